Background: an optimization exercise with open tools, aiming at small area. Do not read the settings as production practice. Function was checked by simulation only, so behaviour that the tests miss may differ from the original. Runs are listed by start time; runs that overlapped did not see each other's results, and the first one shown may already differ from the original design. Some runs may be left out. An edit can pass the tests and still lose a function that they never use.

**design/flow/run.sh**
```bash
#!/bin/bash
# synth_recipe.tcl (not shown) runs the flow's synth.tcl, then flattens the netlist and writes it again
# the make line also repeats each setting of config.mk as NAME=value (left out here)
make -C /OpenROAD-flow-scripts/flow DESIGN_CONFIG=/design/flow/config.mk WORK_HOME=/design/flow/orfs CLKGATE_MAP_FILE= SYNTH_SCRIPT=/design/flow/synth_recipe.tcl finish
```
**design/flow/config.mk**
```make
export PLATFORM = sky130hd
export DESIGN_NAME = back_sub_top
export DESIGN_NICKNAME = back_sub_top
export VERILOG_FILES = /design/flow/design.v
export SDC_FILE = /design/flow/constraint.sdc
export NUM_CORES = 4
export LEC_CHECK = 0
export CAP_MARGIN = 20
export CORE_MARGIN = 2
export CORE_UTILIZATION = 40
export SLEW_MARGIN = 20
```
**design/flow/constraint.sdc**
```tcl
create_clock -name core_clock -period 12.0 [get_ports {clk}]
set_input_delay 2.4000 -clock core_clock [delete_from_list [all_inputs] [get_ports {clk}]]
set_output_delay 2.4000 -clock core_clock [all_outputs]
set_load 0.01 [all_outputs]
```
**design/flow/design.v**
```verilog
`timescale 1ns/1ps
`default_nettype none
module recip_divider #(
    parameter int IWL = 5,
    parameter int FWL = 15
) (
    input  wire                       clk,
    input  wire                       rst_n,
    input  wire signed [IWL+FWL-1:0]  divisor_in,
    output logic signed [IWL+FWL-1:0] recip_out
);
    localparam int RECIP_LATENCY = 6;
    localparam int WL    = IWL + FWL;
    localparam int QBITS = WL - 1;
    localparam int STEPS = RECIP_LATENCY + 1;
    localparam int BPS   = (QBITS + STEPS - 1) / STEPS;
    localparam logic [WL-1:0] SAT_LIMIT = WL'(1) << (FWL - IWL + 1);
    localparam logic [WL-1:0] REM_INIT  = WL'(1) << (FWL - IWL + 2);
    localparam logic signed [WL-1:0] MAX_POS = {1'b0, {(WL-1){1'b1}}};
    localparam logic signed [WL-1:0] MIN_NEG = {1'b1, {(WL-1){1'b0}}};
    logic [WL-1:0]                       mag;
    logic                                sign_in;
    logic                                sat_in;
    logic [STEPS-1:0][WL-1:0]            rem_in;
    logic [STEPS-1:0][WL-1:0]            rem_c;
    logic [STEPS-1:0][WL-1:0]            dvs_in;
    logic [STEPS-1:0][QBITS-1:0]         quo_in;
    logic [STEPS-1:0][QBITS-1:0]         quo_c;
    logic [RECIP_LATENCY-1:0][WL-1:0]    rem_q;
    logic [RECIP_LATENCY-1:0][WL-1:0]    dvs_q;
    logic [RECIP_LATENCY-1:0][QBITS-1:0] quo_q;
    logic [RECIP_LATENCY-1:0]            sign_q;
    logic [RECIP_LATENCY-1:0]            sat_q;
    logic signed [WL-1:0]                quo_ext;
    logic [WL-1:0]                       rem;
    logic [QBITS-1:0]                    quo;
    assign sign_in = divisor_in[WL-1];
    assign mag     = sign_in ? -divisor_in : divisor_in;
    assign sat_in  = (mag <= SAT_LIMIT);
    always_comb begin
        rem_in[0] = REM_INIT;
        quo_in[0] = '0;
        dvs_in[0] = mag;
        for (int s = 1; s < STEPS; s++) begin
            rem_in[s] = rem_q[s-1];
            quo_in[s] = quo_q[s-1];
            dvs_in[s] = dvs_q[s-1];
        end
        rem = '0;
        quo = '0;
        for (int s = 0; s < STEPS; s++) begin
            rem = rem_in[s];
            quo = quo_in[s];
            for (int b = QBITS - 1; b >= 0; b--) begin
                if ((QBITS - 1 - b) / BPS == s) begin
                    if (rem >= dvs_in[s]) begin
                        rem    = rem - dvs_in[s];
                        quo[b] = 1'b1;
                    end
                    rem = rem << 1;
                end
            end
            rem_c[s] = rem;
            quo_c[s] = quo;
        end
    end
    always_ff @(posedge clk or negedge rst_n) begin
        if (!rst_n) begin
            rem_q  <= '0;
            quo_q  <= '0;
            dvs_q  <= '0;
            sign_q <= '0;
            sat_q  <= '0;
        end else begin
            for (int s = 0; s < RECIP_LATENCY; s++) begin
                rem_q[s] <= rem_c[s];
                quo_q[s] <= quo_c[s];
                dvs_q[s] <= dvs_in[s];
            end
            sign_q <= {sign_q[RECIP_LATENCY-2:0], sign_in};
            sat_q  <= {sat_q[RECIP_LATENCY-2:0], sat_in};
        end
    end
    assign quo_ext = {1'b0, quo_c[STEPS-1]};
    always_comb begin
        case ({sat_q[RECIP_LATENCY-1], sign_q[RECIP_LATENCY-1]})
            2'b00:   recip_out = quo_ext;
            2'b01:   recip_out = -quo_ext;
            2'b10:   recip_out = MAX_POS;
            default: recip_out = MIN_NEG;
        endcase
    end
endmodule
`default_nettype wire
`timescale 1ns/1ps
`default_nettype none
module row_capture #(
    parameter int IWL = 5,
    parameter int FWL = 15
) (
    input  wire                             clk,
    input  wire                             rst_n,
    input  wire                             in_valid,
    input  wire signed [IWL+FWL-1:0]        row1_data,
    input  wire signed [IWL+FWL-1:0]        row2_data,
    input  wire signed [IWL+FWL-1:0]        row3_data,
    input  wire signed [IWL+FWL-1:0]        row4_data,
    output logic [3:0][IWL+FWL-1:0]         diag_recip,
    output logic [5:0][IWL+FWL-1:0]         off_diag,
    output logic [3:0][IWL+FWL-1:0]         z,
    output logic                            sys_valid
);
    localparam int RECIP_LATENCY = 6;
    localparam int WL  = IWL + FWL;
    localparam int TAP = RECIP_LATENCY - 1;
    localparam logic [3:0] BEAT_R11        = 4'd0;
    localparam logic [3:0] BEAT_R12        = 4'd1;
    localparam logic [3:0] BEAT_R13_R22    = 4'd2;
    localparam logic [3:0] BEAT_R14_R23    = 4'd3;
    localparam logic [3:0] BEAT_Z1_R24_R33 = 4'd4;
    localparam logic [3:0] BEAT_Z2_R34     = 4'd5;
    localparam logic [3:0] BEAT_Z3_R44     = 4'd6;
    localparam logic [3:0] BEAT_Z4         = 4'd7;
    localparam logic [3:0] BEAT_IDLE       = 4'd8;
    logic [3:0]                               beat_q;
    logic [3:0]                               beat_now;
    logic [3:0]                               beat_d;
    logic [RECIP_LATENCY-1:0][3:0]            beat_dly;
    logic [3:0][WL-1:0]                       lane_in;
    logic [RECIP_LATENCY-1:0][3:0][WL-1:0]    lane_dly;
    logic signed [WL-1:0]                     div_in;
    logic signed [WL-1:0]                     recip;
    logic [3:0][WL-1:0]                       recip_q;
    logic [5:0][WL-1:0]                       off_q;
    logic [2:0][WL-1:0]                       z_q;
    always_ff @(posedge clk or negedge rst_n) begin
        if (!rst_n) begin
            beat_q <= BEAT_IDLE;
        end else if (in_valid) begin
            beat_q <= BEAT_R12;
        end else if (beat_q == BEAT_Z4 || beat_q == BEAT_IDLE) begin
            beat_q <= BEAT_IDLE;
        end else begin
            beat_q <= beat_q + 4'd1;
        end
    end
    assign beat_now = in_valid ? BEAT_R11 : beat_q;
    assign lane_in = {row4_data, row3_data, row2_data, row1_data};
    always_comb begin
        case (beat_now)
            BEAT_R11:        div_in = lane_in[0];
            BEAT_R13_R22:    div_in = lane_in[1];
            BEAT_Z1_R24_R33: div_in = lane_in[2];
            BEAT_Z3_R44:     div_in = lane_in[3];
            default:         div_in = '0;
        endcase
    end
    recip_divider #(.IWL(IWL), .FWL(FWL)) u_recip (
        .clk        (clk),
        .rst_n      (rst_n),
        .divisor_in (div_in),
        .recip_out  (recip)
    );
    always_ff @(posedge clk or negedge rst_n) begin
        if (!rst_n) begin
            beat_dly <= {RECIP_LATENCY{BEAT_IDLE}};
            lane_dly <= '0;
        end else begin
            beat_dly[0] <= beat_now;
            lane_dly[0] <= lane_in;
            for (int i = 1; i < RECIP_LATENCY; i++) begin
                beat_dly[i] <= beat_dly[i-1];
                lane_dly[i] <= lane_dly[i-1];
            end
        end
    end
    assign beat_d = beat_dly[TAP];
    always_ff @(posedge clk or negedge rst_n) begin
        if (!rst_n) begin
            recip_q <= '0;
            off_q   <= '0;
            z_q     <= '0;
        end else begin
            case (beat_d)
                BEAT_R11:     recip_q[0] <= recip;
                BEAT_R12:     off_q[0] <= lane_dly[TAP][0];
                BEAT_R13_R22: begin
                    off_q[1]   <= lane_dly[TAP][0];
                    recip_q[1] <= recip;
                end
                BEAT_R14_R23: begin
                    off_q[2] <= lane_dly[TAP][0];
                    off_q[3] <= lane_dly[TAP][1];
                end
                BEAT_Z1_R24_R33: begin
                    z_q[0]     <= lane_dly[TAP][0];
                    off_q[4]   <= lane_dly[TAP][1];
                    recip_q[2] <= recip;
                end
                BEAT_Z2_R34: begin
                    z_q[1]   <= lane_dly[TAP][1];
                    off_q[5] <= lane_dly[TAP][2];
                end
                BEAT_Z3_R44: begin
                    z_q[2]     <= lane_dly[TAP][2];
                    recip_q[3] <= recip;
                end
                default: ;
            endcase
        end
    end
    assign diag_recip = recip_q;
    assign off_diag   = off_q;
    assign z          = {lane_dly[TAP][3], z_q[2], z_q[1], z_q[0]};
    assign sys_valid  = (beat_d == BEAT_Z4);
endmodule
`default_nettype wire
`timescale 1ns/1ps
`default_nettype none
module back_sub_pipeline #(
    parameter int IWL = 5,
    parameter int FWL = 15
) (
    input  wire                       clk,
    input  wire                       rst_n,
    input  wire [3:0][IWL+FWL-1:0]    sys_diag_recip,
    input  wire [5:0][IWL+FWL-1:0]    sys_off_diag,
    input  wire [3:0][IWL+FWL-1:0]    sys_z,
    input  wire                       sys_sys_valid,
    output logic                      out_valid,
    output logic signed [IWL+FWL-1:0] x1,
    output logic signed [IWL+FWL-1:0] x2,
    output logic signed [IWL+FWL-1:0] x3,
    output logic signed [IWL+FWL-1:0] x4
);
    localparam int SOLVE_LATENCY = 7;
    localparam int WL = IWL + FWL;
    function automatic logic signed [WL-1:0] fx_mul(input logic signed [WL-1:0] a,
                                                    input logic signed [WL-1:0] b);
        logic signed [2*WL-1:0] prod;
        prod = a * b;
        fx_mul = prod[WL+FWL-1:FWL];
    endfunction
    logic [SOLVE_LATENCY-1:0] valid_sr;
    logic signed [WL-1:0] s1_rc11, s1_rc22, s1_rc33, s1_r12, s1_r13, s1_r14, s1_r23;
    logic signed [WL-1:0] s1_r24, s1_r34, s1_z1, s1_z2, s1_z3, s1_x4;
    logic signed [WL-1:0] s2_rc11, s2_rc22, s2_rc33, s2_r12, s2_r13, s2_r23;
    logic signed [WL-1:0] s2_x4r14, s2_x4r24, s2_z1, s2_z2, s2_d3, s2_x4;
    logic signed [WL-1:0] s3_rc11, s3_rc22, s3_r12, s3_r13, s3_r23, s3_x4r14;
    logic signed [WL-1:0] s3_x4r24, s3_z1, s3_z2, s3_x4, s3_x3;
    logic signed [WL-1:0] s4_rc11, s4_rc22, s4_r12, s4_x4r14, s4_x4r24;
    logic signed [WL-1:0] s4_z1, s4_x3r13, s4_d2, s4_x4, s4_x3;
    logic signed [WL-1:0] s5_rc11, s5_r12, s5_x4r14, s5_z1, s5_x3r13, s5_x4, s5_x3, s5_x2;
    logic signed [WL-1:0] s6_rc11, s6_x4r14, s6_d1, s6_x4, s6_x3, s6_x2;
    always_ff @(posedge clk or negedge rst_n) begin
        if (!rst_n) begin
            valid_sr <= '0;
            {s1_rc11, s1_rc22, s1_rc33, s1_r12, s1_r13, s1_r14, s1_r23} <= '0;
            {s1_r24, s1_r34, s1_z1, s1_z2, s1_z3, s1_x4} <= '0;
            {s2_rc11, s2_rc22, s2_rc33, s2_r12, s2_r13, s2_r23} <= '0;
            {s2_x4r14, s2_x4r24, s2_z1, s2_z2, s2_d3, s2_x4} <= '0;
            {s3_rc11, s3_rc22, s3_r12, s3_r13, s3_r23, s3_x4r14} <= '0;
            {s3_x4r24, s3_z1, s3_z2, s3_x4, s3_x3} <= '0;
            {s4_rc11, s4_rc22, s4_r12, s4_x4r14, s4_x4r24} <= '0;
            {s4_z1, s4_x3r13, s4_d2, s4_x4, s4_x3} <= '0;
            {s5_rc11, s5_r12, s5_x4r14, s5_z1, s5_x3r13, s5_x4, s5_x3, s5_x2} <= '0;
            {s6_rc11, s6_x4r14, s6_d1, s6_x4, s6_x3, s6_x2} <= '0;
            {x1, x2, x3, x4} <= '0;
        end else begin
            valid_sr <= {valid_sr[SOLVE_LATENCY-2:0], sys_sys_valid};
            s1_rc11 <= sys_diag_recip[0];
            s1_rc22 <= sys_diag_recip[1];
            s1_rc33 <= sys_diag_recip[2];
            s1_r12  <= sys_off_diag[0];
            s1_r13  <= sys_off_diag[1];
            s1_r14  <= sys_off_diag[2];
            s1_r23  <= sys_off_diag[3];
            s1_r24  <= sys_off_diag[4];
            s1_r34  <= sys_off_diag[5];
            s1_z1   <= sys_z[0];
            s1_z2   <= sys_z[1];
            s1_z3   <= sys_z[2];
            s1_x4   <= fx_mul(sys_diag_recip[3], sys_z[3]);
            s2_rc11  <= s1_rc11;
            s2_rc22  <= s1_rc22;
            s2_rc33  <= s1_rc33;
            s2_r12   <= s1_r12;
            s2_r13   <= s1_r13;
            s2_r23   <= s1_r23;
            s2_x4r14 <= fx_mul(s1_x4, s1_r14);
            s2_x4r24 <= fx_mul(s1_x4, s1_r24);
            s2_z1    <= s1_z1;
            s2_z2    <= s1_z2;
            s2_d3    <= s1_z3 - fx_mul(s1_x4, s1_r34);
            s2_x4    <= s1_x4;
            s3_rc11  <= s2_rc11;
            s3_rc22  <= s2_rc22;
            s3_r12   <= s2_r12;
            s3_r13   <= s2_r13;
            s3_r23   <= s2_r23;
            s3_x4r14 <= s2_x4r14;
            s3_x4r24 <= s2_x4r24;
            s3_z1    <= s2_z1;
            s3_z2    <= s2_z2;
            s3_x4    <= s2_x4;
            s3_x3    <= fx_mul(s2_rc33, s2_d3);
            s4_rc11  <= s3_rc11;
            s4_rc22  <= s3_rc22;
            s4_r12   <= s3_r12;
            s4_x4r14 <= s3_x4r14;
            s4_x4r24 <= s3_x4r24;
            s4_z1    <= s3_z1;
            s4_x3r13 <= fx_mul(s3_x3, s3_r13);
            s4_d2    <= s3_z2 - fx_mul(s3_x3, s3_r23);
            s4_x4    <= s3_x4;
            s4_x3    <= s3_x3;
            s5_rc11  <= s4_rc11;
            s5_r12   <= s4_r12;
            s5_x4r14 <= s4_x4r14;
            s5_z1    <= s4_z1;
            s5_x3r13 <= s4_x3r13;
            s5_x4    <= s4_x4;
            s5_x3    <= s4_x3;
            s5_x2    <= fx_mul(s4_rc22, s4_d2 - s4_x4r24);
            s6_rc11  <= s5_rc11;
            s6_x4r14 <= s5_x4r14;
            s6_d1    <= s5_z1 - s5_x3r13 - fx_mul(s5_x2, s5_r12);
            s6_x4    <= s5_x4;
            s6_x3    <= s5_x3;
            s6_x2    <= s5_x2;
            if (valid_sr[SOLVE_LATENCY-2]) begin
                x1 <= fx_mul(s6_d1 - s6_x4r14, s6_rc11);
                x2 <= s6_x2;
                x3 <= s6_x3;
                x4 <= s6_x4;
            end
        end
    end
    assign out_valid = valid_sr[SOLVE_LATENCY-1];
endmodule
`default_nettype wire
`timescale 1ns/1ps
`default_nettype none
module back_sub_top #(
    parameter int IWL = 5,
    parameter int FWL = 15
) (
    input  wire                       clk,
    input  wire                       rst_n,
    input  wire                       in_valid,
    input  wire signed [IWL+FWL-1:0]  row1_data,
    input  wire signed [IWL+FWL-1:0]  row2_data,
    input  wire signed [IWL+FWL-1:0]  row3_data,
    input  wire signed [IWL+FWL-1:0]  row4_data,
    output logic                      out_valid,
    output logic signed [IWL+FWL-1:0] x1,
    output logic signed [IWL+FWL-1:0] x2,
    output logic signed [IWL+FWL-1:0] x3,
    output logic signed [IWL+FWL-1:0] x4
);
    localparam int WL = IWL + FWL;
    logic [3:0][WL-1:0] sys_diag_recip;
    logic [5:0][WL-1:0] sys_off_diag;
    logic [3:0][WL-1:0] sys_z;
    logic               sys_sys_valid;
    row_capture #(.IWL(IWL), .FWL(FWL)) u_capture (
        .clk       (clk),
        .rst_n     (rst_n),
        .in_valid  (in_valid),
        .row1_data (row1_data),
        .row2_data (row2_data),
        .row3_data (row3_data),
        .row4_data (row4_data),
        .diag_recip(sys_diag_recip),
        .off_diag  (sys_off_diag),
        .z         (sys_z),
        .sys_valid (sys_sys_valid)
    );
    back_sub_pipeline #(.IWL(IWL), .FWL(FWL)) u_solver (
        .clk       (clk),
        .rst_n     (rst_n),
        .sys_diag_recip(sys_diag_recip),
        .sys_off_diag  (sys_off_diag),
        .sys_z         (sys_z),
        .sys_sys_valid (sys_sys_valid),
        .out_valid (out_valid),
        .x1        (x1),
        .x2        (x2),
        .x3        (x3),
        .x4        (x4)
    );
endmodule
`default_nettype wire
```
==> results of run 1 <==
-- layout make-up --
type	instances	area, um2	share of cell area
Antenna cell	46	115	0.000483
Clock buffer	335	7210	0.0303
Clock inverter	133	1790	0.00750
Inverter	4083	15300	0.0644
Multi-Input combinational cell	13500	141000	0.592
Sequential cell	2364	59200	0.249
Tap cell	7234	9050	0.0380
Timing Repair Buffer	530	4580	0.0192
-- cell families (layout without fill, tap and decap cells) --
logic type / Yosys count / count (layout) / synth area share
AO/OA/AOI/OAI: 1498 / 1498 / 0.0445
XOR/XNOR: 720 / 720 / 0.0292
adder cells (fa/ha/maj): 5168 / 5168 / 0.424
buffers and inverters: 4969 / 5081 / 0.0857
flip-flops: 2364 / 2364 / 0.271
multiplexers: 440 / 440 / 0.0225
other: 1 / 49 / 0.0000172
AND/OR/NAND/NOR: 5638 / 5638 / 0.123
-- sequential cells by signal, summed over array words and instances (netlist names), 24 cells and up --
signal                   cells
u_capture.beat_dly          24
u_capture.lane_dly         480
u_capture.off_q            120
u_capture.recip_q           80
u_capture.u_recip.dvs_q    120
u_capture.u_recip.quo_q     63
u_capture.u_recip.rem_q    114
u_capture.z_q               60
-- through the flow --
step	area, um2	worst slack [ns]	hold slack (ns)	instances	util
final	238000	1.35	0.312	28200	0.438
after global routing	238000	0.370	0.321	28200	0.438
after CTS	238000	1.40	0.303	28100	0.437
after detailed placement	229000	0.554	0.335	27700	0.421
after global placement	229000	0.484	0.331	27700	0.421
after floorplan	218000	1.19	0.331	20800	-
-- per-layer routing --
| layer | up-vias | GRT usage | part of all wire |
|---|---|---|---|
| li1 | 62300 | - | - |
| met5 | - | 0 | 0.000019 |
| met1 | 73100 | 0.289 | 0.44 |
| met2 | 3836 | 0.345 | 0.47 |
| met4 | 2 | 0.0667 | 0.035 |
| met3 | 809 | 0.0293 | 0.057 |
-- path summary, 6_finish.rpt --
check / from / endpoint / slack (ns) / cells after the start
setup / recovery: u_capture.u_recip.dvs_q[60]$_DFF_PN0_ / u_capture.u_recip.rem_q[98]$_DFF_PN0_ / 1.35 / 36
hold / removal: u_solver.s1_rc33[1]$_DFF_PN0_ / u_solver.s2_rc33[1]$_DFF_PN0_ / 0.31 / 0
setup reg to reg: u_capture.u_recip.dvs_q[60]$_DFF_PN0_ / u_capture.u_recip.rem_q[98]$_DFF_PN0_ / 1.35 / 36
hold reg to reg: u_solver.s1_rc33[1]$_DFF_PN0_ / u_solver.s2_rc33[1]$_DFF_PN0_ / 0.31 / 0
max in group asynchronous: rst_n / u_solver.s4_x3[3]$_DFF_PN0_ / 8.04 / 4
min in group asynchronous: rst_n / u_solver.s5_x3r13[4]$_DFF_PN0_ / 1.40 / 1
-- synth_stat cells, types with 193 or more instances --
cell type  instances  area (um2)
inv_1           4079       15300
fa_1            3738       74800
nand2_1         2874       10800
dfrtp_1         2357       59000
ha_1            1430       17900
and2_1          1422        8900
clkbuf_1         846        3180
xnor2_1          519        4550
nor2_1           473        1780
mux2_2           405        4560
a21oi_1          391        1960
o21ai_0          355        1780
nand2b_1         214        1340
xor2_1           196        1720
a21o_1           193        1450
-- worst reg2reg max path, delay by kind of cell (launching register included) --
| family | cells | cell delay [ns] |
|---|---|---|
| buffers and inverters | 4 | 1.01 |
| AOI/OAI and AO/OA | 25 | 6.77 |
| adders and majority gates | 3 | 1.09 |
| and+or+nand+nor | 1 | 0.24 |
| DFF | 1 | 0.52 |
| muxes | 3 | 0.87 |
==> notes.md, run 1 <==
Pins Over Slew Limit=0; # setup viols final=0; total I/O pin count=164; slowest CP cell=o21ai_2; GPL Wtd Cong=0.890; RSZ-0062 raised after global routing=no; distinct cell type count after synthesis=between 100 and 150; Syn Inst Count=roughly 21000; Slew @ Worst Pin=1.25 ns; vias in the first global route=151000; DR iter-0 viols=9470; Routed WL=between 500000 and 600000 um; crit-path most repeated cell=o21ai_0; CTS root buf=clkbuf_16; row count=271; Async SR Flop Fraction=1.00; Port-buffer cells=163; Setup Fix Bufs, Post-CTS=0; Post-synth EDFFs=0; # fillers=51400; Die Width=between 700 and 800 um; core area=544000 um2; Synth Register Bits=between 2000 and 2500; via count normalized by instance count=around 5.0; Crit path required time=12.82 ns; Clock Sinks=2364; overall routing resource usage=0.210; drt pass-1 iters=7; worst-skew pair later-pin latency=0.97 ns; sequential area share after synthesis=0.271; class of the worst hold path=flip-flop to flip-flop; HPWL Detailed=between 400000 and 500000 um; setup TNS=0 ns; post_cts resized=0; Avg Cell Area, Syn=10.5 um2; Post-CTS Hold Buffers=0; Critical path buffers and inverters=4; grt total ovfl=0; initial antenna violation count=62; share of cells above drive strength 1=0.0660; Critical Path AT=between 10 and 15 ns; Worst setup SP type=flip-flop; clk slew on worst S/H paths=0.06 ns; status=finished clean; Synth warnings=3; max cap viols=0; Worst Setup End Kind=flip-flop; Clock Tree Buf Depth=4; CTS tree=built; CTS Buf Count=262; most common cell after layout, fill and taps aside=inv_1; DRT antenna net count=0; Period minus WS final=10.65 ns; full die area=552000 um2; Remaining DRCs=0; routed len/inst=20.1 um; initial core utilization=0.401; commonest cells after routing, fill and taps aside=4079 x inv_1, 3738 x fa_1, 2874 x nand2_1, 2336 x dfrtp_1, 1430 x ha_1; Layout Skew=0.0950 ns; Vias=140000; period utilization=0.887; Nets=26000; CP top delay family=compound AO/OA/AOI/OAI gates; Critical Path Max Stage Delay=0.81 ns; CP Class=flip-flop to flip-flop; pin count of the biggest net entering global routing=191; CP Max Fanout=22; Chip Height=approximately 740 um; FMAX=93.9 MHz; htree depth=5; Layout area overhead=9.01%; slew margin rel.=0.162; Cell Area, Synth=218000 um2; Final Hold Fails=0; Synth Flop Type=dfrtp_1; first-pass GRT wire length=approximately 900000 um
Power of run 1 is not shown: default switching activity piles up to over one toggle a cycle in this logic, so the estimate is an artifact.
==> run 2, diff against run 1 <==
==> design/flow/design.v (replaced) <==
`timescale 1ns/1ps
`default_nettype none
module recip_divider (
    input  wire        clk,
    input  wire        load,
    input  wire        done,
    input  wire [19:0] d_in,
    output wire [19:0] rec_word,    
    output wire        rec_neg      
);
    logic [19:0] rem, q;
    logic [20:0] negm;              
    logic        sign_cur, sat_cur, sign_done, sat_done;
    logic [19:0] r;
    logic [19:0] qq;
    wire sign_in = d_in[19];
    wire sat_in  = sign_in ? (&d_in[19:11])
                           : ((d_in[19:11] == 9'd0) || (d_in == 20'd2048));
    always_comb begin
        r  = rem;
        qq = q;
        for (int i = 0; i < 5; i++) begin
            logic [20:0] diff;
            diff = {1'b0, r} + negm;
            qq   = {qq[18:0], ~diff[20]};
            r    = (diff[20] ? r : diff[19:0]) << 1;
        end
    end
    always_ff @(posedge clk) begin
        q <= qq;
        if (load) begin
            rem      <= 20'd2048;
            negm     <= sign_in ? {1'b1, d_in} : -{1'b0, d_in};
            sign_cur <= sign_in;
            sat_cur  <= sat_in;
        end else begin
            rem <= r;
        end
        if (done) begin
            sign_done <= sign_cur;
            sat_done  <= sat_cur;
        end
    end
    assign rec_word = sat_done ? (sign_done ? 20'h80000 : 20'h7FFFF) : q;
    assign rec_neg  = ~sat_done & sign_done;
endmodule
`default_nettype wire
`timescale 1ns/1ps
`timescale 1ns/1ps
`default_nettype none
module bs_mul (
    input  wire [19:0] a,
    input  wire [19:0] b,
    input  wire        bneg,
    output wire [19:0] y
);
    localparam logic [34:0] C = 35'(40'h0 - 40'h5555500000);
    wire [20:0] bx = {b, 1'b0};
    logic [34:0] sum;
    logic [34:0] negs;
    logic [34:0] rows [10];
    always_comb begin
        negs = '0;
        for (int i = 0; i < 10; i++) begin
            logic [2:0]  d;
            logic [20:0] m, w;
            logic        one, two, neg;
            d   = bx[2*i +: 3];
            one = d[0] ^ d[1];
            two = (d == 3'b011) || (d == 3'b100);
            neg = (d[2] & ~(d[1] & d[0])) ^ bneg;
            m   = ({21{one}} & {a[19], a}) | ({21{two}} & {a, 1'b0});
            w   = m ^ {21{neg}};
            rows[i] = 35'({~w[20], w[19:0]}) << (2*i);
            negs[2*i] = neg;
        end
        sum = rows[0] + rows[1] + rows[2] + rows[3] + rows[4] + rows[5] + rows[6]
            + rows[7] + rows[8] + rows[9] + negs + C;
    end
    assign y = sum[34:15];
endmodule
`default_nettype wire
`timescale 1ns/1ps
`default_nettype none
module back_sub_top #(
    parameter int IWL = 5,
    parameter int FWL = 15
) (
    input  wire                       clk,
    input  wire                       rst_n,
    input  wire                       in_valid,
    input  wire signed [IWL+FWL-1:0]  row1_data,
    input  wire signed [IWL+FWL-1:0]  row2_data,
    input  wire signed [IWL+FWL-1:0]  row3_data,
    input  wire signed [IWL+FWL-1:0]  row4_data,
    output logic                      out_valid,
    output logic signed [IWL+FWL-1:0] x1,
    output logic signed [IWL+FWL-1:0] x2,
    output logic signed [IWL+FWL-1:0] x3,
    output logic signed [IWL+FWL-1:0] x4
);
    localparam int WL = IWL + FWL;
    logic [20:1] vq;
    wire  [20:0] v = {vq, in_valid};
    always_ff @(posedge clk or negedge rst_n) begin
        if (!rst_n) vq <= '0;
        else        vq <= v[19:0];
    end
    assign out_valid = vq[20];
    wire [WL-1:0] xw, yw;
    wire          xn, yn;
    logic [WL-1:0] r11;
    recip_divider u_divx (
        .clk(clk), .load(v[2] | v[6]), .done(v[6] | v[10]),
        .d_in(v[2] ? row2_data : row4_data), .rec_word(xw), .rec_neg(xn));
    recip_divider u_divy (
        .clk(clk), .load(v[4] | v[8]), .done(v[8] | v[12]),
        .d_in(v[4] ? row3_data : r11), .rec_word(yw), .rec_neg(yn));
    logic [WL-1:0] r12, r13, r14, r23, z1, r24, z2, r34q, z3q, z4q;
    logic [WL-1:0] s22, s, r12b, r13b, r23b, x4q, dq, t1q, x3q, x2q, x1q;
    logic          s22n, sn;
    logic [WL-1:0] ma, mb, pa, na, nb, pb;
    logic          mbn, nbn;
    always_comb begin
        ma = dq; mb = s; mbn = sn;
        if (v[11]) begin ma = z4q;  mb = xw;  mbn = xn;   end
        if (v[12]) begin ma = r34q; mb = x4q; mbn = 1'b0; end
        if (v[13]) begin ma = dq;   mb = s;   mbn = sn;   end
        if (v[14]) begin ma = r23b; mb = x3q; mbn = 1'b0; end
        if (v[15]) begin ma = dq;   mb = s22; mbn = s22n; end
        if (v[16]) begin ma = r12b; mb = x2q; mbn = 1'b0; end
        if (v[17]) begin ma = dq;   mb = s;   mbn = sn;   end
        na = r13b; nb = x3q;
        if (v[12]) begin na = z4q;  nb = x4q; end
        if (v[13]) begin na = r34q; nb = x4q; end
        nbn = 1'b0;
    end
    bs_mul u_mula (.a(ma), .b(mb), .bneg(mbn), .y(pa));
    bs_mul u_mulb (.a(na), .b(nb), .bneg(nbn), .y(pb));
    wire [WL-1:0] da = (v[16] ? t1q : z3q) - pa;
    wire [WL-1:0] db = (v[12] ? z1 : (v[13] ? z2 : t1q)) - pb;
    always_ff @(posedge clk) begin
        if (v[0])  r11 <= row1_data;
        if (v[1])  r12 <= row1_data;
        if (v[2])  r13 <= row1_data;
        if (v[3])  begin r14 <= row1_data; r23 <= row2_data; end
        if (v[4])  begin z1 <= row1_data; r24 <= row2_data; end
        if (v[5])  z2 <= row2_data;
        if (v[5])  r34q <= row3_data;
        else if (v[12]) r34q <= r24;           
        if (v[6])  z3q <= row3_data;
        else if (v[13]) z3q <= db;             
        if (v[7])  z4q <= row4_data;
        else if (v[11]) z4q <= r14;            
        if (v[7])  begin s22 <= xw; s22n <= xn; end
        if (v[9] | v[13]) begin s <= yw; sn <= yn; end
        if (v[9])  r12b <= r12;
        if (v[10]) r13b <= r13;
        if (v[11]) r23b <= r23;
        if (v[11]) x4q <= pa;
        if (v[12] | v[14] | v[16]) dq <= da;
        if (v[12] | v[14]) t1q <= db;
        else if (v[16]) t1q <= x4q;            
        if (v[13]) x3q <= pa;
        if (v[15]) x2q <= pa;
        if (v[17]) x1q <= pa;
    end
    assign x1 = x1q;
    assign x2 = x2q;
    assign x3 = x3q;
    assign x4 = t1q;
endmodule
`default_nettype wire
==> run 2 against run 1 <==
The layout now fails its checks (negative setup slack). Synthesized area shrank 75%. Core utilization rose by 5.4 points. Fmax decreased by 15%. Global-route usage up 7.0 points. Non-clock buffer count up 364. Routed wire length down 65%. Largest cell class unchanged.
==> notes.md, run 2 <==
Vias=45800 (-67%); Slew @ Worst Pin=1.22 ns (-0.0308 ns); Clock Sinks=590 (-75%); Critical Path Max Stage Delay=0.47 ns (-0.34 ns); count leader, synth=edfxtp_1; total I/O pin count=164 (unchanged); Critical Path AT=12.98 ns (+1.51 ns); final worst setup slack=-0.455 ns (-1.81 ns); Avg Cell Area, Syn=10.0 um2 (-4.8%); Crit path required time=12.52 ns (-0.30 ns); full die area=139000 um2 (-75%); Period minus WS final=12.46 ns (+1.81 ns); FMAX=80.3 MHz (-15%); GPL Wtd Cong=0.965 (+8.4%); Synth Flop Type=edfxtp_1; clk slew on worst S/H paths=0.06 ns (about the same); Worst setup SP type=flip-flop; via count normalized by instance count=5.78 (+16%); Syn Inst Count=5427 (-74%); HPWL Detailed=151000 um (-66%); core area=135000 um2 (-75%); Port-buffer cells=163 (unchanged); Layout area overhead=22.3%; CP Max Fanout=6 (-73%); commonest cells after routing, fill and taps aside=695 x buf_4, 492 x edfxtp_1, 429 x ha_1, 405 x inv_1, 368 x xnor2_1; status=complete, but fails checks; grt total ovfl=0 (unchanged); Cell Area, Synth=54300 um2 (-75%); Worst Setup End Kind=flip-flop; slowest CP cell=a2111o_1; CTS root buf=clkbuf_16; DR iter-0 viols=4602 (-51%); row count=135 (-50%); worst reg-to-reg setup slack=-0.46 ns (-1.81 ns); crit-path most repeated cell=a21oi_2; Async SR Flop Fraction=0.0339 (-0.966); max cap viols=0 (unchanged); Post-synth EDFFs=492 (+492); routed len/inst=24.9 um (+24%); CTS Buf Count=66 (-75%); top-area cell type share of the netlist area=0.272 (-0.0704); Synth Register Bits=590 (-75%); DRT antenna net count=0 (unchanged); Routed WL=197000 um (-65%); initial core utilization=0.402 (about the same); drt pass-1 iters=6 (-1); Die Width=372 um (-50%); setup TNS=-6.96 ns (-6.96 ns); pin count of the biggest net entering global routing=79 (-59%); vias in the first global route=44600 (-70%); area leader, netlist=edfxtp_1; first-pass GRT wire length=290000 um (-68%); Core Util, Final=0.491 (+0.0537); Remaining DRCs=0 (unchanged); SO Faults=negative setup slack; slew margin rel.=0.182 (+0.0196); RSZ-0062 raised after global routing=yes; Nets=6911 (-73%); hold slack=0.348 ns (+0.0357 ns); share of cells above drive strength 1=0.208 (+0.142); period utilization=1.04 (+0.151); initial antenna violation count=20 (-68%); Post-CTS Hold Buffers=0 (unchanged); CP Class=flip-flop to flip-flop; Final Hold Fails=0 (unchanged); most common cell after layout, fill and taps aside=buf_4; distinct cell type count after synthesis=96 (-13%); overall routing resource usage=0.280 (+0.0703); top cells by area, synth=edfxtp_1 27%, fa_1 11%, ha_1 10%; worst-skew pair later-pin latency=0.66 ns (-0.31 ns); Clock Tree Buf Depth=3 (-1); Synth warnings=4 (+1); CTS tree=built; Layout Skew=0.0485 ns (-0.0465 ns); class of the worst hold path=flip-flop to flip-flop; Chip Height=372 um (-50%); Post-synth top cells=492 x edfxtp_1, 452 x ha_1, 409 x inv_1; # setup viols final=20 (+20); htree depth=3 (-2); Pins Over Slew Limit=0 (unchanged); largest registers=u_divx.negm (21), u_divy.negm (21); sequential area share after synthesis=0.310 (+0.0393)
-- run 2: changes by cell type after synthesis, moves of 492 or more --
cell,change
and2_1,-1397
clkbuf_1,-603
dfrtp_1,-2337
edfxtp_1,+492
fa_1,-3440
ha_1,-978
inv_1,-3670
nand2_1,-2605
-- run 2: area by class of cell --
class                      instances  area (um2)
antenna                           12        30.0
clock buffer                      84        1790
clock inverter                    37         437
fill                           12500       68700
inverter                         421        1610
multi-input combinational       4105       36100
sequential                       590       16900
tap                             1781        2230
timing repair buffer             894        7290
-- run 2: routing by layer --
layer	share of wire	global-route usage
met3	0.087	0.0523
met1	0.41	0.378
met5	0.00012	0
met2	0.46	0.446
met4	0.043	0.107
-- run 2: worst max-delay path, delay by kind of cell, from the launching register on --
kind / cells / cell delay [ns]
AOI/OAI and AO/OA: 37 / 7.73
adders and majority gates: 5 / 1.26
buffers and inverters: 5 / 0.67
DFF: 1 / 0.39
muxes: 6 / 1.73
and+or+nand+nor: 4 / 0.56
-- run 2: logic make-up after synthesis --
kind of cell,count (synthesis),synth area share
buffers and inverters,732,0.0516
muxes,285,0.0561
xor gates and xnor gates,681,0.111
and+or+nand+nor,966,0.0839
DFF,590,0.310
adders and majority gates,750,0.214
AOI/OAI and AO/OA,1423,0.174
-- run 2: metrics by stage --
| step | worst slack [ns] | std cells | instance area, um2 |
|---|---|---|---|
| finish | -0.455 | 7924 | 66400 |
| CTS | -0.0760 | 7874 | 65200 |
| floorplan | -0.157 | 5427 | 54600 |
| global route | -1.04 | 7921 | 66400 |
| detailed placement | -0.841 | 7695 | 62100 |
| global placement | -0.583 | 7695 | 62100 |
-- run 2: worst paths after layout --
path,startpoint,depth (start not counted),end
max reg2reg,u_divy.negm[2]$_DFFE_PP_,57,u_divy.rem[4]$_SDFF_PP0_
min reg2reg,vq[18]$_DFF_PN0_,0,vq[19]$_DFF_PN0_
min,vq[18]$_DFF_PN0_,0,vq[19]$_DFF_PN0_
max,u_divy.negm[2]$_DFFE_PP_,57,u_divy.rem[4]$_SDFF_PP0_
min in group asynchronous,rst_n,2,vq[7]$_DFF_PN0_
max in group asynchronous,rst_n,2,vq[13]$_DFF_PN0_
-- run 2: repair_timing --
| item | in CTS | in global routing |
|---|---|---|
| cloned | 0 | 0 |
| pin swaps | 60 | 124 |
| resized for setup | 85 | 181 |
| endpoints found under the setup margin | 40 | 43 |
| hold endpoints to repair | 0 | 0 |
| setup buffers | 58 | 45 |
Power of run 2 is left out for the same reason.
==> run 3, diff against run 2 <==
--- a/design/flow/design.v
+++ b/design/flow/design.v
@@ -8,29 +8,45 @@
     output wire [19:0] rec_word,    
     output wire        rec_neg      
 );
-    logic [19:0] rem, q;
-    logic [20:0] negm;              
+    logic [19:0] rem, q;            
+    logic [22:0] nm1, nm3;          
     logic        sign_cur, sat_cur, sign_done, sat_done;
     logic [19:0] r;
-    logic [19:0] qq;
-    wire sign_in = d_in[19];
-    wire sat_in  = sign_in ? (&d_in[19:11])
-                           : ((d_in[19:11] == 9'd0) || (d_in == 20'd2048));
-    always_comb begin
-        r  = rem;
-        qq = q;
-        for (int i = 0; i < 5; i++) begin
-            logic [20:0] diff;
-            diff = {1'b0, r} + negm;
-            qq   = {qq[18:0], ~diff[20]};
-            r    = (diff[20] ? r : diff[19:0]) << 1;
-        end
+    logic [4:0]  qb;
+    wire        sign_in = d_in[19];
+    wire [22:0] nm_in   = sign_in ? {{3{1'b1}}, d_in} : -{3'b000, d_in};
+    wire        sat_in  = sign_in ? (&d_in[19:11])
+                                  : ((d_in[19:11] == 9'd0) || (d_in == 20'd2048));
+    function automatic logic [21:0] r4(input logic [19:0] rin, input logic [22:0] n1,
+                                       input logic [22:0] n3);
+        logic [22:0] t, e1, e2, e3;
+        logic [1:0]  v;
+        logic [19:0] rn;
+        t  = {2'b00, rin, 1'b0};
+        e1 = t + n1;
+        e2 = t + {n1[21:0], 1'b0};
+        e3 = t + n3;
+        if (!e3[22])      begin v = 2'd3; rn = e3[18:0] << 1; end
+        else if (!e2[22]) begin v = 2'd2; rn = e2[18:0] << 1; end
+        else if (!e1[22]) begin v = 2'd1; rn = e1[18:0] << 1; end
+        else              begin v = 2'd0; rn = t[18:0] << 1;  end
+        r4 = {v, rn};
+    endfunction
+    always_comb begin
+        logic [21:0] s1, s2;
+        logic [20:0] e;
+        s1 = r4(rem, nm1, nm3);
+        s2 = r4(s1[19:0], nm1, nm3);
+        e  = {1'b0, s2[19:0]} + nm1[20:0];
+        qb = {s1[21:20], s2[21:20], ~e[20]};
+        r  = (e[20] ? s2[18:0] : e[18:0]) << 1;
     end
     always_ff @(posedge clk) begin
-        q <= qq;
+        q <= {q[14:0], qb};
         if (load) begin
             rem      <= 20'd2048;
-            negm     <= sign_in ? {1'b1, d_in} : -{1'b0, d_in};
+            nm1      <= nm_in;
+            nm3      <= nm_in + {nm_in[21:0], 1'b0};
             sign_cur <= sign_in;
             sat_cur  <= sat_in;
         end else begin
@@ -78,6 +94,43 @@
             + rows[7] + rows[8] + rows[9] + negs + C;
     end
     assign y = sum[34:15];
+endmodule
+`default_nettype wire
+`default_nettype none
+module bs_mul_half (
+    input  wire        clk,
+    input  wire [19:0] a,
+    input  wire [10:0] bw,
+    input  wire        hi,
+    output wire [19:0] y
+);
+    localparam logic [29:0] C = 30'(32'h0 - 32'h15500000 - 32'h80000);
+    logic [19:0] acc;
+    logic [29:0] sum;
+    logic [29:0] negs;
+    logic [29:0] rows [5];
+    logic [19:0] accg;
+    always_comb begin
+        negs = '0;
+        for (int i = 0; i < 5; i++) begin
+            logic [2:0]  d;
+            logic [20:0] m, w;
+            logic        one, two, neg;
+            d   = bw[2*i +: 3];
+            one = d[0] ^ d[1];
+            two = (d == 3'b011) || (d == 3'b100);
+            neg = d[2] & ~(d[1] & d[0]);
+            m   = ({21{one}} & {a[19], a}) | ({21{two}} & {a, 1'b0});
+            w   = m ^ {21{neg}};
+            rows[i] = 30'({~w[20], w[19:0]}) << (2*i);
+            negs[2*i] = neg;
+        end
+        accg = hi ? acc : 20'd0;
+        sum = rows[0] + rows[1] + rows[2] + rows[3] + rows[4]
+            + 30'({~accg[19], accg[18:0]}) + negs + C;
+    end
+    always_ff @(posedge clk) acc <= sum[29:10];
+    assign y = sum[24:5];
 endmodule
 `default_nettype wire
 `timescale 1ns/1ps
@@ -119,27 +172,28 @@
     logic [WL-1:0] r12, r13, r14, r23, z1, r24, z2, r34q, z3q, z4q;
     logic [WL-1:0] s22, s, r12b, r13b, r23b, x4q, dq, t1q, x3q, x2q, x1q;
     logic          s22n, sn;
-    logic [WL-1:0] ma, mb, pa, na, nb, pb;
-    logic          mbn, nbn;
-    always_comb begin
-        ma = dq; mb = s; mbn = sn;
+    logic [WL-1:0] ma, mb, pa, na, pb, bsrc;
+    logic [10:0]   nbw;
+    logic          mbn, x4n;
+    always_comb begin
+        ma = dq; mb = x4q; mbn = x4n;
         if (v[11]) begin ma = z4q;  mb = xw;  mbn = xn;   end
         if (v[12]) begin ma = r34q; mb = x4q; mbn = 1'b0; end
         if (v[13]) begin ma = dq;   mb = s;   mbn = sn;   end
         if (v[14]) begin ma = r23b; mb = x3q; mbn = 1'b0; end
         if (v[15]) begin ma = dq;   mb = s22; mbn = s22n; end
         if (v[16]) begin ma = r12b; mb = x2q; mbn = 1'b0; end
-        if (v[17]) begin ma = dq;   mb = s;   mbn = sn;   end
-        na = r13b; nb = x3q;
-        if (v[12]) begin na = z4q;  nb = x4q; end
-        if (v[13]) begin na = r34q; nb = x4q; end
-        nbn = 1'b0;
-    end
-    bs_mul u_mula (.a(ma), .b(mb), .bneg(mbn), .y(pa));
-    bs_mul u_mulb (.a(na), .b(nb), .bneg(nbn), .y(pb));
+        na   = (v[16] | v[17]) ? x3q : x4q;
+        bsrc = (v[16] | v[17]) ? r13b : ((v[14] | v[15]) ? z4q : r24);
+        nbw  = (v[13] | v[15] | v[17]) ? bsrc[19:9] : {bsrc[9:0], 1'b0};
+        if (v[13]) nbw = r34q[10:0];
+    end
+    bs_mul      u_mula (.a(ma), .b(mb), .bneg(mbn), .y(pa));
+    bs_mul_half u_mulb (.clk(clk), .a(na), .bw(nbw), .hi(v[13] | v[15] | v[17]), .y(pb));
     wire [WL-1:0] da = (v[16] ? t1q : z3q) - pa;
-    wire [WL-1:0] db = (v[12] ? z1 : (v[13] ? z2 : t1q)) - pb;
+    wire [WL-1:0] db = (v[13] ? z2 : (v[15] ? t1q : dq)) - pb;
     always_ff @(posedge clk) begin
+        dq <= v[17] ? db : da;
         if (v[0])  r11 <= row1_data;
         if (v[1])  r12 <= row1_data;
         if (v[2])  r13 <= row1_data;
@@ -147,23 +201,24 @@
         if (v[4])  begin z1 <= row1_data; r24 <= row2_data; end
         if (v[5])  z2 <= row2_data;
         if (v[5])  r34q <= row3_data;
-        else if (v[12]) r34q <= r24;           
+        else if (v[12]) r34q[10:0] <= r24[19:9];    
         if (v[6])  z3q <= row3_data;
-        else if (v[13]) z3q <= db;             
+        else if (v[13]) z3q <= db;                  
         if (v[7])  z4q <= row4_data;
-        else if (v[11]) z4q <= r14;            
+        else if (v[11]) z4q <= r14;                 
         if (v[7])  begin s22 <= xw; s22n <= xn; end
         if (v[9] | v[13]) begin s <= yw; sn <= yn; end
         if (v[9])  r12b <= r12;
         if (v[10]) r13b <= r13;
         if (v[11]) r23b <= r23;
-        if (v[11]) x4q <= pa;
-        if (v[12] | v[14] | v[16]) dq <= da;
-        if (v[12] | v[14]) t1q <= db;
-        else if (v[16]) t1q <= x4q;            
+        if (v[11]) begin x4q <= pa; x4n <= 1'b0; end
+        else if (v[16]) begin x4q <= s; x4n <= sn; end    
+        if (v[12]) t1q <= z1;
+        else if (v[15]) t1q <= db;                  
+        else if (v[16]) t1q <= x4q;                 
         if (v[13]) x3q <= pa;
         if (v[15]) x2q <= pa;
-        if (v[17]) x1q <= pa;
+        if (v[18]) x1q <= pa;
     end
     assign x1 = x1q;
     assign x2 = x2q;
==> run 3 against run 2 <==
Critical endpoint is now dq[19]$_DFF_P_. Die area rose by 6.0%. Routed wire length rose by 0.36%. Critical path depth fell by 17. Hold slack barely moved. Synthesized cell count rose by 10%. Setup slack improved by 1.2 ns. The run now finishes clean. Clock-buffer cell count rose by 6. Final area fell by 2.2%. Global-route usage fell by 1.6 points. Core utilization fell by 3.8 points. Cell count rose by 2.2%.
==> notes.md, run 3 <==
status=finished clean; RSZ-0062 raised after global routing=no; initial antenna violation count=31 (+55%); Post-synth top cells=550 x ha_1, 520 x edfxtp_1, 451 x nand2_1; share of cells above drive strength 1=0.0807 (-0.127); Syn Inst Count=5979 (+10%); Setup Fix Bufs, Post-CTS=0 (-100%); Period minus WS final=11.27 ns (-1.18 ns); largest registers=u_divx.nm1 (23), u_divy.nm1 (23); Vias=46900 (+2.4%); CTS tree=built; RR Startpoint=vq[12]$_DFF_PN0_; Hold Crit Start=vq[19]$_DFF_PN0_; Worst setup SP type=flip-flop; Post-DP Area=62100 um2 (about the same); CTS root buf=clkbuf_16; Routed WL=198000 um (+0.36%); Cell Area, Synth=57600 um2 (+6.0%); max cap viols=0 (unchanged); Synth Register Bits=659 (+12%); clk slew on worst S/H paths=0.07 ns (about the same); via count normalized by instance count=5.79 (+0.13%); Pins Over Slew Limit=0 (unchanged); CP Class=flip-flop to flip-flop; Layout Skew=0.0340 ns (-0.0145 ns); CP Max Fanout=22 (+16); core area=143000 um2 (+6.1%); Layout area overhead=12.8%; Final Hold Fails=0 (unchanged); fin cells=8101 (+2.2%); pin count of the biggest net entering global routing=90 (+14%); total I/O pin count=164 (unchanged); Clock Tree Buf Depth=3 (unchanged); vias in the first global route=45000 (+0.78%); Worst Setup End Kind=flip-flop; Port-buffer cells=163 (unchanged); most common cell after layout, fill and taps aside=ha_1; Die Width=383 um (+2.9%); mux cell area share after synthesis=0.0439 (-0.0122); xor and xnor area share after synthesis=0.103 (-0.00755); distinct cell type count after synthesis=91 (-5.2%); Post-synth EDFFs=520 (+5.7%); Remaining DRCs=0 (unchanged); top cells by area, synth=edfxtp_1 27%, ha_1 12%, fa_1 7.6%; drt pass-1 iters=7 (+1); register area=18500 um2 (+9.8%); period utilization=0.939 (-0.0987); DRT antenna net count=0 (unchanged); multi-input logic area=36600 um2 (+1.3%); worst-skew pair later-pin latency=0.68 ns (+0.02 ns); design area=64900 um2 (-2.2%); setup TNS=0 ns (+6.96 ns); slew margin rel.=0.254 (+0.0726); Clock Sinks=659 (+12%); slowest CP cell=o21ai_2; DR iter-0 viols=4575 (-0.59%); first-pass GRT wire length=293000 um (+1.2%); top-area cell type share of the netlist area=0.271 (-0.000873); main combinational cell family by area after synthesis=adder cells; CTS Buf Count=76 (+15%); Nets=6974 (+0.91%); FMAX=88.7 MHz (+11%); full die area=147000 um2 (+6.0%); GPL Wtd Cong=0.942 (-2.4%); count leader, synth=ha_1; Critical Path AT=11.88 ns (-1.10 ns); Avg Cell Area, Syn=9.63 um2 (-3.8%); overall routing resource usage=0.265 (-0.0155); CP Launch Point=vq[12]$_DFF_PN0_; # setup viols final=0 (-100%); synthesized-area fraction occupied by and/or/nand/nor cells=0.105 (+0.0212); Synth Flop Type=edfxtp_1; Crit path required time=12.60 ns (+0.08 ns); area leader, netlist=edfxtp_1; Chip Height=383 um (+2.9%); post-synthesis adder-cell area fraction=0.195 (-0.0187); HPWL Detailed=156000 um (+3.0%); commonest cells after routing, fill and taps aside=550 x ha_1, 520 x edfxtp_1, 449 x nand2_1, 428 x inv_1, 379 x xnor2_1; Synth warnings=6 (+2); Slew @ Worst Pin=1.12 ns (-0.100 ns); row count=139 (+3.0%); htree depth=3 (unchanged); Async SR Flop Fraction=0.0303 (-0.00355); initial core utilization=0.402 (about the same); Critical Path Max Stage Delay=0.89 ns (+0.42 ns); dpl cells=7946 (+3.3%); hold slack=0.348 ns (-0.000391 ns); routed len/inst=24.4 um (-1.8%); sequential area share after synthesis=0.321 (+0.0112); post-synthesis compound-gate area fraction=0.184 (+0.0106); grt total ovfl=0 (unchanged); # fillers=13600 (+9.0%); class of the worst hold path=flip-flop to flip-flop
-- run 3: cell types whose count changed after synthesis, sizes merged, moves of 41 or more --
cell   change
a21oi     +56
a22oi     -63
dfxtp     +41
fa        -80
ha        +98
mux2      -66
nand2    +182
nand3     +58
o21ai     +68
-- run 3: kinds of logic (layout without fill, tap and decap cells) --
family | Yosys count | in the layout
AOI/OAI and AO/OA | 1619 | 1619
and+or+nand+nor | 1308 | 1309
adders and majority gates | 768 | 768
buffers and inverters | 714 | 921
xor gates and xnor gates | 672 | 672
DFF | 659 | 659
muxes | 239 | 239
other | 0 | 11
-- run 3: layout make-up --
cell class,count,area share
Multi-Input combinational cell,4607,0.564
Clock buffer,90,0.0309
Antenna cell,11,0.000424
Inverter,435,0.0252
Sequential cell,659,0.285
Clock inverter,52,0.0109
Timing Repair Buffer,344,0.0467
Tap cell,1903,0.0367
-- run 3: routing by layer --
metal,GRT usage,wire length [um],part of all wire,vias to the layer above
met5,0,126,0.00064,-
met1,0.369,87500,0.44,22800
met2,0.423,89700,0.45,1754
met3,0.0421,14300,0.072,315
met4,0.0797,6460,0.033,20
li1,-,-,-,21900
-- run 3: critical path: cells and delay by family (launching register included) --
kind / cells / cell delay [ns]
muxes: 1 / 0.13
xor gates and xnor gates: 3 / 0.69
AOI/OAI and AO/OA: 20 / 4.80
adders and majority gates: 7 / 2.86
DFF: 1 / 0.42
buffers and inverters: 3 / 0.58
and+or+nand+nor: 6 / 1.72
-- run 3: worst paths after layout --
check / endpoint / slack (ns) / cells past startpoint
worst max-delay path: dq[19]$_DFF_P_ / 0.73 / 40
min in group asynchronous: vq[20]$_DFF_PN0_ / 2.13 / 2
worst max register to register: dq[19]$_DFF_P_ / 0.73 / 40
max in group asynchronous: vq[15]$_DFF_PN0_ / 9.52 / 2
worst min-delay path: vq[20]$_DFF_PN0_ / 0.35 / 0
worst min register to register: vq[20]$_DFF_PN0_ / 0.35 / 0
-- run 3: timing repair --
action | 4_1_cts | 5_1_grt
hold buffers | 0 | 0
endpoints found under the setup margin | 0 | 4
gates resized for setup | 0 | 14
-- run 3: stage by stage --
stage,util,worst slack [ns]
after floorplan,-,0.473
after global placement,0.433,0.858
after detailed placement,0.433,0.774
after CTS,0.452,0.693
after global routing,0.453,0.0345
final,0.453,0.729
Power of run 3 is left out for the same reason.
==> run 4, diff against run 3 <==
--- a/design/flow/config.mk
+++ b/design/flow/config.mk
@@ -7,5 +7,6 @@
 export LEC_CHECK = 0
 export CAP_MARGIN = 20
 export CORE_MARGIN = 2
-export CORE_UTILIZATION = 40
+export CORE_UTILIZATION = 65
+export PLACE_DENSITY = 0.75
 export SLEW_MARGIN = 20
==> run 4 against run 3 <==
Clock skew down 0.0012 ns. Cell count down 9.3%. Routed wire length down 3.9%. Clock-buffer cell count up 7. Non-clock buffer count down 1. Core utilization up 27 points. Fmax about the same. Global-route usage up 15 points. First-iteration DRC count up 31%. Critical path depth unchanged. Critical endpoint unchanged. Largest cell class unchanged.
==> notes.md, run 4 <==
Die Width=302 um (-21%); drt pass-1 iters=8 (+1); full die area=91000 um2 (-38%); class of the worst hold path=flip-flop to flip-flop; hold slack=0.346 ns (-0.00184 ns); CP Class=flip-flop to flip-flop; RSZ-0062 raised after global routing=no; Synth Flop Type=edfxtp_1; HPWL Detailed=147000 um (-5.8%); # setup viols final=0 (unchanged); Async SR Flop Fraction=0.0303 (unchanged); htree depth=3 (unchanged); worst-skew pair later-pin latency=0.66 ns (-0.02 ns); slowest CP cell=fa_1; FMAX=88.7 MHz (about the same); dpl cells=7207 (-9.3%); Period minus WS final=11.27 ns (-0.00203 ns); Critical Path AT=11.84 ns (-0.04 ns); grt total ovfl=0 (unchanged); sequential area share after synthesis=0.321 (unchanged); Worst setup SP type=flip-flop; Final Hold Fails=0 (unchanged); area leader, netlist=edfxtp_1; Vias=48600 (+3.6%); Remaining DRCs=0 (unchanged); Synth Register Bits=659 (unchanged); distinct cell type count after synthesis=91 (unchanged); Clock Tree Buf Depth=3 (unchanged); Pins Over Slew Limit=0 (unchanged); GPL Wtd Cong=1.02 (+8.4%); row count=109 (-22%); design area=63700 um2 (-1.8%); max cap viols=0 (unchanged); count leader, synth=ha_1; first-pass GRT wire length=284000 um (-3.3%); core area=88100 um2 (-39%); vias in the first global route=46100 (+2.4%); overall routing resource usage=0.414 (+0.149); CTS root buf=clkbuf_16; Avg Cell Area, Syn=9.63 um2 (unchanged); Post-DP Area=61100 um2 (-1.6%); Post-synth EDFFs=520 (unchanged); Crit path required time=12.58 ns (-0.02 ns); Synth warnings=6 (unchanged); commonest cells after routing, fill and taps aside=550 x ha_1, 520 x edfxtp_1, 450 x nand2_1, 428 x inv_1, 378 x xnor2_1; initial core utilization=0.653 (+0.252); setup TNS=0 ns (unchanged); Slew @ Worst Pin=1.11 ns (-0.0120 ns); clk slew on worst S/H paths=0.06 ns (about the same); most common cell after layout, fill and taps aside=ha_1; Clock Sinks=659 (unchanged); pin count of the biggest net entering global routing=73 (-19%); CTS Buf Count=74 (-2.6%); Layout area overhead=10.7%; via count normalized by instance count=6.61 (+14%); Critical Path Max Stage Delay=0.58 ns (-0.31 ns); routed len/inst=25.9 um (+5.9%); Layout Skew=0.0328 ns (-0.00117 ns); largest registers=u_divx.nm1 (23), u_divy.nm1 (23); Nets=6970 (-0.057%); period utilization=0.939 (about the same); CTS tree=built; status=finished clean; Routed WL=190000 um (-3.9%); top cells by area, synth=edfxtp_1 27%, ha_1 12%, fa_1 7.6%; Post-CTS Hold Buffers=0 (unchanged); DR iter-0 viols=5995 (+31%); fin cells=7351 (-9.3%); Post-synth top cells=550 x ha_1, 520 x edfxtp_1, 451 x nand2_1; Cell Area, Synth=57600 um2 (unchanged); Chip Height=302 um (-21%); Port-buffer cells=163 (unchanged); share of cells above drive strength 1=0.0770 (-0.00364); total I/O pin count=164 (unchanged); slew margin rel.=0.255 (about the same); Worst Setup End Kind=flip-flop; CP Max Fanout=20 (-9.1%); DRT antenna net count=0 (unchanged); Syn Inst Count=5979 (unchanged); initial antenna violation count=14 (-55%); top-area cell type share of the netlist area=0.271 (unchanged)
==> run 4: logic make-up after synthesis <==
group                      synth area share
buffers and inverters                0.0470
muxes                                0.0439
DFF                                   0.321
adders and majority gates             0.195
and+or+nand+nor                       0.105
AOI/OAI and AO/OA                     0.184
xor gates and xnor gates              0.103
==> run 4: critical path, delay by kind of cell, from the launching register on <==
kind | cells | cell delay (ns)
muxes | 4 | 0.95
DFF | 1 | 0.42
AOI/OAI and AO/OA | 16 | 3.71
buffers and inverters | 3 | 0.27
adders and majority gates | 8 | 3.21
and+or+nand+nor | 6 | 1.75
xor gates and xnor gates | 3 | 0.87
==> run 4: final cells by class <==
| class | instances | area (um2) |
|---|---|---|
| fillers | 6606 | 24400 |
| repair buffers | 343 | 3020 |
| well taps | 1165 | 1460 |
| inverters | 435 | 1630 |
| clock buffers | 97 | 2000 |
| flip-flops and latches | 659 | 18500 |
| multi-input cells | 4606 | 36500 |
| clock inverters | 41 | 541 |
| diodes | 5 | 12.5 |
==> run 4: timing repair <==
| action | CTS | global route |
|---|---|---|
| setup endpoints to repair | 0 | 16 |
| gates resized for setup | 0 | 13 |
| setup buffers | 0 | 1 |
==> run 4: final timing paths <==
| kind | cells past startpoint | from | endpoint | slack (ns) |
|---|---|---|---|---|
| setup / recovery | 40 | vq[12]$_DFF_PN0_ | dq[19]$_DFF_P_ | 0.73 |
| hold / removal | 0 | u_divy.q[5]$_DFF_P_ | u_divy.q[10]$_DFF_P_ | 0.35 |
| setup reg to reg | 40 | vq[12]$_DFF_PN0_ | dq[19]$_DFF_P_ | 0.73 |
| hold reg to reg | 0 | u_divy.q[5]$_DFF_P_ | u_divy.q[10]$_DFF_P_ | 0.35 |
| max in group asynchronous | 2 | rst_n | vq[4]$_DFF_PN0_ | 9.46 |
| min in group asynchronous | 2 | rst_n | vq[18]$_DFF_PN0_ | 2.18 |
==> run 4: per-layer routing <==
layer / track usage / vias to the layer above / wire length, um
met3: 0.0841 / 518 / 21000
met2: 0.635 / 2878 / 83200
met5: 0 / - / 69
met1: 0.558 / 23300 / 74800
li1: - / 21900 / -
met4: 0.212 / 10 / 11300
==> run 4: metrics by stage <==
step,utilization,setup WS (ns)
floorplan,-,0.473
global placement,0.694,0.513
detailed placement,0.694,0.487
CTS,0.722,0.424
global route,0.723,0.00215
finish,0.723,0.731
Power of run 4 is left out for the same reason.
==> run 5, diff against run 4 <==
--- a/design/flow/config.mk
+++ b/design/flow/config.mk
@@ -8,5 +8,6 @@
 export CAP_MARGIN = 20
 export CORE_MARGIN = 2
 export CORE_UTILIZATION = 65
+export CTS_BUF_LIST = sky130_fd_sc_hd__clkbuf_8
 export PLACE_DENSITY = 0.75
 export SLEW_MARGIN = 20
==> run 5 against run 4 <==
Still clean on timing, DRC and antenna. Global-route usage barely moved. Clock-buffer cell count is 22 higher. Routed wire length hardly changed. Sequential cell count unchanged. Cell count increased by 0.87%. Synthesized area unchanged. First-iteration DRC count grew 0.85%. Critical path depth grew 8. Register-to-register slack got worse by 0.02 ns. Die area did not move. Largest cell class unchanged. Highest routed layer unchanged.
==> notes.md, run 5 <==
status=finished clean; Nets=7004 (+0.49%); max cap viols=0 (unchanged); pin count of the biggest net entering global routing=73 (unchanged); Critical Path AT=11.91 ns (+0.07 ns); Synth Register Bits=659 (unchanged); fin cells=7415 (+0.87%); vias in the first global route=46200 (+0.21%); slowest CP cell=dfrtp_4; Pins Over Slew Limit=0 (unchanged); Crit path required time=12.62 ns (+0.04 ns); Synth Flop Type=edfxtp_1; area leader, netlist=edfxtp_1; Final Hold Fails=0 (unchanged); initial core utilization=0.653 (unchanged); Chip Height=302 um (unchanged); grt total ovfl=0 (unchanged); initial antenna violation count=14 (unchanged); FF-to-FF End=t1q[19]$_DFFE_PP_; Slew @ Worst Pin=1.12 ns (+0.0130 ns); Critical Path Max Stage Delay=0.60 ns (+0.02 ns); CTS root buf=clkbuf_8; clk slew on worst S/H paths=0.07 ns (about the same); Cell Area, Synth=57600 um2 (unchanged); Layout area overhead=10.0%; Clock Sinks=659 (unchanged); Post-synth EDFFs=520 (unchanged); Hold Crit Start=u_divy.q[5]$_DFF_P_; CTS Buf Count=108 (+46%); routed len/inst=25.7 um (-0.94%); Worst R2R Path Depth=48 (+20%); DR WL met2=82500 um (-0.87%); CP Max Fanout=22 (+10%); DRT antenna net count=0 (unchanged); core area=88100 um2 (unchanged); setup TNS=0 ns (unchanged); Remaining DRCs=0 (unchanged); htree depth=3 (unchanged); Post-CTS Hold Buffers=0 (unchanged); period utilization=0.941 (+0.00192); Worst Setup EP=t1q[19]$_DFFE_PP_; DR iter-0 viols=6046 (+0.85%); slew margin rel.=0.253 (-0.00151); Die Width=302 um (unchanged); worst-skew pair later-pin latency=0.77 ns (+0.11 ns); share of cells above drive strength 1=0.0822 (+0.00515); total I/O pin count=164 (unchanged); worst reg-to-reg setup slack=0.71 ns (-0.02 ns); FMAX=88.6 MHz (-0.20%); Synth warnings=6 (unchanged); Post-synth top cells=550 x ha_1, 520 x edfxtp_1, 451 x nand2_1; HPWL Detailed=147000 um (unchanged); CP Launch Point=vq[15]$_DFF_PN0_; dpl cells=7207 (unchanged); # setup viols final=0 (unchanged); count leader, synth=ha_1; RR Startpoint=vq[15]$_DFF_PN0_; row count=109 (unchanged); Layout Skew=0.0624 ns (+0.0296 ns); Avg Cell Area, Syn=9.63 um2 (unchanged); Vias=48800 (+0.57%); Port-buffer cells=163 (unchanged); commonest cells after routing, fill and taps aside=550 x ha_1, 520 x edfxtp_1, 463 x inv_1, 451 x nand2_1, 380 x xnor2_1; Clock Tree Buf Depth=3 (unchanged); RSZ-0062 raised after global routing=no; drt pass-1 iters=6 (-2); most common cell after layout, fill and taps aside=ha_1; full die area=91000 um2 (unchanged); met3 WL=21400 um (+2.1%); class of the worst hold path=flip-flop to flip-flop; Syn Inst Count=5979 (unchanged); # fillers=6699 (+1.4%); Routed WL=190000 um (about the same); via count normalized by instance count=6.59 (-0.30%); first-pass GRT wire length=284000 um (about the same); CP Class=flip-flop to flip-flop; largest registers=u_divx.nm1 (23), u_divy.nm1 (23); Highest Signal Layer=met5; sequential area share after synthesis=0.321 (unchanged); Async SR Flop Fraction=0.0303 (unchanged); Worst setup SP type=flip-flop; GPL Wtd Cong=1.02 (unchanged); Period minus WS final=11.29 ns (+0.0231 ns); CTS tree=built; crit-path most repeated cell=a21oi_1; top cells by area, synth=edfxtp_1 27%, ha_1 12%, fa_1 7.6%; distinct cell type count after synthesis=91 (unchanged); overall routing resource usage=0.414 (about the same); Worst Setup End Kind=flip-flop; top-area cell type share of the netlist area=0.271 (unchanged); DRT met1 WL=74400 um (-0.52%)
[run 5: worst min-delay path by stage]
stage	end	slack, ns	depth (start not counted)
3_5_place_dp	u_divy.q[18]$_DFF_P_	0.34	0
2_1_floorplan	u_divx.q[10]$_DFF_P_	0.33	0
6_report	u_divy.q[10]$_DFF_P_	0.35	0
3_3_place_gp	vq[20]$_DFF_PN0_	0.33	0
4_1_cts	u_divy.q[10]$_DFF_P_	0.34	0
5_1_grt	u_divy.q[10]$_DFF_P_	0.36	0
[run 5: final cells by class]
class	instances	area, um2	share of cell area
clock buffer	119	1640	0.0259
clock inverter	82	512	0.00808
multi-input combinational	4606	36500	0.577
inverter	435	1630	0.0258
antenna	6	15.0	0.000237
tap	1165	1460	0.0230
timing repair buffer	343	3020	0.0478
sequential	659	18500	0.292
[run 5: critical path: cells and delay by family, from the launching register on]
| kind | cells | cell delay [ns] |
|---|---|---|
| adders and majority gates | 8 | 3.01 |
| and+or+nand+nor | 10 | 1.75 |
| buffers and inverters | 2 | 0.15 |
| AOI/OAI and AO/OA | 21 | 3.96 |
| DFF | 1 | 0.60 |
| muxes | 2 | 0.67 |
| xor gates and xnor gates | 5 | 1.02 |
[run 5: logic make-up after synthesis]
kind of cell / synth area share
DFF: 0.321
xor gates and xnor gates: 0.103
adders and majority gates: 0.195
muxes: 0.0439
AOI/OAI and AO/OA: 0.184
and+or+nand+nor: 0.105
buffers and inverters: 0.0470
[run 5: what timing repair did]
item | in CTS | in global routing
endpoints found under the setup margin | 0 | 15
gates resized for setup | 0 | 11
setup buffers | 0 | 1
[run 5: metrics by stage]
stage	utilization	instance area, um2	hold slack, ns	worst slack, ns
2_1_floorplan	-	57600	0.331	0.473
3_3_place_gp	0.694	61100	0.333	0.513
3_5_place_dp	0.694	61100	0.338	0.487
4_1_cts	0.718	63300	0.344	0.407
5_1_grt	0.719	63300	0.355	0.0135
6_report	0.719	63300	0.348	0.708
[run 5: metal layers]
layer | vias to the layer above | GRT usage
met5 | - | 0
met4 | 6 | 0.221
met3 | 525 | 0.0823
met2 | 2929 | 0.628
met1 | 23400 | 0.562
li1 | 22000 | -
Power of run 5 is left out for the same reason.
==> run 6, diff against run 5 <==
--- a/design/flow/design.v
+++ b/design/flow/design.v
@@ -4,7 +4,10 @@
     input  wire        clk,
     input  wire        load,
     input  wire        done,
-    input  wire [19:0] d_in,
+    input  wire [22:0] nm_in,       
+    input  wire [22:0] nm3_in,      
+    input  wire        sign_in,     
+    input  wire        sat_in,      
     output wire [19:0] rec_word,    
     output wire        rec_neg      
 );
@@ -13,10 +16,6 @@
     logic        sign_cur, sat_cur, sign_done, sat_done;
     logic [19:0] r;
     logic [4:0]  qb;
-    wire        sign_in = d_in[19];
-    wire [22:0] nm_in   = sign_in ? {{3{1'b1}}, d_in} : -{3'b000, d_in};
-    wire        sat_in  = sign_in ? (&d_in[19:11])
-                                  : ((d_in[19:11] == 9'd0) || (d_in == 20'd2048));
     function automatic logic [21:0] r4(input logic [19:0] rin, input logic [22:0] n1,
                                        input logic [22:0] n3);
         logic [22:0] t, e1, e2, e3;
@@ -46,7 +45,7 @@
         if (load) begin
             rem      <= 20'd2048;
             nm1      <= nm_in;
-            nm3      <= nm_in + {nm_in[21:0], 1'b0};
+            nm3      <= nm3_in;
             sign_cur <= sign_in;
             sat_cur  <= sat_in;
         end else begin
@@ -59,6 +58,20 @@
     end
     assign rec_word = sat_done ? (sign_done ? 20'h80000 : 20'h7FFFF) : q;
     assign rec_neg  = ~sat_done & sign_done;
+endmodule
+`default_nettype wire
+`default_nettype none
+module recip_prep (
+    input  wire [19:0] d_in,
+    output wire [22:0] nm,
+    output wire [22:0] nm3,
+    output wire        sign,
+    output wire        sat
+);
+    assign sign = d_in[19];
+    assign nm   = sign ? {{3{1'b1}}, d_in} : -{3'b000, d_in};
+    assign nm3  = nm + {nm[21:0], 1'b0};
+    assign sat  = sign ? (&d_in[19:11]) : ((d_in[19:11] == 9'd0) || (d_in == 20'd2048));
 endmodule
 `default_nettype wire
 `timescale 1ns/1ps
@@ -163,12 +176,24 @@
     wire [WL-1:0] xw, yw;
     wire          xn, yn;
     logic [WL-1:0] r11;
+    logic [WL-1:0] dsel;
+    wire  [22:0]   pnm, pnm3;
+    wire           psign, psat;
+    always_comb begin
+        dsel = r11;
+        if (v[2]) dsel = row2_data;
+        if (v[4]) dsel = row3_data;
+        if (v[6]) dsel = row4_data;
+    end
+    recip_prep u_prep (.d_in(dsel), .nm(pnm), .nm3(pnm3), .sign(psign), .sat(psat));
     recip_divider u_divx (
         .clk(clk), .load(v[2] | v[6]), .done(v[6] | v[10]),
-        .d_in(v[2] ? row2_data : row4_data), .rec_word(xw), .rec_neg(xn));
+        .nm_in(pnm), .nm3_in(pnm3), .sign_in(psign), .sat_in(psat),
+        .rec_word(xw), .rec_neg(xn));
     recip_divider u_divy (
         .clk(clk), .load(v[4] | v[8]), .done(v[8] | v[12]),
-        .d_in(v[4] ? row3_data : r11), .rec_word(yw), .rec_neg(yn));
+        .nm_in(pnm), .nm3_in(pnm3), .sign_in(psign), .sat_in(psat),
+        .rec_word(yw), .rec_neg(yn));
     logic [WL-1:0] r12, r13, r14, r23, z1, r24, z2, r34q, z3q, z4q;
     logic [WL-1:0] s22, s, r12b, r13b, r23b, x4q, dq, t1q, x3q, x2q, x1q;
     logic          s22n, sn;
==> run 6 against run 5 <==
Via count shrank 4.2%. Register-to-register slack lost 0.22 ns. Cell count shrank 4.5%. Critical path type unchanged. Die area shrank 3.0%. Sequential cell count is the same. Critical path depth shrank 9. Core utilization grew 0.30 points.
==> notes.md, run 6 <==
Critical path buffers and inverters=6 (+4); vias in the first global route=45500 (-1.5%); first-pass GRT wire length=280000 um (-1.2%); Slew @ Worst Pin=1.18 ns (+0.0573 ns); grt total ovfl=0 (unchanged); status=finished clean; Nets=6669 (-4.8%); RSZ-0062 raised after global routing=no; Hold Path Sink=vq[20]$_DFF_PN0_; Port-buffer cells=163 (unchanged); Period minus WS final=11.51 ns (+0.222 ns); Chip Height=297 um (-1.5%); top cells by area, synth=edfxtp_1 28%, ha_1 12%, fa_1 7.8%; GPL Wtd Cong=1.04 (+1.5%); via count normalized by instance count=6.61 (+0.32%); Post-synth EDFFs=520 (unchanged); commonest cells after routing, fill and taps aside=528 x ha_1, 520 x edfxtp_1, 462 x inv_1, 395 x xnor2_1, 376 x nand2_1; slowest CP cell=ha_1; hold slack=0.347 ns (-0.000980 ns); Worst Setup End Kind=flip-flop; worst reg-to-reg setup slack=0.49 ns (-0.22 ns); worst-skew pair later-pin latency=0.84 ns (+0.07 ns); top-area cell type share of the netlist area=0.280 (+0.00839); period utilization=0.960 (+0.0185); FMAX=86.9 MHz (-1.9%); crit-path most repeated cell=fa_1; core area=85100 um2 (-3.4%); DR iter-0 viols=5462 (-9.7%); CTS root buf=clkbuf_8; Async SR Flop Fraction=0.0303 (unchanged); Routed WL=188000 um (-1.4%); Clock Tree Buf Depth=3 (unchanged); Layout area overhead=10.1% (about the same); total I/O pin count=164 (unchanged); setup TNS=0 ns (unchanged); RR Startpoint=vq[12]$_DFF_PN0_; Post-CTS Hold Buffers=0 (unchanged); class of the worst hold path=flip-flop to flip-flop; max cap viols=0 (unchanged); Syn Inst Count=5697 (-4.7%); Synth Flop Type=edfxtp_1; pin count of the biggest net entering global routing=58 (-21%); Worst R2R Path Depth=39 (-19%); Vias=46800 (-4.2%); Layout Skew=0.0853 ns (+0.0229 ns); Die Width=297 um (-1.5%); clk slew on worst S/H paths=0.06 ns (about the same); Synth warnings=6 (unchanged); initial core utilization=0.656 (+0.00239); FF-to-FF End=dq[19]$_DFF_P_; drt pass-1 iters=6 (unchanged); Avg Cell Area, Syn=9.80 um2 (+1.8%); Critical Path AT=12.23 ns (+0.32 ns); CP top delay family=adder cells; distinct cell type count after synthesis=107 (+18%); initial antenna violation count=7 (-7); Crit path required time=12.71 ns (+0.09 ns); Synth Register Bits=659 (unchanged); hold depth=0 (unchanged); row count=107 (-1.8%); htree depth=3 (unchanged); share of cells above drive strength 1=0.0902 (+0.00800); # setup viols final=0 (unchanged); routed len/inst=26.5 um (+3.3%); area leader, netlist=edfxtp_1; count leader, synth=ha_1; CTS tree=built; sequential area share after synthesis=0.331 (+0.00994); DRT antenna net count=0 (unchanged); full die area=88300 um2 (-3.0%); Post-synth top cells=528 x ha_1, 520 x edfxtp_1, 431 x inv_1; Worst setup SP type=flip-flop; Final Hold Fails=0 (unchanged); Cell Area, Synth=55800 um2 (-3.0%); CTS Buf Count=109 (+0.93%); largest registers=u_divx.nm3 (23), u_divy.nm3 (23); Hold Crit Start=vq[19]$_DFF_PN0_; CP Max Fanout=21 (-4.5%); CP Class=flip-flop to flip-flop; Critical Path Max Stage Delay=0.69 ns (+0.09 ns); slew margin rel.=0.216 (-0.0375); Pins Over Slew Limit=0 (unchanged); HPWL Detailed=144000 um (-1.5%); Remaining DRCs=0 (unchanged); overall routing resource usage=0.418 (+0.00394); most common cell after layout, fill and taps aside=ha_1; Clock Sinks=659 (unchanged)
run 6: cell type report:
type	count	area, um2
repair buffers	305	2730
inverters	441	1660
clock buffers	111	1530
fillers	6381	23700
clock inverters	93	759
well taps	1144	1430
multi-input cells	4325	34800
diodes	4	10.0
flip-flops and latches	659	18500
run 6: worst max-delay path by stage:
stage | start | end | cells after the start
after CTS | vq[16]$_DFF_PN0_ | z3q[18]$_DFFE_PP_ | 43
after floorplan | vq[13]$_DFF_PN0_ | z3q[19]$_DFFE_PP_ | 47
after global placement | vq[11]$_DFF_PN0_ | dq[19]$_DFF_P_ | 43
final | vq[12]$_DFF_PN0_ | dq[19]$_DFF_P_ | 39
after detailed placement | vq[16]$_DFF_PN0_ | z3q[18]$_DFFE_PP_ | 43
after global routing | vq[13]$_DFF_PN0_ | dq[18]$_DFF_P_ | 44
run 6: stage by stage:
stage	util	cells	worst slack [ns]	area [um2]
floorplan	-	5697	0.807	55800
global placement	0.694	6873	0.823	59100
detailed placement	0.694	6874	0.681	59100
CTS	0.721	7078	0.608	61400
global route	0.722	7080	0.0155	61500
finish	0.722	7082	0.486	61500
run 6: timing repair:
item,CTS,global route
setup endpoints to repair,0,7
setup buffers,0,0
endpoints found under the hold margin,0,0
resized for setup,0,6
run 6: cells by family (layout without fill, tap and decap cells):
family | count (synthesis) | count (layout) | synth area share
muxes | 207 | 207 | 0.0402
adders and majority gates | 745 | 745 | 0.196
AOI/OAI and AO/OA | 1610 | 1610 | 0.189
DFF | 659 | 659 | 0.331
xor gates and xnor gates | 651 | 651 | 0.103
and+or+nand+nor | 1112 | 1112 | 0.0905
buffers and inverters | 713 | 950 | 0.0492
other | 0 | 4 | 0
run 6: layer usage:
layer	GRT usage	wire [um]
met1	0.538	69500
met2	0.658	83900
met3	0.0683	19800
met4	0.271	14300
met5	0	81
Power of run 6 is left out for the same reason.
==> run 7, diff against run 6 <==
--- a/design/flow/design.v
+++ b/design/flow/design.v
@@ -17,6 +17,25 @@
     logic [19:0] r;
     logic [4:0]  qb;
     function automatic logic [21:0] r4(input logic [19:0] rin, input logic [22:0] n1,
+                                       input logic [22:0] n3);
+        logic [22:0] t, sel, e;
+        logic        g1, g2, g3;
+        logic [1:0]  v;
+        t  = {2'b00, rin, 1'b0};
+        g1 = ~((t + n1) >> 22);
+        g2 = ~((t + {n1[21:0], 1'b0}) >> 22);
+        g3 = ~((t + n3) >> 22);
+        v  = g3 ? 2'd3 : (g2 ? 2'd2 : (g1 ? 2'd1 : 2'd0));
+        case (v)
+            2'd0: sel = 23'd0;
+            2'd1: sel = n1;
+            2'd2: sel = {n1[21:0], 1'b0};
+            default: sel = n3;
+        endcase
+        e  = t + sel;
+        r4 = {v, e[18:0], 1'b0};
+    endfunction
+    function automatic logic [21:0] r4s(input logic [19:0] rin, input logic [22:0] n1,
                                        input logic [22:0] n3);
         logic [22:0] t, e1, e2, e3;
         logic [1:0]  v;
@@ -29,13 +48,13 @@
         else if (!e2[22]) begin v = 2'd2; rn = e2[18:0] << 1; end
         else if (!e1[22]) begin v = 2'd1; rn = e1[18:0] << 1; end
         else              begin v = 2'd0; rn = t[18:0] << 1;  end
-        r4 = {v, rn};
+        r4s = {v, rn};
     endfunction
     always_comb begin
         logic [21:0] s1, s2;
         logic [20:0] e;
         s1 = r4(rem, nm1, nm3);
-        s2 = r4(s1[19:0], nm1, nm3);
+        s2 = r4s(s1[19:0], nm1, nm3);
         e  = {1'b0, s2[19:0]} + nm1[20:0];
         qb = {s1[21:20], s2[21:20], ~e[20]};
         r  = (e[20] ? s2[18:0] : e[18:0]) << 1;
==> run 7 against run 6 <==
Clock-buffer cell count rose by 8. Clock skew fell by 0.040 ns. Sequential cell count did not move. Fmax rose by 0.54%. Cell count fell by 1.2%. Highest routed layer unchanged. Critical path depth rose by 14. Critical endpoint is now u_divy.rem[7]$_SDFF_PP0_. Synthesized area fell by 1.7%. Hold slack got worse by 0.010 ns.
==> notes.md, run 7 <==
Synth Flop Type=edfxtp_1; Avg Cell Area, Syn=9.84 um2 (+0.39%); largest registers=u_divx.nm3 (23), u_divy.nm3 (23); overall routing resource usage=0.400 (-0.0184); sequential area share after synthesis=0.337 (+0.00563); grt total ovfl=0 (unchanged); Critical Path Max Stage Delay=0.45 ns (-0.24 ns); Post-synth EDFFs=520 (unchanged); GPL Wtd Cong=0.954 (-8.0%); Layout Skew=0.0452 ns (-0.0401 ns); M3 GR Usage=0.0753 (+0.00705); share of cells above drive strength 1=0.0948 (+0.00468); Die Width=295 um (-0.83%); row count=106 (-0.93%); initial antenna violation count=9 (+2); initial core utilization=0.656 (about the same); Async SR Flop Fraction=0.0303 (unchanged); FF-to-FF End=u_divy.rem[7]$_SDFF_PP0_; Clock Sinks=659 (unchanged); first-pass GRT wire length=262000 um (-6.5%); core area=83700 um2 (-1.7%); Syn Inst Count=5580 (-2.1%); drt pass-1 iters=8 (+2); total I/O pin count=164 (unchanged); Hold Path Sink=u_divx.q[12]$_DFF_P_; Worst Setup End Kind=flip-flop; status=finished clean; # fillers=6205 (-2.8%); most common cell after layout, fill and taps aside=ha_1; Hold Crit Start=u_divx.q[7]$_DFF_P_; DRT antenna net count=0 (unchanged); hold slack=0.337 ns (-0.0100 ns); Vias=44800 (-4.2%); crit-path most repeated cell=a21o_1; period utilization=0.954 (-0.00512); full die area=86800 um2 (-1.6%); htree depth=3 (unchanged); Remaining DRCs=0 (unchanged); commonest cells after routing, fill and taps aside=553 x ha_1, 520 x edfxtp_1, 517 x inv_1, 412 x nand2_1, 379 x xnor2_1; count leader, synth=ha_1; Period minus WS final=11.45 ns (-0.0615 ns); # setup viols final=0 (unchanged); Chip Height=295 um (-0.83%); Worst setup SP type=flip-flop; Nets=6606 (-0.94%); CP Class=flip-flop to flip-flop; pin count of the biggest net entering global routing=73 (+26%); Layout area overhead=10.9%; Routed WL=175000 um (-6.8%); design area=60900 um2 (-0.90%); Post-CTS Hold Buffers=0 (unchanged); Worst R2R Path Depth=53 (+36%); HPWL Detailed=134000 um (-7.3%); Synth Register Bits=659 (unchanged); Post-DP Area=58200 um2 (-1.5%); Synth warnings=6 (unchanged); gr busiest metal=met2; Post-synth top cells=554 x ha_1, 520 x edfxtp_1, 478 x inv_1; via count normalized by instance count=6.41 (-3.0%); CTS Buf Count=110 (+0.92%); Port-buffer cells=163 (unchanged); Clock Tree Buf Depth=3 (unchanged); top-area cell type share of the netlist area=0.284 (+0.00475); worst reg-to-reg setup slack=0.55 ns (+0.06 ns); Slew @ Worst Pin=1.15 ns (-0.0224 ns); GR Layer Usage met1=0.509 (-0.0288); Pins Over Slew Limit=0 (unchanged); top cells by area, synth=edfxtp_1 28%, ha_1 13%, fa_1 7.8%; CTS tree=built; slew margin rel.=0.231 (+0.0150); Core Util, Final=0.728 (+0.00595); hold depth=0 (unchanged); routed len/inst=25.0 um (-5.6%); FMAX=87.3 MHz (+0.54%); met2 Track Usage GR=0.651 (-0.00682); max cap viols=0 (unchanged); clk slew on worst S/H paths=0.06 ns (about the same); distinct cell type count after synthesis=101 (-5.6%); area leader, netlist=edfxtp_1; Critical Path AT=12.09 ns (-0.14 ns); Final Hold Fails=0 (unchanged); CTS root buf=clkbuf_8; Cell Area, Synth=54900 um2 (-1.7%); RR Startpoint=u_divy.nm1[2]$_DFFE_PP_; slowest CP cell=a2111o_1; class of the worst hold path=flip-flop to flip-flop; worst-skew pair later-pin latency=0.75 ns (-0.09 ns); vias in the first global route=43300 (-4.8%); Crit path required time=12.63 ns (-0.08 ns); DR iter-0 viols=4947 (-9.4%); CP Max Fanout=11 (-48%)
run 7: worst max-delay path: cells and delay by family (launching register included):
kind            cells  cell delay, ns
buf+inv             4            0.76
xor+xnor            2            0.38
mux                 3            0.88
flops               1            0.44
fa+ha+maj           4            1.17
simple gates        6            0.94
compound gates     34            6.75
run 7: cell type report:
type	count	area, um2	share of cell area
antenna	9	22.5	0.000370
clock buffer	119	1640	0.0269
clock inverter	89	722	0.0119
inverter	483	1820	0.0298
multi-input combinational	4180	33900	0.557
sequential	659	18500	0.304
tap	1134	1420	0.0233
timing repair buffer	321	2830	0.0464
timing repair inverter	1	7.51	0.000123
run 7: timing repair:
action	CTS	global route
endpoints found under the setup margin	0	47
gates resized for setup	0	43
setup buffers	0	13
hold endpoints to repair	0	0
run 7: kinds of logic (layout without fill, tap and decap cells):
group | after synthesis | count (layout) | synth area share
AO/OA/AOI/OAI | 1460 | 1460 | 0.175
AND/OR/NAND/NOR | 1128 | 1128 | 0.0928
adder cells (fa/ha/maj) | 767 | 767 | 0.204
buffers and inverters | 741 | 1013 | 0.0513
flip-flops | 659 | 659 | 0.337
XOR/XNOR | 562 | 562 | 0.0900
multiplexers | 263 | 263 | 0.0506
other | 0 | 9 | 0
run 7: worst max path at each step:
stage	startpoint	slack, ns	end	cells after the start
final	u_divy.nm1[2]$_DFFE_PP_	0.55	u_divy.rem[7]$_SDFF_PP0_	53
after global routing	u_divy.nm1[2]$_DFFE_PP_	-0.05	u_divy.rem[18]$_SDFF_PP0_	53
after CTS	u_divy.nm1[2]$_DFFE_PP_	0.11	u_divy.rem[7]$_SDFF_PP0_	53
after detailed placement	u_divy.nm1[2]$_DFFE_PP_	0.24	u_divy.rem[19]$_SDFF_PP0_	52
after global placement	u_divy.nm1[2]$_DFFE_PP_	0.46	u_divy.rem[7]$_SDFF_PP0_	53
after floorplan	vq[13]$_DFF_PN0_	0.93	t1q[19]$_DFFE_PP_	51
run 7: stage by stage:
| step | cells | setup slack [ns] | TNS, ns |
|---|---|---|---|
| CTS | 6972 | 0.105 | 0 |
| floorplan | 5580 | 0.929 | 0 |
| global route | 6990 | -0.0490 | -0.230 |
| detailed placement | 6764 | 0.237 | 0 |
| finish | 6995 | 0.547 | 0 |
| global placement | 6764 | 0.456 | 0 |
run 7: layer usage:
metal / wire length (um) / share of wire
met1: 66700 / 0.38
met2: 80400 / 0.46
met3: 17300 / 0.099
met4: 10500 / 0.060
met5: 29 / 0.00017
Power of run 7 is left out for the same reason.
==> run 8, diff against run 7 <==
--- a/design/flow/design.v
+++ b/design/flow/design.v
@@ -199,14 +199,14 @@
     wire  [22:0]   pnm, pnm3;
     wire           psign, psat;
     always_comb begin
-        dsel = r11;
-        if (v[2]) dsel = row2_data;
+        dsel = r22;
         if (v[4]) dsel = row3_data;
         if (v[6]) dsel = row4_data;
+        if (v[8]) dsel = r11;
     end
     recip_prep u_prep (.d_in(dsel), .nm(pnm), .nm3(pnm3), .sign(psign), .sat(psat));
     recip_divider u_divx (
-        .clk(clk), .load(v[2] | v[6]), .done(v[6] | v[10]),
+        .clk(clk), .load(v[6] | v[10]), .done(v[10] | v[14]),
         .nm_in(pnm), .nm3_in(pnm3), .sign_in(psign), .sat_in(psat),
         .rec_word(xw), .rec_neg(xn));
     recip_divider u_divy (
@@ -214,8 +214,8 @@
         .nm_in(pnm), .nm3_in(pnm3), .sign_in(psign), .sat_in(psat),
         .rec_word(yw), .rec_neg(yn));
     logic [WL-1:0] r12, r13, r14, r23, z1, r24, z2, r34q, z3q, z4q;
-    logic [WL-1:0] s22, s, r12b, r13b, r23b, x4q, dq, t1q, x3q, x2q, x1q;
-    logic          s22n, sn;
+    logic [WL-1:0] r22, s, r12b, r13b, r23b, x4q, dq, t1q, x3q, x2q, x1q;
+    logic          sn;
     logic [WL-1:0] ma, mb, pa, na, pb, bsrc;
     logic [10:0]   nbw;
     logic          mbn, x4n;
@@ -225,7 +225,7 @@
         if (v[12]) begin ma = r34q; mb = x4q; mbn = 1'b0; end
         if (v[13]) begin ma = dq;   mb = s;   mbn = sn;   end
         if (v[14]) begin ma = r23b; mb = x3q; mbn = 1'b0; end
-        if (v[15]) begin ma = dq;   mb = s22; mbn = s22n; end
+        if (v[15]) begin ma = dq;   mb = xw;  mbn = xn;   end
         if (v[16]) begin ma = r12b; mb = x2q; mbn = 1'b0; end
         na   = (v[16] | v[17]) ? x3q : x4q;
         bsrc = (v[16] | v[17]) ? r13b : ((v[14] | v[15]) ? z4q : r24);
@@ -240,7 +240,7 @@
         dq <= v[17] ? db : da;
         if (v[0])  r11 <= row1_data;
         if (v[1])  r12 <= row1_data;
-        if (v[2])  r13 <= row1_data;
+        if (v[2])  begin r13 <= row1_data; r22 <= row2_data; end
         if (v[3])  begin r14 <= row1_data; r23 <= row2_data; end
         if (v[4])  begin z1 <= row1_data; r24 <= row2_data; end
         if (v[5])  z2 <= row2_data;
@@ -250,7 +250,6 @@
         else if (v[13]) z3q <= db;                  
         if (v[7])  z4q <= row4_data;
         else if (v[11]) z4q <= r14;                 
-        if (v[7])  begin s22 <= xw; s22n <= xn; end
         if (v[9] | v[13]) begin s <= yw; sn <= yn; end
         if (v[9])  r12b <= r12;
         if (v[10]) r13b <= r13;
--- a/design/flow/config.mk
+++ b/design/flow/config.mk
@@ -9,5 +9,6 @@
 export CORE_MARGIN = 2
 export CORE_UTILIZATION = 65
 export CTS_BUF_LIST = sky130_fd_sc_hd__clkbuf_8
+export CTS_CLUSTER_SIZE = 20
 export PLACE_DENSITY = 0.75
 export SLEW_MARGIN = 20
==> run 8 against run 7 <==
Still clean on timing, DRC and antenna. Clock skew is 0.031 ns higher. Largest cell class unchanged. Sequential cell count down 1. Routed wire length rose by 5.2%. Synthesized area is 0.45% lower. Register-to-register slack worse by 0.07 ns. Highest routed layer unchanged.
==> notes.md, run 8 <==
status=finished clean; Cell Area, Synth=54700 um2 (-0.45%); Post-synth top cells=554 x ha_1, 519 x edfxtp_1, 474 x inv_1; gr busiest metal=met2; worst reg-to-reg setup slack=0.48 ns (-0.07 ns); mux cell area share after synthesis=0.0392 (-0.0113); Crit path required time=12.71 ns (+0.08 ns); Post-DP Area=58100 um2 (-0.22%); max cap viols=0 (unchanged); clk slew on worst S/H paths=0.06 ns (about the same); core area=83400 um2 (-0.32%); Async SR Flop Fraction=0.0304 (+0.0000461); post-synthesis adder-cell area fraction=0.205 (+0.000929); period utilization=0.960 (+0.00586); Period minus WS final=11.52 ns (+0.0703 ns); met2 Track Usage GR=0.659 (+0.00788); design area=60700 um2 (-0.35%); pin count of the biggest net entering global routing=74 (+1.4%); # setup viols final=0 (unchanged); xor and xnor area share after synthesis=0.0915 (+0.00155); Worst Setup End Kind=flip-flop; GR Layer Usage met1=0.531 (+0.0219); Synth warnings=6 (unchanged); htree depth=3 (unchanged); Clock Sinks=658 (-0.15%); top-area cell type share of the netlist area=0.285 (+0.000746); first-pass GRT wire length=274000 um (+4.5%); main combinational cell family by area after synthesis=adder cells; Layout Skew=0.0765 ns (+0.0313 ns); Chip Height=294 um (-0.22%); total I/O pin count=164 (unchanged); Remaining DRCs=0 (unchanged); Synth Register Bits=658 (-0.15%); CP Class=flip-flop to flip-flop; HPWL Detailed=142000 um (+6.2%); CP top delay family=compound AO/OA/AOI/OAI gates; most common cell after layout, fill and taps aside=ha_1; Vias=45500 (+1.5%); sequential area share after synthesis=0.338 (+0.000985); M3 GR Usage=0.111 (+0.0361); grt total ovfl=0 (unchanged); class of the worst hold path=flip-flop to flip-flop; CTS root buf=clkbuf_8; count leader, synth=ha_1; routed len/inst=26.5 um (+6.0%); Pins Over Slew Limit=0 (unchanged); CTS Buf Count=110 (unchanged); DR iter-0 viols=4976 (+0.59%); via count normalized by instance count=6.55 (+2.3%); Final Hold Fails=0 (unchanged); drt pass-1 iters=8 (unchanged); Die Width=294 um (-0.22%); CTS tree=built; Avg Cell Area, Syn=9.85 um2 (about the same); row count=106 (unchanged); distinct cell type count after synthesis=106 (+5.0%); vias in the first global route=44800 (+3.6%); worst-skew pair later-pin latency=0.82 ns (+0.07 ns); CP Max Fanout=20 (+9); FMAX=86.8 MHz (-0.61%); DRT antenna net count=0 (unchanged); Post-CTS Hold Buffers=0 (unchanged); Critical Path AT=12.23 ns (+0.14 ns); Syn Inst Count=5551 (-0.52%); Synth Flop Type=edfxtp_1; Clock Tree Buf Depth=3 (unchanged); largest registers=u_divx.nm3 (23), u_divy.nm3 (23); Layout area overhead=11.0%; Critical path buffers and inverters=6 (+2); full die area=86400 um2 (-0.45%); Critical Path Max Stage Delay=0.60 ns (+0.15 ns); share of cells above drive strength 1=0.0973 (+0.00243); GPL Wtd Cong=0.991 (+3.9%); Routed WL=184000 um (+5.2%); post-synthesis compound-gate area fraction=0.183 (+0.00860); Nets=6602 (-0.061%); area leader, netlist=edfxtp_1; initial core utilization=0.655 (-0.000899); commonest cells after routing, fill and taps aside=553 x ha_1, 519 x edfxtp_1, 511 x inv_1, 423 x nand2_1, 388 x xnor2_1; overall routing resource usage=0.424 (+0.0244); top cells by area, synth=edfxtp_1 29%, ha_1 13%, fa_1 7.8%; Core Util, Final=0.728 (about the same); Post-synth EDFFs=519 (-0.19%); initial antenna violation count=24 (+15); Worst setup SP type=flip-flop; Slew @ Worst Pin=1.17 ns (+0.0117 ns); slew margin rel.=0.213 (-0.0180); Port-buffer cells=163 (unchanged); slowest CP cell=a2111oi_0; synthesized-area fraction occupied by and/or/nand/nor cells=0.0921 (-0.000653)
[run 8: changes by cell type in the layout (fill, tap and decap cells not counted), sizes merged, moves of 14 or more]
| cell | before | now |
|---|---|---|
| buf | 159 | 182 |
| a2111oi | 6 | 24 |
| mux2i | 157 | 98 |
| nor3 | 76 | 62 |
| o21ai | 350 | 329 |
| a21oi | 297 | 342 |
[run 8: kinds of logic after synthesis]
family	count (synthesis)
and+or+nand+nor	1112
xor gates and xnor gates	565
AOI/OAI and AO/OA	1516
muxes	199
buffers and inverters	734
DFF	658
adders and majority gates	767
[run 8: per-stage QoR]
step	setup WS, ns	hold WS, ns	TNS, ns	std cells
after global routing	-0.0849	0.351	-0.0849	6937
after global placement	0.545	0.332	0	6711
final	0.477	0.350	0	6941
after CTS	0.173	0.350	0	6921
after floorplan	0.711	0.331	0	5551
after detailed placement	0.216	0.337	0	6711
[run 8: final timing paths]
check / start / endpoint / cells past startpoint
worst max register to register: u_divx.sat_done$_DFFE_PP_ / dq[19]$_DFF_P_ / 44
worst max-delay path: u_divx.sat_done$_DFFE_PP_ / dq[19]$_DFF_P_ / 44
min in group asynchronous: rst_n / vq[19]$_DFF_PN0_ / 2
worst min-delay path: u_divy.q[9]$_DFF_P_ / u_divy.q[14]$_DFF_P_ / 0
max in group asynchronous: rst_n / vq[16]$_DFF_PN0_ / 2
worst min register to register: u_divy.q[9]$_DFF_P_ / u_divy.q[14]$_DFF_P_ / 0
[run 8: layer usage]
| metal | vias up | share of wire |
|---|---|---|
| met3 | 618 | 0.12 |
| met4 | 18 | 0.068 |
| met1 | 21800 | 0.37 |
| met5 | - | 0.00061 |
| met2 | 2722 | 0.45 |
| li1 | 20300 | - |
[run 8: final cells by class]
cell class	instances	area, um2
Antenna cell	11	27.5
Multi-Input combinational cell	4159	33600
Inverter	479	1800
Clock buffer	124	1710
Fill cell	6169	22700
Timing Repair Buffer	344	3010
Clock inverter	86	686
Sequential cell	658	18500
Tap cell	1080	1350
[run 8: repair_timing]
action                     in CTS  in global routing
setup buffers                   0                  9
gates resized for setup         0                 26
setup endpoints to repair       0                 45
hold endpoints to repair        0                  0
[run 8: worst register-to-register path: cells and delay by family (launching register included)]
family / cells / cell delay, ns
fa+ha+maj: 8 / 3.43
mux: 2 / 0.57
buf+inv: 6 / 0.88
flops: 1 / 0.57
compound gates: 18 / 4.23
simple gates: 7 / 1.04
xor+xnor: 3 / 0.74
Power of run 8 is left out for the same reason.
==> run 9, diff against run 8 <==
--- a/design/flow/config.mk
+++ b/design/flow/config.mk
@@ -9,6 +9,6 @@
 export CORE_MARGIN = 2
 export CORE_UTILIZATION = 65
 export CTS_BUF_LIST = sky130_fd_sc_hd__clkbuf_8
-export CTS_CLUSTER_SIZE = 20
+export CTS_CLUSTER_SIZE = 14
 export PLACE_DENSITY = 0.75
 export SLEW_MARGIN = 20
==> run 9 against run 8 <==
Critical path depth unchanged. Global-route usage unchanged. Setup slack stayed put. Synthesized area unchanged. Core utilization is the same. Final area is the same. Register-to-register slack about the same. Sequential cell count did not move. Cell count is the same. Non-clock buffer count stayed put. Critical endpoint unchanged.
==> notes.md, run 9 <==
Slew @ Worst Pin=1.17 ns (unchanged); Routed WL=184000 um (unchanged); period utilization=0.960 (unchanged); Post-synth top cells=554 x ha_1, 519 x edfxtp_1, 474 x inv_1; DR WL met2=82000 um (unchanged); clk slew on worst S/H paths=0.06 ns (about the same); commonest cells after routing, fill and taps aside=553 x ha_1, 519 x edfxtp_1, 511 x inv_1, 423 x nand2_1, 388 x xnor2_1; share of cells above drive strength 1=0.0973 (unchanged); max cap viols=0 (unchanged); sequential area share after synthesis=0.338 (unchanged); Remaining DRCs=0 (unchanged); area leader, netlist=edfxtp_1; Async SR Flop Fraction=0.0304 (unchanged); Worst Setup EP=dq[19]$_DFF_P_; Vias=45500 (unchanged); # fillers=6169 (unchanged); Nets=6602 (unchanged); count leader, synth=ha_1; register area=18500 um2 (unchanged); Crit path required time=12.71 ns (about the same); top-area cell type share of the netlist area=0.285 (unchanged); core area=83400 um2 (unchanged); met3 WL=22000 um (unchanged); first-pass GRT wire length=274000 um (unchanged); initial antenna violation count=24 (unchanged); Chip Height=294 um (unchanged); DR iter-0 viols=4976 (unchanged); pin count of the biggest net entering global routing=74 (unchanged); DRT antenna net count=0 (unchanged); htree depth=3 (unchanged); DRT met1 WL=67300 um (unchanged); # setup viols final=0 (unchanged); Layout area overhead=11.0% (unchanged); Core Util, Final=0.728 (unchanged); most common cell after layout, fill and taps aside=ha_1; grt total ovfl=0 (unchanged); slowest CP cell=a2111oi_0; full die area=86400 um2 (unchanged); Period minus WS final=11.52 ns (unchanged); vias in the first global route=44800 (unchanged); worst reg-to-reg setup slack=0.48 ns (about the same); setup TNS=0 ns (unchanged); FF-to-FF End=dq[19]$_DFF_P_; Synth warnings=6 (unchanged); Final Hold Fails=0 (unchanged); Port-buffer cells=163 (unchanged); Die Width=294 um (unchanged); Cell Area, Synth=54700 um2 (unchanged); Worst Setup End Kind=flip-flop; Avg Cell Area, Syn=9.85 um2 (unchanged); Worst R2R Path Depth=44 (unchanged); Clock Tree Buf Depth=3 (unchanged); initial core utilization=0.655 (unchanged); slew margin rel.=0.213 (unchanged); RR Startpoint=u_divx.sat_done$_DFFE_PP_; CP Launch Point=u_divx.sat_done$_DFFE_PP_; CTS tree=built; distinct cell type count after synthesis=106 (unchanged); Syn Inst Count=5551 (unchanged); class of the worst hold path=flip-flop to flip-flop; Worst setup SP type=flip-flop; CP Class=flip-flop to flip-flop; Highest Signal Layer=met5; multi-input logic area=33600 um2 (unchanged); design area=60700 um2 (unchanged); HPWL Detailed=142000 um (unchanged); row count=106 (unchanged); drt pass-1 iters=8 (unchanged); largest registers=u_divx.nm3 (23), u_divy.nm3 (23); Post-synth EDFFs=519 (unchanged); fin cells=6941 (unchanged); Synth Register Bits=658 (unchanged); routed len/inst=26.5 um (unchanged); Post-DP Area=58100 um2 (unchanged); CTS root buf=clkbuf_8; CP Max Fanout=20 (unchanged); Critical Path Max Stage Delay=0.60 ns (about the same); GPL Wtd Cong=0.991 (unchanged); dpl cells=6711 (unchanged); top cells by area, synth=edfxtp_1 29%, ha_1 13%, fa_1 7.8%; FMAX=86.8 MHz (unchanged); via count normalized by instance count=6.55 (unchanged); CTS Buf Count=110 (unchanged); Layout Skew=0.0765 ns (unchanged); Synth Flop Type=edfxtp_1; Clock Sinks=658 (unchanged); worst-skew pair later-pin latency=0.82 ns (about the same); total I/O pin count=164 (unchanged); Pins Over Slew Limit=0 (unchanged); status=finished clean; overall routing resource usage=0.424 (unchanged); Critical Path AT=12.23 ns (about the same)
## run 9: cell counts in the layout (fill, tap and decap cells not counted)
No cell type changed its count.
## run 9: timing repair
action / 4_1_cts / 5_1_grt
hold buffers: 0 / 0
setup buffers: 0 / 9
gates resized for setup: 0 / 26
setup endpoints to repair: 0 / 45
## run 9: worst min path at each step
stage	start	end	slack [ns]	cells after the start
5_1_grt	vq[19]$_DFF_PN0_	vq[20]$_DFF_PN0_	0.35	0
4_1_cts	vq[19]$_DFF_PN0_	vq[20]$_DFF_PN0_	0.35	0
2_1_floorplan	u_divy.q[5]$_DFF_P_	u_divy.q[10]$_DFF_P_	0.33	0
3_3_place_gp	vq[19]$_DFF_PN0_	vq[20]$_DFF_PN0_	0.33	0
6_report	u_divy.q[9]$_DFF_P_	u_divy.q[14]$_DFF_P_	0.35	0
3_5_place_dp	vq[19]$_DFF_PN0_	vq[20]$_DFF_PN0_	0.34	0
## run 9: layout make-up
type | instances | area share
multi-input combinational | 4159 | 0.554
sequential | 658 | 0.305
timing repair buffer | 344 | 0.0497
inverter | 479 | 0.0297
clock buffer | 124 | 0.0281
tap | 1080 | 0.0223
clock inverter | 86 | 0.0113
antenna | 11 | 0.000454
## run 9: per-layer routing
| metal | track usage | vias to the layer above |
|---|---|---|
| li1 | - | 20300 |
| met1 | 0.531 | 21800 |
| met2 | 0.659 | 2722 |
| met3 | 0.111 | 618 |
| met4 | 0.258 | 18 |
| met5 | 0 | - |
## run 9: through the flow
step / setup slack [ns] / hold slack [ns]
finish: 0.477 / 0.350
CTS: 0.173 / 0.350
global route: -0.0849 / 0.351
floorplan: 0.711 / 0.331
global placement: 0.545 / 0.332
detailed placement: 0.216 / 0.337
## run 9: cells by family (layout without fill, tap and decap cells)
family                   after synthesis  after routing  share of synthesized area
buffers and inverters                734           1033                     0.0512
AO/OA/AOI/OAI                       1516           1516                      0.183
adder cells (fa/ha/maj)              767            767                      0.205
other                                  0             11                          0
XOR/XNOR                             565            565                     0.0915
flip-flops                           658            658                      0.338
multiplexers                         199            199                     0.0392
AND/OR/NAND/NOR                     1112           1112                     0.0921
## run 9: worst max-delay path: cells and delay by family, from the launching register on
kind	cells	cell delay (ns)
buffers and inverters	6	0.86
DFF	1	0.57
and+or+nand+nor	7	1.03
adders and majority gates	8	3.43
xor gates and xnor gates	3	0.73
AOI/OAI and AO/OA	18	4.22
muxes	2	0.57
Power of run 9 is left out for the same reason.
==> run 10, diff against run 9 <==
--- a/design/flow/config.mk
+++ b/design/flow/config.mk
@@ -9,6 +9,7 @@
 export CORE_MARGIN = 2
 export CORE_UTILIZATION = 65
 export CTS_BUF_LIST = sky130_fd_sc_hd__clkbuf_8
-export CTS_CLUSTER_SIZE = 14
+export CTS_CLUSTER_DIAMETER = 60
+export CTS_CLUSTER_SIZE = 12
 export PLACE_DENSITY = 0.75
 export SLEW_MARGIN = 20
==> run 10 against run 9 <==
Via count is 0.79% lower. Fmax shrank 0.41%. Final area decreased by 1.4%. Setup slack got worse by 0.047 ns. Synthesized area did not move. Non-clock buffer count grew 2. Global-route usage down 0.12 points. Critical endpoint unchanged. Largest cell class unchanged. Highest routed layer unchanged.
==> notes.md, run 10 <==
Post-CTS Hold Buffers=0 (unchanged); # setup viols final=0 (unchanged); HPWL Detailed=142000 um (unchanged); vias in the first global route=44400 (-1.0%); Avg Cell Area, Syn=9.85 um2 (unchanged); class of the worst hold path=flip-flop to flip-flop; commonest cells after routing, fill and taps aside=553 x ha_1, 519 x edfxtp_1, 508 x inv_1, 423 x nand2_1, 389 x xnor2_1; Final Hold Fails=0 (unchanged); Die Width=294 um (unchanged); sequential area share after synthesis=0.338 (unchanged); Clock Tree Buf Depth=3 (unchanged); Vias=45100 (-0.79%); RR Startpoint=vq[12]$_DFF_PN0_; area leader, netlist=edfxtp_1; Hold Crit Start=u_divy.q[9]$_DFF_P_; Worst Setup EP=dq[19]$_DFF_P_; DRT antenna net count=0 (unchanged); status=finished clean; Layout Skew=0.0664 ns (-0.0102 ns); Port-buffer cells=163 (unchanged); Critical Path AT=12.26 ns (+0.03 ns); grt total ovfl=0 (unchanged); Period minus WS final=11.57 ns (+0.0472 ns); Core Util, Final=0.717 (-0.0102); Chip Height=294 um (unchanged); initial antenna violation count=21 (-13%); Post-synth EDFFs=519 (unchanged); via count normalized by instance count=6.57 (+0.23%); slew margin rel.=0.168 (-0.0446); full die area=86400 um2 (unchanged); slowest CP cell=a2111oi_0; Post-synth top cells=554 x ha_1, 519 x edfxtp_1, 474 x inv_1; Clock Sinks=658 (unchanged); FMAX=86.4 MHz (-0.41%); Syn Inst Count=5551 (unchanged); period utilization=0.964 (+0.00393); top-area cell type share of the netlist area=0.285 (unchanged); Slew @ Worst Pin=1.23 ns (+0.0660 ns); CP Launch Point=vq[12]$_DFF_PN0_; Worst R2R Path Depth=43 (-2.3%); Layout area overhead=9.49%; top cells by area, synth=edfxtp_1 29%, ha_1 13%, fa_1 7.8%; Worst Setup End Kind=flip-flop; setup TNS=0 ns (unchanged); Synth Register Bits=658 (unchanged); core area=83400 um2 (unchanged); FF-to-FF End=dq[19]$_DFF_P_; worst reg-to-reg setup slack=0.43 ns (-0.05 ns); Synth warnings=6 (unchanged); CTS root buf=clkbuf_8; most common cell after layout, fill and taps aside=ha_1; initial core utilization=0.655 (unchanged); count leader, synth=ha_1; Remaining DRCs=0 (unchanged); clk slew on worst S/H paths=0.09 ns (+0.03 ns); CTS Buf Count=75 (-32%); max cap viols=0 (unchanged); Routed WL=183000 um (-0.47%); worst-skew pair later-pin latency=0.76 ns (-0.06 ns); CTS tree=built; Async SR Flop Fraction=0.0304 (unchanged); CP Max Fanout=22 (+10%); total I/O pin count=164 (unchanged); Cell Area, Synth=54700 um2 (unchanged); Critical Path Max Stage Delay=0.63 ns (+0.03 ns); Synth Flop Type=edfxtp_1; row count=106 (unchanged); # fillers=6285 (+1.9%); Crit path required time=12.69 ns (-0.02 ns); Worst setup SP type=flip-flop; GPL Wtd Cong=0.991 (unchanged); largest registers=u_divx.nm3 (23), u_divy.nm3 (23); drt pass-1 iters=9 (+1); DR iter-0 viols=5225 (+5.0%); overall routing resource usage=0.423 (-0.00123); routed len/inst=26.7 um (+0.56%); Nets=6569 (-0.50%); Pins Over Slew Limit=0 (unchanged); distinct cell type count after synthesis=106 (unchanged); pin count of the biggest net entering global routing=74 (unchanged); htree depth=3 (unchanged); share of cells above drive strength 1=0.0882 (-0.00903); first-pass GRT wire length=273000 um (-0.35%); CP Class=flip-flop to flip-flop
## run 10: cell count changes in the layout (fill, tap and decap cells not counted), moves of 4 or more
cell,before,now
clkbuf_8,124,78
clkinv_2,21,2
clkinv_1,9,2
inv_6,0,7
inv_8,0,6
bufinv_16,8,4
## run 10: worst min path at each step
stage | slack, ns | depth (start not counted) | to
floorplan | 0.33 | 0 | u_divy.q[10]$_DFF_P_
detailed placement | 0.34 | 0 | vq[20]$_DFF_PN0_
global placement | 0.33 | 0 | vq[20]$_DFF_PN0_
global route | 0.36 | 0 | vq[20]$_DFF_PN0_
finish | 0.35 | 0 | u_divy.q[14]$_DFF_P_
CTS | 0.35 | 0 | u_divy.q[14]$_DFF_P_
## run 10: what timing repair did
item	CTS	global route
setup buffers	0	10
resized for setup	0	28
endpoints found under the setup margin	0	45
## run 10: routing by layer
layer	track usage	up-vias	wire [um]
li1	-	20200	-
met1	0.535	21700	68000
met2	0.657	2672	82000
met3	0.106	553	21100
met4	0.252	16	12000
met5	0	-	107
## run 10: logic make-up (layout without fill, tap and decap cells)
kind of cell / count (synthesis) / after routing / share of synthesized area
AO/OA/AOI/OAI: 1516 / 1516 / 0.183
XOR/XNOR: 565 / 565 / 0.0915
adder cells (fa/ha/maj): 767 / 767 / 0.205
buffers and inverters: 734 / 963 / 0.0512
flip-flops: 658 / 658 / 0.338
multiplexers: 199 / 199 / 0.0392
other: 0 / 10 / 0
AND/OR/NAND/NOR: 1112 / 1112 / 0.0921
## run 10: area by class of cell
class / instances / area [um2] / share of cell area
Clock buffer: 78 / 1070 / 0.0179
Inverter: 479 / 1800 / 0.0301
Timing Repair Buffer: 346 / 3040 / 0.0508
Antenna cell: 10 / 25.0 / 0.000418
Multi-Input combinational cell: 4159 / 33600 / 0.562
Tap cell: 1080 / 1350 / 0.0226
Clock inverter: 60 / 448 / 0.00749
Sequential cell: 658 / 18500 / 0.309
## run 10: worst max-delay path: cells and delay by family (launching register included)
family / cells / cell delay, ns
adder cells (fa/ha/maj): 8 / 3.44
buffers and inverters: 5 / 0.68
AND/OR/NAND/NOR: 7 / 1.33
multiplexers: 2 / 0.57
flip-flops: 1 / 0.43
XOR/XNOR: 3 / 0.74
AO/OA/AOI/OAI: 18 / 4.25
## run 10: through the flow
step           setup WS [ns]  hold slack, ns  instances  cell area (um2)
2_1_floorplan          0.711           0.331       5551            54700
3_3_place_gp           0.545           0.332       6711            58100
3_5_place_dp           0.216           0.337       6711            58100
4_1_cts                0.185           0.345       6849            59600
5_1_grt              -0.0814           0.357       6868            59800
6_report               0.430           0.347       6870            59800
Power of run 10 is left out for the same reason.
==> run 11, diff against run 10 <==
==> design/flow/flow/run.sh (new file) <==
#!/bin/bash
set -e
export BUFFER_PORTS_ARGS="-buffer_cell sky130_fd_sc_hd__buf_1"
bash standard.sh > standard_flow.log 2>&1
==> design/flow/standard.sh (new file) <==
#!/bin/bash
# synth_recipe.tcl (not shown) runs the flow's synth.tcl, then flattens the netlist and writes it again
# the make line also repeats each setting of config.mk as NAME=value (left out here)
make -C /OpenROAD-flow-scripts/flow DESIGN_CONFIG=/design/flow/config.mk WORK_HOME=/design/flow/orfs CLKGATE_MAP_FILE= SYNTH_SCRIPT=/design/flow/synth_recipe.tcl "${@:-finish}"
--- a/design/flow/config.mk
+++ b/design/flow/config.mk
@@ -8,8 +8,8 @@
 export CAP_MARGIN = 20
 export CORE_MARGIN = 2
 export CORE_UTILIZATION = 65
-export CTS_BUF_LIST = sky130_fd_sc_hd__clkbuf_8
-export CTS_CLUSTER_DIAMETER = 60
-export CTS_CLUSTER_SIZE = 12
+export CTS_BUF_LIST = sky130_fd_sc_hd__clkbuf_16
+export CTS_CLUSTER_DIAMETER = 80
+export CTS_CLUSTER_SIZE = 24
 export PLACE_DENSITY = 0.75
 export SLEW_MARGIN = 20
removed: design/flow/run.sh
==> run 11 against run 10 <==
Fmax grew 0.71%. Critical path depth fell by 3. First-iteration DRC count decreased by 5.6%. Routed wire length down 1.5%. Sequential share of layout area is 0.61 points higher. Synthesized area stayed put. Final area is 1.9% lower. Die area did not move. Critical endpoint unchanged. Setup slack better by 0.082 ns. Cell count down 0.79%. Clock skew increased by 0.010 ns.
==> notes.md, run 11 <==
Avg Cell Area, Syn=9.85 um2 (unchanged); largest registers=u_divx.nm3 (23), u_divy.nm3 (23); GPL Wtd Cong=1.05 (+5.6%); full die area=86400 um2 (unchanged); Chip Height=294 um (unchanged); Clock Tree Buf Depth=3 (unchanged); status=finished clean; Pins Over Slew Limit=0 (unchanged); Port-buffer cells=163 (unchanged); Hold Crit Start=u_divx.q[12]$_DFF_P_; initial core utilization=0.655 (unchanged); Hold Path Sink=u_divx.q[17]$_DFF_P_; drt pass-1 iters=9 (unchanged); Nets=6539 (-0.46%); CTS tree=built; pin count of the biggest net entering global routing=91 (+23%); htree depth=2 (-1); Critical Path AT=12.03 ns (-0.23 ns); worst-skew pair later-pin latency=0.67 ns (-0.09 ns); Layout Skew=0.0764 ns (+0.0100 ns); Async SR Flop Fraction=0.0304 (unchanged); Die Width=294 um (unchanged); Post-CTS Hold Buffers=0 (unchanged); total I/O pin count=164 (unchanged); top-area cell type share of the netlist area=0.285 (unchanged); overall routing resource usage=0.415 (-0.00747); grt total ovfl=0 (unchanged); Post-DP Area=57200 um2 (-1.6%); worst reg-to-reg setup slack=0.51 ns (+0.08 ns); row count=106 (unchanged); Routed WL=180000 um (-1.5%); Vias=44800 (-0.83%); Worst Setup End Kind=flip-flop; Slew @ Worst Pin=1.18 ns (-0.0473 ns); clk slew on worst S/H paths=0.10 ns (about the same); first-pass GRT wire length=269000 um (-1.5%); Synth Flop Type=edfxtp_1; CP Max Fanout=36 (+64%); Post-synth top cells=554 x ha_1, 519 x edfxtp_1, 474 x inv_1; area leader, netlist=edfxtp_1; Layout area overhead=7.38%; via count normalized by instance count=6.57 (about the same); design area=58700 um2 (-1.9%); Place WS=0.524 ns (+0.308 ns); distinct cell type count after synthesis=106 (unchanged); final worst setup slack=0.512 ns (+0.0815 ns); DR iter-0 viols=4934 (-5.6%); Crit path required time=12.54 ns (-0.15 ns); # setup viols final=0 (unchanged); Worst R2R Path Depth=40 (-7.0%); count leader, synth=ha_1; commonest cells after routing, fill and taps aside=554 x ha_1, 519 x edfxtp_1, 486 x inv_1, 423 x nand2_1, 391 x xnor2_1; vias in the first global route=43900 (-1.1%); FF-to-FF End=dq[19]$_DFF_P_; Synth warnings=6 (unchanged); share of cells above drive strength 1=0.0809 (-0.00732); slew margin rel.=0.205 (+0.0366); hold slack=0.332 ns (-0.0155 ns); Synth Register Bits=658 (unchanged); Syn Inst Count=5551 (unchanged); most common cell after layout, fill and taps aside=ha_1; CTS Buf Count=41 (-45%); Clock Sinks=658 (unchanged); crit-path most repeated cell=fa_1; CP Class=flip-flop to flip-flop; setup TNS=0 ns (unchanged); HPWL Detailed=141000 um (-0.73%); CTS root buf=clkbuf_16; slowest CP cell=o31ai_4; top cells by area, synth=edfxtp_1 29%, ha_1 13%, fa_1 7.8%; Cell Area, Synth=54700 um2 (unchanged); initial antenna violation count=21 (unchanged); RR Startpoint=vq[15]$_DFF_PN0_; period utilization=0.957 (-0.00680); Period minus WS final=11.49 ns (-0.0815 ns); hold depth=0 (unchanged); Worst setup SP type=flip-flop; Post-synth EDFFs=519 (unchanged); routed len/inst=26.5 um (-0.75%); Remaining DRCs=0 (unchanged); max cap viols=0 (unchanged); class of the worst hold path=flip-flop to flip-flop; Final Hold Fails=0 (unchanged); Critical Path Max Stage Delay=0.81 ns (+0.18 ns); FMAX=87.0 MHz (+0.71%); DRT antenna net count=0 (unchanged); sequential area share after synthesis=0.338 (unchanged); RSZ-0062 raised after global routing=no; core area=83400 um2 (unchanged)
-- run 11: cell types whose count changed in the layout (fill, tap and decap cells not counted), sizes merged --
cell | before | now
bufinv | 4 | 0
diode | 10 | 14
inv | 526 | 503
clkdlybuf4s50 | 162 | 0
clkinv | 8 | 10
clkbuf | 78 | 42
buf | 184 | 349
-- run 11: critical path, delay by kind of cell (launching register included) --
kind	cells	cell delay, ns
AOI/OAI and AO/OA	14	3.58
DFF	1	0.70
adders and majority gates	7	3.27
buffers and inverters	8	1.55
muxes	1	0.14
and+or+nand+nor	6	1.27
xor gates and xnor gates	4	0.88
-- run 11: cell families (layout without fill, tap and decap cells) --
group,Yosys count,in the layout,share of synthesized area
XOR/XNOR,565,565,0.0915
AND/OR/NAND/NOR,1112,1112,0.0921
buffers and inverters,734,905,0.0512
flip-flops,658,658,0.338
AO/OA/AOI/OAI,1516,1516,0.183
adder cells (fa/ha/maj),767,767,0.205
other,0,14,0
multiplexers,199,199,0.0392
-- run 11: timing repair --
action | CTS | global route
endpoints found under the hold margin | 0 | 0
resized for setup | 0 | 12
endpoints found under the setup margin | 0 | 28
setup buffers | 0 | 4
-- run 11: final cells by class --
class                   count  area [um2]
diodes                     14        35.0
clock buffers              41        1030
well taps                1080        1350
multi-input cells        4159       33500
repair buffers            350        2050
clock inverters            35         380
inverters                 479        1800
flip-flops and latches    658       18500
fillers                  6442       24700
-- run 11: worst max-delay path by stage --
stage	slack, ns	cells after the start	endpoint	startpoint
finish	0.51	40	dq[19]$_DFF_P_	vq[15]$_DFF_PN0_
detailed placement	0.52	40	dq[19]$_DFF_P_	vq[15]$_DFF_PN0_
CTS	0.46	40	dq[19]$_DFF_P_	vq[15]$_DFF_PN0_
global placement	0.62	40	dq[19]$_DFF_P_	vq[15]$_DFF_PN0_
global route	0.03	55	u_divy.rem[8]$_SDFF_PP0_	u_divy.rem[2]$_SDFF_PP0_
floorplan	0.71	48	dq[19]$_DFF_P_	vq[11]$_DFF_PN0_
-- run 11: per-stage QoR --
step / instances / utilization
6_report: 6816 / 0.704
5_1_grt: 6812 / 0.703
4_1_cts: 6798 / 0.702
3_5_place_dp: 6722 / 0.686
3_3_place_gp: 6722 / 0.685
2_1_floorplan: 5551 / -
-- run 11: routing by layer --
metal	wire length (um)	GRT usage	up-vias
met2	81000	0.651	2479
met4	11600	0.237	10
met5	54	0	-
met1	68000	0.539	21600
li1	-	-	20200
met3	19800	0.0836	499
Power of run 11 is left out for the same reason.
==> run 12, diff against run 11 <==
==> design/flow/run.sh (new file) <==
#!/bin/bash
# synth_recipe.tcl (not shown) runs the flow's synth.tcl, then flattens the netlist and writes it again
# the make line also repeats each setting of config.mk as NAME=value (left out here)
make -C /OpenROAD-flow-scripts/flow DESIGN_CONFIG=/design/flow/config.mk WORK_HOME=/design/flow/orfs CLKGATE_MAP_FILE= SYNTH_SCRIPT=/design/flow/synth_recipe.tcl finish
removed: design/flow/flow/run.sh
removed: design/flow/standard.sh
==> run 12 against run 11 <==
Global-route usage rose by 0.43 points. Synthesized cell count did not move. Setup slack got worse by 0.13 ns. Core utilization rose by 1.2 points. Clock skew fell by 0.017 ns. Clock-buffer cell count fell by 1. Highest routed layer unchanged.
==> notes.md, run 12 <==
largest registers=u_divx.nm3 (23), u_divy.nm3 (23); full die area=86400 um2 (unchanged); # fillers=6275 (-2.6%); crit-path most repeated cell=fa_1; Worst R2R Path Depth=38 (-5.0%); # setup viols final=0 (unchanged); Syn Inst Count=5551 (unchanged); Port-buffer cells=163 (unchanged); DR iter-0 viols=5299 (+7.4%); sequential area share after synthesis=0.338 (unchanged); top-area cell type share of the netlist area=0.285 (unchanged); Final Hold Fails=0 (unchanged); register area=18500 um2 (about the same); Nets=6528 (-0.17%); Synth warnings=6 (unchanged); Critical Path Max Stage Delay=0.86 ns (+0.05 ns); Avg Cell Area, Syn=9.85 um2 (unchanged); FMAX=86.1 MHz (-1.1%); Clock Tree Buf Depth=3 (unchanged); slowest CP cell=ha_1; status=finished clean; distinct cell type count after synthesis=106 (unchanged); top cells by area, synth=edfxtp_1 29%, ha_1 13%, fa_1 7.8%; slew margin rel.=0.177 (-0.0277); grt total ovfl=0 (unchanged); CTS Buf Count=40 (-2.4%); CTS tree=built; Routed WL=182000 um (+0.98%); Core Util, Final=0.715 (+0.0119); CP Max Fanout=34 (-5.6%); initial core utilization=0.655 (unchanged); GPL Wtd Cong=0.991 (-5.3%); Layout area overhead=9.19%; Clock Sinks=658 (unchanged); drt pass-1 iters=8 (-1); dpl cells=6711 (-0.16%); DRT antenna net count=0 (unchanged); Synth Flop Type=edfxtp_1; CP Class=flip-flop to flip-flop; overall routing resource usage=0.420 (+0.00432); Cell Area, Synth=54700 um2 (unchanged); Critical Path AT=12.19 ns (+0.16 ns); area leader, netlist=edfxtp_1; Post-synth top cells=554 x ha_1, 519 x edfxtp_1, 474 x inv_1; Period minus WS final=11.62 ns (+0.131 ns); multi-input logic area=33600 um2 (+0.19%); HPWL Detailed=142000 um (+0.74%); Post-DP Area=58100 um2 (+1.6%); pin count of the biggest net entering global routing=74 (-19%); total I/O pin count=164 (unchanged); Pins Over Slew Limit=0 (unchanged); design area=59700 um2 (+1.7%); class of the worst hold path=flip-flop to flip-flop; vias in the first global route=44100 (+0.41%); Worst setup SP type=flip-flop; core area=83400 um2 (unchanged); fin cells=6799 (-0.25%); hold depth=0 (unchanged); Async SR Flop Fraction=0.0304 (unchanged); period utilization=0.968 (+0.0109); Remaining DRCs=0 (unchanged); commonest cells after routing, fill and taps aside=554 x ha_1, 519 x edfxtp_1, 488 x inv_1, 423 x nand2_1, 388 x xnor2_1; worst-skew pair later-pin latency=0.67 ns (about the same); most common cell after layout, fill and taps aside=ha_1; Synth Register Bits=658 (unchanged); via count normalized by instance count=6.61 (+0.64%); Slew @ Worst Pin=1.22 ns (+0.0341 ns); Vias=44900 (+0.39%); Die Width=294 um (unchanged); Chip Height=294 um (unchanged); CTS root buf=clkbuf_16; routed len/inst=26.8 um (+1.2%); share of cells above drive strength 1=0.0804 (-0.000530); Post-synth EDFFs=519 (unchanged); RSZ-0062 raised after global routing=yes; first-pass GRT wire length=272000 um (+1.0%); Crit path required time=12.57 ns (+0.03 ns); initial antenna violation count=22 (+4.8%); htree depth=2 (unchanged); max cap viols=0 (unchanged); Layout Skew=0.0592 ns (-0.0172 ns); Worst Setup End Kind=flip-flop; row count=106 (unchanged); clk slew on worst S/H paths=0.10 ns (about the same); count leader, synth=ha_1
## run 12: logic make-up (layout without fill, tap and decap cells)
kind of cell    after synthesis  after routing  synth area share
compound gates             1516           1516             0.183
mux                         199            199            0.0392
buf+inv                     734            893            0.0512
xor+xnor                    565            565            0.0915
other cells                   0              9                 0
flops                       658            658             0.338
simple gates               1112           1112            0.0921
fa+ha+maj                   767            767             0.205
## run 12: worst paths after layout
kind / start / endpoint / slack (ns)
setup / recovery: vq[15]$_DFF_PN0_ / dq[19]$_DFF_P_ / 0.38
hold reg to reg: u_divx.q[3]$_DFF_P_ / u_divx.q[8]$_DFF_P_ / 0.34
setup reg to reg: vq[15]$_DFF_PN0_ / dq[19]$_DFF_P_ / 0.38
min in group asynchronous: rst_n / vq[9]$_DFF_PN0_ / 2.17
hold / removal: u_divx.q[3]$_DFF_P_ / u_divx.q[8]$_DFF_P_ / 0.34
max in group asynchronous: rst_n / vq[3]$_DFF_PN0_ / 9.46
## run 12: area by class of cell
| cell class | count | area share |
|---|---|---|
| clock inverters | 34 | 0.00702 |
| diodes | 9 | 0.000377 |
| repair buffers | 340 | 0.0500 |
| well taps | 1080 | 0.0226 |
| clock buffers | 40 | 0.0168 |
| inverters | 479 | 0.0301 |
| flip-flops and latches | 658 | 0.310 |
| multi-input cells | 4159 | 0.563 |
## run 12: critical path: cells and delay by family (launching register included)
kind	cells	cell delay (ns)
buffers and inverters	4	1.14
DFF	1	0.69
AOI/OAI and AO/OA	15	3.37
adders and majority gates	8	4.10
and+or+nand+nor	6	0.97
muxes	2	0.34
xor gates and xnor gates	3	0.88
## run 12: routing by layer
metal	vias up	routed length, um	track usage
met2	2674	82500	0.663
li1	20100	-	-
met4	18	11500	0.232
met3	555	21000	0.0930
met1	21500	67000	0.537
met5	-	127	0
## run 12: per-stage QoR
stage | TNS, ns | setup slack [ns] | hold WS (ns)
6_report | 0 | 0.381 | 0.338
5_1_grt | -0.0543 | -0.0504 | 0.352
4_1_cts | 0 | 0.166 | 0.342
3_5_place_dp | 0 | 0.216 | 0.337
3_3_place_gp | 0 | 0.545 | 0.332
2_1_floorplan | 0 | 0.711 | 0.331
## run 12: repair_timing
| item | in CTS | in global routing |
|---|---|---|
| setup endpoints to repair | 0 | 45 |
| hold buffers | 0 | 0 |
| gates resized for setup | 0 | 27 |
| setup buffers | 0 | 5 |
| hold endpoints to repair | 0 | 0 |
Power of run 12 is left out for the same reason.
==> run 13, diff against run 12 <==
==> design/flow/flow/run.sh (new file) <==
#!/bin/bash
set -e
export BUFFER_PORTS_ARGS="-buffer_cell sky130_fd_sc_hd__buf_1"
export RECOVER_POWER=100
bash standard.sh > standard_flow.log 2>&1
==> design/flow/standard.sh (new file) <==
#!/bin/bash
# synth_recipe.tcl (not shown) runs the flow's synth.tcl, then flattens the netlist and writes it again
# the make line also repeats each setting of config.mk as NAME=value (left out here)
make -C /OpenROAD-flow-scripts/flow DESIGN_CONFIG=/design/flow/config.mk WORK_HOME=/design/flow/orfs CLKGATE_MAP_FILE= SYNTH_SCRIPT=/design/flow/synth_recipe.tcl "${@:-finish}"
removed: design/flow/run.sh
==> run 13 against run 12 <==
The layout now fails its checks (max-capacitance violations, max-slew violations). Critical path depth grew 2. Sequential cell count is the same. Non-clock buffer count grew 10. Die area is the same. Highest routed layer unchanged.
==> notes.md, run 13 <==
Chip Height=294 um (unchanged); Syn Inst Count=5551 (unchanged); Critical Path AT=12.03 ns (-0.16 ns); crit-path most repeated cell=fa_1; Port-buffer cells=163 (unchanged); Post-CTS Hold Buffers=0 (unchanged); commonest cells after routing, fill and taps aside=554 x ha_1, 519 x edfxtp_1, 487 x inv_1, 423 x nand2_1, 391 x xnor2_1; top cells by area, synth=edfxtp_1 29%, ha_1 13%, fa_1 7.8%; DR iter-0 viols=5087 (-4.0%); Remaining DRCs=0 (unchanged); max cap viols=11 (+11); Period minus WS final=11.49 ns (-0.129 ns); routed len/inst=26.5 um (-1.2%); Pins Over Slew Limit=349 (+349); Avg Cell Area, Syn=9.85 um2 (unchanged); FMAX=87.0 MHz (+1.1%); Layout area overhead=7.08%; Async SR Flop Fraction=0.0304 (unchanged); RSZ-0062 raised after global routing=no; # fillers=6484 (+3.3%); Cell Area, Synth=54700 um2 (unchanged); DRT antenna net count=0 (unchanged); # setup viols final=0 (unchanged); Synth Register Bits=658 (unchanged); overall routing resource usage=0.415 (-0.00432); Slew @ Worst Pin=3.18 ns (+1.96 ns); most common cell after layout, fill and taps aside=ha_1; area leader, netlist=edfxtp_1; full die area=86400 um2 (unchanged); GPL Wtd Cong=1.05 (+5.6%); HPWL Detailed=141000 um (-0.73%); Routed WL=181000 um (-0.89%); slowest CP cell=o31ai_4; Synth warnings=6 (unchanged); count leader, synth=ha_1; clk slew on worst S/H paths=0.10 ns (about the same); SO Faults=max-capacitance violations, max-slew violations; Hold Crit Start=u_divx.q[12]$_DFF_P_; CP Max Fanout=36 (+5.9%); Layout Skew=0.0791 ns (+0.0199 ns); top-area cell type share of the netlist area=0.285 (unchanged); via count normalized by instance count=6.56 (-0.77%); Clock Sinks=658 (unchanged); grt total ovfl=0 (unchanged); Crit path required time=12.54 ns (-0.03 ns); pin count of the biggest net entering global routing=91 (+23%); distinct cell type count after synthesis=106 (unchanged); total I/O pin count=164 (unchanged); Die Width=294 um (unchanged); class of the worst hold path=flip-flop to flip-flop; Synth Flop Type=edfxtp_1; setup TNS=0 ns (unchanged); CP Class=flip-flop to flip-flop; CP Launch Point=vq[15]$_DFF_PN0_; sequential area share after synthesis=0.338 (unchanged); slew margin rel.=-1.12 (-1.30); htree depth=2 (unchanged); Vias=44700 (-0.51%); Final Hold Fails=0 (unchanged); row count=106 (unchanged); Clock Tree Buf Depth=3 (unchanged); worst-skew pair later-pin latency=0.67 ns (about the same); core area=83400 um2 (unchanged); initial antenna violation count=20 (-9.1%); drt pass-1 iters=6 (-2); share of cells above drive strength 1=0.0713 (-0.00908); Critical Path Max Stage Delay=0.81 ns (-0.05 ns); Nets=6539 (+0.17%); CTS tree=built; Post-synth top cells=554 x ha_1, 519 x edfxtp_1, 474 x inv_1; Worst Setup End Kind=flip-flop; largest registers=u_divx.nm3 (23), u_divy.nm3 (23); period utilization=0.958 (-0.0107); RR Startpoint=vq[15]$_DFF_PN0_; initial core utilization=0.655 (unchanged); CTS Buf Count=41 (+2.5%); Worst setup SP type=flip-flop; vias in the first global route=43900 (-0.41%); first-pass GRT wire length=269000 um (-1.0%); CTS root buf=clkbuf_16; status=complete, but fails checks; Post-synth EDFFs=519 (unchanged)
-- run 13: cell counts after synthesis --
Identical to the previous run, type by type.
-- run 13: worst max-delay path: cells and delay by family, from the launching register on --
family                     cells  cell delay, ns
DFF                            1            0.71
adders and majority gates      7            3.25
xor gates and xnor gates       4            0.72
and+or+nand+nor                6            1.28
AOI/OAI and AO/OA             13            3.29
buffers and inverters          9            1.99
muxes                          1            0.14
-- run 13: area by class of cell --
class / count / area, um2 / share of cell area
Sequential cell: 658 / 18500 / 0.316
Tap cell: 1080 / 1350 / 0.0231
Antenna cell: 15 / 37.5 / 0.000641
Inverter: 479 / 1800 / 0.0308
Clock buffer: 41 / 1030 / 0.0175
Multi-Input combinational cell: 4159 / 33500 / 0.572
Clock inverter: 35 / 380 / 0.00650
Timing Repair Buffer: 350 / 1950 / 0.0334
-- run 13: worst paths after layout --
path,cells past startpoint,slack (ns),to
worst min register to register,0,0.33,u_divx.q[17]$_DFF_P_
max in group asynchronous,1,8.55,vq[15]$_DFF_PN0_
worst max register to register,40,0.51,dq[19]$_DFF_P_
worst min-delay path,0,0.33,u_divx.q[17]$_DFF_P_
min in group asynchronous,1,2.19,vq[16]$_DFF_PN0_
worst max-delay path,40,0.51,dq[19]$_DFF_P_
-- run 13: kinds of logic (layout without fill, tap and decap cells) --
group / after synthesis / after routing / share of synthesized area
buffers and inverters: 734 / 905 / 0.0512
XOR/XNOR: 565 / 565 / 0.0915
flip-flops: 658 / 658 / 0.338
multiplexers: 199 / 199 / 0.0392
AND/OR/NAND/NOR: 1112 / 1112 / 0.0921
AO/OA/AOI/OAI: 1516 / 1516 / 0.183
adder cells (fa/ha/maj): 767 / 767 / 0.205
other: 0 / 15 / 0
-- run 13: stage by stage --
step	hold slack, ns	cell area, um2	util	cells	setup WS (ns)
after global placement	0.334	57200	0.685	6722	0.620
final	0.331	58500	0.702	6817	0.510
after global routing	0.333	58500	0.701	6812	0.0161
after CTS	0.335	58600	0.702	6798	0.463
after detailed placement	0.336	57200	0.686	6722	0.524
after floorplan	0.331	54700	-	5551	0.711
-- run 13: what timing repair did --
item	in CTS	in global routing
gates resized for setup	0	12
endpoints found under the setup margin	0	28
setup buffers	0	4
-- run 13: per-layer routing --
layer | vias to the layer above | part of all wire | GRT usage
met3 | 478 | 0.11 | 0.0836
met4 | 8 | 0.064 | 0.237
met1 | 21500 | 0.37 | 0.539
met2 | 2525 | 0.45 | 0.651
li1 | 20100 | - | -
met5 | - | 0.00025 | 0
Power of run 13 is left out for the same reason.
==> run 14, diff against run 13 <==
==> design/flow/flow/run.sh (replaced) <==
#!/bin/bash
set -e
export BUFFER_PORTS_ARGS="-buffer_cell sky130_fd_sc_hd__buf_1"
bash standard.sh > standard_flow.log 2>&1
--- a/design/flow/config.mk
+++ b/design/flow/config.mk
@@ -9,7 +9,7 @@
 export CORE_MARGIN = 2
 export CORE_UTILIZATION = 65
 export CTS_BUF_LIST = sky130_fd_sc_hd__clkbuf_16
-export CTS_CLUSTER_DIAMETER = 80
-export CTS_CLUSTER_SIZE = 24
+export CTS_CLUSTER_DIAMETER = 90
+export CTS_CLUSTER_SIZE = 28
 export PLACE_DENSITY = 0.75
 export SLEW_MARGIN = 20
==> run 14 against run 13 <==
Synthesized cell count unchanged. Die area unchanged. Critical path depth unchanged. Routed wire length decreased by 0.22%. Fmax increased by 0.58%. The run now finishes clean. Cell count about the same. Non-clock buffer count increased by 9. Register-to-register slack improved by 0.07 ns. Critical path type unchanged. Core utilization increased by 0.18 points. Clock-buffer cell count decreased by 5. Sequential share of layout area decreased by 0.066 points.
==> notes.md, run 14 <==
DRT antenna net count=0 (unchanged); main combinational cell family by area after synthesis=adder cells; worst-skew pair later-pin latency=0.63 ns (-0.04 ns); period utilization=0.952 (-0.00550); Clock Sinks=658 (unchanged); clk slew on worst S/H paths=0.11 ns (about the same); total I/O pin count=164 (unchanged); Crit path required time=12.54 ns (about the same); Post-CTS Hold Buffers=0 (unchanged); xor and xnor area share after synthesis=0.0915 (unchanged); Avg Cell Area, Syn=9.85 um2 (unchanged); overall routing resource usage=0.414 (-0.00169); # setup viols final=0 (unchanged); Worst setup SP type=flip-flop; Synth Flop Type=edfxtp_1; largest registers=u_divx.nm3 (23), u_divy.nm3 (23); Routed WL=180000 um (-0.22%); vias in the first global route=43600 (-0.71%); Layout area overhead=7.35%; FMAX=87.5 MHz (+0.58%); grt total ovfl=0 (unchanged); Chip Height=294 um (unchanged); crit-path most repeated cell=fa_1; drt pass-1 iters=6 (unchanged); Die Width=294 um (unchanged); Clock Tree Buf Depth=3 (unchanged); CP Max Fanout=19 (-47%); top cells by area, synth=edfxtp_1 29%, ha_1 13%, fa_1 7.8%; DR iter-0 viols=5068 (-0.37%); pin count of the biggest net entering global routing=91 (unchanged); Final Hold Fails=0 (unchanged); Slew @ Worst Pin=1.21 ns (-1.98 ns); via count normalized by instance count=6.57 (+0.17%); commonest cells after routing, fill and taps aside=554 x ha_1, 519 x edfxtp_1, 482 x inv_1, 423 x nand2_1, 391 x xnor2_1; slew margin rel.=0.191 (+1.31); Syn Inst Count=5551 (unchanged); full die area=86400 um2 (unchanged); most common cell after layout, fill and taps aside=ha_1; Remaining DRCs=0 (unchanged); CTS root buf=clkbuf_16; Core Util, Final=0.703 (+0.00180); Port-buffer cells=163 (unchanged); HPWL Detailed=141000 um (unchanged); routed len/inst=26.4 um (-0.21%); Critical Path AT=11.97 ns (-0.06 ns); first-pass GRT wire length=268000 um (-0.46%); initial antenna violation count=24 (+20%); class of the worst hold path=flip-flop to flip-flop; Critical path buffers and inverters=8 (-1); distinct cell type count after synthesis=106 (unchanged); Post-synth top cells=554 x ha_1, 519 x edfxtp_1, 474 x inv_1; share of cells above drive strength 1=0.0813 (+0.00998); Async SR Flop Fraction=0.0304 (unchanged); CTS Buf Count=36 (-12%); Pins Over Slew Limit=0 (-100%); Cell Area, Synth=54700 um2 (unchanged); Place WS=0.524 ns (unchanged); slowest CP cell=o31ai_4; sequential area share after synthesis=0.338 (unchanged); count leader, synth=ha_1; post-synthesis compound-gate area fraction=0.183 (unchanged); Period minus WS final=11.42 ns (-0.0660 ns); top-area cell type share of the netlist area=0.285 (unchanged); setup TNS=0 ns (unchanged); RSZ-0062 raised after global routing=no; Vias=44800 (+0.16%); initial core utilization=0.655 (unchanged); htree depth=2 (unchanged); Synth Register Bits=658 (unchanged); max cap viols=0 (-11); hold slack=0.358 ns (+0.0269 ns); synthesized-area fraction occupied by and/or/nand/nor cells=0.0921 (unchanged); CP top delay family=compound AO/OA/AOI/OAI gates; row count=106 (unchanged); Nets=6543 (+0.061%); area leader, netlist=edfxtp_1; Worst Setup End Kind=flip-flop; status=finished clean; post-synthesis adder-cell area fraction=0.205 (unchanged); CP Class=flip-flop to flip-flop; CTS tree=built; Post-synth EDFFs=519 (unchanged); Critical Path Max Stage Delay=0.82 ns (about the same); final worst setup slack=0.576 ns (+0.0660 ns); Synth warnings=6 (unchanged); mux cell area share after synthesis=0.0392 (unchanged); core area=83400 um2 (unchanged); Layout Skew=0.0416 ns (-0.0376 ns); GPL Wtd Cong=1.05 (unchanged)
## run 14: changes by cell type in the layout (fill, tap and decap cells not counted), moves of 4 or more
cell / delta
buf_4: +36
or2_0: -5
dfrtp_2: +4
or2_2: +5
buf_1: +53
clkbuf_1: -81
inv_1: -5
dfrtp_1: -5
clkbuf_16: -5
## run 14: worst paths after layout
check                                     startpoint                    to  slack (ns)  cells past startpoint
min in group asynchronous                      rst_n      vq[19]$_DFF_PN0_        1.86                      1
max in group asynchronous                      rst_n       vq[5]$_DFF_PN0_        9.53                      1
worst max register to register      vq[15]$_DFF_PN0_        dq[19]$_DFF_P_        0.58                     40
worst max-delay path                vq[15]$_DFF_PN0_        dq[19]$_DFF_P_        0.58                     40
worst min register to register  u_divy.q[13]$_DFF_P_  u_divy.q[18]$_DFF_P_        0.36                      0
worst min-delay path            u_divy.q[13]$_DFF_P_  u_divy.q[18]$_DFF_P_        0.36                      0
## run 14: cell type report
cell class / instances / area (um2)
timing repair buffer: 359 / 2150
antenna: 15 / 37.5
tap: 1080 / 1350
inverter: 479 / 1800
sequential: 658 / 18500
fill: 6455 / 24700
clock inverter: 30 / 373
multi-input combinational: 4159 / 33600
clock buffer: 36 / 901
## run 14: kinds of logic (layout without fill, tap and decap cells)
| kind of cell | after synthesis | after routing |
|---|---|---|
| adder cells (fa/ha/maj) | 767 | 767 |
| multiplexers | 199 | 199 |
| flip-flops | 658 | 658 |
| AND/OR/NAND/NOR | 1112 | 1112 |
| XOR/XNOR | 565 | 565 |
| buffers and inverters | 734 | 904 |
| AO/OA/AOI/OAI | 1516 | 1516 |
| other | 0 | 15 |
## run 14: repair_timing
item / 4_1_cts / 5_1_grt
setup buffers: 0 / 12
setup endpoints to repair: 0 / 28
resized for setup: 0 / 13
## run 14: layer usage
metal,track usage,wire length (um),vias up
met2,0.648,80500,2478
met1,0.537,67800,21600
met4,0.234,11700,12
met5,0,79,-
met3,0.0850,20000,498
li1,-,-,20200
## run 14: worst reg2reg max path, delay by kind of cell (launching register included)
family,cells,cell delay (ns)
buffers and inverters,8,1.60
AND/OR/NAND/NOR,6,1.28
flip-flops,1,0.64
multiplexers,1,0.15
XOR/XNOR,4,0.88
AO/OA/AOI/OAI,14,3.52
adder cells (fa/ha/maj),7,3.30
## run 14: per-stage QoR
stage	instance area (um2)	instances
after floorplan	54700	5551
final	58700	6816
after global routing	58700	6811
after detailed placement	57200	6722
after global placement	57200	6722
after CTS	58500	6788
Power of run 14 is left out for the same reason.
==> run 15, diff against run 14 <==
--- a/design/flow/config.mk
+++ b/design/flow/config.mk
@@ -7,9 +7,9 @@
 export LEC_CHECK = 0
 export CAP_MARGIN = 20
 export CORE_MARGIN = 2
-export CORE_UTILIZATION = 65
+export CORE_UTILIZATION = 75
 export CTS_BUF_LIST = sky130_fd_sc_hd__clkbuf_16
-export CTS_CLUSTER_DIAMETER = 90
-export CTS_CLUSTER_SIZE = 28
-export PLACE_DENSITY = 0.75
+export CTS_CLUSTER_DIAMETER = 80
+export CTS_CLUSTER_SIZE = 24
+export PLACE_DENSITY = 0.85
 export SLEW_MARGIN = 20
==> run 15 against run 14 <==
Core utilization up 11 points. Largest cell class unchanged. Hold slack worse by 0.011 ns. Critical path depth up 1. Routed wire length up 1.1%.
==> notes.md, run 15 <==
routed len/inst=27.2 um (+3.0%); first-pass GRT wire length=270000 um (+1.1%); pin count of the biggest net entering global routing=69 (-24%); Layout Skew=0.0636 ns (+0.0221 ns); Chip Height=274 um (-6.8%); Nets=6540 (-0.046%); Post-synth top cells=554 x ha_1, 519 x edfxtp_1, 474 x inv_1; htree depth=2 (unchanged); count leader, synth=ha_1; Avg Cell Area, Syn=9.85 um2 (unchanged); Syn Inst Count=5551 (unchanged); Vias=46700 (+4.2%); initial core utilization=0.761 (+0.105); Critical Path AT=12.15 ns (+0.18 ns); Die Width=274 um (-6.8%); CTS root buf=clkbuf_16; FMAX=86.3 MHz (-1.4%); Crit path required time=12.56 ns (+0.02 ns); Synth warnings=6 (unchanged); commonest cells after routing, fill and taps aside=554 x ha_1, 519 x edfxtp_1, 485 x inv_1, 423 x nand2_1, 388 x xnor2_1; Cell Area, Synth=54700 um2 (unchanged); setup TNS=0 ns (unchanged); Synth Flop Type=edfxtp_1; period utilization=0.966 (+0.0137); CP Max Fanout=33 (+14); Worst Setup End Kind=flip-flop; slowest CP cell=dfrtp_4; drt pass-1 iters=9 (+3); most common cell after layout, fill and taps aside=ha_1; Post-synth EDFFs=519 (unchanged); Post-CTS Hold Buffers=0 (unchanged); grt total ovfl=0 (unchanged); Period minus WS final=11.59 ns (+0.165 ns); initial antenna violation count=21 (-13%); DR iter-0 viols=6563 (+29%); clk slew on worst S/H paths=0.10 ns (about the same); Layout area overhead=7.33% (about the same); Slew @ Worst Pin=1.19 ns (-0.0176 ns); share of cells above drive strength 1=0.0837 (+0.00242); core area=71900 um2 (-14%); worst-skew pair later-pin latency=0.66 ns (+0.03 ns); Async SR Flop Fraction=0.0304 (unchanged); Final Hold Fails=0 (unchanged); class of the worst hold path=flip-flop to flip-flop; vias in the first global route=45700 (+4.8%); HPWL Detailed=138000 um (-2.3%); DRT antenna net count=0 (unchanged); Port-buffer cells=163 (unchanged); Synth Register Bits=658 (unchanged); max cap viols=0 (unchanged); sequential area share after synthesis=0.338 (unchanged); row count=98 (-7.5%); total I/O pin count=164 (unchanged); via count normalized by instance count=6.97 (+6.2%); Clock Sinks=658 (unchanged); Worst setup SP type=flip-flop; distinct cell type count after synthesis=106 (unchanged); CTS Buf Count=41 (+14%); full die area=75100 um2 (-13%); CP Class=flip-flop to flip-flop; Clock Tree Buf Depth=3 (unchanged); Pins Over Slew Limit=0 (unchanged); slew margin rel.=0.208 (+0.0175); area leader, netlist=edfxtp_1; Remaining DRCs=0 (unchanged); top-area cell type share of the netlist area=0.285 (unchanged); status=finished clean; Critical Path Max Stage Delay=0.73 ns (-0.09 ns); CTS tree=built; largest registers=u_divx.nm3 (23), u_divy.nm3 (23); overall routing resource usage=0.480 (+0.0661); GPL Wtd Cong=1.05 (about the same); # setup viols final=0 (unchanged); Routed WL=182000 um (+1.1%); top cells by area, synth=edfxtp_1 29%, ha_1 13%, fa_1 7.8%
-- run 15: repair_timing --
| item | 4_1_cts | 5_1_grt |
|---|---|---|
| setup buffers | 0 | 9 |
| setup endpoints to repair | 0 | 42 |
| gates resized for setup | 0 | 33 |
-- run 15: per-stage QoR --
stage	area (um2)	util	cells	hold slack [ns]	setup slack (ns)
finish	58700	0.816	6690	0.347	0.411
global route	58700	0.816	6685	0.359	-0.0762
CTS	58400	0.813	6664	0.355	0.349
detailed placement	57000	0.793	6588	0.337	0.535
global placement	57000	0.793	6588	0.333	0.758
floorplan	54700	-	5551	0.331	0.711
-- run 15: cell families after synthesis --
logic type | share of synthesized area
buffers and inverters | 0.0512
XOR/XNOR | 0.0915
adder cells (fa/ha/maj) | 0.205
AO/OA/AOI/OAI | 0.183
flip-flops | 0.338
AND/OR/NAND/NOR | 0.0921
multiplexers | 0.0392
-- run 15: routing by layer --
metal / track usage / up-vias / wire (um)
met4: 0.358 / 10 / 16600
met1: 0.588 / 21900 / 61600
met5: 0 / - / 93
met2: 0.729 / 3638 / 79200
li1: - / 20200 / -
met3: 0.130 / 899 / 24600
-- run 15: area by class of cell --
type | instances | area [um2]
Antenna cell | 17 | 42.5
Clock buffer | 41 | 1030
Clock inverter | 35 | 414
Fill cell | 4491 | 13200
Inverter | 479 | 1800
Multi-Input combinational cell | 4159 | 33600
Sequential cell | 658 | 18500
Tap cell | 950 | 1190
Timing Repair Buffer | 351 | 2050
-- run 15: worst max-delay path, delay by kind of cell (launching register included) --
kind | cells | cell delay [ns]
buf+inv | 5 | 0.31
simple gates | 9 | 2.02
flops | 1 | 0.73
compound gates | 15 | 3.81
mux | 1 | 0.13
fa+ha+maj | 8 | 3.40
xor+xnor | 3 | 1.12
-- run 15: final timing paths --
check	from	end	slack, ns	cells after the start
max	vq[15]$_DFF_PN0_	dq[19]$_DFF_P_	0.41	41
min	u_divy.q[14]$_DFF_P_	u_divy.q[19]$_DFF_P_	0.35	0
max reg2reg	vq[15]$_DFF_PN0_	dq[19]$_DFF_P_	0.41	41
min reg2reg	u_divy.q[14]$_DFF_P_	u_divy.q[19]$_DFF_P_	0.35	0
max in group asynchronous	rst_n	vq[15]$_DFF_PN0_	9.41	1
min in group asynchronous	rst_n	vq[4]$_DFF_PN0_	1.87	1
Power of run 15 is left out for the same reason.
==> run 16, diff against run 15 <==
--- a/design/flow/config.mk
+++ b/design/flow/config.mk
@@ -7,9 +7,10 @@
 export LEC_CHECK = 0
 export CAP_MARGIN = 20
 export CORE_MARGIN = 2
-export CORE_UTILIZATION = 75
+export CORE_UTILIZATION = 65
 export CTS_BUF_LIST = sky130_fd_sc_hd__clkbuf_16
 export CTS_CLUSTER_DIAMETER = 80
 export CTS_CLUSTER_SIZE = 24
-export PLACE_DENSITY = 0.85
+export GPL_TIMING_DRIVEN = 0
+export PLACE_DENSITY = 0.75
 export SLEW_MARGIN = 20
==> run 16 against run 15 <==
Still clean. Die area rose by 15%. Register-to-register slack got worse by 0.11 ns. Setup slack lost 0.11 ns. Global-route usage down 5.7 points. Hold slack hardly changed. Critical path type unchanged. Critical endpoint unchanged. Largest cell class unchanged. Highest routed layer unchanged.
==> notes.md, run 16 <==
slew margin rel.=0.196 (-0.0118); post-synthesis compound-gate area fraction=0.183 (unchanged); Syn Inst Count=5551 (unchanged); # setup viols final=0 (unchanged); pin count of the biggest net entering global routing=56 (-19%); Synth warnings=6 (unchanged); Slew @ Worst Pin=1.20 ns (+0.00906 ns); Vias=45900 (-1.6%); distinct cell type count after synthesis=106 (unchanged); xor and xnor area share after synthesis=0.0915 (unchanged); Layout Skew=0.0321 ns (-0.0315 ns); Post-CTS Hold Buffers=0 (unchanged); Worst Setup End Kind=flip-flop; Remaining DRCs=0 (unchanged); top-area cell type share of the netlist area=0.285 (unchanged); synthesized-area fraction occupied by and/or/nand/nor cells=0.0921 (unchanged); worst-skew pair later-pin latency=0.62 ns (-0.04 ns); overall routing resource usage=0.423 (-0.0568); Worst path depth=37 (-9.8%); CP Launch Point=vq[12]$_DFF_PN0_; class of the worst hold path=flip-flop to flip-flop; Worst R2R Path Depth=37 (-9.8%); Clock Tree Buf Depth=3 (unchanged); register area=18500 um2 (about the same); Critical Path AT=12.24 ns (+0.09 ns); commonest cells after routing, fill and taps aside=553 x ha_1, 519 x edfxtp_1, 484 x inv_1, 421 x nand2_1, 383 x xnor2_1; # fillers=6357 (+42%); full die area=86400 um2 (+15%); share of cells above drive strength 1=0.0878 (+0.00413); Worst setup SP type=flip-flop; drt pass-1 iters=9 (unchanged); max cap viols=0 (unchanged); core area=83400 um2 (+16%); FMAX=85.5 MHz (-0.93%); status=finished clean; period utilization=0.975 (+0.00902); fin cells=6935 (+3.7%); Nets=6661 (+1.9%); first-pass GRT wire length=271000 um (+0.34%); crit-path most repeated cell=fa_1; RR Startpoint=vq[12]$_DFF_PN0_; row count=106 (+8.2%); GPL Wtd Cong=1.02 (-2.8%); Layout area overhead=9.13%; most common cell after layout, fill and taps aside=ha_1; Port-buffer cells=163 (unchanged); CTS Buf Count=39 (-4.9%); multi-input logic area=34200 um2 (+1.6%); Crit path required time=12.54 ns (-0.02 ns); via count normalized by instance count=6.62 (-5.1%); CP Max Fanout=10 (-70%); routed len/inst=26.9 um (-1.2%); Core Util, Final=0.715 (-0.101); worst reg-to-reg setup slack=0.30 ns (-0.11 ns); initial core utilization=0.655 (-0.105); CTS root buf=clkbuf_16; Post-synth EDFFs=519 (unchanged); Chip Height=294 um (+7.3%); area leader, netlist=edfxtp_1; initial antenna violation count=29 (+38%); top cells by area, synth=edfxtp_1 29%, ha_1 13%, fa_1 7.8%; Post-DP Area=56900 um2 (-0.20%); Synth Register Bits=658 (unchanged); mux cell area share after synthesis=0.0392 (unchanged); FF-to-FF End=dq[19]$_DFF_P_; count leader, synth=ha_1; DR iter-0 viols=5303 (-19%); Worst Setup EP=dq[19]$_DFF_P_; Pins Over Slew Limit=0 (unchanged); htree depth=2 (unchanged); CTS tree=built; Routed WL=187000 um (+2.5%); Period minus WS final=11.70 ns (+0.108 ns); main combinational cell family by area after synthesis=adder cells; hold slack=0.347 ns (+0.000451 ns); dpl cells=6804 (+3.3%); Critical Path Max Stage Delay=0.79 ns (+0.06 ns); CP top delay family=compound AO/OA/AOI/OAI gates; Post-synth top cells=554 x ha_1, 519 x edfxtp_1, 474 x inv_1; clk slew on worst S/H paths=0.10 ns (about the same); DRT antenna net count=0 (unchanged); Critical path buffers and inverters=5 (unchanged); slowest CP cell=xor2_2; post-synthesis adder-cell area fraction=0.205 (unchanged); Cell Area, Synth=54700 um2 (unchanged); largest registers=u_divx.nm3 (23), u_divy.nm3 (23); Final Hold Fails=0 (unchanged); Die Width=294 um (+7.3%); sequential area share after synthesis=0.338 (unchanged); Avg Cell Area, Syn=9.85 um2 (unchanged); Async SR Flop Fraction=0.0304 (unchanged); total I/O pin count=164 (unchanged); Clock Sinks=658 (unchanged); grt total ovfl=0 (unchanged); HPWL Detailed=148000 um (+7.2%); vias in the first global route=43400 (-5.1%); Synth Flop Type=edfxtp_1; CP Class=flip-flop to flip-flop; design area=59600 um2 (+1.7%)
[run 16: cell counts after synthesis]
No cell type changed its count.
[run 16: worst min path at each step]
| stage | endpoint | slack (ns) | from | cells past startpoint |
|---|---|---|---|---|
| global placement | vq[20]$_DFF_PN0_ | 0.33 | vq[19]$_DFF_PN0_ | 0 |
| detailed placement | u_divx.q[11]$_DFF_P_ | 0.34 | u_divx.q[6]$_DFF_P_ | 0 |
| CTS | u_divx.q[11]$_DFF_P_ | 0.35 | u_divx.q[6]$_DFF_P_ | 0 |
| global route | vq[20]$_DFF_PN0_ | 0.36 | vq[19]$_DFF_PN0_ | 0 |
| finish | u_divy.q[12]$_DFF_P_ | 0.35 | u_divy.q[7]$_DFF_P_ | 0 |
| floorplan | u_divy.q[10]$_DFF_P_ | 0.33 | u_divy.q[5]$_DFF_P_ | 0 |
[run 16: logic make-up (layout without fill, tap and decap cells)]
group / Yosys count / after routing
buffers and inverters: 734 / 1024
AND/OR/NAND/NOR: 1112 / 1112
XOR/XNOR: 565 / 565
multiplexers: 199 / 199
adder cells (fa/ha/maj): 767 / 767
AO/OA/AOI/OAI: 1516 / 1516
flip-flops: 658 / 658
other: 0 / 14
[run 16: cell type report]
cell class / count / area share
Sequential cell: 658 / 0.310
Clock buffer: 39 / 0.0164
Clock inverter: 32 / 0.00522
Timing Repair Buffer: 228 / 0.0206
Multi-Input combinational cell: 4159 / 0.573
Inverter: 479 / 0.0302
Tap cell: 1080 / 0.0227
Buffer: 246 / 0.0214
Antenna cell: 14 / 0.000587
[run 16: stage by stage]
stage | worst slack (ns) | setup TNS [ns]
2_1_floorplan | 0.711 | 0
3_3_place_gp | -3.84 | -186.69
3_5_place_dp | -3.37 | -176.38
4_1_cts | 0.0135 | 0
5_1_grt | -0.117 | -0.720
6_report | 0.303 | 0
[run 16: layer usage]
layer / part of all wire / wire length (um) / vias to the layer above / global-route usage
met3: 0.11 / 20000 / 676 / 0.0946
met2: 0.45 / 84800 / 2712 / 0.676
li1: - / - / 20500 / -
met1: 0.37 / 68600 / 22000 / 0.529
met5: 0.0011 / 207 / - / 0
met4: 0.070 / 13000 / 32 / 0.246
[run 16: what timing repair did]
action,4_1_cts,5_1_grt
pin swaps,8,18
setup buffers,21,34
setup endpoints to repair,162,61
gates resized for setup,152,220
Power of run 16 is left out for the same reason.

[afterwards: timing with drivers on the ports]
The flow's constraints put no driver on any port. The routed layouts listed below were extracted and timed again, unchanged, in two steps.
Step 1 assumes that a clkbuf_16 drives the clock port and a buf_2 every other input.
Step 2 also shifts input and output timing later by t, the mid clock arrival at the registers, as if the neighbouring blocks saw the same clock.
Three values: ideal, step 1, step 2; two values: the first two.
run	shift t [ns]	setup WS [ns]	worst hold slack (ns)	worst register clock-pin slew, ns
run 1	1.042	1.351 / 1.351 / 0.506	0.312 / 0.312 / 0.312	0.08 / 0.08
run 2	0.718	-0.455 / -0.455 / -0.455	0.348 / 0.348 / 0.348	0.07 / 0.07
run 3	0.754	0.729 / 0.729 / 0.729	0.348 / 0.348 / 0.348	0.07 / 0.07
run 4	0.714	0.731 / 0.731 / 0.731	0.346 / 0.346 / 0.346	0.07 / 0.07
run 5	0.799	0.708 / 0.708 / 0.708	0.348 / 0.348 / 0.348	0.07 / 0.07
run 6	0.865	0.486 / 0.486 / 0.486	0.347 / 0.347 / 0.347	0.08 / 0.08
run 7	0.800	0.547 / 0.547 / 0.547	0.337 / 0.337 / 0.337	0.08 / 0.08
run 8	0.849	0.477 / 0.477 / 0.477	0.350 / 0.350 / 0.350	0.07 / 0.07
run 9	0.849	0.477 / 0.477 / 0.477	0.350 / 0.350 / 0.350	0.07 / 0.07
run 10	0.797	0.430 / 0.430 / 0.430	0.347 / 0.347 / 0.347	0.09 / 0.09
run 11	0.704	0.512 / 0.512 / 0.512	0.332 / 0.332 / 0.332	0.10 / 0.10
run 12	0.711	0.381 / 0.381 / 0.381	0.338 / 0.338 / 0.338	0.10 / 0.10
run 13	0.703	0.510 / 0.510 / 0.510	0.331 / 0.331 / 0.331	0.11 / 0.11
run 14	0.685	0.576 / 0.576 / 0.576	0.358 / 0.358 / 0.358	0.11 / 0.11
run 15	0.704	0.411 / 0.411 / 0.411	0.347 / 0.347 / 0.347	0.10 / 0.10
run 16	0.683	0.303 / 0.303 / 0.303	0.347 / 0.347 / 0.347	0.10 / 0.10
For run 1, which loses most, drivers alone change the setup slack by 0.000 ns; drivers and shift together by -0.845 ns.
